This is an optimization exercise on Yosys and OpenROAD, whose aim is small area and a short achievable clock period, not a production implementation. Where RTL was checked, it was by simulation tests only, not by an equivalence proof against the original. The runs stand in the order in which they began. Some may have run side by side, so a run need not build on the results above it, and the first need not be the original design. Not every run is shown, and edits may drop behaviour that the tests do not exercise. For runs 3 to 10 and 13, only the layout was checked, not whether the RTL still works.

`design/flow/config.mk`:
```
export PLATFORM = sky130hd
export DESIGN_NAME = ram_s1p1c_arb
export DESIGN_NICKNAME = ram_s1p1c_arb
export VERILOG_FILES = /design/flow/design.v
export SDC_FILE = /design/flow/constraint.sdc
export NUM_CORES = 4
export LEC_CHECK = 0
export CAP_MARGIN = 20
export CORE_MARGIN = 2
export CORE_UTILIZATION = 40
export SETUP_SLACK_MARGIN = 0.1
export SLEW_MARGIN = 20
```
`design/flow/constraint.sdc`:
```
create_clock -name core_clock -period 5.0 [get_ports {clk_i}]
set_input_delay 1.0000 -clock core_clock [delete_from_list [all_inputs] [get_ports {clk_i}]]
set_output_delay 1.0000 -clock core_clock [all_outputs]
set_load 0.01 [all_outputs]
```
`design/flow/design.v`:
```
package ram_arb_pkg;
    typedef enum logic {
        LOCK_IDLE = 1'b0,
        LOCK_HELD = 1'b1
    } lock_state_e;
    function automatic int calc_id_width(input int num_req);
        calc_id_width = (num_req > 1) ? $clog2(num_req) : 1;
    endfunction
endpackage
module ram_s1p1c #(
    parameter  int WORD_WIDTH = 8,
    parameter  int WORD_COUNT = 256,
    localparam int ADDR_WIDTH = $clog2(WORD_COUNT)
) (
    input  logic                  clk_i,
    input  logic                  we_i,
    input  logic [ADDR_WIDTH-1:0] addr_i,
    input  logic [WORD_WIDTH-1:0] wdata_i,
    output logic [WORD_WIDTH-1:0] rdata_o
);
    logic [WORD_WIDTH-1:0] mem_q [WORD_COUNT];
    logic [WORD_WIDTH-1:0] rdata_q;
    always_ff @(posedge clk_i) begin
        if (we_i) begin
            mem_q[addr_i] <= wdata_i;
        end
        rdata_q <= mem_q[addr_i];
    end
    assign rdata_o = rdata_q;
endmodule
module ram_s1p1c_arb #(
    parameter  int NUM_REQ    = 4,
    parameter  int WORD_WIDTH = 8,
    parameter  int WORD_COUNT = 256,
    localparam int ADDR_WIDTH = $clog2(WORD_COUNT),
    localparam int ID_WIDTH   = ram_arb_pkg::calc_id_width(NUM_REQ)
) (
    input  logic                                 clk_i,
    input  logic                                 rstn_i,
    input  logic [NUM_REQ-1:0]                   req_valid_i,
    output logic [NUM_REQ-1:0]                   req_ready_o,
    input  logic [NUM_REQ-1:0]                   req_we_i,
    input  logic [NUM_REQ-1:0]                   req_lock_i,
    input  logic [NUM_REQ-1:0][ADDR_WIDTH-1:0]   req_addr_i,
    input  logic [NUM_REQ-1:0][WORD_WIDTH-1:0]   req_data_i,
    output logic [NUM_REQ-1:0]                   rsp_valid_o,
    output logic [ID_WIDTH-1:0]                  rsp_id_o,
    output logic [WORD_WIDTH-1:0]                rsp_data_o
);
    ram_arb_pkg::lock_state_e state_q, state_d;
    logic [ID_WIDTH-1:0]   owner_q, owner_d;
    logic [ID_WIDTH-1:0]   ptr_q, ptr_d;
    logic                  rsp_vld_q, rsp_vld_d;
    logic [ID_WIDTH-1:0]   pend_id_q, pend_id_d;
    logic [ID_WIDTH-1:0]   id_hold_q, id_hold_d;
    logic [WORD_WIDTH-1:0] data_hold_q, data_hold_d;
    logic                  gnt_any;
    logic [ID_WIDTH-1:0]   gnt_idx;
    logic [ID_WIDTH:0]     cand_sum;
    logic                  beat_acc;
    logic                  rsp_fire;
    logic                  ram_we;
    logic [ADDR_WIDTH-1:0] ram_addr;
    logic [WORD_WIDTH-1:0] ram_wdata;
    logic [WORD_WIDTH-1:0] ram_rdata;
    always_comb begin
        gnt_any  = 1'b0;
        gnt_idx  = '0;
        cand_sum = '0;
        if (state_q == ram_arb_pkg::LOCK_HELD) begin
            gnt_any = req_valid_i[owner_q];
            gnt_idx = owner_q;
        end else begin
            for (int k = 0; k < NUM_REQ; k++) begin
                cand_sum = {1'b0, ptr_q} + (ID_WIDTH+1)'(k);
                if (cand_sum >= (ID_WIDTH+1)'(NUM_REQ)) begin
                    cand_sum = cand_sum - (ID_WIDTH+1)'(NUM_REQ);
                end
                if (!gnt_any && req_valid_i[cand_sum[ID_WIDTH-1:0]]) begin
                    gnt_any = 1'b1;
                    gnt_idx = cand_sum[ID_WIDTH-1:0];
                end
            end
        end
    end
    assign beat_acc = gnt_any && rstn_i;
    always_comb begin
        req_ready_o = '0;
        if (beat_acc) begin
            req_ready_o[gnt_idx] = 1'b1;
        end
    end
    assign ram_we    = beat_acc && req_we_i[gnt_idx];
    assign ram_addr  = req_addr_i[gnt_idx];
    assign ram_wdata = req_data_i[gnt_idx];
    always_comb begin
        state_d = state_q;
        owner_d = owner_q;
        ptr_d   = ptr_q;
        if (beat_acc) begin
            ptr_d = (gnt_idx == ID_WIDTH'(NUM_REQ-1)) ? '0 : gnt_idx + 1'b1;
        end
        if (state_q == ram_arb_pkg::LOCK_HELD) begin
            if (!req_valid_i[owner_q] || (beat_acc && !req_lock_i[owner_q])) begin
                state_d = ram_arb_pkg::LOCK_IDLE;
            end
        end else if (beat_acc && req_lock_i[gnt_idx]) begin
            state_d = ram_arb_pkg::LOCK_HELD;
            owner_d = gnt_idx;
        end
    end
    assign rsp_fire = rsp_vld_q && rstn_i;
    always_comb begin
        rsp_vld_d   = beat_acc && !req_we_i[gnt_idx];
        pend_id_d   = rsp_vld_d ? gnt_idx : pend_id_q;
        id_hold_d   = rsp_fire ? pend_id_q : id_hold_q;
        data_hold_d = rsp_fire ? ram_rdata : data_hold_q;
    end
    always_ff @(posedge clk_i) begin
        if (!rstn_i) begin
            state_q     <= ram_arb_pkg::LOCK_IDLE;
            owner_q     <= '0;
            ptr_q       <= '0;
            rsp_vld_q   <= 1'b0;
            pend_id_q   <= '0;
            id_hold_q   <= '0;
            data_hold_q <= '0;
        end else begin
            state_q     <= state_d;
            owner_q     <= owner_d;
            ptr_q       <= ptr_d;
            rsp_vld_q   <= rsp_vld_d;
            pend_id_q   <= pend_id_d;
            id_hold_q   <= id_hold_d;
            data_hold_q <= data_hold_d;
        end
    end
    always_comb begin
        rsp_valid_o = '0;
        if (rsp_fire) begin
            rsp_valid_o[pend_id_q] = 1'b1;
        end
    end
    assign rsp_id_o   = rsp_fire ? pend_id_q : id_hold_q;
    assign rsp_data_o = rsp_fire ? ram_rdata : data_hold_q;
    ram_s1p1c #(
        .WORD_WIDTH (WORD_WIDTH),
        .WORD_COUNT (WORD_COUNT)
    ) u_ram (
        .clk_i   (clk_i),
        .we_i    (ram_we),
        .addr_i  (ram_addr),
        .wdata_i (ram_wdata),
        .rdata_o (ram_rdata)
    );
endmodule
```
`design/flow/run.sh`:
```
#!/bin/bash
# synth_recipe.tcl (not shown) runs the flow's synth.tcl, then flattens the netlist and writes it again
# the make line also repeats each setting of config.mk as NAME=value (left out here)
make -C /OpenROAD-flow-scripts/flow DESIGN_CONFIG=/design/flow/config.mk WORK_HOME=/design/flow/orfs CLKGATE_MAP_FILE= SYNTH_SCRIPT=/design/flow/synth_recipe.tcl finish
```
==> results of run 1 <==
cell families after synthesis:
family	after synthesis	synth area share (%)
compound gates	699	6.07
fa+ha+maj	4	0.0589
buf+inv	467	2.81
flops	2074	73.0
mux	114	1.37
simple gates	3314	16.7
final timing paths:
kind | start | endpoint | slack, ns | cells past startpoint
setup / recovery | state_q | u_ram.mem_q[1][7] | 0.31 | 17
hold / removal | owner_q[1] | owner_q[1] | 0.50 | 2
setup reg to reg | state_q | u_ram.mem_q[1][7] | 0.31 | 17
hold reg to reg | owner_q[1] | owner_q[1] | 0.50 | 2
final cells by class:
type                       instances  share of cell area [%]
inverter                           8                  0.0306
sequential                      2074                    58.4
clock buffer                     255                    5.05
clock inverter                   124                    1.40
antenna                            3                 0.00707
multi-input combinational       4131                    19.8
tap                             2821                    3.32
timing repair buffer            1393                    12.0
what timing repair did:
item                       in CTS  in global routing
cloned                          1                  0
setup buffers                   1                  2
gates resized for setup        14                 23
setup endpoints to repair       9                 19
pin swaps                       1                  3
worst register-to-register path: cells and delay by family, from the launching register on:
| family | cells | cell delay, ns |
|---|---|---|
| buffers and inverters | 9 | 1.92 |
| flip-flops | 1 | 0.54 |
| AND/OR/NAND/NOR | 6 | 1.51 |
| AO/OA/AOI/OAI | 2 | 0.45 |
cells in the final DEF, fill, tap and decap left out, types with 10 or more instances in the layout:
cell / instances
nor3_1: 24
clkinv_2: 23
and2_1: 16
nand2_1: 1947
nor2_4: 11
dfxtp_1: 26
o31ai_1: 11
clkdlybuf4s50_1: 91
nor2b_1: 10
a32oi_1: 51
nor4_1: 16
clkinv_1: 49
and3_1: 162
o21ai_0: 33
edfxtp_1: 2048
a22oi_1: 12
mux2_2: 12
buf_12: 160
buf_4: 1134
a31oi_1: 134
a211oi_1: 37
o22ai_1: 26
clkbuf_16: 206
clkbuf_1: 47
a311oi_1: 121
bufinv_16: 31
mux2i_1: 100
nand3_1: 650
nand4_1: 76
o2111ai_1: 20
o211ai_1: 17
a221oi_1: 12
a21oi_1: 87
nor2_1: 335
registers in the layout, indices dropped and copies added, names as in the netlist:
register,cells
pend_id_q,2
data_hold_q,8
rsp_vld_q,1
ptr_q,2
id_hold_q,2
owner_q,2
u_ram.rdata_q,8
u_ram.mem_q,2048
state_q,1
layer usage:
| metal | GRT usage [%] | share of wire, % | wire length [um] | vias up |
|---|---|---|---|---|
| met5 | 0 | 0.022 | 69 | - |
| met4 | 15.3 | 6.2 | 19500 | 12 |
| met3 | 6.83 | 12 | 36700 | 733 |
| met2 | 42.4 | 44 | 138000 | 4162 |
| met1 | 38.3 | 38 | 119000 | 31300 |
| li1 | - | - | - | 27000 |
through the flow:
step	hold slack, ns	area [um^2]	TNS (ns)
floorplan	0.474	85200	-1662.21
global route	0.570	106000	0
CTS	0.509	106000	0
global placement	0.496	99100	-816.40
finish	0.500	106000	0
detailed placement	0.501	99100	-808.94
==> key figures, run 1 <==
Run status
  • Status: finished clean

Logic synthesis
  • Synth warn: 2
  • Cell variety after synth: 83
  • Synth area leader: edfxtp_1
  • Post-synthesis sequential area ratio: 73.0%
  • Post-synth EDFFs: 2048
  • FF+latch count, synth: 2074
  • Most common library cells after synthesis: 2048 x edfxtp_1, 1949 x nand2_1, 650 x nand3_1
  • Synth area leaders: edfxtp_1 72%, nand2_1 8.6%, nand3_1 3.8%
  • Synth Flop Type: edfxtp_1
  • Ys async rst share: 0%
  • Syn Std Cell Area: 85000 um^2
  • Count leader, synth: edfxtp_1
  • Mean area per synthesized cell: 12.7 um^2
  • Cell count after synthesis: 6672
  • Net Count, Synth: 6754
  • Top cell type's share of synthesized area: 72.4%

Place
  • Place WS: -1.08 ns
  • PortBufs: 95
  • Post-Place Cells: 10400
  • Dpl hpwl: 217000 um
  • RD Place Congestion: 0.982

Cells and area
  • Layout cell share with drive strength beyond 1: 21.1%
  • Layout Utilization: 50.2%
  • Final Net Count: 7893
  • Footprint of the multi-input gates: 21000 um^2
  • Fillers: 18000
  • Area Overhead vs Synth: 24.9%
  • Post-route non-filler standard cell count: 10800
  • FF+latch area: 62000 um^2

Timing
  • Worst Slack Setup Final: 0.307 ns
  • Final setup violating endpoints: 0
  • Pins Over Slew Limit: 0
  • Final Cycle Share: 93.9%
  • Fmax achieved: 0.213 GHz
  • Hold Vio Cnt, Final: 0
  • RSZ-0062 raised after global routing: no
  • Setup Skew: 0.0381 ns
  • Crit path time final: 4.69 ns
  • Least-Margin Pin Slew: 1.13 ns
  • Slew margin rel.: 24.6%

Global route
  • Antenna violations before repair: 20
  • Gr ovfl total: 0
  • Global-route wire length before repair: 442000 um
  • Total track usage: 28.4%
  • Vias in the first global route: 59700
  • Largest net degree at the start of global routing: 83

Floorplan
  • Die extent in x: 465 um
  • Core ar.: 212000 um^2
  • Cell row count: 169
  • Die area: 216000 um^2
  • Die height: 465 um
  • Ports: 96
  • Initial core utilization: 40.2%

Routing
  • Vias per cell: 5.85
  • Pre-antenna DRT Iters: 8
  • Drt drc: 0
  • WL per Instance: 29.0 um
  • Post-DRT Antenna Nets: 0
  • Starting DRT DRC Count: 9715
  • Total number of vias: 63200
  • DRT Wirelength: 313000 um

Worst setup path
  • Slowest stage delay, CP: 0.62 ns
  • Worst path most repeated cell: buf_4
  • Crit Path Category: reg -> reg
  • Crit path max fanout: 27
  • Crit-path cells: nand2_1, buf_4, nand2_1, o211ai_1, a2111oi_2, buf_4, buf_4, nor2_4, buf_12, buf_4, nor2_2, buf_4, buf_4, nand2_1, buf_12, nor2_1, buf_4
  • Worst endpoint required time: 5.57 ns
  • Crit. End Element: register
  • Critical Path Start Type: register
  • Slowest CP cell: nor2_2
  • Delay-heaviest family, CP: buffers and inverters
  • Critical Path AT: 5.26 ns
  • Worst path buffer plus inverter count: 9

CTS
  • Sink Count: 2074
  • Clock latency on the worst-skew pair: 0.89 ns
  • CTS tree: done
  • CTS Buf Count: 203
  • Clk root buf: clkbuf_16
  • CTS clk-pin slew, worst paths: 0.06 ns
  • Number of hold buffers added after cts: 0
  • Clock Path Buffers: 3
  • Htree depth: 4

Run
  • Max cap viols: 0

Worst hold path
  • Hold Path Class: reg -> reg
Power of run 1 is not shown: the default activity estimate is doubtful for this run.
==> run 2, diff against run 1 <==
==> design/flow/design.v (replaced) <==
package ram_arb_pkg;
    function automatic int calc_id_width(input int num_req);
        calc_id_width = (num_req > 1) ? $clog2(num_req) : 1;
    endfunction
endpackage
module ram_s1p1c #(
    parameter  int WORD_WIDTH = 8,
    parameter  int NROW       = 16,
    parameter  int NCOL       = 16
) (
    input  logic                              clk_i,
    input  logic [NROW-1:0]                   row_rd_i,
    input  logic [NCOL-1:0]                   col_i,
    input  logic [NROW-1:0]                   wrow_n_i,
    input  logic [NCOL-1:0]                   wcol_n_i,
    input  logic [WORD_WIDTH-1:0]             wdata_i,
    output logic [WORD_WIDTH-1:0][NROW/4-1:0] rgrp_o
);
    logic [WORD_WIDTH-1:0] mem_q [NROW][NCOL];
    logic [NCOL-1:0]       wen [NROW];
    for (genvar r = 0; r < NROW; r++) begin : g_wen_row
        for (genvar c = 0; c < NCOL; c++) begin : g_wen_col
            ram_nor2 u_nor (.a_i (wrow_n_i[r]), .b_i (wcol_n_i[c]), .y_o (wen[r][c]));
        end
    end
    always_ff @(posedge clk_i) begin
        for (int r = 0; r < NROW; r++) begin
            for (int c = 0; c < NCOL; c++) begin
                if (wen[r][c]) begin
                    mem_q[r][c] <= wdata_i;
                end
            end
        end
    end
    logic [NROW-1:0] row_n [WORD_WIDTH];
    for (genvar b = 0; b < WORD_WIDTH; b++) begin : g_bit
        for (genvar r = 0; r < NROW; r++) begin : g_row
            logic [NCOL/8-1:0] s;
            for (genvar k = 0; k < NCOL/8; k++) begin : g_ao
                logic [7:0] d;
                for (genvar j = 0; j < 8; j++) begin : g_d
                    assign d[j] = mem_q[r][8*k+j][b];
                end
                ram_ao8 u_ao (.sel_i (col_i[8*k +: 8]), .d_i (d), .y_o (s[k]));
            end
            ram_oai21 u_oai (
                .a1_i (s[0]), .a2_i (s[1]), .b_i (row_rd_i[r]), .y_o (row_n[b][r])
            );
        end
        for (genvar k = 0; k < NROW/4; k++) begin : g_rnand
            ram_nand4 u_nand (
                .a_i (row_n[b][4*k]), .b_i (row_n[b][4*k+1]),
                .c_i (row_n[b][4*k+2]), .d_i (row_n[b][4*k+3]),
                .y_o (rgrp_o[b][k])
            );
        end
    end
endmodule
module ram_ao8 (
    input  logic [7:0] sel_i,
    input  logic [7:0] d_i,
    output logic       y_o
);
    assign y_o = |(sel_i & d_i);
endmodule
module ram_ao4 (
    input  logic [3:0] sel_i,
    input  logic [3:0] d_i,
    output logic       y_o
);
    assign y_o = |(sel_i & d_i);
endmodule
module ram_nor2 (
    input  logic a_i, b_i,
    output logic y_o
);
    assign y_o = !(a_i | b_i);
endmodule
module ram_nand2 (
    input  logic a_i, b_i,
    output logic y_o
);
    assign y_o = !(a_i & b_i);
endmodule
module ram_a21o (
    input  logic a1_i, a2_i, b_i,
    output logic y_o
);
    assign y_o = (a1_i & a2_i) | b_i;
endmodule
module ram_a31o (
    input  logic a1_i, a2_i, a3_i, b_i,
    output logic y_o
);
    assign y_o = (a1_i & a2_i & a3_i) | b_i;
endmodule
module ram_nand4 (
    input  logic a_i, b_i, c_i, d_i,
    output logic y_o
);
    assign y_o = !(a_i & b_i & c_i & d_i);
endmodule
module ram_oai21 (
    input  logic a1_i, a2_i, b_i,
    output logic y_o
);
    assign y_o = !((a1_i | a2_i) & b_i);
endmodule
module ram_s1p1c_arb #(
    parameter  int NUM_REQ    = 4,
    parameter  int WORD_WIDTH = 8,
    parameter  int WORD_COUNT = 256,
    localparam int ADDR_WIDTH = $clog2(WORD_COUNT),
    localparam int ID_WIDTH   = ram_arb_pkg::calc_id_width(NUM_REQ)
) (
    input  logic                                 clk_i,
    input  logic                                 rstn_i,
    input  logic [NUM_REQ-1:0]                   req_valid_i,
    output logic [NUM_REQ-1:0]                   req_ready_o,
    input  logic [NUM_REQ-1:0]                   req_we_i,
    input  logic [NUM_REQ-1:0]                   req_lock_i,
    input  logic [NUM_REQ-1:0][ADDR_WIDTH-1:0]   req_addr_i,
    input  logic [NUM_REQ-1:0][WORD_WIDTH-1:0]   req_data_i,
    output logic [NUM_REQ-1:0]                   rsp_valid_o,
    output logic [ID_WIDTH-1:0]                  rsp_id_o,
    output logic [WORD_WIDTH-1:0]                rsp_data_o
);
    localparam int CB   = ADDR_WIDTH / 2;
    localparam int RB   = ADDR_WIDTH - CB;
    localparam int NCOL = 1 << CB;
    localparam int NROW = 1 << RB;
    logic [NUM_REQ-1:0][NUM_REQ-1:0] blk_q, blk_d;
    logic [NUM_REQ-1:0]    ptr_q;
    logic [NUM_REQ-1:0]    term, gnt, gnt_rd;
    logic [NUM_REQ-1:0]    ptr_d, own_d;
    logic                  lock_d;
    logic [NUM_REQ-1:0]                   rd_q;
    logic [ID_WIDTH-1:0]                  rd_id_q, rd_id_d;
    logic [WORD_WIDTH-1:0][NROW/4-1:0]    rgrp_q;
    logic [ID_WIDTH-1:0]                  id_hold_q, id_hold_d, id_hm_q;
    logic [WORD_WIDTH-1:0]                data_hold_q, data_hold_d, data_hm_q;
    logic                                 rd_vld_d;
    logic [NROW-1:0]       x_rd [NUM_REQ];
    logic [NROW-1:0]       x_we [NUM_REQ];
    logic [NCOL-1:0]       x_col [NUM_REQ];
    logic [WORD_WIDTH-1:0] x_dat [NUM_REQ];
    logic [NROW-1:0]       row_rd, row_we;
    logic [NCOL-1:0]       col;
    logic [WORD_WIDTH-1:0] wdata;
    logic [WORD_WIDTH-1:0][NROW/4-1:0] ram_rgrp;
    logic [WORD_WIDTH-1:0] rdata;
    logic [WORD_WIDTH-1:0] data_oth;
    logic [NROW-1:0]       pw_row_n_q;
    logic [NCOL-1:0]       pw_col_n_q;
    logic [WORD_WIDTH-1:0] pw_data_q;
    logic                  hit;
    logic [WORD_WIDTH-1:0] hd_q;
    logic                  nh_q;
    logic [WORD_WIDTH-1:0] rtree;
    logic [ID_WIDTH-1:0]   id_oth;
    for (genvar i = 0; i < NUM_REQ; i++) begin : g_term
        ram_unblk #(.N (NUM_REQ)) u_term (
            .blk_i (blk_q[i]), .valid_i (req_valid_i), .y_o (term[i])
        );
    end
    ram_grant #(.N (NUM_REQ)) u_gnt_out (
        .rstn_i (rstn_i), .blk_i (blk_q), .valid_i (req_valid_i), .gnt_o (req_ready_o)
    );
    ram_grant #(.N (NUM_REQ)) u_gnt (
        .rstn_i (rstn_i), .blk_i (blk_q), .valid_i (req_valid_i), .gnt_o (gnt)
    );
    assign gnt_rd = gnt & ~req_we_i;
    always_comb begin
        for (int i = 0; i < NUM_REQ; i++) begin
            for (int r = 0; r < NROW; r++) begin
                x_rd[i][r] = rstn_i & req_valid_i[i] & !req_we_i[i] &
                             (req_addr_i[i][ADDR_WIDTH-1:CB] == RB'(r));
                x_we[i][r] = rstn_i & req_valid_i[i] & req_we_i[i] &
                             (req_addr_i[i][ADDR_WIDTH-1:CB] == RB'(r));
            end
            for (int c = 0; c < NCOL; c++) begin
                x_col[i][c] = req_valid_i[i] & (req_addr_i[i][CB-1:0] == CB'(c));
            end
            x_dat[i] = {WORD_WIDTH{req_valid_i[i]}} & req_data_i[i];
        end
    end
    for (genvar r = 0; r < NROW; r++) begin : g_row_sel
        logic [NUM_REQ-1:0] drd, dwe;
        for (genvar i = 0; i < NUM_REQ; i++) begin : g_req
            assign drd[i] = x_rd[i][r];
            assign dwe[i] = x_we[i][r];
        end
        ram_ao4 u_rd (.sel_i (term), .d_i (drd), .y_o (row_rd[r]));
        ram_ao4 u_we (.sel_i (term), .d_i (dwe), .y_o (row_we[r]));
    end
    for (genvar c = 0; c < NCOL; c++) begin : g_col_sel
        logic [NUM_REQ-1:0] dc;
        for (genvar i = 0; i < NUM_REQ; i++) begin : g_req
            assign dc[i] = x_col[i][c];
        end
        ram_ao4 u_col (.sel_i (term), .d_i (dc), .y_o (col[c]));
    end
    for (genvar b = 0; b < WORD_WIDTH; b++) begin : g_dat_sel
        logic [NUM_REQ-1:0] dd;
        for (genvar i = 0; i < NUM_REQ; i++) begin : g_req
            assign dd[i] = x_dat[i][b];
        end
        ram_ao4 u_dat (.sel_i (term), .d_i (dd), .y_o (wdata[b]));
    end
    always_comb begin
        own_d  = gnt & req_lock_i;
        lock_d = |own_d;
        for (int i = 0; i < NUM_REQ; i++) begin
            ptr_d[i] = (|gnt) ? gnt[(i + NUM_REQ - 1) % NUM_REQ] : ptr_q[i];
        end
        for (int i = 0; i < NUM_REQ; i++) begin
            for (int j = 0; j < NUM_REQ; j++) begin
                logic is_before;
                is_before = 1'b0;
                for (int p = 0; p < NUM_REQ; p++) begin
                    if (((j - p + NUM_REQ) % NUM_REQ) < ((i - p + NUM_REQ) % NUM_REQ)) begin
                        is_before = is_before | ptr_d[p];
                    end
                end
                blk_d[i][j] = lock_d ? ((i == j) && !own_d[i]) : is_before;
            end
        end
    end
    always_ff @(posedge clk_i) begin
        if (!rstn_i) begin
            ptr_q <= NUM_REQ'(1);
            for (int i = 0; i < NUM_REQ; i++) begin
                for (int j = 0; j < NUM_REQ; j++) begin
                    blk_q[i][j] <= (j < i);
                end
            end
        end else begin
            ptr_q <= ptr_d;
            blk_q <= blk_d;
        end
    end
    ram_s1p1c #(
        .WORD_WIDTH (WORD_WIDTH),
        .NROW       (NROW),
        .NCOL       (NCOL)
    ) u_ram (
        .clk_i    (clk_i),
        .row_rd_i (row_rd),
        .col_i    (col),
        .wrow_n_i (pw_row_n_q),
        .wcol_n_i (pw_col_n_q),
        .wdata_i  (pw_data_q),
        .rgrp_o   (ram_rgrp)
    );
    assign hit = (|(row_rd & ~pw_row_n_q)) & (|(col & ~pw_col_n_q));
    always_ff @(posedge clk_i) begin
        pw_row_n_q <= ~row_we;
        pw_col_n_q <= ~col;
        pw_data_q  <= wdata;
        hd_q       <= pw_data_q & {WORD_WIDTH{hit}};
        nh_q       <= !hit;
    end
    always_comb begin
        rd_id_d = '0;
        for (int i = 0; i < NUM_REQ; i++) begin
            if (gnt_rd[i]) rd_id_d = rd_id_d | ID_WIDTH'(i);
        end
        rd_vld_d = |gnt_rd;
        data_hold_d = {WORD_WIDTH{rstn_i}} & (rdata | data_hm_q);
        id_hold_d   = {ID_WIDTH{rstn_i}} & (rd_id_q | id_hm_q);
        data_oth = rstn_i ? (hd_q | data_hm_q) : data_hold_q;
        id_oth   = rstn_i ? id_hm_q : id_hold_q;
    end
    for (genvar b = 0; b < WORD_WIDTH; b++) begin : g_rsp_data
        logic n01, n23;
        ram_nor2  u_n01 (.a_i (rgrp_q[b][0]), .b_i (rgrp_q[b][1]), .y_o (n01));
        ram_nor2  u_n23 (.a_i (rgrp_q[b][2]), .b_i (rgrp_q[b][3]), .y_o (n23));
        ram_nand2 u_or  (.a_i (n01), .b_i (n23), .y_o (rtree[b]));
        ram_a31o  u_out (.a1_i (rstn_i), .a2_i (rtree[b]), .a3_i (nh_q), .b_i (data_oth[b]),
                         .y_o (rsp_data_o[b]));
        assign rdata[b] = (rtree[b] & nh_q) | hd_q[b];
    end
    for (genvar k = 0; k < ID_WIDTH; k++) begin : g_rsp_id
        ram_a21o  u_out (.a1_i (rstn_i), .a2_i (rd_id_q[k]), .b_i (id_oth[k]),
                         .y_o (rsp_id_o[k]));
    end
    always_ff @(posedge clk_i) begin
        rd_q        <= gnt_rd;
        rd_id_q     <= rd_id_d;
        rgrp_q      <= ram_rgrp;
        data_hold_q <= data_hold_d;
        id_hold_q   <= id_hold_d;
        data_hm_q   <= data_hold_d & {WORD_WIDTH{!rd_vld_d}};
        id_hm_q     <= id_hold_d & {ID_WIDTH{!rd_vld_d}};
    end
    assign rsp_valid_o = rd_q & {NUM_REQ{rstn_i}};
endmodule
module ram_unblk #(
    parameter int N = 4
) (
    input  logic [N-1:0] blk_i,
    input  logic [N-1:0] valid_i,
    output logic         y_o
);
    assign y_o = !(|(blk_i & valid_i));
endmodule
module ram_grant #(
    parameter int N = 4
) (
    input  logic                  rstn_i,
    input  logic [N-1:0][N-1:0]   blk_i,
    input  logic [N-1:0]          valid_i,
    output logic [N-1:0]          gnt_o
);
    always_comb begin
        for (int i = 0; i < N; i++) begin
            gnt_o[i] = rstn_i & valid_i[i] & !(|(blk_i[i] & valid_i));
        end
    end
endmodule
==> design/flow/flow/run.sh (new file) <==
#!/bin/bash
# Layout flow: the standard flow, with port buffers of a fixed cell type and with
# resizing free to change a cell's footprint.
export BUFFER_PORTS_ARGS="-buffer_cell sky130_fd_sc_hd__buf_4"
bash standard.sh MATCH_CELL_FOOTPRINT=0 finish > standard.log 2>&1
==> design/flow/standard.sh (new file) <==
#!/bin/bash
# synth_recipe.tcl (not shown) runs the flow's synth.tcl, then flattens the netlist and writes it again
# the make line also repeats each setting of config.mk as NAME=value (left out here)
make -C /OpenROAD-flow-scripts/flow DESIGN_CONFIG=/design/flow/config.mk WORK_HOME=/design/flow/orfs CLKGATE_MAP_FILE= SYNTH_SCRIPT=/design/flow/synth_recipe.tcl "${@:-finish}"
--- a/design/flow/config.mk
+++ b/design/flow/config.mk
@@ -7,6 +7,10 @@
 export LEC_CHECK = 0
 export CAP_MARGIN = 20
 export CORE_MARGIN = 2
-export CORE_UTILIZATION = 40
-export SETUP_SLACK_MARGIN = 0.1
+export CORE_UTILIZATION = 60
+export CTS_CLUSTER_DIAMETER = 100
+export CTS_CLUSTER_SIZE = 26
+export PLACE_DENSITY = 0.7
+export SETUP_SLACK_MARGIN = 2.0
 export SLEW_MARGIN = 20
+export SYNTH_HIERARCHICAL = 1
removed: design/flow/run.sh
==> run 2 against run 1 <==
Still clean on timing, DRC and antenna. Register-to-register slack better by 1.7 ns. Synthesized cell count shrank 30%. Utilization increased by 17 points. Wire length fell by 23%. Sequential cell count increased by 101. Clock skew decreased by 0.0034 ns. Count of clock-buffer cells in the layout decreased by 102. Critical path type is now in -> reg. Largest cell class unchanged.
==> key figures, run 2 <==
Run status
  • Status: finished clean

Logic synthesis
  • Top cell type's share of synthesized area: 77.6%
  • Post-synthesis sequential area ratio: 80.8%
  • Compound-Gate Fraction of Synth Area: 12.2%
  • Synth area leader: edfxtp_1
  • Net Count, Synth: 4717
  • Multiplexer area fraction after synthesis: 0.0284%
  • Post-synth EDFFs: 2048
  • Largest family of logic cells by synthesized area: compound AO/OA/AOI/OAI gates
  • Most common library cells after synthesis: 2048 x edfxtp_1, 1138 x a22oi_1, 467 x nor2_1
  • FF+latch count, synth: 2175
  • Ys async rst share: 0%
  • Synth warn: 18
  • Syn Std Cell Area: 79300 um^2
  • Xor/xnor cell area share of the yosys netlist: 0%
  • Cell variety after synth: 41
  • Synth area leaders: edfxtp_1 78%, a22oi_1 11%, dfxtp_1 3.2%
  • Count leader, synth: edfxtp_1
  • Cell count after synthesis: 4639
  • Adder-Cell Fraction of Synth Area: 0%
  • Synth Flop Type: edfxtp_1
  • Simple-Gate Fraction of Synth Area: 6.64%
  • Mean area per synthesized cell: 17.1 um^2

Worst setup path
  • Crit-path cells: buf_16, buf_4, a22o_1, a221oi_4, buf_12, buf_12, buf_4, a22oi_2, buf_6, nand2_8, buf_12, a22oi_1, nand4_1, o21ai_2, nand4_1
  • Worst path most repeated cell: buf_12
  • Slowest CP cell: o21ai_2
  • Crit Path Category: in -> reg
  • Slowest stage delay, CP: 0.33 ns
  • Critical Path Start Type: primary input
  • Crit path max fanout: 29
  • Crit. End Element: register
  • Worst endpoint required time: 5.62 ns
  • Critical Path AT: 3.67 ns

Timing
  • RSZ-0062 raised after global routing: yes
  • Hold Vio Cnt, Final: 0
  • Crit path time final: 3.05 ns
  • Final Cycle Share: 61.1%
  • Pins Over Slew Limit: 0
  • Fmax achieved: 0.327 GHz
  • Setup TNS: 0 ns
  • Slew margin rel.: 13.7%
  • Setup Skew: 0.0347 ns
  • Final setup violating endpoints: 0
  • Least-Margin Pin Slew: 1.29 ns

Routing
  • Drt drc: 0
  • Vias per cell: 7.20
  • Pre-antenna DRT Iters: 7
  • Total number of vias: 49400
  • DRT Wirelength: 242000 um
  • Starting DRT DRC Count: 9581
  • WL per Instance: 35.3 um
  • Post-DRT Antenna Nets: 0

Cells and area
  • Layout cell share with drive strength beyond 1: 11.5%
  • Commonest cells after routing, fill and taps aside: 2048 x edfxtp_1, 1104 x a22oi_1, 460 x nor2_1, 288 x nand4_1, 233 x buf_4
  • FF+latch area: 64100 um^2
  • Area Overhead vs Synth: 11.4%
  • Fillers: 8693
  • Largest registers: u_ram.mem_q: 2048 flops, rgrp_q: 32 flops
  • Final Net Count: 5115
  • Number of flip-flops in the largest register: 2048
  • Most common cell after layout, fill and taps aside: edfxtp_1
  • Footprint of the multi-input gates: 16200 um^2
  • Layout Utilization: 67.3%
  • Largest Register: u_ram.mem_q

Run
  • Max cap viols: 0

Floorplan
  • Die height: 368 um
  • Ports: 96
  • Die extent in x: 368 um
  • Cell row count: 133
  • Initial core utilization: 60.4%
  • Die area: 135000 um^2
  • Core ar.: 131000 um^2

Global route
  • Gr ovfl total: 0
  • Largest net degree at the start of global routing: 177
  • Global-route wire length before repair: 331000 um
  • Total track usage: 34.3%
  • Vias in the first global route: 45300
  • Antenna violations before repair: 11

CTS
  • CTS tree: done
  • CTS Buf Count: 94
  • Clock latency on the worst-skew pair: 0.75 ns
  • Clock Path Buffers: 3
  • Sink Count: 2175
  • Clk root buf: clkbuf_16
  • CTS clk-pin slew, worst paths: 0.11 ns
  • Htree depth: 3

Place
  • RD Place Congestion: 0.893
  • Dpl hpwl: 131000 um
  • PortBufs: 95

Worst hold path
  • Hold Path Class: in -> reg
==> run 2: area by class of cell <==
class / instances / share of cell area [%]
Sequential cell: 2175 / 72.6
Tap cell: 1755 / 2.49
Clock inverter: 8 / 0.0978
Clock buffer: 153 / 2.99
Multi-Input combinational cell: 2429 / 18.3
Inverter: 41 / 0.174
Antenna cell: 3 / 0.00850
Timing Repair Buffer: 296 / 3.33
==> run 2: logic make-up (layout without fill, tap and decap cells) <==
family,Yosys count,after routing
buf+inv,69,498
other cells,0,3
mux,2,2
flops,2175,2175
simple gates,1062,1094
compound gates,1331,1333
==> run 2: through the flow <==
step | setup slack, ns | hold slack [ns] | area [um^2] | cells
floorplan | 0.754 | 0.440 | 79600 | 4639
global placement | 0.794 | 0.453 | 83500 | 6557
detailed placement | 0.759 | 0.473 | 83500 | 6557
CTS | 1.91 | 0.412 | 87500 | 6805
global route | 1.92 | 0.449 | 88300 | 6857
finish | 1.95 | 0.446 | 88300 | 6860
==> run 2: worst max-delay path: cells and delay by family <==
family	cells	cell delay (ns)
compound gates	5	1.01
simple gates	3	0.53
buf+inv	7	1.10
==> run 2: routing by layer <==
layer	global-route usage, %	wire length (um)
met3	8.73	35100
met5	0	124
met4	12.2	9890
met2	50.4	107000
met1	50.5	90000
==> run 2: path summary, 6_finish.rpt <==
path	start	end	slack [ns]	cells past startpoint
worst max-delay path	req_valid_i[1]	rgrp_q[12]	1.95	15
worst min-delay path	req_lock_i[0]	blk_q[0]	0.45	2
worst max register to register	blk_q[5]	rgrp_q[12]	1.99	13
worst min register to register	id_hm_q[0]	id_hold_q[0]	0.50	2
==> run 2: what timing repair did <==
action | CTS | global route
pin swaps | 50 | 27
setup endpoints to repair | 54 | 51
setup buffers | 62 | 39
hold buffers | 0 | 0
gates resized for setup | 91 | 50
gates cloned | 25 | 13
==> run 2: Yosys stat by module (local to each module, per instance), a selection <==
| module | cell area (um^2) | flops+latches |
|---|---|---|
| ram_s1p1c_arb | 5220 | 127 |
| ram_nor2 | 3.75 | 0 |
| ram_oai21 | 5.00 | 0 |
| ram_a21o | 7.51 | 0 |
| ram_nand4 | 6.26 | 0 |
| ram_ao8 | 36.3 | 0 |
| ram_ao4 | 18.8 | 0 |
Power of run 2 is not shown: the default activity estimate is doubtful for this run.
==> run 3, diff against run 2 <==
--- a/design/flow/design.v
+++ b/design/flow/design.v
@@ -131,7 +131,7 @@
     localparam int NROW = 1 << RB;
     logic [NUM_REQ-1:0][NUM_REQ-1:0] blk_q, blk_d;
     logic [NUM_REQ-1:0]    ptr_q;
-    logic [NUM_REQ-1:0]    term, gnt, gnt_rd;
+    logic [NUM_REQ-1:0]    term, term_c, term_w, gnt, gnt_rd;
     logic [NUM_REQ-1:0]    ptr_d, own_d;
     logic                  lock_d;
     logic [NUM_REQ-1:0]                   rd_q;
@@ -162,6 +162,12 @@
         ram_unblk #(.N (NUM_REQ)) u_term (
             .blk_i (blk_q[i]), .valid_i (req_valid_i), .y_o (term[i])
         );
+        ram_unblk #(.N (NUM_REQ)) u_term_c (
+            .blk_i (blk_q[i]), .valid_i (req_valid_i), .y_o (term_c[i])
+        );
+        ram_unblk #(.N (NUM_REQ)) u_term_w (
+            .blk_i (blk_q[i]), .valid_i (req_valid_i), .y_o (term_w[i])
+        );
     end
     ram_grant #(.N (NUM_REQ)) u_gnt_out (
         .rstn_i (rstn_i), .blk_i (blk_q), .valid_i (req_valid_i), .gnt_o (req_ready_o)
@@ -191,21 +197,21 @@
             assign dwe[i] = x_we[i][r];
         end
         ram_ao4 u_rd (.sel_i (term), .d_i (drd), .y_o (row_rd[r]));
-        ram_ao4 u_we (.sel_i (term), .d_i (dwe), .y_o (row_we[r]));
+        ram_ao4 u_we (.sel_i (term_w), .d_i (dwe), .y_o (row_we[r]));
     end
     for (genvar c = 0; c < NCOL; c++) begin : g_col_sel
         logic [NUM_REQ-1:0] dc;
         for (genvar i = 0; i < NUM_REQ; i++) begin : g_req
             assign dc[i] = x_col[i][c];
         end
-        ram_ao4 u_col (.sel_i (term), .d_i (dc), .y_o (col[c]));
+        ram_ao4 u_col (.sel_i (term_c), .d_i (dc), .y_o (col[c]));
     end
     for (genvar b = 0; b < WORD_WIDTH; b++) begin : g_dat_sel
         logic [NUM_REQ-1:0] dd;
         for (genvar i = 0; i < NUM_REQ; i++) begin : g_req
             assign dd[i] = x_dat[i][b];
         end
-        ram_ao4 u_dat (.sel_i (term), .d_i (dd), .y_o (wdata[b]));
+        ram_ao4 u_dat (.sel_i (term_w), .d_i (dd), .y_o (wdata[b]));
     end
     always_comb begin
         own_d  = gnt & req_lock_i;
@@ -312,9 +318,25 @@
     input  logic [N-1:0]          valid_i,
     output logic [N-1:0]          gnt_o
 );
-    always_comb begin
-        for (int i = 0; i < N; i++) begin
-            gnt_o[i] = rstn_i & valid_i[i] & !(|(blk_i[i] & valid_i));
-        end
+    for (genvar i = 0; i < N; i++) begin : g_req
+        logic y01, y23;
+        ram_aoi22 u_a01 (.a1_i (blk_i[i][0]), .a2_i (valid_i[0]),
+                         .b1_i (blk_i[i][1]), .b2_i (valid_i[1]), .y_o (y01));
+        ram_aoi22 u_a23 (.a1_i (blk_i[i][2]), .a2_i (valid_i[2]),
+                         .b1_i (blk_i[i][3]), .b2_i (valid_i[3]), .y_o (y23));
+        ram_and4  u_and (.a_i (rstn_i), .b_i (valid_i[i]), .c_i (y01), .d_i (y23),
+                         .y_o (gnt_o[i]));
     end
 endmodule
+module ram_aoi22 (
+    input  logic a1_i, a2_i, b1_i, b2_i,
+    output logic y_o
+);
+    assign y_o = !((a1_i & a2_i) | (b1_i & b2_i));
+endmodule
+module ram_and4 (
+    input  logic a_i, b_i, c_i, d_i,
+    output logic y_o
+);
+    assign y_o = a_i & b_i & c_i & d_i;
+endmodule
==> run 3 against run 2 <==
Non-clock buffer count down 6. Final area is essentially flat. Sequential share of layout area fell by 0.053 points. Die area up 0.37%. Area after synthesis up 0.38%. Hold slack got worse by 0.012 ns.
==> key figures, run 3 <==
Worst setup path
  • Critical Path AT: 3.69 ns
  • Crit-path cells: clkbuf_8, a221oi_4, buf_12, a22oi_2, buf_4, nand2_8, buf_4, a22oi_1, nand4_1, o21ai_1, nand4_1
  • Worst endpoint required time: 5.61 ns
  • Reg2reg start: blk_q[0]
  • Slowest CP cell: clkbuf_8
  • Crit Path Category: in -> reg
  • Worst setup path start: req_valid_i[3]
  • R2R cell count: 11
  • Crit path to: rgrp_q[30]
  • Critical Path Start Type: primary input
  • Crit. End Element: register
  • Slowest stage delay, CP: 0.35 ns
  • Reg2reg end: rgrp_q[28]
  • Crit path max fanout: 38
  • R2R Setup Slk: 1.92 ns

Cells and area
  • Number of flip-flops in the largest register: 2048
  • Layout cell share with drive strength beyond 1: 11.7%
  • Largest Register: u_ram.mem_q
  • Most common cell after layout, fill and taps aside: edfxtp_1
  • Final Net Count: 5123
  • Fillers: 8667
  • Largest registers: u_ram.mem_q: 2048 flops, rgrp_q: 32 flops
  • Area Overhead vs Synth: 11.1%
  • Commonest cells after routing, fill and taps aside: 2048 x edfxtp_1, 1100 x a22oi_1, 462 x nor2_1, 288 x nand4_1, 237 x buf_4

Logic synthesis
  • Cell count after synthesis: 4663
  • FF+latch count, synth: 2175
  • Synth warn: 17
  • Ys async rst share: 0%
  • Most common library cells after synthesis: 2048 x edfxtp_1, 1138 x a22oi_1, 467 x nor2_1
  • Mean area per synthesized cell: 17.1 um^2
  • Post-synthesis sequential area ratio: 80.5%
  • Synth area leaders: edfxtp_1 77%, a22oi_1 11%, dfxtp_1 3.2%
  • Net Count, Synth: 4741
  • Synth area leader: edfxtp_1
  • Cell variety after synth: 41
  • Synth Flop Type: edfxtp_1
  • Post-synth EDFFs: 2048
  • Top cell type's share of synthesized area: 77.3%
  • Syn Std Cell Area: 79600 um^2
  • Count leader, synth: edfxtp_1

Global route
  • Largest net degree at the start of global routing: 220
  • Total track usage: 34.0%
  • Vias in the first global route: 45700
  • Antenna violations before repair: 7
  • Global-route wire length before repair: 330000 um
  • Gr ovfl total: 0

Timing
  • Hold Vio Cnt, Final: 0
  • Least-Margin Pin Slew: 1.24 ns
  • RSZ-0062 raised after global routing: yes
  • Slew margin rel.: 17.5%
  • Crit path time final: 3.08 ns
  • Final Cycle Share: 61.6%
  • Setup TNS: 0 ns
  • Pins Over Slew Limit: 0
  • Fmax achieved: 0.325 GHz
  • Setup Skew: 0.0469 ns
  • Final setup violating endpoints: 0

Routing
  • Starting DRT DRC Count: 8784
  • Pre-antenna DRT Iters: 9
  • WL per Instance: 34.9 um
  • Vias per cell: 7.19
  • Total number of vias: 49500
  • Post-DRT Antenna Nets: 0
  • Drt drc: 0
  • DRT Wirelength: 241000 um

CTS
  • Htree depth: 3
  • Clock latency on the worst-skew pair: 0.76 ns
  • Sink Count: 2175
  • CTS clk-pin slew, worst paths: 0.10 ns
  • Clk root buf: clkbuf_16
  • CTS tree: done
  • Clock Path Buffers: 3
  • CTS Buf Count: 94
  • Number of hold buffers added after cts: 0

Floorplan
  • Core ar.: 132000 um^2
  • Die height: 368 um
  • Die area: 136000 um^2
  • Ports: 96
  • Cell row count: 133
  • Initial core utilization: 60.5%
  • Die extent in x: 368 um

Place
  • PortBufs: 95
  • Dpl hpwl: 133000 um
  • RD Place Congestion: 0.936

Run
  • Max cap viols: 0

Worst hold path
  • Hold Path Class: in -> reg

Run status
  • Status: finished clean
run 3: cell types whose count changed in the layout (fill, tap and decap cells not counted), sizes merged, moves of 8 or more:
| cell | before | now |
|---|---|---|
| buf | 292 | 284 |
| and4b | 8 | 0 |
| clkbuf | 157 | 173 |
| a221oi | 6 | 14 |
| a22oi | 1138 | 1154 |
| a222oi | 8 | 0 |
| nand2 | 133 | 125 |
| a22o | 4 | 12 |
| and4 | 0 | 8 |
run 3: cells by family after synthesis:
| group | share of synthesized area [%] |
|---|---|
| buf+inv | 0.344 |
| compound gates | 12.6 |
| simple gates | 6.61 |
| mux | 0.0283 |
| flops | 80.5 |
run 3: how the worst min path moves through the flow:
stage	startpoint	to	slack [ns]	depth (start not counted)
2_1_floorplan	id_hm_q[0]	id_hold_q[0]	0.44	2
3_3_place_gp	id_hm_q[1]	id_hold_q[1]	0.45	2
3_5_place_dp	id_hm_q[1]	id_hold_q[1]	0.47	2
4_1_cts	req_lock_i[1]	blk_q[5]	0.41	2
5_1_grt	req_lock_i[1]	blk_q[5]	0.46	2
6_report	req_lock_i[2]	blk_q[10]	0.43	2
run 3: per-module statistics from Yosys (local to each module, per instance), a selection:
| module | cells | copies in the design | flops+latches | cell area [um^2] |
|---|---|---|---|---|
| ram_a21o | 1 | 2 | 0 | 7.51 |
| ram_a31o | 1 | 8 | 0 | 8.76 |
| ram_and4 | 1 | 8 | 0 | 8.76 |
| ram_ao4 | 3 | 56 | 0 | 18.8 |
| ram_ao8 | 5 | 256 | 0 | 36.3 |
| ram_aoi22 | 1 | 16 | 0 | 12.5 |
| ram_nand2 | 1 | 8 | 0 | 3.75 |
| ram_nand4 | 1 | 32 | 0 | 6.26 |
| ram_nor2 | 1 | 272 | 0 | 3.75 |
| ram_oai21 | 1 | 128 | 0 | 5.00 |
| ram_s1p1c_arb | 669 | 1 | 127 | 5220 |
run 3: stage by stage:
| step | utilization (%) | area [um^2] | worst slack, ns | std cells | hold slack, ns |
|---|---|---|---|---|---|
| floorplan | - | 80000 | 1.76 | 4663 | 0.440 |
| global placement | 63.7 | 83900 | 0.667 | 6581 | 0.452 |
| detailed placement | 63.7 | 83900 | 0.648 | 6581 | 0.466 |
| CTS | 66.7 | 87800 | 1.98 | 6839 | 0.411 |
| global route | 67.1 | 88400 | 1.92 | 6880 | 0.457 |
| finish | 67.2 | 88400 | 1.92 | 6887 | 0.434 |
run 3: final cells by class:
type                            count  area, um^2  share of cell area, %
Multi-Input combinational cell   2443       16300                   18.5
Inverter                           41         154                  0.174
Antenna cell                        8        20.0                 0.0226
Sequential cell                  2175       64100                   72.5
Clock buffer                      167        2650                   3.00
Timing Repair Buffer              290        2830                   3.20
Tap cell                         1755        2200                   2.48
Clock inverter                      8        98.8                  0.112
run 3: critical path: cells and delay by family:
| kind | cells | cell delay [ns] |
|---|---|---|
| compound gates | 4 | 0.97 |
| simple gates | 3 | 0.69 |
| buf+inv | 4 | 1.00 |
run 3: metal layers:
metal	track usage (%)	share of wire (%)	vias to the layer above
met5	0	0.0029	-
met4	13.7	4.7	2
met3	7.57	14	507
met2	50.7	44	3781
met1	49.4	37	25000
li1	-	-	20300
run 3: timing repair:
item                       CTS  global route
resized for setup           74            45
cloned                      20             9
setup endpoints to repair   55            43
pin swaps                   42            27
setup buffers               63            31
hold endpoints to repair     0             0
Power of run 3 is not shown: the default activity estimate is doubtful for this run.
==> run 4, diff against run 3 <==
--- a/design/flow/design.v
+++ b/design/flow/design.v
@@ -10,7 +10,7 @@
 ) (
     input  logic                              clk_i,
     input  logic [NROW-1:0]                   row_rd_i,
-    input  logic [NCOL-1:0]                   col_i,
+    input  logic [1:0][NCOL-1:0]              col_i,
     input  logic [NROW-1:0]                   wrow_n_i,
     input  logic [NCOL-1:0]                   wcol_n_i,
     input  logic [WORD_WIDTH-1:0]             wdata_i,
@@ -41,7 +41,7 @@
                 for (genvar j = 0; j < 8; j++) begin : g_d
                     assign d[j] = mem_q[r][8*k+j][b];
                 end
-                ram_ao8 u_ao (.sel_i (col_i[8*k +: 8]), .d_i (d), .y_o (s[k]));
+                ram_ao8 u_ao (.sel_i (col_i[2*b/WORD_WIDTH][8*k +: 8]), .d_i (d), .y_o (s[k]));
             end
             ram_oai21 u_oai (
                 .a1_i (s[0]), .a2_i (s[1]), .b_i (row_rd_i[r]), .y_o (row_n[b][r])
@@ -131,7 +131,8 @@
     localparam int NROW = 1 << RB;
     logic [NUM_REQ-1:0][NUM_REQ-1:0] blk_q, blk_d;
     logic [NUM_REQ-1:0]    ptr_q;
-    logic [NUM_REQ-1:0]    term, term_c, term_w, gnt, gnt_rd;
+    logic [NUM_REQ-1:0]    term, term_w, gnt, gnt_rd;
+    logic [1:0][NUM_REQ-1:0] term_c;
     logic [NUM_REQ-1:0]    ptr_d, own_d;
     logic                  lock_d;
     logic [NUM_REQ-1:0]                   rd_q;
@@ -145,7 +146,7 @@
     logic [NCOL-1:0]       x_col [NUM_REQ];
     logic [WORD_WIDTH-1:0] x_dat [NUM_REQ];
     logic [NROW-1:0]       row_rd, row_we;
-    logic [NCOL-1:0]       col;
+    logic [1:0][NCOL-1:0]  col;           
     logic [WORD_WIDTH-1:0] wdata;
     logic [WORD_WIDTH-1:0][NROW/4-1:0] ram_rgrp;
     logic [WORD_WIDTH-1:0] rdata;
@@ -162,9 +163,11 @@
         ram_unblk #(.N (NUM_REQ)) u_term (
             .blk_i (blk_q[i]), .valid_i (req_valid_i), .y_o (term[i])
         );
-        ram_unblk #(.N (NUM_REQ)) u_term_c (
-            .blk_i (blk_q[i]), .valid_i (req_valid_i), .y_o (term_c[i])
-        );
+        for (genvar h = 0; h < 2; h++) begin : g_half
+            ram_unblk #(.N (NUM_REQ)) u_term_c (
+                .blk_i (blk_q[i]), .valid_i (req_valid_i), .y_o (term_c[h][i])
+            );
+        end
         ram_unblk #(.N (NUM_REQ)) u_term_w (
             .blk_i (blk_q[i]), .valid_i (req_valid_i), .y_o (term_w[i])
         );
@@ -204,7 +207,9 @@
         for (genvar i = 0; i < NUM_REQ; i++) begin : g_req
             assign dc[i] = x_col[i][c];
         end
-        ram_ao4 u_col (.sel_i (term_c), .d_i (dc), .y_o (col[c]));
+        for (genvar h = 0; h < 2; h++) begin : g_half
+            ram_ao4 u_col (.sel_i (term_c[h]), .d_i (dc), .y_o (col[h][c]));
+        end
     end
     for (genvar b = 0; b < WORD_WIDTH; b++) begin : g_dat_sel
         logic [NUM_REQ-1:0] dd;
@@ -258,10 +263,10 @@
         .wdata_i  (pw_data_q),
         .rgrp_o   (ram_rgrp)
     );
-    assign hit = (|(row_rd & ~pw_row_n_q)) & (|(col & ~pw_col_n_q));
+    assign hit = (|(row_rd & ~pw_row_n_q)) & (|(col[0] & ~pw_col_n_q));
     always_ff @(posedge clk_i) begin
         pw_row_n_q <= ~row_we;
-        pw_col_n_q <= ~col;
+        pw_col_n_q <= ~col[0];
         pw_data_q  <= wdata;
         hd_q       <= pw_data_q & {WORD_WIDTH{hit}};
         nh_q       <= !hit;
--- a/design/flow/config.mk
+++ b/design/flow/config.mk
@@ -11,6 +11,6 @@
 export CTS_CLUSTER_DIAMETER = 100
 export CTS_CLUSTER_SIZE = 26
 export PLACE_DENSITY = 0.7
-export SETUP_SLACK_MARGIN = 2.0
+export SETUP_SLACK_MARGIN = 2.1
 export SLEW_MARGIN = 20
 export SYNTH_HIERARCHICAL = 1
==> run 4 against run 3 <==
Wire length is 6.2% higher. Register-to-register slack improved by 0.17 ns. Sequential cell count is the same. Final cell count up 1.4%. Setup slack better by 0.13 ns. Count of clock-buffer cells in the layout is 7 lower. Fmax is 4.3% higher. Utilization is 0.94 points higher. Hold slack better by 0.0017 ns. Synthesized cell count grew 1.2%. Critical path type unchanged. Critical endpoint is now rgrp_q[16].
==> key figures, run 4 <==
Cells and area
  • Most common cell after layout, fill and taps aside: edfxtp_1
  • Largest registers: u_ram.mem_q: 2048 flops, rgrp_q: 32 flops
  • Commonest cells after routing, fill and taps aside: 2048 x edfxtp_1, 1128 x a22oi_1, 455 x nor2_1, 288 x nand4_1, 253 x buf_4
  • Largest Register: u_ram.mem_q
  • Layout cell share with drive strength beyond 1: 13.1%
  • Number of flip-flops in the largest register: 2048
  • Area Overhead vs Synth: 12.3%
  • Fillers: 8593
  • Final Net Count: 5231

CTS
  • Htree depth: 3
  • CTS tree: done
  • Clock Path Buffers: 3
  • CTS Buf Count: 94
  • Clk root buf: clkbuf_16
  • CTS clk-pin slew, worst paths: 0.11 ns
  • Sink Count: 2175
  • Clock latency on the worst-skew pair: 0.76 ns

Logic synthesis
  • Top cell type's share of synthesized area: 76.9%
  • Syn Std Cell Area: 80000 um^2
  • Synth area leader: edfxtp_1
  • Most common library cells after synthesis: 2048 x edfxtp_1, 1170 x a22oi_1, 467 x nor2_1
  • Synth Flop Type: edfxtp_1
  • Net Count, Synth: 4797
  • Cell variety after synth: 41
  • Synth warn: 17
  • Cell count after synthesis: 4719
  • Post-synth EDFFs: 2048
  • Mean area per synthesized cell: 16.9 um^2
  • Count leader, synth: edfxtp_1
  • Synth area leaders: edfxtp_1 77%, a22oi_1 11%, dfxtp_1 3.2%
  • FF+latch count, synth: 2175
  • Ys async rst share: 0%
  • Post-synthesis sequential area ratio: 80.1%

Worst setup path
  • Slowest CP cell: o21ai_1
  • Crit path max fanout: 44
  • Critical Path AT: 3.56 ns
  • Crit Path Category: in -> reg
  • Crit-path cells: buf_12, a22o_2, a221oi_4, a22oi_1, nand2_4, buf_12, buf_4, a22oi_1, nand4_1, o21ai_1, nand4_1
  • Slowest stage delay, CP: 0.42 ns
  • Worst endpoint required time: 5.61 ns
  • Crit. End Element: register
  • Critical Path Start Type: primary input

Floorplan
  • Die height: 369 um
  • Die extent in x: 369 um
  • Initial core utilization: 60.6%
  • Cell row count: 133
  • Ports: 96
  • Core ar.: 132000 um^2
  • Die area: 136000 um^2

Routing
  • Drt drc: 0
  • Pre-antenna DRT Iters: 12
  • Vias per cell: 7.37
  • Starting DRT DRC Count: 9426
  • Post-DRT Antenna Nets: 0
  • WL per Instance: 36.6 um
  • Total number of vias: 51400
  • DRT Wirelength: 255000 um

Place
  • RD Place Congestion: 0.915
  • PortBufs: 95
  • Place WS: 0.746 ns
  • Dpl hpwl: 144000 um

Run
  • Max cap viols: 0

Global route
  • Antenna violations before repair: 5
  • Total track usage: 36.8%
  • Global-route wire length before repair: 354000 um
  • Vias in the first global route: 48300
  • Gr ovfl total: 0
  • Largest net degree at the start of global routing: 191

Timing
  • Slew margin rel.: 14.9%
  • Final Cycle Share: 59.0%
  • Least-Margin Pin Slew: 1.28 ns
  • Final setup violating endpoints: 0
  • Pins Over Slew Limit: 0
  • Setup Skew: 0.0449 ns
  • RSZ-0062 raised after global routing: yes
  • Hold Vio Cnt, Final: 0
  • Worst Slack Setup Final: 2.05 ns
  • Setup TNS: 0 ns
  • Fmax achieved: 0.339 GHz
  • Crit path time final: 2.95 ns

Worst hold path
  • Hold Path Class: in -> reg

Run status
  • Status: finished clean
[run 4: cell types whose count changed after synthesis]
| cell | change |
|---|---|
| nand2_1 | +16 |
| a22oi_1 | +32 |
| a22o_1 | +4 |
| a221oi_2 | +4 |
[run 4: per-layer routing]
metal  share of wire, %  track usage (%)
met1                 35             50.2
met2                 45             55.0
met3                 14             10.6
met4                6.1             18.1
met5             0.0082                0
[run 4: cell families (layout without fill, tap and decap cells)]
family	after synthesis	count (layout)	share of synthesized area [%]
multiplexers	2	2	0.0282
AO/OA/AOI/OAI	1395	1402	12.9
other	0	2	0
buffers and inverters	69	544	0.343
flip-flops	2175	2175	80.1
AND/OR/NAND/NOR	1078	1100	6.65
[run 4: per-module statistics from Yosys, one instance, submodules excluded, excerpt]
module	cells	flops+latches
ram_aoi22	1	0
ram_a31o	1	0
ram_nor2	1	0
ram_ao4	3	0
ram_and4	1	0
ram_ao8	5	0
ram_oai21	1	0
[run 4: timing repair]
item / CTS / global route
hold buffers: 0 / 0
endpoints found under the setup margin: 60 / 48
pin swaps: 51 / 25
resized for setup: 122 / 70
setup buffers: 95 / 27
gates cloned: 27 / 8
[run 4: final cells by class]
type | count | area, um^2 | share of cell area, %
Multi-Input combinational cell | 2504 | 17100 | 19.0
Tap cell | 1755 | 2200 | 2.44
Sequential cell | 2175 | 64100 | 71.4
Clock buffer | 160 | 2620 | 2.92
Clock inverter | 6 | 101 | 0.113
Timing Repair Buffer | 337 | 3570 | 3.97
Inverter | 41 | 158 | 0.175
Antenna cell | 2 | 5.00 | 0.00557
[run 4: worst paths after layout]
path	startpoint	endpoint	slack [ns]	depth (start not counted)
worst min register to register	rd_id_q[1]	id_hold_q[1]	0.50	2
worst min-delay path	req_lock_i[2]	blk_q[10]	0.44	2
worst max-delay path	req_valid_i[1]	rgrp_q[16]	2.05	11
worst max register to register	blk_q[8]	rgrp_q[7]	2.09	11
[run 4: through the flow]
| stage | cell area (um^2) | std cells | util [%] | hold slack, ns |
|---|---|---|---|---|
| floorplan | 80400 | 4719 | - | 0.440 |
| global placement | 84500 | 6650 | 64.0 | 0.457 |
| detailed placement | 84500 | 6651 | 64.0 | 0.475 |
| CTS | 89100 | 6939 | 67.5 | 0.402 |
| global route | 89800 | 6978 | 68.1 | 0.436 |
| finish | 89800 | 6980 | 68.1 | 0.436 |
[run 4: critical path: cells and delay by family]
kind,cells,cell delay (ns)
AOI/OAI and AO/OA,5,1.36
buffers and inverters,3,0.56
and+or+nand+nor,3,0.61
Power of run 4 is not shown: the default activity estimate is doubtful for this run.
==> run 5, diff against run 4 <==
==> design/flow/design.v: back to that of run 3 <==
--- a/design/flow/config.mk
+++ b/design/flow/config.mk
@@ -7,10 +7,10 @@
 export LEC_CHECK = 0
 export CAP_MARGIN = 20
 export CORE_MARGIN = 2
-export CORE_UTILIZATION = 60
+export CORE_UTILIZATION = 70
 export CTS_CLUSTER_DIAMETER = 100
 export CTS_CLUSTER_SIZE = 26
-export PLACE_DENSITY = 0.7
-export SETUP_SLACK_MARGIN = 2.1
+export PLACE_DENSITY = 0.78
+export SETUP_SLACK_MARGIN = 2.0
 export SLEW_MARGIN = 20
 export SYNTH_HIERARCHICAL = 1
==> run 5 against run 4 <==
Utilization rose by 10 points. Die area shrank 15%. First-iteration DRC count rose by 6.5%. Sequential share of layout area grew 1.4 points. Largest cell class unchanged. Hold slack improved by 0.063 ns. Setup slack got worse by 0.16 ns. Non-clock buffer count down 72.
==> key figures, run 5 <==
Run status
  • Status: finished clean

Worst setup path
  • Crit. End Element: register
  • Critical Path Start Type: primary input
  • Worst path buffer plus inverter count: 5
  • Worst path most repeated cell: buf_12
  • Crit path max fanout: 40
  • Slowest CP cell: o21ai_1
  • Worst endpoint required time: 5.60 ns
  • Delay-heaviest family, CP: compound AO/OA/AOI/OAI gates
  • Crit Path Category: in -> reg
  • Critical Path AT: 3.71 ns
  • Crit-path cells: buf_12, a22o_2, a221oi_4, buf_12, buf_4, a22oi_2, buf_6, nand2_8, buf_12, a22oi_1, nand4_1, o21ai_1, nand4_1
  • Slowest stage delay, CP: 0.31 ns

CTS
  • Clock latency on the worst-skew pair: 0.76 ns
  • Clock Path Buffers: 3
  • CTS Buf Count: 93
  • Sink Count: 2175
  • CTS clk-pin slew, worst paths: 0.10 ns
  • Clk root buf: clkbuf_16
  • CTS tree: done
  • Htree depth: 3

Timing
  • WHS: 0.499 ns
  • Setup TNS: 0 ns
  • RSZ-0062 raised after global routing: yes
  • Slew margin rel.: 14.7%
  • Least-Margin Pin Slew: 1.28 ns
  • Final Cycle Share: 62.3%
  • Final setup violating endpoints: 0
  • Setup Skew: 0.0635 ns
  • Crit path time final: 3.11 ns
  • Hold Vio Cnt, Final: 0
  • Pins Over Slew Limit: 0
  • Worst Slack Setup Final: 1.89 ns
  • Fmax achieved: 0.321 GHz

Place
  • RD Place Congestion: 0.922
  • PortBufs: 95
  • Post-Place Cell Area: 83600 um^2
  • Place WS: 0.807 ns
  • Dpl hpwl: 128000 um

Floorplan
  • Die height: 341 um
  • Ports: 96
  • Die area: 116000 um^2
  • Core ar.: 113000 um^2
  • Die extent in x: 341 um
  • Cell row count: 123
  • Initial core utilization: 70.7%

Cells and area
  • Number of flip-flops in the largest register: 2048
  • Post-Layout Inst Area: 88100 um^2
  • Final Net Count: 5102
  • Layout cell share with drive strength beyond 1: 11.3%
  • Most common cell after layout, fill and taps aside: edfxtp_1
  • Commonest cells after routing, fill and taps aside: 2048 x edfxtp_1, 1104 x a22oi_1, 460 x nor2_1, 288 x nand4_1, 210 x buf_4
  • Largest Register: u_ram.mem_q
  • Area Overhead vs Synth: 10.7%
  • Largest registers: u_ram.mem_q: 2048 flops, rgrp_q: 32 flops

Routing
  • WL per Instance: 35.7 um
  • Starting DRT DRC Count: 10000
  • Post-DRT Antenna Nets: 0
  • Total number of vias: 50500
  • Drt drc: 0
  • DRT Wirelength: 237000 um
  • Pre-antenna DRT Iters: 10
  • Vias per cell: 7.63

Logic synthesis
  • Most common library cells after synthesis: 2048 x edfxtp_1, 1138 x a22oi_1, 467 x nor2_1
  • FF+latch count, synth: 2175
  • Top cell type's share of synthesized area: 77.3%
  • Post-synth EDFFs: 2048
  • Synth Flop Type: edfxtp_1
  • Cell variety after synth: 41
  • Syn Std Cell Area: 79600 um^2
  • Net Count, Synth: 4741
  • Post-synthesis sequential area ratio: 80.5%
  • Synth area leader: edfxtp_1
  • Ys async rst share: 0%
  • Synth area leaders: edfxtp_1 77%, a22oi_1 11%, dfxtp_1 3.2%
  • Mean area per synthesized cell: 17.1 um^2
  • Synth warn: 17
  • Cell count after synthesis: 4663
  • Count leader, synth: edfxtp_1

Run
  • Max cap viols: 0

Worst hold path
  • Hold Path Class: in -> reg

Global route
  • Total track usage: 38.7%
  • Largest net degree at the start of global routing: 216
  • Gr ovfl total: 0
  • Vias in the first global route: 46200
  • Antenna violations before repair: 9
  • Global-route wire length before repair: 322000 um
run 5: changes by cell type in the layout (fill, tap and decap cells not counted), moves of 10 or more:
cell,before,now
buf_4,253,210
buf_12,65,40
a22oi_1,1128,1104
nand2_4,35,18
o21ai_1,121,109
a221oi_4,18,8
diode_2,2,12
o21ai_2,8,18
run 5: worst register-to-register path, delay by kind of cell (launching register included):
kind	cells	cell delay (ns)
simple gates	3	0.51
buf+inv	4	0.82
compound gates	5	1.18
flops	1	0.44
run 5: routing by layer:
| layer | global-route usage [%] | routed length [um] | up-vias |
|---|---|---|---|
| met5 | 0 | 162 | - |
| met4 | 17.9 | 12500 | 2 |
| met3 | 8.93 | 37600 | 699 |
| met2 | 56.9 | 106000 | 4690 |
| met1 | 56.4 | 80600 | 24900 |
| li1 | - | - | 20200 |
run 5: area by class of cell:
cell class / count / area [um^2]
Sequential cell: 2175 / 64100
Fill cell: 6071 / 24600
Multi-Input combinational cell: 2448 / 16400
Timing Repair Buffer: 265 / 2760
Clock buffer: 170 / 2660
Tap cell: 1500 / 1880
Inverter: 41 / 154
Clock inverter: 5 / 58.8
Antenna cell: 12 / 30.0
run 5: repair_timing:
item / in CTS / in global routing
gates resized for setup: 72 / 60
hold buffers: 0 / 0
endpoints found under the setup margin: 57 / 49
cloned: 16 / 20
setup buffers: 53 / 30
pin swaps: 31 / 32
run 5: cells by family after synthesis:
family,after synthesis,share of synthesized area (%)
AO/OA/AOI/OAI,1355,12.6
buffers and inverters,69,0.344
multiplexers,2,0.0283
flip-flops,2175,80.5
AND/OR/NAND/NOR,1062,6.61
run 5: Yosys stat by module, one instance, submodules excluded, a selection:
module	flops+latches	cells inside	cell area, um^2
ram_a31o	0	1	8.76
ram_and4	0	1	8.76
ram_nand4	0	1	6.26
ram_a21o	0	1	7.51
ram_aoi22	0	1	12.5
ram_ao8	0	5	36.3
ram_ao4	0	3	18.8
ram_s1p1c_arb	127	669	5220
ram_oai21	0	1	5.00
ram_nand2	0	1	3.75
run 5: final timing paths:
kind,slack [ns],cells past startpoint,endpoint,from
setup / recovery,1.89,13,rgrp_q[3],req_valid_i[1]
hold reg to reg,0.51,2,id_hold_q[0],id_hm_q[0]
setup reg to reg,1.93,12,rgrp_q[3],blk_q[0]
hold / removal,0.50,2,blk_q[5],req_lock_i[1]
run 5: per-stage QoR:
| step | cells | util [%] |
|---|---|---|
| floorplan | 4663 | - |
| global placement | 6309 | 74.2 |
| detailed placement | 6309 | 74.2 |
| CTS | 6553 | 77.5 |
| global route | 6611 | 78.2 |
| finish | 6616 | 78.2 |
Power of run 5 is not shown: the default activity estimate is doubtful for this run.
==> run 6, diff against run 5 <==
--- a/design/flow/design.v
+++ b/design/flow/design.v
@@ -10,7 +10,7 @@
 ) (
     input  logic                              clk_i,
     input  logic [NROW-1:0]                   row_rd_i,
-    input  logic [NCOL-1:0]                   col_i,
+    input  logic [1:0][NCOL-1:0]              col_i,
     input  logic [NROW-1:0]                   wrow_n_i,
     input  logic [NCOL-1:0]                   wcol_n_i,
     input  logic [WORD_WIDTH-1:0]             wdata_i,
@@ -41,7 +41,7 @@
                 for (genvar j = 0; j < 8; j++) begin : g_d
                     assign d[j] = mem_q[r][8*k+j][b];
                 end
-                ram_ao8 u_ao (.sel_i (col_i[8*k +: 8]), .d_i (d), .y_o (s[k]));
+                ram_ao8 u_ao (.sel_i (col_i[2*b/WORD_WIDTH][8*k +: 8]), .d_i (d), .y_o (s[k]));
             end
             ram_oai21 u_oai (
                 .a1_i (s[0]), .a2_i (s[1]), .b_i (row_rd_i[r]), .y_o (row_n[b][r])
@@ -131,7 +131,7 @@
     localparam int NROW = 1 << RB;
     logic [NUM_REQ-1:0][NUM_REQ-1:0] blk_q, blk_d;
     logic [NUM_REQ-1:0]    ptr_q;
-    logic [NUM_REQ-1:0]    term, term_c, term_w, gnt, gnt_rd;
+    logic [NUM_REQ-1:0]    term_w, gnt, gnt_rd;
     logic [NUM_REQ-1:0]    ptr_d, own_d;
     logic                  lock_d;
     logic [NUM_REQ-1:0]                   rd_q;
@@ -145,7 +145,7 @@
     logic [NCOL-1:0]       x_col [NUM_REQ];
     logic [WORD_WIDTH-1:0] x_dat [NUM_REQ];
     logic [NROW-1:0]       row_rd, row_we;
-    logic [NCOL-1:0]       col;
+    logic [1:0][NCOL-1:0]  col;           
     logic [WORD_WIDTH-1:0] wdata;
     logic [WORD_WIDTH-1:0][NROW/4-1:0] ram_rgrp;
     logic [WORD_WIDTH-1:0] rdata;
@@ -159,16 +159,22 @@
     logic [WORD_WIDTH-1:0] rtree;
     logic [ID_WIDTH-1:0]   id_oth;
     for (genvar i = 0; i < NUM_REQ; i++) begin : g_term
-        ram_unblk #(.N (NUM_REQ)) u_term (
-            .blk_i (blk_q[i]), .valid_i (req_valid_i), .y_o (term[i])
-        );
-        ram_unblk #(.N (NUM_REQ)) u_term_c (
-            .blk_i (blk_q[i]), .valid_i (req_valid_i), .y_o (term_c[i])
-        );
         ram_unblk #(.N (NUM_REQ)) u_term_w (
             .blk_i (blk_q[i]), .valid_i (req_valid_i), .y_o (term_w[i])
         );
     end
+    logic [2:0][NUM_REQ-1:0][1:0] ub;
+    for (genvar g = 0; g < 3; g++) begin : g_ub
+        for (genvar i = 0; i < NUM_REQ; i++) begin : g_req
+            for (genvar k = 0; k < 2; k++) begin : g_half
+                ram_aoi22 u_aoi (
+                    .a1_i (blk_q[i][2*k]),   .a2_i (req_valid_i[2*k]),
+                    .b1_i (blk_q[i][2*k+1]), .b2_i (req_valid_i[2*k+1]),
+                    .y_o  (ub[g][i][k])
+                );
+            end
+        end
+    end
     ram_grant #(.N (NUM_REQ)) u_gnt_out (
         .rstn_i (rstn_i), .blk_i (blk_q), .valid_i (req_valid_i), .gnt_o (req_ready_o)
     );
@@ -191,20 +197,26 @@
         end
     end
     for (genvar r = 0; r < NROW; r++) begin : g_row_sel
-        logic [NUM_REQ-1:0] drd, dwe;
+        logic [NUM_REQ-1:0] drd, dwe, t_n;
         for (genvar i = 0; i < NUM_REQ; i++) begin : g_req
             assign drd[i] = x_rd[i][r];
             assign dwe[i] = x_we[i][r];
+            ram_nand3 u_t (.a_i (drd[i]), .b_i (ub[0][i][0]), .c_i (ub[0][i][1]), .y_o (t_n[i]));
         end
-        ram_ao4 u_rd (.sel_i (term), .d_i (drd), .y_o (row_rd[r]));
+        ram_nand4 u_rd (.a_i (t_n[0]), .b_i (t_n[1]), .c_i (t_n[2]), .d_i (t_n[3]),
+                        .y_o (row_rd[r]));
         ram_ao4 u_we (.sel_i (term_w), .d_i (dwe), .y_o (row_we[r]));
     end
     for (genvar c = 0; c < NCOL; c++) begin : g_col_sel
-        logic [NUM_REQ-1:0] dc;
-        for (genvar i = 0; i < NUM_REQ; i++) begin : g_req
-            assign dc[i] = x_col[i][c];
+        for (genvar h = 0; h < 2; h++) begin : g_half
+            logic [NUM_REQ-1:0] t_n;
+            for (genvar i = 0; i < NUM_REQ; i++) begin : g_req
+                ram_nand3 u_t (.a_i (x_col[i][c]), .b_i (ub[1+h][i][0]), .c_i (ub[1+h][i][1]),
+                               .y_o (t_n[i]));
+            end
+            ram_nand4 u_col (.a_i (t_n[0]), .b_i (t_n[1]), .c_i (t_n[2]), .d_i (t_n[3]),
+                             .y_o (col[h][c]));
         end
-        ram_ao4 u_col (.sel_i (term_c), .d_i (dc), .y_o (col[c]));
     end
     for (genvar b = 0; b < WORD_WIDTH; b++) begin : g_dat_sel
         logic [NUM_REQ-1:0] dd;
@@ -258,10 +270,10 @@
         .wdata_i  (pw_data_q),
         .rgrp_o   (ram_rgrp)
     );
-    assign hit = (|(row_rd & ~pw_row_n_q)) & (|(col & ~pw_col_n_q));
+    assign hit = (|(row_rd & ~pw_row_n_q)) & (|(col[0] & ~pw_col_n_q));
     always_ff @(posedge clk_i) begin
         pw_row_n_q <= ~row_we;
-        pw_col_n_q <= ~col;
+        pw_col_n_q <= ~col[0];
         pw_data_q  <= wdata;
         hd_q       <= pw_data_q & {WORD_WIDTH{hit}};
         nh_q       <= !hit;
@@ -334,6 +346,12 @@
 );
     assign y_o = !((a1_i & a2_i) | (b1_i & b2_i));
 endmodule
+module ram_nand3 (
+    input  logic a_i, b_i, c_i,
+    output logic y_o
+);
+    assign y_o = !(a_i & b_i & c_i);
+endmodule
 module ram_and4 (
     input  logic a_i, b_i, c_i, d_i,
     output logic y_o
--- a/design/flow/config.mk
+++ b/design/flow/config.mk
@@ -7,10 +7,10 @@
 export LEC_CHECK = 0
 export CAP_MARGIN = 20
 export CORE_MARGIN = 2
-export CORE_UTILIZATION = 70
+export CORE_UTILIZATION = 60
 export CTS_CLUSTER_DIAMETER = 100
 export CTS_CLUSTER_SIZE = 26
-export PLACE_DENSITY = 0.78
-export SETUP_SLACK_MARGIN = 2.0
+export PLACE_DENSITY = 0.7
+export SETUP_SLACK_MARGIN = 2.1
 export SLEW_MARGIN = 20
 export SYNTH_HIERARCHICAL = 1
==> run 6 against run 5 <==
Highest routed layer unchanged. Final cell count increased by 5.2%. Setup slack improved by 0.22 ns. Utilization is 12 points lower. Wire length is 0.24% lower. Final area about the same.
==> key figures, run 6 <==
Run status
  • Status: finished clean

Timing
  • Final setup violating endpoints: 0
  • WHS: 0.458 ns
  • Worst Slack Setup Final: 2.10 ns
  • Fmax achieved: 0.345 GHz
  • Setup Skew: 0.0469 ns
  • Pins Over Slew Limit: 0
  • Crit path time final: 2.90 ns
  • Hold Vio Cnt, Final: 0
  • Setup TNS: 0 ns
  • Least-Margin Pin Slew: 1.18 ns
  • RSZ-0062 raised after global routing: yes
  • Final Cycle Share: 58.0%
  • Slew margin rel.: 21.0%

Run
  • Max cap viols: 0

Global route
  • Global-route wire length before repair: 333000 um
  • Antenna violations before repair: 4
  • Largest net degree at the start of global routing: 199
  • Vias in the first global route: 46900
  • Total track usage: 34.0%
  • Gr ovfl total: 0

Routing
  • Starting DRT DRC Count: 8572
  • WL per Instance: 33.9 um
  • Pre-antenna DRT Iters: 6
  • Post-DRT Antenna Nets: 0
  • Total number of vias: 49900
  • DRT Wirelength: 236000 um
  • Drt drc: 0
  • Vias per cell: 7.17

Worst setup path
  • Critical Path AT: 3.59 ns
  • Critical Path Start Type: primary input
  • Crit path max fanout: 64
  • Delay-heaviest family, CP: simple AND/OR/NAND/NOR gates
  • Crit Path Category: in -> reg
  • Slowest CP cell: or3b_4
  • Slowest stage delay, CP: 0.47 ns
  • Crit. End Element: register
  • Worst path buffer plus inverter count: 2
  • Worst path most repeated cell: nand4_1
  • Crit-path cells: clkbuf_8, or3b_4, nor3_2, nand3_1, nand4_1, buf_12, a22oi_1, nand4_1, o21ai_1, nand4_1
  • Worst endpoint required time: 5.69 ns

Floorplan
  • Die extent in x: 370 um
  • Core ar.: 133000 um^2
  • Cell row count: 134
  • Initial core utilization: 60.4%
  • Die height: 370 um
  • Die area: 137000 um^2
  • Ports: 96

CTS
  • CTS tree: done
  • CTS Buf Count: 96
  • CTS clk-pin slew, worst paths: 0.09 ns
  • Clock Path Buffers: 3
  • Clock latency on the worst-skew pair: 0.76 ns
  • Htree depth: 3
  • Sink Count: 2175
  • Clk root buf: clkbuf_16

Cells and area
  • Final Net Count: 5199
  • Fillers: 9060
  • Most common cell after layout, fill and taps aside: edfxtp_1
  • Commonest cells after routing, fill and taps aside: 2048 x edfxtp_1, 1074 x a22oi_1, 451 x nor2_1, 336 x nand4_1, 210 x nand3_1
  • Layout cell share with drive strength beyond 1: 8.90%
  • Area Overhead vs Synth: 9.48%
  • Largest Register: u_ram.mem_q
  • Largest registers: u_ram.mem_q: 2048 flops, rgrp_q: 32 flops
  • Number of flip-flops in the largest register: 2048
  • Antenna diode count: 0

Logic synthesis
  • Cell variety after synth: 41
  • Synth Flop Type: edfxtp_1
  • Syn Std Cell Area: 80400 um^2
  • Synth area leader: edfxtp_1
  • Net Count, Synth: 4893
  • Post-synth EDFFs: 2048
  • Post-synthesis sequential area ratio: 79.7%
  • Ys async rst share: 0%
  • FF+latch count, synth: 2175
  • Synth warn: 21
  • Mean area per synthesized cell: 16.7 um^2
  • Top cell type's share of synthesized area: 76.5%
  • Most common library cells after synthesis: 2048 x edfxtp_1, 1074 x a22oi_1, 467 x nor2_1
  • Count leader, synth: edfxtp_1
  • Cell count after synthesis: 4815
  • Synth area leaders: edfxtp_1 77%, a22oi_1 10%, dfxtp_1 3.2%

Worst hold path
  • Hold Path Class: in -> reg

Place
  • Place WS: 0.574 ns
  • Dpl hpwl: 141000 um
  • PortBufs: 95
  • RD Place Congestion: 0.928
-- run 6: timing repair --
| item | 4_1_cts | 5_1_grt |
|---|---|---|
| cloned | 1 | 2 |
| setup buffers | 16 | 7 |
| hold buffers | 0 | 0 |
| hold endpoints to repair | 0 | 0 |
| endpoints found under the setup margin | 55 | 42 |
| gates resized for setup | 54 | 19 |
| pin swaps | 9 | 7 |
-- run 6: worst paths after layout --
kind,end,slack (ns),cells after the start,startpoint
setup reg to reg,rgrp_q[24],2.13,8,blk_q[10]
hold reg to reg,id_hold_q[1],0.49,2,rd_id_q[1]
setup / recovery,rgrp_q[28],2.10,10,req_valid_i[0]
hold / removal,blk_q[0],0.46,2,req_lock_i[0]
-- run 6: cell type report --
type	count	area, um^2	share of cell area [%]
Clock inverter	9	181	0.206
Sequential cell	2175	64100	72.8
Inverter	41	158	0.179
Clock buffer	157	2670	3.04
Tap cell	1768	2210	2.51
Timing Repair Buffer	235	2420	2.75
Multi-Input combinational cell	2572	16300	18.5
-- run 6: per-layer routing --
| layer | share of wire [%] | GRT usage (%) | wire length, um | vias to the layer above |
|---|---|---|---|---|
| met5 | 0.0051 | 0 | 12 | - |
| met4 | 4.4 | 13.1 | 10400 | 2 |
| met3 | 12 | 6.90 | 28100 | 466 |
| met2 | 47 | 53.1 | 110000 | 3401 |
| met1 | 37 | 47.8 | 87400 | 25400 |
| li1 | - | - | - | 20700 |
-- run 6: worst register-to-register path, delay by kind of cell (launching register included) --
family          cells  cell delay [ns]
buf+inv             1             0.25
compound gates      3             1.30
flops               1             0.55
simple gates        4             0.67
-- run 6: Yosys stat by module (local to each module, per instance), excerpt --
module	cells inside	area (um^2)	flip-flops and latches
ram_nand4	1	6.26	0
ram_nand3	1	5.00	0
ram_s1p1c_arb	669	5220	127
ram_ao4	3	18.8	0
ram_a21o	1	7.51	0
ram_and4	1	8.76	0
ram_ao8	5	36.3	0
ram_oai21	1	5.00	0
ram_nor2	1	3.75	0
ram_a31o	1	8.76	0
ram_nand2	1	3.75	0
-- run 6: per-stage QoR --
stage               util, %  instance area (um^2)  std cells
finish                 66.1                 88000       6957
global route           66.1                 88000       6957
CTS                    66.0                 87800       6948
detailed placement     63.6                 84600       6765
global placement       63.6                 84600       6765
floorplan                 -                 80400       4815
-- run 6: cell families after synthesis --
kind of cell | after synthesis | synth area share [%]
buffers and inverters | 69 | 0.341
AOI/OAI and AO/OA | 1299 | 12.0
muxes | 2 | 0.0280
DFF | 2175 | 79.7
and+or+nand+nor | 1270 | 7.96
Power of run 6 is not shown: the default activity estimate is doubtful for this run.
==> run 7, diff against run 6 <==
--- a/design/flow/config.mk
+++ b/design/flow/config.mk
@@ -11,6 +11,6 @@
 export CTS_CLUSTER_DIAMETER = 100
 export CTS_CLUSTER_SIZE = 26
 export PLACE_DENSITY = 0.7
-export SETUP_SLACK_MARGIN = 2.1
+export SETUP_SLACK_MARGIN = 2.25
 export SLEW_MARGIN = 20
 export SYNTH_HIERARCHICAL = 1
==> run 7 against run 6 <==
Still clean. Utilization grew 0.72 points. Register-to-register slack improved by 0.09 ns. Via count is 2.1% higher. Clock skew is 0.021 ns lower. Final area increased by 1.1%. Synthesized cell count did not move. Critical path type is now in -> out. Critical endpoint is now rsp_id_o[1]. Highest routed layer unchanged.
==> key figures, run 7 <==
Floorplan
  • Cell row count: 134
  • Die area: 137000 um^2
  • Initial core utilization: 60.4%
  • Die height: 370 um
  • Die extent in x: 370 um
  • Ports: 96
  • Core ar.: 133000 um^2

Timing
  • Setup TNS: 0 ns
  • Slew margin rel.: 17.8%
  • Least-Margin Pin Slew: 1.23 ns
  • RSZ-0062 raised after global routing: yes
  • Hold Vio Cnt, Final: 0
  • Final Cycle Share: 58.1%
  • WHS: 0.406 ns
  • Fmax achieved: 0.344 GHz
  • Setup Skew: 0.0261 ns
  • Crit path time final: 2.90 ns
  • Pins Over Slew Limit: 0
  • Final setup violating endpoints: 0

Place
  • PortBufs: 95
  • Post-Place Cells: 6753
  • Dpl hpwl: 143000 um
  • RD Place Congestion: 0.944

Cells and area
  • Largest Register: u_ram.mem_q
  • Commonest cells after routing, fill and taps aside: 2048 x edfxtp_1, 1074 x a22oi_1, 442 x nor2_1, 336 x nand4_1, 208 x nand3_1
  • Post-route non-filler standard cell count: 7021
  • Most common cell after layout, fill and taps aside: edfxtp_1
  • Final Net Count: 5258
  • Largest registers: u_ram.mem_q: 2048 flops, rgrp_q: 32 flops
  • Layout cell share with drive strength beyond 1: 11.0%
  • Footprint of the multi-input gates: 16500 um^2
  • Number of flip-flops in the largest register: 2048
  • Area Overhead vs Synth: 10.7%
  • Layout Utilization: 66.8%
  • FF+latch area: 64200 um^2
  • Fillers: 9014

Worst setup path
  • Critical Path AT: 1.90 ns
  • Slowest stage delay, CP: 0.29 ns
  • Slowest CP cell: mux2_4
  • Crit-path cells: buf_16, buf_12, mux2_4, a21o_1, buf_6
  • Delay-heaviest family, CP: buffers and inverters
  • Crit. End Element: primary output
  • Crit path max fanout: 8
  • Worst endpoint required time: 4.00 ns
  • Crit Path Category: in -> out
  • Worst path buffer plus inverter count: 3
  • Critical Path Start Type: primary input

CTS
  • Clock Path Buffers: 3
  • Number of hold buffers added after cts: 0
  • CTS tree: done
  • CTS clk-pin slew, worst paths: 0.10 ns
  • CTS Buf Count: 94
  • Clk root buf: clkbuf_16
  • Clock latency on the worst-skew pair: 0.77 ns
  • Sink Count: 2175
  • Htree depth: 3

Routing
  • Starting DRT DRC Count: 8669
  • DRT Wirelength: 245000 um
  • Vias per cell: 7.26
  • Total number of vias: 50900
  • WL per Instance: 34.8 um
  • Pre-antenna DRT Iters: 6
  • Post-DRT Antenna Nets: 0
  • Drt drc: 0

Logic synthesis
  • Synth warn: 21
  • Synth area leaders: edfxtp_1 77%, a22oi_1 10%, dfxtp_1 3.2%
  • Post-synth EDFFs: 2048
  • Most common library cells after synthesis: 2048 x edfxtp_1, 1074 x a22oi_1, 467 x nor2_1
  • Ys async rst share: 0%
  • Cell variety after synth: 41
  • Synth Flop Type: edfxtp_1
  • Mean area per synthesized cell: 16.7 um^2
  • Net Count, Synth: 4893
  • Syn Std Cell Area: 80400 um^2
  • FF+latch count, synth: 2175
  • Synth area leader: edfxtp_1
  • Count leader, synth: edfxtp_1
  • Cell count after synthesis: 4815
  • Post-synthesis sequential area ratio: 79.7%
  • Top cell type's share of synthesized area: 76.5%

Run status
  • Status: finished clean

Global route
  • Total track usage: 34.9%
  • Antenna violations before repair: 6
  • Vias in the first global route: 47500
  • Largest net degree at the start of global routing: 222
  • Gr ovfl total: 0
  • Global-route wire length before repair: 340000 um

Run
  • Max cap viols: 0

Worst hold path
  • Hold Path Class: in -> reg
## run 7: cell counts after synthesis
No cell type changed its count.
## run 7: per-stage QoR
step	instance area, um^2	setup slack [ns]
final	88900	2.10
after global routing	88900	2.10
after CTS	88300	2.11
after detailed placement	84500	0.956
after global placement	84500	0.960
after floorplan	80400	0.964
## run 7: per-module statistics from Yosys, one instance, submodules excluded, a selection
| module | copies in the design | area, um^2 | cells | flip-flops and latches |
|---|---|---|---|---|
| ram_nand2 | 8 | 3.75 | 1 | 0 |
| ram_a31o | 8 | 8.76 | 1 | 0 |
| ram_a21o | 2 | 7.51 | 1 | 0 |
| ram_nand4 | 80 | 6.26 | 1 | 0 |
| ram_and4 | 8 | 8.76 | 1 | 0 |
| ram_nor2 | 272 | 3.75 | 1 | 0 |
| ram_aoi22 | 40 | 12.5 | 1 | 0 |
| ram_oai21 | 128 | 5.00 | 1 | 0 |
| ram_ao4 | 24 | 18.8 | 3 | 0 |
| ram_nand3 | 192 | 5.00 | 1 | 0 |
## run 7: timing repair
action,4_1_cts,5_1_grt
gates resized for setup,129,74
setup buffers,57,27
gates cloned,8,7
setup endpoints to repair,59,56
pin swaps,37,29
## run 7: area by class of cell
| cell class | count | area share, % |
|---|---|---|
| clock inverter | 10 | 0.148 |
| inverter | 41 | 0.173 |
| tap | 1768 | 2.49 |
| clock buffer | 157 | 2.91 |
| antenna | 2 | 0.00563 |
| sequential | 2175 | 72.1 |
| multi-input combinational | 2574 | 18.5 |
| timing repair buffer | 294 | 3.63 |
## run 7: worst paths after layout
check                      from            to  slack [ns]  cells past startpoint
setup / recovery         rstn_i   rsp_id_o[1]        2.10                      5
hold / removal    req_lock_i[3]     blk_q[15]        0.41                      2
setup reg to reg       blk_q[4]     rgrp_q[3]        2.22                      9
hold reg to reg      id_hm_q[0]  id_hold_q[0]        0.50                      2
## run 7: layer usage
layer	track usage, %	share of wire [%]	vias to the layer above
li1	-	-	20800
met1	48.3	36	25700
met2	54.4	46	3815
met3	7.01	12	601
met4	15.3	5.4	4
met5	0	0.012	-
## run 7: logic make-up after synthesis
logic type | after synthesis | share of synthesized area [%]
mux | 2 | 0.0280
flops | 2175 | 79.7
compound gates | 1299 | 12.0
simple gates | 1270 | 7.96
buf+inv | 69 | 0.341
Power of run 7 is not shown: the default activity estimate is doubtful for this run.
==> run 8, diff against run 7 <==
--- a/design/flow/design.v
+++ b/design/flow/design.v
@@ -131,19 +131,18 @@
     localparam int NROW = 1 << RB;
     logic [NUM_REQ-1:0][NUM_REQ-1:0] blk_q, blk_d;
     logic [NUM_REQ-1:0]    ptr_q;
-    logic [NUM_REQ-1:0]    term_w, gnt, gnt_rd;
+    logic [NUM_REQ-1:0]    gnt, gnt_rd;
     logic [NUM_REQ-1:0]    ptr_d, own_d;
     logic                  lock_d;
     logic [NUM_REQ-1:0]                   rd_q;
-    logic [ID_WIDTH-1:0]                  rd_id_q, rd_id_d;
+    logic [ID_WIDTH-1:0]                  rd_id_d, xid_q;
     logic [WORD_WIDTH-1:0][NROW/4-1:0]    rgrp_q;
-    logic [ID_WIDTH-1:0]                  id_hold_q, id_hold_d, id_hm_q;
-    logic [WORD_WIDTH-1:0]                data_hold_q, data_hold_d, data_hm_q;
+    logic [ID_WIDTH-1:0]                  id_hold_q, id_hold_d;
+    logic [WORD_WIDTH-1:0]                data_hold_q, data_hold_d, hx_q;
     logic                                 rd_vld_d;
-    logic [NROW-1:0]       x_rd [NUM_REQ];
-    logic [NROW-1:0]       x_we [NUM_REQ];
-    logic [NCOL-1:0]       x_col [NUM_REQ];
-    logic [WORD_WIDTH-1:0] x_dat [NUM_REQ];
+    logic [NUM_REQ-1:0][3:0] lo_row, hi_row, lo_col, hi_col;
+    logic [NUM_REQ-1:0][NROW-1:0] dec_row;
+    logic [NUM_REQ-1:0]      q_rd, gnt_we;
     logic [NROW-1:0]       row_rd, row_we;
     logic [1:0][NCOL-1:0]  col;           
     logic [WORD_WIDTH-1:0] wdata;
@@ -154,15 +153,8 @@
     logic [NCOL-1:0]       pw_col_n_q;
     logic [WORD_WIDTH-1:0] pw_data_q;
     logic                  hit;
-    logic [WORD_WIDTH-1:0] hd_q;
     logic                  nh_q;
     logic [WORD_WIDTH-1:0] rtree;
-    logic [ID_WIDTH-1:0]   id_oth;
-    for (genvar i = 0; i < NUM_REQ; i++) begin : g_term
-        ram_unblk #(.N (NUM_REQ)) u_term_w (
-            .blk_i (blk_q[i]), .valid_i (req_valid_i), .y_o (term_w[i])
-        );
-    end
     logic [2:0][NUM_REQ-1:0][1:0] ub;
     for (genvar g = 0; g < 3; g++) begin : g_ub
         for (genvar i = 0; i < NUM_REQ; i++) begin : g_req
@@ -184,35 +176,36 @@
     assign gnt_rd = gnt & ~req_we_i;
     always_comb begin
         for (int i = 0; i < NUM_REQ; i++) begin
-            for (int r = 0; r < NROW; r++) begin
-                x_rd[i][r] = rstn_i & req_valid_i[i] & !req_we_i[i] &
-                             (req_addr_i[i][ADDR_WIDTH-1:CB] == RB'(r));
-                x_we[i][r] = rstn_i & req_valid_i[i] & req_we_i[i] &
-                             (req_addr_i[i][ADDR_WIDTH-1:CB] == RB'(r));
+            q_rd[i] = rstn_i & req_valid_i[i] & !req_we_i[i];
+            for (int k = 0; k < 4; k++) begin
+                lo_row[i][k] = q_rd[i] & (req_addr_i[i][5:4] == 2'(k));
+                hi_row[i][k] = (req_addr_i[i][7:6] == 2'(k));
+                lo_col[i][k] = req_valid_i[i] & (req_addr_i[i][1:0] == 2'(k));
+                hi_col[i][k] = (req_addr_i[i][3:2] == 2'(k));
             end
-            for (int c = 0; c < NCOL; c++) begin
-                x_col[i][c] = req_valid_i[i] & (req_addr_i[i][CB-1:0] == CB'(c));
+            for (int r = 0; r < NROW; r++) begin
+                dec_row[i][r] = (req_addr_i[i][ADDR_WIDTH-1:CB] == RB'(r));
             end
-            x_dat[i] = {WORD_WIDTH{req_valid_i[i]}} & req_data_i[i];
         end
+        gnt_we = gnt & req_we_i;
     end
     for (genvar r = 0; r < NROW; r++) begin : g_row_sel
-        logic [NUM_REQ-1:0] drd, dwe, t_n;
+        logic [NUM_REQ-1:0] dwe, t_n;
         for (genvar i = 0; i < NUM_REQ; i++) begin : g_req
-            assign drd[i] = x_rd[i][r];
-            assign dwe[i] = x_we[i][r];
-            ram_nand3 u_t (.a_i (drd[i]), .b_i (ub[0][i][0]), .c_i (ub[0][i][1]), .y_o (t_n[i]));
+            assign dwe[i] = dec_row[i][r];
+            ram_nand4 u_t (.a_i (lo_row[i][r%4]), .b_i (hi_row[i][r/4]),
+                           .c_i (ub[0][i][0]), .d_i (ub[0][i][1]), .y_o (t_n[i]));
         end
         ram_nand4 u_rd (.a_i (t_n[0]), .b_i (t_n[1]), .c_i (t_n[2]), .d_i (t_n[3]),
                         .y_o (row_rd[r]));
-        ram_ao4 u_we (.sel_i (term_w), .d_i (dwe), .y_o (row_we[r]));
+        ram_ao4 u_we (.sel_i (gnt_we), .d_i (dwe), .y_o (row_we[r]));
     end
     for (genvar c = 0; c < NCOL; c++) begin : g_col_sel
         for (genvar h = 0; h < 2; h++) begin : g_half
             logic [NUM_REQ-1:0] t_n;
             for (genvar i = 0; i < NUM_REQ; i++) begin : g_req
-                ram_nand3 u_t (.a_i (x_col[i][c]), .b_i (ub[1+h][i][0]), .c_i (ub[1+h][i][1]),
-                               .y_o (t_n[i]));
+                ram_nand4 u_t (.a_i (lo_col[i][c%4]), .b_i (hi_col[i][c/4]),
+                               .c_i (ub[1+h][i][0]), .d_i (ub[1+h][i][1]), .y_o (t_n[i]));
             end
             ram_nand4 u_col (.a_i (t_n[0]), .b_i (t_n[1]), .c_i (t_n[2]), .d_i (t_n[3]),
                              .y_o (col[h][c]));
@@ -221,9 +214,9 @@
     for (genvar b = 0; b < WORD_WIDTH; b++) begin : g_dat_sel
         logic [NUM_REQ-1:0] dd;
         for (genvar i = 0; i < NUM_REQ; i++) begin : g_req
-            assign dd[i] = x_dat[i][b];
+            assign dd[i] = req_data_i[i][b];
         end
-        ram_ao4 u_dat (.sel_i (term_w), .d_i (dd), .y_o (wdata[b]));
+        ram_ao4 u_dat (.sel_i (gnt), .d_i (dd), .y_o (wdata[b]));
     end
     always_comb begin
         own_d  = gnt & req_lock_i;
@@ -275,7 +268,6 @@
         pw_row_n_q <= ~row_we;
         pw_col_n_q <= ~col[0];
         pw_data_q  <= wdata;
-        hd_q       <= pw_data_q & {WORD_WIDTH{hit}};
         nh_q       <= !hit;
     end
     always_comb begin
@@ -284,32 +276,36 @@
             if (gnt_rd[i]) rd_id_d = rd_id_d | ID_WIDTH'(i);
         end
         rd_vld_d = |gnt_rd;
-        data_hold_d = {WORD_WIDTH{rstn_i}} & (rdata | data_hm_q);
-        id_hold_d   = {ID_WIDTH{rstn_i}} & (rd_id_q | id_hm_q);
-        data_oth = rstn_i ? (hd_q | data_hm_q) : data_hold_q;
-        id_oth   = rstn_i ? id_hm_q : id_hold_q;
+        data_hold_d = {WORD_WIDTH{rstn_i}} & rdata;
+        id_hold_d   = {ID_WIDTH{rstn_i}} & xid_q;
+        data_oth = rstn_i ? hx_q : data_hold_q;
     end
     for (genvar b = 0; b < WORD_WIDTH; b++) begin : g_rsp_data
         logic n01, n23;
         ram_nor2  u_n01 (.a_i (rgrp_q[b][0]), .b_i (rgrp_q[b][1]), .y_o (n01));
         ram_nor2  u_n23 (.a_i (rgrp_q[b][2]), .b_i (rgrp_q[b][3]), .y_o (n23));
         ram_nand2 u_or  (.a_i (n01), .b_i (n23), .y_o (rtree[b]));
-        ram_a31o  u_out (.a1_i (rstn_i), .a2_i (rtree[b]), .a3_i (nh_q), .b_i (data_oth[b]),
-                         .y_o (rsp_data_o[b]));
-        assign rdata[b] = (rtree[b] & nh_q) | hd_q[b];
+        logic x01_n, x23_n, oth_n;
+        assign oth_n = !data_oth[b];
+        ram_o211ai u_x01 (.a1_i (rgrp_q[b][0]), .a2_i (rgrp_q[b][1]), .b_i (rstn_i),
+                          .c_i (nh_q), .y_o (x01_n));
+        ram_o211ai u_x23 (.a1_i (rgrp_q[b][2]), .a2_i (rgrp_q[b][3]), .b_i (rstn_i),
+                          .c_i (nh_q), .y_o (x23_n));
+        ram_nand3  u_out (.a_i (x01_n), .b_i (x23_n), .c_i (oth_n), .y_o (rsp_data_o[b]));
+        assign rdata[b] = (rtree[b] & nh_q) | hx_q[b];
     end
     for (genvar k = 0; k < ID_WIDTH; k++) begin : g_rsp_id
-        ram_a21o  u_out (.a1_i (rstn_i), .a2_i (rd_id_q[k]), .b_i (id_oth[k]),
+        ram_mux2  u_out (.s_i (rstn_i), .a1_i (xid_q[k]), .a0_i (id_hold_q[k]),
                          .y_o (rsp_id_o[k]));
     end
     always_ff @(posedge clk_i) begin
         rd_q        <= gnt_rd;
-        rd_id_q     <= rd_id_d;
+        xid_q       <= rd_id_d | (id_hold_d & {ID_WIDTH{!rd_vld_d}});
         rgrp_q      <= ram_rgrp;
         data_hold_q <= data_hold_d;
         id_hold_q   <= id_hold_d;
-        data_hm_q   <= data_hold_d & {WORD_WIDTH{!rd_vld_d}};
-        id_hm_q     <= id_hold_d & {ID_WIDTH{!rd_vld_d}};
+        hx_q        <= (pw_data_q & {WORD_WIDTH{hit}}) |
+                       (data_hold_d & {WORD_WIDTH{!rd_vld_d}});
     end
     assign rsp_valid_o = rd_q & {NUM_REQ{rstn_i}};
 endmodule
@@ -352,6 +348,18 @@
 );
     assign y_o = !(a_i & b_i & c_i);
 endmodule
+module ram_o211ai (
+    input  logic a1_i, a2_i, b_i, c_i,
+    output logic y_o
+);
+    assign y_o = !((a1_i | a2_i) & b_i & c_i);
+endmodule
+module ram_mux2 (
+    input  logic s_i, a1_i, a0_i,
+    output logic y_o
+);
+    assign y_o = s_i ? a1_i : a0_i;
+endmodule
 module ram_and4 (
     input  logic a_i, b_i, c_i, d_i,
     output logic y_o
==> run 8 against run 7 <==
Die area is 0.84% lower. Final cell count fell by 2.5%. Wire length down 0.76%. Critical path depth grew 5. Final area fell by 1.0%. Largest cell class unchanged.
==> key figures, run 8 <==
Worst setup path
  • Crit path max fanout: 64
  • R2R Setup Slk: 2.10 ns
  • Crit. End Element: register
  • Reg2reg end: rgrp_q[23]
  • R2R cell count: 10
  • Crit path to: rgrp_q[23]
  • Worst setup path start: blk_q[10]
  • Reg2reg start: blk_q[10]
  • Crit Path Category: reg -> reg
  • Critical Path AT: 3.52 ns
  • Worst endpoint required time: 5.62 ns
  • Critical Path Start Type: register

Cells and area
  • FF+latch area: 63900 um^2
  • Area Overhead vs Synth: 10.5%
  • Commonest cells after routing, fill and taps aside: 2048 x edfxtp_1, 1066 x a22oi_1, 529 x nand4_1, 344 x nor2_1, 231 x buf_4
  • Layout Utilization: 66.9%
  • Post-route non-filler standard cell count: 6848
  • Footprint of the multi-input gates: 16000 um^2
  • Final Net Count: 5084
  • Most common cell after layout, fill and taps aside: edfxtp_1
  • Largest registers: u_ram.mem_q: 2048 flops, rgrp_q: 32 flops
  • Layout cell share with drive strength beyond 1: 11.6%
  • Largest Register: u_ram.mem_q
  • Number of flip-flops in the largest register: 2048
  • Fillers: 8780

Logic synthesis
  • Cell variety after synth: 41
  • Syn Std Cell Area: 79700 um^2
  • Synth area leader: edfxtp_1
  • Synth Flop Type: edfxtp_1
  • Post-synthesis sequential area ratio: 80.1%
  • Synth warn: 13
  • Ys async rst share: 0%
  • Post-synth EDFFs: 2048
  • Count leader, synth: edfxtp_1
  • Synth area leaders: edfxtp_1 77%, a22oi_1 10%, nand4_1 4.2%
  • Mean area per synthesized cell: 17.2 um^2
  • Cell count after synthesis: 4624
  • Top cell type's share of synthesized area: 77.2%
  • FF+latch count, synth: 2165
  • Net Count, Synth: 4702
  • Most common library cells after synthesis: 2048 x edfxtp_1, 1072 x a22oi_1, 529 x nand4_1

Global route
  • Global-route wire length before repair: 342000 um
  • Vias in the first global route: 46900
  • Gr ovfl total: 0
  • Total track usage: 35.4%
  • Largest net degree at the start of global routing: 202
  • Antenna violations before repair: 16

Routing
  • Total number of vias: 50300
  • DRT Wirelength: 243000 um
  • WL per Instance: 35.4 um
  • Pre-antenna DRT Iters: 7
  • Post-DRT Antenna Nets: 0
  • Vias per cell: 7.34
  • Drt drc: 0
  • Starting DRT DRC Count: 8957

CTS
  • Clock latency on the worst-skew pair: 0.77 ns
  • Clk root buf: clkbuf_16
  • CTS tree: done
  • Clock Path Buffers: 3
  • Number of hold buffers added after cts: 0
  • Htree depth: 3
  • CTS Buf Count: 93
  • CTS clk-pin slew, worst paths: 0.10 ns
  • Sink Count: 2165

Floorplan
  • Cell row count: 133
  • Die extent in x: 368 um
  • Die height: 368 um
  • Ports: 96
  • Die area: 136000 um^2
  • Initial core utilization: 60.5%
  • Core ar.: 132000 um^2

Place
  • RD Place Congestion: 1.00
  • Post-Place Cells: 6568
  • PortBufs: 95
  • Dpl hpwl: 146000 um

Worst hold path
  • Hold Path Class: in -> reg

Timing
  • Least-Margin Pin Slew: 1.33 ns
  • Setup TNS: 0 ns
  • Final Cycle Share: 58.0%
  • Fmax achieved: 0.345 GHz
  • RSZ-0062 raised after global routing: yes
  • Slew margin rel.: 11.3%
  • Pins Over Slew Limit: 0
  • Crit path time final: 2.90 ns
  • Final setup violating endpoints: 0
  • Setup Skew: 0.0518 ns
  • Hold Vio Cnt, Final: 0

Run status
  • Status: finished clean

Run
  • Max cap viols: 0
## run 8: layout make-up
cell class	instances	share of cell area (%)
Sequential cell	2165	72.6
Multi-Input combinational cell	2389	18.1
Timing Repair Buffer	296	3.35
Clock buffer	167	3.02
Tap cell	1755	2.49
Inverter	61	0.260
Clock inverter	6	0.0995
Antenna cell	9	0.0256
## run 8: worst min path at each step
stage | start | to | slack (ns) | cells past startpoint
final | req_lock_i[1] | blk_q[5] | 0.44 | 2
after global routing | req_lock_i[1] | blk_q[5] | 0.44 | 2
after CTS | req_lock_i[1] | blk_q[5] | 0.40 | 2
after detailed placement | xid_q[1] | id_hold_q[1] | 0.49 | 1
after global placement | xid_q[0] | id_hold_q[0] | 0.48 | 1
after floorplan | xid_q[0] | id_hold_q[0] | 0.46 | 1
## run 8: critical path: stages (launching register included)
cell	delay (ns)
dfxtp_4	0.40
buf_4	0.12
a22oi_2	0.12
buf_4	0.21
nand4_1	0.10
nand4_1	0.18
buf_12	0.23
a22oi_1	0.40
nand4_1	0.27
o21ai_1	0.38
nand4_1	0.15
## run 8: per-module statistics from Yosys, one instance, submodules excluded, excerpt
module         area, um^2  cells  times used  flops+latches
ram_and4             8.76      1           8              0
ram_ao4              18.8      3          24              0
ram_ao8              36.3      5         256              0
ram_aoi22            12.5      1          40              0
ram_mux2             15.0      1           2              0
ram_nand2            3.75      1           8              0
ram_nand3            5.00      1           8              0
ram_nand4            6.26      1         272              0
ram_nor2             3.75      1         272              0
ram_o211ai           12.5      1          16              0
ram_oai21            5.00      1         128              0
ram_s1p1c_arb        4210    470           1            117
## run 8: what timing repair did
action | CTS | global route
endpoints found under the setup margin | 59 | 50
pin swaps | 34 | 27
endpoints found under the hold margin | 0 | 0
setup buffers | 52 | 36
gates cloned | 6 | 2
gates resized for setup | 124 | 44
## run 8: metrics by stage
stage | hold WS, ns | instance area [um^2] | setup slack [ns]
floorplan | 0.459 | 79700 | 1.03
global placement | 0.476 | 83800 | 0.646
detailed placement | 0.488 | 83800 | 0.865
CTS | 0.402 | 87500 | 2.22
global route | 0.438 | 88000 | 2.15
finish | 0.442 | 88000 | 2.10
## run 8: cells by family (layout without fill, tap and decap cells)
family | count (synthesis) | in the layout | synth area share [%]
flip-flops | 2165 | 2165 | 80.1
AND/OR/NAND/NOR | 1079 | 1080 | 7.25
other | 0 | 9 | 0
buffers and inverters | 73 | 530 | 0.347
AO/OA/AOI/OAI | 1297 | 1299 | 12.1
multiplexers | 10 | 10 | 0.138
## run 8: routing by layer
metal / vias to the layer above / global-route usage [%] / part of all wire (%)
li1: 20400 / - / -
met1: 25400 / 51.2 / 37
met2: 3825 / 51.9 / 44
met3: 546 / 8.56 / 14
met4: 22 / 15.4 / 4.5
met5: - / 0 / 0.062
Power of run 8 is not shown: the default activity estimate is doubtful for this run.
==> run 9, diff against run 8 <==
--- a/design/flow/design.v
+++ b/design/flow/design.v
@@ -167,16 +167,18 @@
             end
         end
     end
+    logic rst_int;
+    ram_inv u_rst (.a_i (rstn_i), .y_o (rst_int));
     ram_grant #(.N (NUM_REQ)) u_gnt_out (
         .rstn_i (rstn_i), .blk_i (blk_q), .valid_i (req_valid_i), .gnt_o (req_ready_o)
     );
     ram_grant #(.N (NUM_REQ)) u_gnt (
-        .rstn_i (rstn_i), .blk_i (blk_q), .valid_i (req_valid_i), .gnt_o (gnt)
+        .rstn_i (!rst_int), .blk_i (blk_q), .valid_i (req_valid_i), .gnt_o (gnt)
     );
     assign gnt_rd = gnt & ~req_we_i;
     always_comb begin
         for (int i = 0; i < NUM_REQ; i++) begin
-            q_rd[i] = rstn_i & req_valid_i[i] & !req_we_i[i];
+            q_rd[i] = !rst_int & req_valid_i[i] & !req_we_i[i];
             for (int k = 0; k < 4; k++) begin
                 lo_row[i][k] = q_rd[i] & (req_addr_i[i][5:4] == 2'(k));
                 hi_row[i][k] = (req_addr_i[i][7:6] == 2'(k));
@@ -238,7 +240,7 @@
         end
     end
     always_ff @(posedge clk_i) begin
-        if (!rstn_i) begin
+        if (rst_int) begin
             ptr_q <= NUM_REQ'(1);
             for (int i = 0; i < NUM_REQ; i++) begin
                 for (int j = 0; j < NUM_REQ; j++) begin
@@ -276,8 +278,8 @@
             if (gnt_rd[i]) rd_id_d = rd_id_d | ID_WIDTH'(i);
         end
         rd_vld_d = |gnt_rd;
-        data_hold_d = {WORD_WIDTH{rstn_i}} & rdata;
-        id_hold_d   = {ID_WIDTH{rstn_i}} & xid_q;
+        data_hold_d = {WORD_WIDTH{!rst_int}} & rdata;
+        id_hold_d   = {ID_WIDTH{!rst_int}} & xid_q;
         data_oth = rstn_i ? hx_q : data_hold_q;
     end
     for (genvar b = 0; b < WORD_WIDTH; b++) begin : g_rsp_data
@@ -360,6 +362,12 @@
 );
     assign y_o = s_i ? a1_i : a0_i;
 endmodule
+module ram_inv (
+    input  logic a_i,
+    output logic y_o
+);
+    assign y_o = !a_i;
+endmodule
 module ram_and4 (
     input  logic a_i, b_i, c_i, d_i,
     output logic y_o
==> run 9 against run 8 <==
Critical path depth shrank 5. Highest routed layer unchanged. Synthesized cell count grew 0.13%. Die area is essentially flat. Non-clock buffer count grew 70. Clock skew shrank 0.027 ns. Critical path type is now in -> out. Utilization grew 0.92 points. Count of clock-buffer cells in the layout grew 1. First-iteration DRC count grew 9.3%. Global-route usage shrank 0.98 points. Sequential share of layout area shrank 1.0 points. Via count grew 1.2%. Critical endpoint is now rsp_data_o[3]. Setup slack lost 0.077 ns.
==> key figures, run 9 <==
Run status
  • Status: finished clean

Cells and area
  • Post-route non-filler standard cell count: 6926
  • Fillers: 8685
  • Largest registers: u_ram.mem_q: 2048 flops, rgrp_q: 32 flops
  • Area Overhead vs Synth: 12.0%
  • Number of flip-flops in the largest register: 2048
  • Largest Register: u_ram.mem_q
  • FF+latch area: 63900 um^2
  • Most common cell after layout, fill and taps aside: edfxtp_1
  • Commonest cells after routing, fill and taps aside: 2048 x edfxtp_1, 1065 x a22oi_1, 529 x nand4_1, 340 x nor2_1, 249 x buf_4
  • Layout cell share with drive strength beyond 1: 13.0%
  • Final Net Count: 5159
  • Footprint of the multi-input gates: 16200 um^2

Global route
  • Antenna violations before repair: 19
  • Gr ovfl total: 0
  • Global-route wire length before repair: 335000 um
  • Largest net degree at the start of global routing: 176
  • Total track usage: 34.4%
  • Vias in the first global route: 46700

Logic synthesis
  • Synth warn: 13
  • Ys async rst share: 0%
  • FF+latch count, synth: 2165
  • Net Count, Synth: 4708
  • Synth area leader: edfxtp_1
  • Mean area per synthesized cell: 17.2 um^2
  • Synth area leaders: edfxtp_1 77%, a22oi_1 10%, nand4_1 4.2%
  • Synth Flop Type: edfxtp_1
  • Cell count after synthesis: 4630
  • Top cell type's share of synthesized area: 77.2%
  • Most common library cells after synthesis: 2048 x edfxtp_1, 1072 x a22oi_1, 529 x nand4_1
  • Syn Std Cell Area: 79700 um^2
  • Count leader, synth: edfxtp_1
  • Post-synthesis sequential area ratio: 80.1%
  • Post-synth EDFFs: 2048
  • Cell variety after synth: 43

Worst setup path
  • Worst endpoint required time: 4.00 ns
  • Critical Path Start Type: primary input
  • Crit path max fanout: 8
  • Worst path buffer plus inverter count: 3
  • Crit Path Category: in -> out
  • Delay-heaviest family, CP: buffers and inverters
  • Crit. End Element: primary output
  • Crit-path cells: buf_12, buf_16, mux2i_1, nand3_2, buf_6
  • Slowest stage delay, CP: 0.24 ns
  • Slowest CP cell: mux2i_1
  • Critical Path AT: 1.98 ns

CTS
  • Number of hold buffers added after cts: 0
  • CTS Buf Count: 94
  • CTS clk-pin slew, worst paths: 0.10 ns
  • Clock latency on the worst-skew pair: 0.77 ns
  • Htree depth: 3
  • CTS tree: done
  • Sink Count: 2165
  • Clock Path Buffers: 3
  • Clk root buf: clkbuf_16

Timing
  • Setup TNS: 0 ns
  • Setup Skew: 0.0250 ns
  • Pins Over Slew Limit: 0
  • Worst Slack Setup Final: 2.02 ns
  • Hold Vio Cnt, Final: 0
  • Least-Margin Pin Slew: 1.21 ns
  • RSZ-0062 raised after global routing: yes
  • Final setup violating endpoints: 0
  • Fmax achieved: 0.336 GHz
  • Crit path time final: 2.98 ns
  • Final Cycle Share: 59.6%
  • Slew margin rel.: 19.3%
  • WHS: 0.455 ns

Routing
  • Starting DRT DRC Count: 9792
  • DRT Wirelength: 249000 um
  • WL per Instance: 35.9 um
  • Vias per cell: 7.34
  • Total number of vias: 50800
  • Post-DRT Antenna Nets: 0
  • Pre-antenna DRT Iters: 7
  • Drt drc: 0

Place
  • Dpl hpwl: 143000 um
  • Post-Place Cells: 6583
  • Place WS: 0.325 ns
  • PortBufs: 95
  • RD Place Congestion: 0.935

Floorplan
  • Die extent in x: 368 um
  • Cell row count: 133
  • Die area: 136000 um^2
  • Ports: 96
  • Initial core utilization: 60.5%
  • Core ar.: 132000 um^2
  • Die height: 368 um

Run
  • Max cap viols: 0

Worst hold path
  • Hold Path Class: in -> reg
==> run 9: metal layers <==
metal / GRT usage [%] / part of all wire (%) / vias to the layer above
met2: 50.7 / 44 / 3985
met1: 50.7 / 37 / 25700
met3: 7.40 / 14 / 558
met4: 13.7 / 5.0 / 18
met5: 0 / 0.097 / -
li1: - / - / 20600
==> run 9: path summary, 6_finish.rpt <==
check                  from             to  slack (ns)  cells after the start
max                  rstn_i  rsp_data_o[3]        2.02                      5
min          req_data_i[28]   pw_data_q[4]        0.45                      3
max reg2reg        blk_q[4]        hx_q[6]        2.22                     11
min reg2reg        xid_q[0]   id_hold_q[0]        0.49                      1
==> run 9: layout make-up <==
cell class              count  area share [%]
multi-input cells        2392            18.1
well taps                1755            2.46
diodes                     11          0.0308
flip-flops and latches   2165            71.6
clock inverters             7           0.126
repair buffers            366            4.40
clock buffers             168            3.02
inverters                  62           0.265
==> run 9: cell families (layout without fill, tap and decap cells) <==
logic type	count (synthesis)	in the layout	synth area share, %
buffers and inverters	75	603	0.355
flip-flops	2165	2165	80.1
other	0	11	0
AO/OA/AOI/OAI	1297	1299	12.1
multiplexers	10	10	0.138
AND/OR/NAND/NOR	1083	1083	7.25
==> run 9: per-module statistics from Yosys (local to each module, per instance), excerpt <==
module         cell area [um^2]  cells  flops+latches
ram_and4                   8.76      1              0
ram_ao4                    18.8      3              0
ram_ao8                    36.3      5              0
ram_aoi22                  12.5      1              0
ram_inv                    3.75      1              0
ram_mux2                   15.0      1              0
ram_nand2                  3.75      1              0
ram_nand3                  5.00      1              0
ram_nand4                  6.26      1              0
ram_nor2                   3.75      1              0
ram_o211ai                 12.5      1              0
ram_oai21                  5.00      1              0
ram_s1p1c_arb              4210    475            117
==> run 9: per-stage QoR <==
step                utilization, %  area [um^2]
global route                  67.8        89200
finish                        67.8        89300
floorplan                        -        79700
global placement              63.8        84000
CTS                           66.8        87900
detailed placement            63.8        84000
==> run 9: what timing repair did <==
item,in CTS,in global routing
cloned,2,16
endpoints found under the setup margin,60,73
setup buffers,76,62
pin swaps,36,42
gates resized for setup,106,125
==> run 9: tightest hold or removal path, stage by stage <==
cell	delay, ns
buf_4	0.08
a22oi_1	0.05
nand2_1	0.06
Power of run 9 is not shown: the default activity estimate is doubtful for this run.
==> run 10, diff against run 9 <==
--- a/design/flow/design.v
+++ b/design/flow/design.v
@@ -10,7 +10,7 @@
 ) (
     input  logic                              clk_i,
     input  logic [NROW-1:0]                   row_rd_i,
-    input  logic [1:0][NCOL-1:0]              col_i,
+    input  logic [3:0][NCOL-1:0]              col_i,
     input  logic [NROW-1:0]                   wrow_n_i,
     input  logic [NCOL-1:0]                   wcol_n_i,
     input  logic [WORD_WIDTH-1:0]             wdata_i,
@@ -41,7 +41,7 @@
                 for (genvar j = 0; j < 8; j++) begin : g_d
                     assign d[j] = mem_q[r][8*k+j][b];
                 end
-                ram_ao8 u_ao (.sel_i (col_i[2*b/WORD_WIDTH][8*k +: 8]), .d_i (d), .y_o (s[k]));
+                ram_ao8 u_ao (.sel_i (col_i[4*b/WORD_WIDTH][8*k +: 8]), .d_i (d), .y_o (s[k]));
             end
             ram_oai21 u_oai (
                 .a1_i (s[0]), .a2_i (s[1]), .b_i (row_rd_i[r]), .y_o (row_n[b][r])
@@ -140,11 +140,12 @@
     logic [ID_WIDTH-1:0]                  id_hold_q, id_hold_d;
     logic [WORD_WIDTH-1:0]                data_hold_q, data_hold_d, hx_q;
     logic                                 rd_vld_d;
-    logic [NUM_REQ-1:0][3:0] lo_row, hi_row, lo_col, hi_col;
+    logic [NUM_REQ-1:0][3:0] lo_row, hi_row;
+    logic [1:0][NUM_REQ-1:0][3:0] lo_col, hi_col;    
     logic [NUM_REQ-1:0][NROW-1:0] dec_row;
     logic [NUM_REQ-1:0]      q_rd, gnt_we;
     logic [NROW-1:0]       row_rd, row_we;
-    logic [1:0][NCOL-1:0]  col;           
+    logic [3:0][NCOL-1:0]  col;           
     logic [WORD_WIDTH-1:0] wdata;
     logic [WORD_WIDTH-1:0][NROW/4-1:0] ram_rgrp;
     logic [WORD_WIDTH-1:0] rdata;
@@ -182,8 +183,6 @@
             for (int k = 0; k < 4; k++) begin
                 lo_row[i][k] = q_rd[i] & (req_addr_i[i][5:4] == 2'(k));
                 hi_row[i][k] = (req_addr_i[i][7:6] == 2'(k));
-                lo_col[i][k] = req_valid_i[i] & (req_addr_i[i][1:0] == 2'(k));
-                hi_col[i][k] = (req_addr_i[i][3:2] == 2'(k));
             end
             for (int r = 0; r < NROW; r++) begin
                 dec_row[i][r] = (req_addr_i[i][ADDR_WIDTH-1:CB] == RB'(r));
@@ -191,6 +190,13 @@
         end
         gnt_we = gnt & req_we_i;
     end
+    for (genvar p = 0; p < 2; p++) begin : g_col_dec
+        for (genvar i = 0; i < NUM_REQ; i++) begin : g_req
+            ram_dec2q u_lo (.q_i (req_valid_i[i]), .a_i (req_addr_i[i][1:0]),
+                            .y_o (lo_col[p][i]));
+            ram_dec2  u_hi (.a_i (req_addr_i[i][3:2]), .y_o (hi_col[p][i]));
+        end
+    end
     for (genvar r = 0; r < NROW; r++) begin : g_row_sel
         logic [NUM_REQ-1:0] dwe, t_n;
         for (genvar i = 0; i < NUM_REQ; i++) begin : g_req
@@ -203,11 +209,11 @@
         ram_ao4 u_we (.sel_i (gnt_we), .d_i (dwe), .y_o (row_we[r]));
     end
     for (genvar c = 0; c < NCOL; c++) begin : g_col_sel
-        for (genvar h = 0; h < 2; h++) begin : g_half
+        for (genvar h = 0; h < 4; h++) begin : g_copy
             logic [NUM_REQ-1:0] t_n;
             for (genvar i = 0; i < NUM_REQ; i++) begin : g_req
-                ram_nand4 u_t (.a_i (lo_col[i][c%4]), .b_i (hi_col[i][c/4]),
-                               .c_i (ub[1+h][i][0]), .d_i (ub[1+h][i][1]), .y_o (t_n[i]));
+                ram_nand4 u_t (.a_i (lo_col[h/2][i][c%4]), .b_i (hi_col[h/2][i][c/4]),
+                               .c_i (ub[1+h/2][i][0]), .d_i (ub[1+h/2][i][1]), .y_o (t_n[i]));
             end
             ram_nand4 u_col (.a_i (t_n[0]), .b_i (t_n[1]), .c_i (t_n[2]), .d_i (t_n[3]),
                              .y_o (col[h][c]));
@@ -362,6 +368,23 @@
 );
     assign y_o = s_i ? a1_i : a0_i;
 endmodule
+module ram_dec2q (
+    input  logic       q_i,
+    input  logic [1:0] a_i,
+    output logic [3:0] y_o
+);
+    always_comb begin
+        for (int k = 0; k < 4; k++) y_o[k] = q_i & (a_i == 2'(k));
+    end
+endmodule
+module ram_dec2 (
+    input  logic [1:0] a_i,
+    output logic [3:0] y_o
+);
+    always_comb begin
+        for (int k = 0; k < 4; k++) y_o[k] = (a_i == 2'(k));
+    end
+endmodule
 module ram_inv (
     input  logic a_i,
     output logic y_o
==> run 10 against run 9 <==
Still clean on timing, DRC and antenna. Final area up 3.6%. Via count increased by 8.9%. Register-to-register slack worse by 0.23 ns. Final cell count up 4.6%. Hold slack lost 0.053 ns. Largest cell class unchanged. Highest routed layer unchanged.
==> key figures, run 10 <==
Run status
  • Status: finished clean

Routing
  • Total number of vias: 55400
  • Vias per cell: 7.64
  • WL per Instance: 39.4 um
  • DRT Wirelength: 286000 um
  • Post-DRT Antenna Nets: 0
  • Drt drc: 0
  • Pre-antenna DRT Iters: 10
  • Starting DRT DRC Count: 11500

CTS
  • Clock Path Buffers: 3
  • Clk root buf: clkbuf_16
  • CTS Buf Count: 93
  • CTS clk-pin slew, worst paths: 0.11 ns
  • Sink Count: 2165
  • Clock latency on the worst-skew pair: 0.78 ns
  • Htree depth: 3
  • CTS tree: done

Worst setup path
  • Critical Path AT: 3.63 ns
  • Delay-heaviest family, CP: simple AND/OR/NAND/NOR gates
  • Worst endpoint required time: 5.63 ns
  • Worst path most repeated cell: nand4_1
  • Crit. End Element: register
  • Slowest stage delay, CP: 0.46 ns
  • Crit Path Category: reg -> reg
  • Worst path buffer plus inverter count: 4
  • Critical Path Start Type: register
  • Crit-path cells: buf_6, a22oi_2, buf_6, nand4_1, nand4_1, buf_4, clkbuf_16, a22oi_1, nand4_1, o21ai_2, nand4_1
  • Crit path max fanout: 8
  • Slowest CP cell: nand4_1

Timing
  • Setup Skew: 0.0442 ns
  • Least-Margin Pin Slew: 1.25 ns
  • Slew margin rel.: 16.8%
  • Hold Vio Cnt, Final: 0
  • Fmax achieved: 0.332 GHz
  • Setup TNS: 0 ns
  • Crit path time final: 3.01 ns
  • Final Cycle Share: 60.2%
  • Pins Over Slew Limit: 0
  • RSZ-0062 raised after global routing: yes
  • Final setup violating endpoints: 0

Floorplan
  • Cell row count: 134
  • Initial core utilization: 60.5%
  • Core ar.: 134000 um^2
  • Die height: 371 um
  • Die extent in x: 371 um
  • Ports: 96
  • Die area: 138000 um^2

Cells and area
  • Number of flip-flops in the largest register: 2048
  • Largest Register: u_ram.mem_q
  • Area Overhead vs Synth: 14.2%
  • Most common cell after layout, fill and taps aside: edfxtp_1
  • Layout cell share with drive strength beyond 1: 16.5%
  • Final Net Count: 5477
  • Layout Utilization: 69.1%
  • Commonest cells after routing, fill and taps aside: 2048 x edfxtp_1, 1016 x a22oi_1, 688 x nand4_1, 337 x nor2_1, 320 x buf_4
  • Largest registers: u_ram.mem_q: 2048 flops, rgrp_q: 32 flops
  • Fillers: 8673

Logic synthesis
  • Top cell type's share of synthesized area: 75.9%
  • Synth Flop Type: edfxtp_1
  • Syn Std Cell Area: 81000 um^2
  • FF+latch count, synth: 2165
  • Post-synthesis sequential area ratio: 78.8%
  • Synth area leaders: edfxtp_1 76%, a22oi_1 10%, nand4_1 5.3%
  • Cell count after synthesis: 4811
  • Mean area per synthesized cell: 16.8 um^2
  • Net Count, Synth: 4889
  • Synth area leader: edfxtp_1
  • Post-synth EDFFs: 2048
  • Cell variety after synth: 42
  • Synth warn: 15
  • Count leader, synth: edfxtp_1
  • Ys async rst share: 0%
  • Most common library cells after synthesis: 2048 x edfxtp_1, 1074 x a22oi_1, 688 x nand4_1

Global route
  • Largest net degree at the start of global routing: 187
  • Vias in the first global route: 50000
  • Gr ovfl total: 0
  • Total track usage: 39.7%
  • Antenna violations before repair: 8
  • Global-route wire length before repair: 379000 um

Worst hold path
  • Hold Path Class: in -> reg

Run
  • Max cap viols: 0

Place
  • PortBufs: 95
  • RD Place Congestion: 1.01
  • Dpl hpwl: 165000 um
-- run 10: path summary, 6_finish.rpt --
path / to / startpoint / slack [ns] / cells past startpoint
worst min-delay path: blk_q[5] / req_lock_i[1] / 0.40 / 2
worst max register to register: rgrp_q[23] / blk_q[4] / 1.99 / 11
worst max-delay path: rgrp_q[23] / blk_q[4] / 1.99 / 11
worst min register to register: id_hold_q[1] / xid_q[1] / 0.50 / 1
-- run 10: layout make-up --
cell class	instances	area, um^2	share of cell area, %
Sequential cell	2165	63900	69.2
Multi-Input combinational cell	2575	17800	19.2
Timing Repair Buffer	502	5550	6.00
Clock buffer	158	2610	2.83
Tap cell	1768	2210	2.39
Inverter	62	233	0.252
Clock inverter	9	116	0.126
Antenna cell	4	10.0	0.0108
-- run 10: kinds of logic (layout without fill, tap and decap cells) --
logic type | count (synthesis) | count (layout) | share of synthesized area (%)
AND/OR/NAND/NOR | 1263 | 1263 | 8.75
multiplexers | 10 | 10 | 0.136
other | 0 | 4 | 0
AO/OA/AOI/OAI | 1299 | 1302 | 11.9
flip-flops | 2165 | 2165 | 78.8
buffers and inverters | 74 | 731 | 0.345
-- run 10: per-stage QoR --
step | cell area, um^2 | hold slack (ns) | setup WS (ns) | std cells
after floorplan | 81000 | 0.464 | 1.59 | 4811
after global placement | 85800 | 0.475 | 0.298 | 6813
after detailed placement | 85800 | 0.479 | 0.280 | 6813
after CTS | 90100 | 0.384 | 2.08 | 7093
after global routing | 92500 | 0.410 | 2.03 | 7239
final | 92500 | 0.402 | 1.99 | 7243
-- run 10: Yosys stat by module (local to each module, per instance), excerpt --
| module | copies in the design | cell area (um^2) |
|---|---|---|
| ram_dec2q | 8 | 37.5 |
| ram_mux2 | 2 | 15.0 |
| ram_inv | 1 | 3.75 |
| ram_ao4 | 24 | 18.8 |
| ram_aoi22 | 40 | 12.5 |
| ram_o211ai | 16 | 12.5 |
| ram_dec2 | 8 | 26.3 |
| ram_oai21 | 128 | 5.00 |
| ram_nor2 | 272 | 3.75 |
| ram_ao8 | 256 | 36.3 |
| ram_s1p1c_arb | 1 | 4000 |
| ram_nand3 | 8 | 5.00 |
| ram_and4 | 8 | 8.76 |
| ram_nand2 | 8 | 3.75 |
| ram_nand4 | 432 | 6.26 |
-- run 10: what timing repair did --
action	CTS	global route
hold buffers	0	0
gates cloned	9	28
gates resized for setup	140	222
setup buffers	104	118
pin swaps	68	147
endpoints found under the setup margin	60	68
-- run 10: layer usage --
metal  part of all wire [%]  up-vias  wire (um)  global-route usage, %
met4                    8.6        8      24700                   27.0
met2                     43     5096     122000                   57.5
met3                     15      913      42900                   9.94
li1                       -    21800          -                      -
met1                     34    27600      95800                   53.4
met5                  0.016        -         46                      0
Power of run 10 is not shown: the default activity estimate is doubtful for this run.
==> run 11, diff against run 10 <==
--- a/design/flow/design.v
+++ b/design/flow/design.v
@@ -10,7 +10,7 @@
 ) (
     input  logic                              clk_i,
     input  logic [NROW-1:0]                   row_rd_i,
-    input  logic [3:0][NCOL-1:0]              col_i,
+    input  logic [1:0][NCOL-1:0]              col_i,
     input  logic [NROW-1:0]                   wrow_n_i,
     input  logic [NCOL-1:0]                   wcol_n_i,
     input  logic [WORD_WIDTH-1:0]             wdata_i,
@@ -41,7 +41,7 @@
                 for (genvar j = 0; j < 8; j++) begin : g_d
                     assign d[j] = mem_q[r][8*k+j][b];
                 end
-                ram_ao8 u_ao (.sel_i (col_i[4*b/WORD_WIDTH][8*k +: 8]), .d_i (d), .y_o (s[k]));
+                ram_ao8 u_ao (.sel_i (col_i[2*b/WORD_WIDTH][8*k +: 8]), .d_i (d), .y_o (s[k]));
             end
             ram_oai21 u_oai (
                 .a1_i (s[0]), .a2_i (s[1]), .b_i (row_rd_i[r]), .y_o (row_n[b][r])
@@ -135,17 +135,16 @@
     logic [NUM_REQ-1:0]    ptr_d, own_d;
     logic                  lock_d;
     logic [NUM_REQ-1:0]                   rd_q;
-    logic [ID_WIDTH-1:0]                  rd_id_d, xid_q;
+    logic [ID_WIDTH-1:0]                  rd_id_q, rd_id_d;
     logic [WORD_WIDTH-1:0][NROW/4-1:0]    rgrp_q;
-    logic [ID_WIDTH-1:0]                  id_hold_q, id_hold_d;
-    logic [WORD_WIDTH-1:0]                data_hold_q, data_hold_d, hx_q;
+    logic [ID_WIDTH-1:0]                  id_hold_q, id_hold_d, id_hm_q;
+    logic [WORD_WIDTH-1:0]                data_hold_q, data_hold_d, data_hm_q;
     logic                                 rd_vld_d;
-    logic [NUM_REQ-1:0][3:0] lo_row, hi_row;
-    logic [1:0][NUM_REQ-1:0][3:0] lo_col, hi_col;    
+    logic [NUM_REQ-1:0][3:0] lo_row, hi_row, lo_col, hi_col;
     logic [NUM_REQ-1:0][NROW-1:0] dec_row;
     logic [NUM_REQ-1:0]      q_rd, gnt_we;
     logic [NROW-1:0]       row_rd, row_we;
-    logic [3:0][NCOL-1:0]  col;           
+    logic [1:0][NCOL-1:0]  col;           
     logic [WORD_WIDTH-1:0] wdata;
     logic [WORD_WIDTH-1:0][NROW/4-1:0] ram_rgrp;
     logic [WORD_WIDTH-1:0] rdata;
@@ -154,8 +153,10 @@
     logic [NCOL-1:0]       pw_col_n_q;
     logic [WORD_WIDTH-1:0] pw_data_q;
     logic                  hit;
+    logic [WORD_WIDTH-1:0] hd_q;
     logic                  nh_q;
     logic [WORD_WIDTH-1:0] rtree;
+    logic [ID_WIDTH-1:0]   id_oth;
     logic [2:0][NUM_REQ-1:0][1:0] ub;
     for (genvar g = 0; g < 3; g++) begin : g_ub
         for (genvar i = 0; i < NUM_REQ; i++) begin : g_req
@@ -168,21 +169,21 @@
             end
         end
     end
-    logic rst_int;
-    ram_inv u_rst (.a_i (rstn_i), .y_o (rst_int));
     ram_grant #(.N (NUM_REQ)) u_gnt_out (
         .rstn_i (rstn_i), .blk_i (blk_q), .valid_i (req_valid_i), .gnt_o (req_ready_o)
     );
     ram_grant #(.N (NUM_REQ)) u_gnt (
-        .rstn_i (!rst_int), .blk_i (blk_q), .valid_i (req_valid_i), .gnt_o (gnt)
+        .rstn_i (rstn_i), .blk_i (blk_q), .valid_i (req_valid_i), .gnt_o (gnt)
     );
     assign gnt_rd = gnt & ~req_we_i;
     always_comb begin
         for (int i = 0; i < NUM_REQ; i++) begin
-            q_rd[i] = !rst_int & req_valid_i[i] & !req_we_i[i];
+            q_rd[i] = rstn_i & req_valid_i[i] & !req_we_i[i];
             for (int k = 0; k < 4; k++) begin
                 lo_row[i][k] = q_rd[i] & (req_addr_i[i][5:4] == 2'(k));
                 hi_row[i][k] = (req_addr_i[i][7:6] == 2'(k));
+                lo_col[i][k] = req_valid_i[i] & (req_addr_i[i][1:0] == 2'(k));
+                hi_col[i][k] = (req_addr_i[i][3:2] == 2'(k));
             end
             for (int r = 0; r < NROW; r++) begin
                 dec_row[i][r] = (req_addr_i[i][ADDR_WIDTH-1:CB] == RB'(r));
@@ -190,13 +191,6 @@
         end
         gnt_we = gnt & req_we_i;
     end
-    for (genvar p = 0; p < 2; p++) begin : g_col_dec
-        for (genvar i = 0; i < NUM_REQ; i++) begin : g_req
-            ram_dec2q u_lo (.q_i (req_valid_i[i]), .a_i (req_addr_i[i][1:0]),
-                            .y_o (lo_col[p][i]));
-            ram_dec2  u_hi (.a_i (req_addr_i[i][3:2]), .y_o (hi_col[p][i]));
-        end
-    end
     for (genvar r = 0; r < NROW; r++) begin : g_row_sel
         logic [NUM_REQ-1:0] dwe, t_n;
         for (genvar i = 0; i < NUM_REQ; i++) begin : g_req
@@ -209,11 +203,11 @@
         ram_ao4 u_we (.sel_i (gnt_we), .d_i (dwe), .y_o (row_we[r]));
     end
     for (genvar c = 0; c < NCOL; c++) begin : g_col_sel
-        for (genvar h = 0; h < 4; h++) begin : g_copy
+        for (genvar h = 0; h < 2; h++) begin : g_half
             logic [NUM_REQ-1:0] t_n;
             for (genvar i = 0; i < NUM_REQ; i++) begin : g_req
-                ram_nand4 u_t (.a_i (lo_col[h/2][i][c%4]), .b_i (hi_col[h/2][i][c/4]),
-                               .c_i (ub[1+h/2][i][0]), .d_i (ub[1+h/2][i][1]), .y_o (t_n[i]));
+                ram_nand4 u_t (.a_i (lo_col[i][c%4]), .b_i (hi_col[i][c/4]),
+                               .c_i (ub[1+h][i][0]), .d_i (ub[1+h][i][1]), .y_o (t_n[i]));
             end
             ram_nand4 u_col (.a_i (t_n[0]), .b_i (t_n[1]), .c_i (t_n[2]), .d_i (t_n[3]),
                              .y_o (col[h][c]));
@@ -246,7 +240,7 @@
         end
     end
     always_ff @(posedge clk_i) begin
-        if (rst_int) begin
+        if (!rstn_i) begin
             ptr_q <= NUM_REQ'(1);
             for (int i = 0; i < NUM_REQ; i++) begin
                 for (int j = 0; j < NUM_REQ; j++) begin
@@ -276,6 +270,7 @@
         pw_row_n_q <= ~row_we;
         pw_col_n_q <= ~col[0];
         pw_data_q  <= wdata;
+        hd_q       <= pw_data_q & {WORD_WIDTH{hit}};
         nh_q       <= !hit;
     end
     always_comb begin
@@ -284,9 +279,10 @@
             if (gnt_rd[i]) rd_id_d = rd_id_d | ID_WIDTH'(i);
         end
         rd_vld_d = |gnt_rd;
-        data_hold_d = {WORD_WIDTH{!rst_int}} & rdata;
-        id_hold_d   = {ID_WIDTH{!rst_int}} & xid_q;
-        data_oth = rstn_i ? hx_q : data_hold_q;
+        data_hold_d = {WORD_WIDTH{rstn_i}} & (rdata | data_hm_q);
+        id_hold_d   = {ID_WIDTH{rstn_i}} & (rd_id_q | id_hm_q);
+        data_oth = rstn_i ? (hd_q | data_hm_q) : data_hold_q;
+        id_oth   = rstn_i ? id_hm_q : id_hold_q;
     end
     for (genvar b = 0; b < WORD_WIDTH; b++) begin : g_rsp_data
         logic n01, n23;
@@ -300,20 +296,20 @@
         ram_o211ai u_x23 (.a1_i (rgrp_q[b][2]), .a2_i (rgrp_q[b][3]), .b_i (rstn_i),
                           .c_i (nh_q), .y_o (x23_n));
         ram_nand3  u_out (.a_i (x01_n), .b_i (x23_n), .c_i (oth_n), .y_o (rsp_data_o[b]));
-        assign rdata[b] = (rtree[b] & nh_q) | hx_q[b];
+        assign rdata[b] = (rtree[b] & nh_q) | hd_q[b];
     end
     for (genvar k = 0; k < ID_WIDTH; k++) begin : g_rsp_id
-        ram_mux2  u_out (.s_i (rstn_i), .a1_i (xid_q[k]), .a0_i (id_hold_q[k]),
+        ram_a21o  u_out (.a1_i (rstn_i), .a2_i (rd_id_q[k]), .b_i (id_oth[k]),
                          .y_o (rsp_id_o[k]));
     end
     always_ff @(posedge clk_i) begin
         rd_q        <= gnt_rd;
-        xid_q       <= rd_id_d | (id_hold_d & {ID_WIDTH{!rd_vld_d}});
+        rd_id_q     <= rd_id_d;
         rgrp_q      <= ram_rgrp;
         data_hold_q <= data_hold_d;
         id_hold_q   <= id_hold_d;
-        hx_q        <= (pw_data_q & {WORD_WIDTH{hit}}) |
-                       (data_hold_d & {WORD_WIDTH{!rd_vld_d}});
+        data_hm_q   <= data_hold_d & {WORD_WIDTH{!rd_vld_d}};
+        id_hm_q     <= id_hold_d & {ID_WIDTH{!rd_vld_d}};
     end
     assign rsp_valid_o = rd_q & {NUM_REQ{rstn_i}};
 endmodule
@@ -362,35 +358,6 @@
 );
     assign y_o = !((a1_i | a2_i) & b_i & c_i);
 endmodule
-module ram_mux2 (
-    input  logic s_i, a1_i, a0_i,
-    output logic y_o
-);
-    assign y_o = s_i ? a1_i : a0_i;
-endmodule
-module ram_dec2q (
-    input  logic       q_i,
-    input  logic [1:0] a_i,
-    output logic [3:0] y_o
-);
-    always_comb begin
-        for (int k = 0; k < 4; k++) y_o[k] = q_i & (a_i == 2'(k));
-    end
-endmodule
-module ram_dec2 (
-    input  logic [1:0] a_i,
-    output logic [3:0] y_o
-);
-    always_comb begin
-        for (int k = 0; k < 4; k++) y_o[k] = (a_i == 2'(k));
-    end
-endmodule
-module ram_inv (
-    input  logic a_i,
-    output logic y_o
-);
-    assign y_o = !a_i;
-endmodule
 module ram_and4 (
     input  logic a_i, b_i, c_i, d_i,
     output logic y_o
==> run 11 against run 10 <==
Via count down 9.7%. Critical path depth down 6. Final cell count down 5.5%. Utilization down 2.3 points. Non-clock buffer count down 237. Setup slack better by 0.15 ns. Sequential share of layout area up 3.7 points. Register-to-register slack better by 0.25 ns. Global-route usage down 5.4 points.
==> key figures, run 11 <==
Run status
  • Status: finished clean

Worst setup path
  • Slowest CP cell: mux2_4
  • Crit Path Category: in -> out
  • Critical Path AT: 1.86 ns
  • Worst endpoint required time: 4.00 ns
  • Delay-heaviest family, CP: buffers and inverters
  • Worst path most repeated cell: buf_16
  • R2R cell count: 9
  • Crit-path cells: buf_16, buf_16, mux2_4, a21o_1, buf_6
  • Crit path depth: 5
  • Critical Path Start Type: primary input
  • Worst path buffer plus inverter count: 3
  • Crit path max fanout: 6
  • Crit. End Element: primary output
  • Slowest stage delay, CP: 0.29 ns

Cells and area
  • Number of flip-flops in the largest register: 2048
  • Area Overhead vs Synth: 10.1%
  • Commonest cells after routing, fill and taps aside: 2048 x edfxtp_1, 1075 x a22oi_1, 529 x nand4_1, 348 x nor2_1, 192 x buf_4
  • Most common cell after layout, fill and taps aside: edfxtp_1
  • Layout cell share with drive strength beyond 1: 10.7%
  • Footprint of the multi-input gates: 16000 um^2
  • Fillers: 8980
  • Final Net Count: 5079
  • Largest Register: u_ram.mem_q
  • Largest registers: u_ram.mem_q: 2048 flops, rgrp_q: 32 flops
  • FF+latch area: 64100 um^2

Logic synthesis
  • Synth Flop Type: edfxtp_1
  • Most common library cells after synthesis: 2048 x edfxtp_1, 1072 x a22oi_1, 529 x nand4_1
  • Xor/xnor cell area share of the yosys netlist: 0%
  • Synth warn: 13
  • Cell variety after synth: 42
  • Count leader, synth: edfxtp_1
  • Mean area per synthesized cell: 17.2 um^2
  • FF+latch count, synth: 2175
  • Post-synthesis sequential area ratio: 80.1%
  • Ys async rst share: 0%
  • Compound-Gate Fraction of Synth Area: 12.1%
  • Cell count after synthesis: 4651
  • Adder-Cell Fraction of Synth Area: 0%
  • Net Count, Synth: 4729
  • Syn Std Cell Area: 79900 um^2
  • Largest family of logic cells by synthesized area: compound AO/OA/AOI/OAI gates
  • Multiplexer area fraction after synthesis: 0.0282%
  • Synth area leader: edfxtp_1
  • Post-synth EDFFs: 2048
  • Synth area leaders: edfxtp_1 77%, a22oi_1 10%, nand4_1 4.1%
  • Simple-Gate Fraction of Synth Area: 7.38%
  • Top cell type's share of synthesized area: 76.9%

Timing
  • Final setup violating endpoints: 0
  • Setup TNS: 0 ns
  • Setup Skew: 0.0394 ns
  • Pins Over Slew Limit: 0
  • Hold Vio Cnt, Final: 0
  • Least-Margin Pin Slew: 1.22 ns
  • Crit path time final: 2.86 ns
  • Fmax achieved: 0.350 GHz
  • Final Cycle Share: 57.2%
  • Slew margin rel.: 18.5%
  • RSZ-0062 raised after global routing: yes

CTS
  • Number of hold buffers added after cts: 0
  • Clock latency on the worst-skew pair: 0.78 ns
  • Sink Count: 2175
  • CTS Buf Count: 95
  • CTS tree: done
  • Clk root buf: clkbuf_16
  • Htree depth: 3
  • Clock Path Buffers: 3
  • CTS clk-pin slew, worst paths: 0.08 ns

Floorplan
  • Core ar.: 132000 um^2
  • Die height: 369 um
  • Initial core utilization: 60.6%
  • Cell row count: 133
  • Die extent in x: 369 um
  • Die area: 136000 um^2
  • Ports: 96

Routing
  • DRT Wirelength: 236000 um
  • Met3 WL: 30300 um
  • Post-DRT Antenna Nets: 0
  • WL met2: 106000 um
  • Pre-antenna DRT Iters: 7
  • Met1 WL: 91500 um
  • Max layer used: met5
  • Vias per cell: 7.30
  • Starting DRT DRC Count: 9027
  • Drt drc: 0
  • WL per Instance: 34.5 um
  • Total number of vias: 50000

Worst hold path
  • Hold Path Class: in -> reg
  • Hold depth: 2

Place
  • RD Place Congestion: 0.996
  • PortBufs: 95
  • Dpl hpwl: 143000 um

Global route
  • Gr ovfl total: 0
  • Largest net degree at the start of global routing: 210
  • Antenna violations before repair: 15
  • Vias in the first global route: 46600
  • Global-route wire length before repair: 334000 um
  • Total track usage: 34.3%

Run
  • Max cap viols: 0
[run 11: changes by cell type after synthesis, moves of 8 or more]
cell	before	now
nand4_1	688	529
and3b_1	16	4
nor3b_1	0	12
dfxtp_1	117	127
o21ai_0	0	10
inv_1	61	52
nand2_1	53	62
and2_2	8	0
and2b_2	8	0
and3_2	8	0
mux2i_1	8	0
nor3b_2	8	0
o31ai_1	8	0
[run 11: cells by family (layout without fill, tap and decap cells)]
| group | after synthesis | in the layout |
|---|---|---|
| and+or+nand+nor | 1102 | 1102 |
| DFF | 2175 | 2175 |
| other | 0 | 5 |
| muxes | 2 | 2 |
| AOI/OAI and AO/OA | 1301 | 1306 |
| buffers and inverters | 71 | 499 |
[run 11: layout make-up]
| type | instances | area share (%) |
|---|---|---|
| well taps | 1755 | 2.49 |
| clock inverters | 12 | 0.190 |
| clock buffers | 168 | 3.04 |
| repair buffers | 265 | 3.05 |
| diodes | 5 | 0.0142 |
| flip-flops and latches | 2175 | 72.8 |
| multi-input cells | 2410 | 18.1 |
| inverters | 54 | 0.230 |
[run 11: modules after synthesis, one instance, submodules excluded, excerpt]
module,cells inside,copies in the design,flip-flops and latches,cell area (um^2)
ram_a21o,1,2,0,7.51
ram_and4,1,8,0,8.76
ram_ao4,3,24,0,18.8
ram_ao8,5,256,0,36.3
ram_aoi22,1,40,0,12.5
ram_nand2,1,8,0,3.75
ram_nand3,1,8,0,5.00
ram_nand4,1,272,0,6.26
ram_nor2,1,272,0,3.75
ram_o211ai,1,16,0,12.5
ram_oai21,1,128,0,5.00
ram_s1p1c_arb,497,1,127,4470
[run 11: routing by layer]
layer / vias up / global-route usage, %
met5: - / 0
met1: 25400 / 51.3
met4: 12 / 11.1
met3: 420 / 7.36
li1: 20400 / -
met2: 3702 / 50.8
[run 11: path summary, 6_finish.rpt]
| path | to | slack (ns) | from |
|---|---|---|---|
| max | rsp_id_o[0] | 2.14 | rstn_i |
| min | blk_q[10] | 0.42 | req_lock_i[2] |
| max reg2reg | rgrp_q[14] | 2.24 | blk_q[6] |
| min reg2reg | id_hold_q[0] | 0.52 | id_hm_q[0] |
[run 11: repair_timing]
action                                 4_1_cts  5_1_grt
pin swaps                                   29       19
resized for setup                          129       37
endpoints found under the hold margin        0        0
setup buffers                               38       18
setup endpoints to repair                   71       54
gates cloned                                 6        5
[run 11: through the flow]
| stage | cells | area, um^2 | util [%] | setup WS [ns] | hold slack, ns |
|---|---|---|---|---|---|
| floorplan | 4651 | 80000 | - | 1.08 | 0.449 |
| global placement | 6591 | 84000 | 63.7 | 0.739 | 0.459 |
| detailed placement | 6591 | 84000 | 63.7 | 0.736 | 0.475 |
| CTS | 6815 | 87700 | 66.5 | 2.15 | 0.390 |
| global route | 6842 | 88000 | 66.8 | 2.13 | 0.424 |
| finish | 6844 | 88000 | 66.8 | 2.14 | 0.424 |
Power of run 11 is not shown: the default activity estimate is doubtful for this run.
==> run 12, diff against run 11 <==
--- a/design/flow/config.mk
+++ b/design/flow/config.mk
@@ -10,7 +10,7 @@
 export CORE_UTILIZATION = 60
 export CTS_CLUSTER_DIAMETER = 100
 export CTS_CLUSTER_SIZE = 26
-export PLACE_DENSITY = 0.7
+export PLACE_DENSITY = 0.85
 export SETUP_SLACK_MARGIN = 2.25
 export SLEW_MARGIN = 20
 export SYNTH_HIERARCHICAL = 1
==> run 12 against run 11 <==
Sequential share of layout area is 0.20 points lower. Hold slack better by 0.017 ns. Fmax is 0.39% lower.
==> key figures, run 12 <==
Timing
  • Least-Margin Pin Slew: 1.30 ns
  • Setup TNS: 0 ns
  • Pins Over Slew Limit: 0
  • Worst Slack Setup Final: 2.13 ns
  • Setup Skew: 0.0421 ns
  • Slew margin rel.: 13.4%
  • RSZ-0062 raised after global routing: yes
  • Final setup violating endpoints: 0
  • Fmax achieved: 0.348 GHz
  • Crit path time final: 2.87 ns
  • Hold Vio Cnt, Final: 0
  • WHS: 0.441 ns
  • Final Cycle Share: 57.4%

Worst setup path
  • Crit. End Element: primary output
  • Slowest CP cell: mux2_4
  • Worst path buffer plus inverter count: 3
  • Critical Path Start Type: primary input
  • Delay-heaviest family, CP: buffers and inverters
  • Reg2reg end: rgrp_q[0]
  • Crit path max fanout: 6
  • R2R Setup Slk: 2.21 ns
  • Critical Path AT: 1.87 ns
  • Crit Path Category: in -> out
  • Reg2reg start: blk_q[15]
  • Worst path most repeated cell: buf_16
  • R2R cell count: 10
  • Crit-path cells: buf_16, buf_16, mux2_4, a21o_1, buf_6
  • Worst endpoint required time: 4.00 ns
  • Slowest stage delay, CP: 0.29 ns

CTS
  • Htree depth: 3
  • CTS tree: done
  • Clock latency on the worst-skew pair: 0.76 ns
  • Clock Path Buffers: 3
  • Sink Count: 2175
  • CTS Buf Count: 95
  • CTS clk-pin slew, worst paths: 0.09 ns
  • Clk root buf: clkbuf_16

Floorplan
  • Initial core utilization: 60.6%
  • Die height: 369 um
  • Ports: 96
  • Core ar.: 132000 um^2
  • Die area: 136000 um^2
  • Cell row count: 133
  • Die extent in x: 369 um

Global route
  • Gr ovfl total: 0
  • Largest net degree at the start of global routing: 177
  • Antenna violations before repair: 19
  • Vias in the first global route: 49000
  • Total track usage: 34.4%
  • Global-route wire length before repair: 338000 um

Logic synthesis
  • Multiplexer area fraction after synthesis: 0.0282%
  • Syn Std Cell Area: 79900 um^2
  • Simple-Gate Fraction of Synth Area: 7.38%
  • Cell variety after synth: 42
  • Xor/xnor cell area share of the yosys netlist: 0%
  • Count leader, synth: edfxtp_1
  • Synth area leader: edfxtp_1
  • Compound-Gate Fraction of Synth Area: 12.1%
  • Synth warn: 13
  • Cell count after synthesis: 4651
  • Largest family of logic cells by synthesized area: compound AO/OA/AOI/OAI gates
  • Top cell type's share of synthesized area: 76.9%
  • Most common library cells after synthesis: 2048 x edfxtp_1, 1072 x a22oi_1, 529 x nand4_1
  • FF+latch count, synth: 2175
  • Post-synthesis sequential area ratio: 80.1%
  • Adder-Cell Fraction of Synth Area: 0%
  • Post-synth EDFFs: 2048
  • Synth area leaders: edfxtp_1 77%, a22oi_1 10%, nand4_1 4.1%
  • Mean area per synthesized cell: 17.2 um^2
  • Ys async rst share: 0%
  • Net Count, Synth: 4729
  • Synth Flop Type: edfxtp_1

Routing
  • Vias per cell: 7.58
  • Total number of vias: 52100
  • Drt drc: 0
  • DRT Wirelength: 240000 um
  • Post-DRT Antenna Nets: 0
  • Starting DRT DRC Count: 11400
  • Pre-antenna DRT Iters: 9
  • WL per Instance: 34.9 um

Cells and area
  • Fillers: 8078
  • Final Net Count: 5113
  • Largest Register: u_ram.mem_q
  • Number of flip-flops in the largest register: 2048
  • Largest registers: u_ram.mem_q: 2048 flops, rgrp_q: 32 flops
  • Area Overhead vs Synth: 10.4%
  • Most common cell after layout, fill and taps aside: edfxtp_1
  • Commonest cells after routing, fill and taps aside: 2048 x edfxtp_1, 1070 x a22oi_1, 529 x nand4_1, 348 x nor2_1, 221 x buf_4
  • Layout cell share with drive strength beyond 1: 11.1%
  • Post-Layout Inst Area: 88300 um^2

Run
  • Max cap viols: 0

Worst hold path
  • Hold Path Class: in -> reg
  • Worst Hold Launch: req_lock_i[1]
  • Hold endpoint: blk_q[5]
  • Hold depth: 2

Place
  • Dpl hpwl: 143000 um
  • Post-Place Cell Area: 83900 um^2
  • Place WS: 0.978 ns
  • RD Place Congestion: 1.04
  • PortBufs: 95

Run status
  • Status: finished clean
## run 12: changes by cell type in the layout (fill, tap and decap cells not counted), moves of 6 or more
cell      delta
buf_4       +29
clkbuf_1    -13
diode_2      +6
dfxtp_4      +8
dfxtp_1     +13
buf_12       +6
dfxtp_2     -21
a22oi_2      +6
## run 12: layout make-up
cell class | instances | area [um^2] | area share, %
diodes | 11 | 27.5 | 0.0312
clock buffers | 154 | 2600 | 2.94
clock inverters | 11 | 150 | 0.170
inverters | 54 | 203 | 0.230
multi-input cells | 2412 | 16000 | 18.1
flip-flops and latches | 2175 | 64100 | 72.6
well taps | 1755 | 2200 | 2.49
repair buffers | 297 | 2970 | 3.36
## run 12: Yosys stat by module, one instance, submodules excluded, excerpt
| module | copies in the design | cells | flip-flops and latches | area, um^2 |
|---|---|---|---|---|
| ram_and4 | 8 | 1 | 0 | 8.76 |
| ram_nand4 | 272 | 1 | 0 | 6.26 |
| ram_o211ai | 16 | 1 | 0 | 12.5 |
| ram_ao4 | 24 | 3 | 0 | 18.8 |
| ram_nor2 | 272 | 1 | 0 | 3.75 |
| ram_aoi22 | 40 | 1 | 0 | 12.5 |
| ram_oai21 | 128 | 1 | 0 | 5.00 |
| ram_ao8 | 256 | 5 | 0 | 36.3 |
## run 12: what timing repair did
| item | 4_1_cts | 5_1_grt |
|---|---|---|
| pin swaps | 39 | 36 |
| setup buffers | 50 | 45 |
| hold buffers | 0 | 0 |
| gates cloned | 10 | 3 |
| endpoints found under the setup margin | 71 | 46 |
| resized for setup | 118 | 76 |
## run 12: cell families (layout without fill, tap and decap cells)
group / Yosys count / in the layout
flip-flops: 2175 / 2175
AO/OA/AOI/OAI: 1301 / 1307
AND/OR/NAND/NOR: 1102 / 1103
buffers and inverters: 71 / 516
multiplexers: 2 / 2
other: 0 / 11
## run 12: stage by stage
stage / utilization (%) / std cells
detailed placement: 63.7 / 6584
CTS: 66.4 / 6809
global placement: 63.6 / 6582
global route: 67.0 / 6862
finish: 67.0 / 6869
floorplan: - / 4651
## run 12: worst register-to-register path, stage by stage (launching register included)
cell and delay, ns:
dfxtp_2 0.49, a22oi_2 0.10, buf_4 0.18, nand4_1 0.09, nand4_1 0.14, buf_4 0.26
buf_6 0.25, a22oi_1 0.33, nand4_1 0.18, o21ai_1 0.35, nand4_1 0.25
## run 12: worst max path at each step
stage	startpoint	slack [ns]	cells past startpoint	endpoint
after floorplan	req_valid_i[2]	1.08	7	hd_q[0]
after global placement	req_valid_i[2]	0.52	9	rgrp_q[24]
after detailed placement	req_valid_i[2]	0.98	9	rgrp_q[18]
after CTS	rstn_i	2.13	5	rsp_id_o[0]
after global routing	rstn_i	2.11	12	hd_q[6]
final	rstn_i	2.13	5	rsp_id_o[1]
## run 12: layer usage
metal | vias up | GRT usage (%) | share of wire, %
met5 | - | 0 | 0.037
li1 | 20500 | - | -
met2 | 5381 | 51.0 | 44
met1 | 25300 | 45.9 | 32
met4 | 14 | 17.6 | 6.3
met3 | 923 | 11.2 | 17
Power of run 12 is not shown: the default activity estimate is doubtful for this run.
==> run 13, diff against run 12 <==
==> design/flow/design.v: back to that of run 8 <==
==> run 13 against run 12 <==
Fmax shrank 3.3%. First-iteration DRC count shrank 8.7%. Via count shrank 0.80%. Setup slack lost 0.098 ns. Sequential cell count shrank 10. Clock skew grew 0.00083 ns. Global-route usage shrank 0.62 points. Final area shrank 0.31%. Critical path depth is the same. Area after synthesis shrank 0.31%. Register-to-register slack gained 0.02 ns.
==> key figures, run 13 <==
Logic synthesis
  • Synth Flop Type: edfxtp_1
  • FF+latch count, synth: 2165
  • Post-synthesis sequential area ratio: 80.1%
  • Net Count, Synth: 4702
  • Ys async rst share: 0%
  • Post-synth EDFFs: 2048
  • Synth area leader: edfxtp_1
  • Syn Std Cell Area: 79700 um^2
  • Most common library cells after synthesis: 2048 x edfxtp_1, 1072 x a22oi_1, 529 x nand4_1
  • Cell count after synthesis: 4624
  • Synth area leaders: edfxtp_1 77%, a22oi_1 10%, nand4_1 4.2%
  • Count leader, synth: edfxtp_1
  • Cell variety after synth: 41
  • Top cell type's share of synthesized area: 77.2%
  • Synth warn: 13
  • Mean area per synthesized cell: 17.2 um^2

Cells and area
  • Layout cell share with drive strength beyond 1: 10.8%
  • Number of flip-flops in the largest register: 2048
  • Largest Register: u_ram.mem_q
  • Commonest cells after routing, fill and taps aside: 2048 x edfxtp_1, 1072 x a22oi_1, 529 x nand4_1, 344 x nor2_1, 214 x buf_4
  • Largest registers: u_ram.mem_q: 2048 flops, rgrp_q: 32 flops
  • Area Overhead vs Synth: 10.5%
  • Most common cell after layout, fill and taps aside: edfxtp_1
  • Final Net Count: 5073

Routing
  • Pre-antenna DRT Iters: 7
  • Drt drc: 0
  • Starting DRT DRC Count: 10400
  • WL per Instance: 34.3 um
  • Total number of vias: 51700
  • Vias per cell: 7.55
  • Post-DRT Antenna Nets: 0
  • DRT Wirelength: 235000 um

Timing
  • WHS: 0.443 ns
  • RSZ-0062 raised after global routing: yes
  • Crit path time final: 2.97 ns
  • Setup TNS: 0 ns
  • Slew margin rel.: 24.4%
  • Hold Vio Cnt, Final: 0
  • Fmax achieved: 0.337 GHz
  • Least-Margin Pin Slew: 1.13 ns
  • Pins Over Slew Limit: 0
  • Final Cycle Share: 59.3%
  • Setup Skew: 0.0429 ns
  • Final setup violating endpoints: 0

CTS
  • CTS Buf Count: 95
  • Clk root buf: clkbuf_16
  • Number of hold buffers added after cts: 0
  • Sink Count: 2165
  • CTS clk-pin slew, worst paths: 0.10 ns
  • CTS tree: done
  • Clock latency on the worst-skew pair: 0.77 ns
  • Clock Path Buffers: 3
  • Htree depth: 3

Worst setup path
  • Crit. End Element: primary output
  • Crit path max fanout: 7
  • Critical Path AT: 1.97 ns
  • Crit Path Category: in -> out
  • Worst endpoint required time: 4.00 ns
  • R2R cell count: 11
  • Critical Path Start Type: primary input

Worst hold path
  • Hold Path Class: in -> reg
  • Hold depth: 2

Floorplan
  • Ports: 96
  • Die height: 368 um
  • Core ar.: 132000 um^2
  • Cell row count: 133
  • Die extent in x: 368 um
  • Initial core utilization: 60.5%
  • Die area: 136000 um^2

Place
  • Dpl hpwl: 139000 um
  • RD Place Congestion: 0.974
  • PortBufs: 95

Global route
  • Antenna violations before repair: 20
  • Largest net degree at the start of global routing: 206
  • Gr ovfl total: 0
  • Total track usage: 33.8%
  • Global-route wire length before repair: 333000 um
  • Vias in the first global route: 49200

Run status
  • Status: finished clean

Run
  • Max cap viols: 0
## run 13: cell count changes after synthesis, sizes merged, moves of 5 or more
cell	change
inv	+5
o21ai	-11
nor3b	-8
mux2i	+8
nor2b	-6
dfxtp	-10
o31ai	+8
## run 13: cells by family after synthesis
logic type | synth area share [%]
flops | 80.1
compound gates | 12.1
simple gates | 7.25
buf+inv | 0.347
mux | 0.138
## run 13: metal layers
layer / GRT usage [%] / vias to the layer above / wire length [um]
met5: 0 / - / 129
met3: 11.3 / 943 / 37900
met4: 16.9 / 20 / 13700
met1: 43.9 / 25300 / 76400
li1: - / 20400 / -
met2: 51.3 / 5017 / 107000
## run 13: worst max-delay path: stages
cell	delay (ns)
buf_16	0.13
buf_4	0.15
mux2i_2	0.26
nand3_2	0.23
buf_6	0.19
## run 13: per-stage QoR
| stage | area [um^2] | util, % | worst slack, ns | cells |
|---|---|---|---|---|
| 6_report | 88000 | 66.9 | 2.03 | 6842 |
| 5_1_grt | 88000 | 66.8 | 2.05 | 6832 |
| 4_1_cts | 87700 | 66.6 | 2.10 | 6815 |
| 3_5_place_dp | 83700 | 63.6 | 1.01 | 6545 |
| 3_3_place_gp | 83700 | 63.6 | 0.983 | 6545 |
| 2_1_floorplan | 79700 | - | 1.03 | 4624 |
## run 13: final timing paths
check / slack, ns / to / startpoint
worst max-delay path: 2.03 / rsp_data_o[1] / rstn_i
worst min-delay path: 0.44 / blk_q[5] / req_lock_i[1]
worst max register to register: 2.23 / rgrp_q[16] / blk_q[3]
worst min register to register: 0.54 / id_hold_q[1] / xid_q[1]
## run 13: area by class of cell
| class | instances | area, um^2 |
|---|---|---|
| multi-input cells | 2388 | 15900 |
| fillers | 8091 | 43600 |
| well taps | 1755 | 2200 |
| clock inverters | 8 | 145 |
| diodes | 11 | 27.5 |
| flip-flops and latches | 2165 | 63900 |
| clock buffers | 170 | 2750 |
| repair buffers | 284 | 2880 |
| inverters | 61 | 229 |
## run 13: timing repair
item                                    in CTS  in global routing
setup buffers                               88                 13
resized for setup                           76                 44
endpoints found under the setup margin      59                 54
pin swaps                                   46                 17
cloned                                       4                  3
## run 13: modules after synthesis, one instance, submodules excluded, excerpt
| module | times used | flip-flops and latches | cells |
|---|---|---|---|
| ram_s1p1c_arb | 1 | 117 | 470 |
| ram_ao4 | 24 | 0 | 3 |
| ram_mux2 | 2 | 0 | 1 |
| ram_o211ai | 16 | 0 | 1 |
| ram_aoi22 | 40 | 0 | 1 |
| ram_nand4 | 272 | 0 | 1 |
| ram_nand3 | 8 | 0 | 1 |
| ram_oai21 | 128 | 0 | 1 |
| ram_nor2 | 272 | 0 | 1 |
| ram_nand2 | 8 | 0 | 1 |
Power of run 13 is not shown: the default activity estimate is doubtful for this run.
==> run 14, diff against run 13 <==
==> design/flow/design.v: back to that of run 11 <==
--- a/design/flow/config.mk
+++ b/design/flow/config.mk
@@ -7,7 +7,7 @@
 export LEC_CHECK = 0
 export CAP_MARGIN = 20
 export CORE_MARGIN = 2
-export CORE_UTILIZATION = 60
+export CORE_UTILIZATION = 76
 export CTS_CLUSTER_DIAMETER = 100
 export CTS_CLUSTER_SIZE = 26
 export PLACE_DENSITY = 0.85
==> run 14 against run 13 <==
Still clean on timing, DRC and antenna. Synthesized cell count rose by 0.58%. First-iteration DRC count rose by 19%. Non-clock buffer count rose by 11. Register-to-register slack got worse by 0.19 ns. Die area fell by 21%. Sequential cell count rose by 10. Highest routed layer unchanged.
==> key figures, run 14 <==
Run status
  • Status: finished clean

Routing
  • WL per Instance: 39.6 um
  • Total number of vias: 54000
  • Starting DRT DRC Count: 12300
  • Drt drc: 0
  • Post-DRT Antenna Nets: 0
  • Vias per cell: 8.30
  • Pre-antenna DRT Iters: 9
  • DRT Wirelength: 258000 um

Logic synthesis
  • Cell count after synthesis: 4651
  • Top cell type's share of synthesized area: 76.9%
  • Synth area leaders: edfxtp_1 77%, a22oi_1 10%, nand4_1 4.1%
  • Synth Flop Type: edfxtp_1
  • Post-synth EDFFs: 2048
  • Post-synthesis sequential area ratio: 80.1%
  • Ys async rst share: 0%
  • Net Count, Synth: 4729
  • Cell variety after synth: 42
  • Most common library cells after synthesis: 2048 x edfxtp_1, 1072 x a22oi_1, 529 x nand4_1
  • FF+latch count, synth: 2175
  • Synth warn: 13
  • Mean area per synthesized cell: 17.2 um^2
  • Syn Std Cell Area: 79900 um^2
  • Count leader, synth: edfxtp_1
  • Synth area leader: edfxtp_1

Cells and area
  • Fillers: 4393
  • Largest registers: u_ram.mem_q: 2048 flops, rgrp_q: 32 flops
  • Final Net Count: 5108
  • Area Overhead vs Synth: 10.3%
  • Number of flip-flops in the largest register: 2048
  • Most common cell after layout, fill and taps aside: edfxtp_1
  • Commonest cells after routing, fill and taps aside: 2048 x edfxtp_1, 1067 x a22oi_1, 529 x nand4_1, 349 x nor2_1, 202 x buf_4
  • Largest Register: u_ram.mem_q
  • Layout cell share with drive strength beyond 1: 11.4%

Floorplan
  • Initial core utilization: 76.9%
  • Die area: 108000 um^2
  • Die extent in x: 328 um
  • Die height: 328 um
  • Ports: 96
  • Core ar.: 104000 um^2
  • Cell row count: 118

Global route
  • Largest net degree at the start of global routing: 258
  • Global-route wire length before repair: 349000 um
  • Total track usage: 45.9%
  • Antenna violations before repair: 19
  • Vias in the first global route: 50500
  • Gr ovfl total: 0

Place
  • PortBufs: 95
  • Dpl hpwl: 145000 um
  • RD Place Congestion: 0.988

Worst setup path
  • Crit. End Element: register
  • Slowest CP cell: a22oi_1
  • Worst path most repeated cell: nand4_1
  • Crit-path cells: a22oi_1, nand4_1, nand4_1, buf_4, buf_6, a22oi_1, nand4_1, o21ai_1, nand4_1
  • Reg2reg start: blk_q[8]
  • Critical Path AT: 3.65 ns
  • Slowest stage delay, CP: 0.57 ns
  • Crit Path Category: reg -> reg
  • Worst endpoint required time: 5.69 ns
  • Crit path max fanout: 16
  • Critical Path Start Type: register
  • Worst setup path start: blk_q[8]

CTS
  • Number of hold buffers added after cts: 0
  • CTS clk-pin slew, worst paths: 0.10 ns
  • CTS Buf Count: 94
  • Clk root buf: clkbuf_16
  • CTS tree: done
  • Sink Count: 2175
  • Htree depth: 3
  • Clock latency on the worst-skew pair: 0.77 ns
  • Clock Path Buffers: 3

Run
  • Max cap viols: 0

Timing
  • Final setup violating endpoints: 0
  • Final Cycle Share: 59.2%
  • Crit path time final: 2.96 ns
  • RSZ-0062 raised after global routing: yes
  • Slew margin rel.: 24.3%
  • Hold Vio Cnt, Final: 0
  • Setup TNS: 0 ns
  • Setup Skew: 0.0382 ns
  • Fmax achieved: 0.338 GHz
  • Pins Over Slew Limit: 0
  • Least-Margin Pin Slew: 1.13 ns

Worst hold path
  • Hold Path Class: in -> reg
  • Worst Hold Launch: req_lock_i[0]
==> run 14: critical path, delay by kind of cell, from the launching register on <==
kind                   cells  cell delay, ns
DFF                        1            0.42
and+or+nand+nor            4            0.77
buffers and inverters      2            0.73
AOI/OAI and AO/OA          3            0.94
==> run 14: metal layers <==
layer / up-vias / part of all wire (%) / global-route usage, %
li1: 20500 / - / -
met3: 1224 / 19 / 15.8
met2: 6426 / 43 / 66.9
met4: 24 / 7.3 / 26.0
met1: 25800 / 30 / 61.8
met5: - / 0.082 / 0
==> run 14: layout make-up <==
cell class	count	area [um^2]	share of cell area, %
Tap cell	1380	1730	1.96
Inverter	54	203	0.230
Antenna cell	12	30.0	0.0341
Timing Repair Buffer	295	3160	3.59
Sequential cell	2175	64100	72.7
Multi-Input combinational cell	2410	16200	18.3
Clock buffer	164	2620	2.97
Clock inverter	10	139	0.158
==> run 14: modules after synthesis (local to each module, per instance), excerpt <==
module | cells | cell area (um^2) | copies in the design
ram_s1p1c_arb | 497 | 4470 | 1
ram_ao8 | 5 | 36.3 | 256
ram_ao4 | 3 | 18.8 | 24
ram_aoi22 | 1 | 12.5 | 40
ram_o211ai | 1 | 12.5 | 16
ram_and4 | 1 | 8.76 | 8
ram_a21o | 1 | 7.51 | 2
ram_nand4 | 1 | 6.26 | 272
ram_nand3 | 1 | 5.00 | 8
ram_oai21 | 1 | 5.00 | 128
ram_nand2 | 1 | 3.75 | 8
ram_nor2 | 1 | 3.75 | 272
==> run 14: path summary, 6_finish.rpt <==
kind	to	slack (ns)	cells past startpoint
min	blk_q[0]	0.44	2
max reg2reg	rgrp_q[17]	2.04	9
max	rgrp_q[17]	2.04	9
min reg2reg	id_hold_q[1]	0.52	2
==> run 14: kinds of logic (layout without fill, tap and decap cells) <==
family / count (synthesis) / count (layout) / synth area share, %
other: 0 / 12 / 0
buffers and inverters: 71 / 523 / 0.355
AO/OA/AOI/OAI: 1301 / 1306 / 12.1
flip-flops: 2175 / 2175 / 80.1
AND/OR/NAND/NOR: 1102 / 1102 / 7.38
multiplexers: 2 / 2 / 0.0282
==> run 14: per-stage QoR <==
stage / util, % / instance area (um^2) / std cells / setup slack (ns) / hold WS [ns]
after floorplan: - / 80000 / 4651 / 1.08 / 0.449
after global placement: 80.4 / 83500 / 6214 / 0.396 / 0.458
after detailed placement: 80.4 / 83600 / 6217 / 0.817 / 0.475
after CTS: 83.9 / 87200 / 6439 / 2.16 / 0.430
after global routing: 84.8 / 88100 / 6490 / 2.11 / 0.430
final: 84.8 / 88200 / 6500 / 2.04 / 0.436
==> run 14: what timing repair did <==
action	4_1_cts	5_1_grt
setup buffers	42	31
pin swaps	34	36
resized for setup	104	100
setup endpoints to repair	55	53
gates cloned	6	15
Power of run 14 is not shown: the default activity estimate is doubtful for this run.
==> run 15, diff against run 14 <==
--- a/design/flow/config.mk
+++ b/design/flow/config.mk
@@ -7,7 +7,7 @@
 export LEC_CHECK = 0
 export CAP_MARGIN = 20
 export CORE_MARGIN = 2
-export CORE_UTILIZATION = 76
+export CORE_UTILIZATION = 68
 export CTS_CLUSTER_DIAMETER = 100
 export CTS_CLUSTER_SIZE = 26
 export PLACE_DENSITY = 0.85
==> run 15 against run 14 <==
Non-clock buffer count fell by 10. Sequential share of layout area increased by 0.49 points. Clock skew increased by 0.0079 ns.
==> key figures, run 15 <==
Run status
  • Status: finished clean

Cells and area
  • Final Net Count: 5098
  • Number of flip-flops in the largest register: 2048
  • Post-route non-filler standard cell count: 6629
  • Most common cell after layout, fill and taps aside: edfxtp_1
  • Commonest cells after routing, fill and taps aside: 2048 x edfxtp_1, 1074 x a22oi_1, 529 x nand4_1, 349 x nor2_1, 225 x buf_4
  • Largest Register: u_ram.mem_q
  • Area Overhead vs Synth: 9.54%
  • Largest registers: u_ram.mem_q: 2048 flops, rgrp_q: 32 flops
  • Layout cell share with drive strength beyond 1: 10.4%

Global route
  • Largest net degree at the start of global routing: 218
  • Global-route wire length before repair: 338000 um
  • Total track usage: 39.0%
  • Vias in the first global route: 49800
  • Antenna violations before repair: 13
  • Gr ovfl total: 0

Worst setup path
  • Crit. End Element: register
  • Worst endpoint required time: 5.63 ns
  • Crit path max fanout: 50
  • Delay-heaviest family, CP: simple AND/OR/NAND/NOR gates
  • Slowest CP cell: nor2_1
  • Critical Path Start Type: primary input
  • Slowest stage delay, CP: 0.58 ns
  • Critical Path AT: 3.51 ns
  • Worst path most repeated cell: nand4_1
  • Crit-path cells: buf_4, nor2_1, nand4_1, nand4_1, buf_6, nand2b_1, o2111ai_2, nor4_2, or2_1
  • Worst path buffer plus inverter count: 2
  • Crit Path Category: in -> reg

Logic synthesis
  • Top cell type's share of synthesized area: 76.9%
  • Post-synthesis sequential area ratio: 80.1%
  • Synth area leader: edfxtp_1
  • Multiplexer area fraction after synthesis: 0.0282%
  • Ys async rst share: 0%
  • Largest family of logic cells by synthesized area: compound AO/OA/AOI/OAI gates
  • Cell count after synthesis: 4651
  • Adder-Cell Fraction of Synth Area: 0%
  • Compound-Gate Fraction of Synth Area: 12.1%
  • Simple-Gate Fraction of Synth Area: 7.38%
  • Syn Std Cell Area: 79900 um^2
  • Post-synth EDFFs: 2048
  • Net Count, Synth: 4729
  • FF+latch count, synth: 2175
  • Most common library cells after synthesis: 2048 x edfxtp_1, 1072 x a22oi_1, 529 x nand4_1
  • Xor/xnor cell area share of the yosys netlist: 0%
  • Mean area per synthesized cell: 17.2 um^2
  • Synth area leaders: edfxtp_1 77%, a22oi_1 10%, nand4_1 4.1%
  • Count leader, synth: edfxtp_1
  • Synth warn: 13
  • Synth Flop Type: edfxtp_1
  • Cell variety after synth: 42

CTS
  • Clock Path Buffers: 3
  • CTS clk-pin slew, worst paths: 0.10 ns
  • CTS Buf Count: 94
  • CTS tree: done
  • Sink Count: 2175
  • Htree depth: 3
  • Clock latency on the worst-skew pair: 0.75 ns
  • Clk root buf: clkbuf_16
  • Number of hold buffers added after cts: 0

Place
  • Dpl hpwl: 139000 um
  • RD Place Congestion: 1.03
  • Post-Place Cells: 6354
  • PortBufs: 95

Routing
  • Met3 WL: 41500 um
  • Drt drc: 0
  • Met1 WL: 76900 um
  • Pre-antenna DRT Iters: 9
  • Starting DRT DRC Count: 11900
  • DRT Wirelength: 242000 um
  • Vias per cell: 7.95
  • Max layer used: met5
  • Post-DRT Antenna Nets: 0
  • WL per Instance: 36.5 um
  • WL met2: 108000 um
  • Total number of vias: 52700

Timing
  • RSZ-0062 raised after global routing: yes
  • Fmax achieved: 0.347 GHz
  • Final setup violating endpoints: 0
  • Final Cycle Share: 57.7%
  • Crit path time final: 2.88 ns
  • Pins Over Slew Limit: 0
  • Least-Margin Pin Slew: 1.29 ns
  • Setup Skew: 0.0462 ns
  • Setup TNS: 0 ns
  • Hold Vio Cnt, Final: 0
  • Slew margin rel.: 14.3%

Floorplan
  • Die extent in x: 347 um
  • Cell row count: 125
  • Core ar.: 116000 um^2
  • Die height: 347 um
  • Die area: 120000 um^2
  • Ports: 96
  • Initial core utilization: 68.7%

Run
  • Max cap viols: 0

Worst hold path
  • Hold Path Class: in -> reg
run 15: cell counts after synthesis:
No cell type changed its count.
run 15: modules after synthesis, one instance, submodules excluded, excerpt:
module      cell area, um^2  cells  flops+latches
ram_a21o               7.51      1              0
ram_oai21              5.00      1              0
ram_ao4                18.8      3              0
ram_nor2               3.75      1              0
ram_aoi22              12.5      1              0
ram_o211ai             12.5      1              0
ram_nand2              3.75      1              0
ram_ao8                36.3      5              0
run 15: stage by stage:
stage / worst slack [ns] / hold slack, ns / instance area [um^2] / util [%]
3_5_place_dp: 0.982 / 0.477 / 83600 / 71.9
2_1_floorplan: 1.08 / 0.449 / 80000 / -
5_1_grt: 2.11 / 0.428 / 87500 / 75.2
3_3_place_gp: 1.06 / 0.465 / 83600 / 71.9
6_report: 2.12 / 0.437 / 87600 / 75.2
4_1_cts: 2.12 / 0.409 / 87000 / 74.8
run 15: path summary, 6_finish.rpt:
kind	start	to	slack [ns]	cells after the start
setup reg to reg	blk_q[0]	nh_q	2.22	9
setup / recovery	req_addr_i[27]	nh_q	2.12	9
hold reg to reg	id_hm_q[1]	id_hold_q[1]	0.51	2
hold / removal	req_lock_i[2]	blk_q[10]	0.44	2
run 15: area by class of cell:
class / instances / area (um^2)
timing repair buffer: 285 / 2740
antenna: 13 / 32.5
sequential: 2175 / 64100
clock buffer: 161 / 2660
tap: 1524 / 1910
inverter: 54 / 203
fill: 6275 / 28800
clock inverter: 7 / 100
multi-input combinational: 2410 / 15800
run 15: what timing repair did:
| action | CTS | global route |
|---|---|---|
| setup endpoints to repair | 74 | 52 |
| pin swaps | 28 | 19 |
| gates cloned | 2 | 10 |
| gates resized for setup | 62 | 37 |
| setup buffers | 48 | 33 |
run 15: metal layers:
layer	GRT usage, %	vias up
li1	-	20500
met1	52.7	25500
met2	58.5	5747
met3	11.3	996
met4	20.7	4
met5	0	-
run 15: kinds of logic after synthesis:
kind of cell / Yosys count
DFF: 2175
AOI/OAI and AO/OA: 1301
and+or+nand+nor: 1102
buffers and inverters: 71
muxes: 2
Power of run 15 is not shown: the default activity estimate is doubtful for this run.
==> run 16, diff against run 15 <==
==> design/flow/flow/run.sh (replaced) <==
#!/bin/bash
# Layout flow: the standard flow, with port buffers of a fixed cell type, resizing free
# to change a cell's footprint, and clock tree synthesis without dummy loads.
export BUFFER_PORTS_ARGS="-buffer_cell sky130_fd_sc_hd__buf_4"
bash standard.sh MATCH_CELL_FOOTPRINT=0 \
  "CTS_ARGS=-sink_clustering_enable -repair_clock_nets -sink_clustering_size 26 -sink_clustering_max_diameter 100 -dont_use_dummy_load" \
  finish > standard.log 2>&1
--- a/design/flow/config.mk
+++ b/design/flow/config.mk
@@ -7,7 +7,7 @@
 export LEC_CHECK = 0
 export CAP_MARGIN = 20
 export CORE_MARGIN = 2
-export CORE_UTILIZATION = 68
+export CORE_UTILIZATION = 60
 export CTS_CLUSTER_DIAMETER = 100
 export CTS_CLUSTER_SIZE = 26
 export PLACE_DENSITY = 0.85
==> run 16 against run 15 <==
Still clean on timing, DRC and antenna. Setup slack improved by 0.011 ns. Die area rose by 13%. Synthesized cell count stayed put. Non-clock buffer count up 17. Hold slack better by 0.0055 ns. Final cell count grew 2.5%. Utilization fell by 8.4 points. Wire length rose by 0.49%. Sequential cell count unchanged. Area after synthesis unchanged. Critical path type is now in -> out. Largest cell class unchanged.
==> key figures, run 16 <==
Run status
  • Status: finished clean

Logic synthesis
  • Cell variety after synth: 42
  • Syn Std Cell Area: 79900 um^2
  • Post-synth EDFFs: 2048
  • Synth area leader: edfxtp_1
  • Synth warn: 13
  • Compound-Gate Fraction of Synth Area: 12.1%
  • Count leader, synth: edfxtp_1
  • Adder-Cell Fraction of Synth Area: 0%
  • Largest family of logic cells by synthesized area: compound AO/OA/AOI/OAI gates
  • Mean area per synthesized cell: 17.2 um^2
  • Xor/xnor cell area share of the yosys netlist: 0%
  • Simple-Gate Fraction of Synth Area: 7.38%
  • Cell count after synthesis: 4651
  • Most common library cells after synthesis: 2048 x edfxtp_1, 1072 x a22oi_1, 529 x nand4_1
  • Synth area leaders: edfxtp_1 77%, a22oi_1 10%, nand4_1 4.1%
  • Multiplexer area fraction after synthesis: 0.0282%
  • FF+latch count, synth: 2175
  • Synth Flop Type: edfxtp_1
  • Ys async rst share: 0%
  • Top cell type's share of synthesized area: 76.9%
  • Net Count, Synth: 4729
  • Post-synthesis sequential area ratio: 80.1%

CTS
  • CTS tree: done
  • Htree depth: 3
  • CTS clk-pin slew, worst paths: 0.09 ns
  • Sink Count: 2175
  • Clock Path Buffers: 3
  • Clock latency on the worst-skew pair: 0.78 ns
  • CTS Buf Count: 95
  • Clk root buf: clkbuf_16

Global route
  • Busiest layer in global routing: met2
  • Antenna violations before repair: 20
  • GRT met1 Usage: 46.4%
  • Total track usage: 34.5%
  • Gr ovfl total: 0
  • Largest net degree at the start of global routing: 177
  • Met3 Track Usage GR: 10.9%
  • Global-route wire length before repair: 339000 um
  • Vias in the first global route: 48900
  • Met2 Resource Use GR: 51.2%

Timing
  • Final setup violating endpoints: 0
  • Pins Over Slew Limit: 0
  • Final Cycle Share: 57.5%
  • Setup Skew: 0.0786 ns
  • RSZ-0062 raised after global routing: yes
  • Setup TNS: 0 ns
  • Least-Margin Pin Slew: 1.22 ns
  • Crit path time final: 2.87 ns
  • Slew margin rel.: 18.7%
  • Fmax achieved: 0.348 GHz
  • Hold Vio Cnt, Final: 0

Cells and area
  • Final Net Count: 5115
  • Post-Layout Inst Area: 88100 um^2
  • Largest registers: u_ram.mem_q: 2048 flops, rgrp_q: 32 flops
  • Area Overhead vs Synth: 10.2%
  • Commonest cells after routing, fill and taps aside: 2048 x edfxtp_1, 1066 x a22oi_1, 529 x nand4_1, 351 x nor2_1, 205 x buf_4
  • Layout cell share with drive strength beyond 1: 11.3%
  • Largest Register: u_ram.mem_q
  • Number of flip-flops in the largest register: 2048
  • Most common cell after layout, fill and taps aside: edfxtp_1

Worst setup path
  • Critical Path AT: 1.87 ns
  • Crit path max fanout: 6
  • Slowest CP cell: mux2_4
  • Crit Path Category: in -> out
  • Worst path buffer plus inverter count: 3
  • Worst endpoint required time: 4.00 ns
  • Worst path most repeated cell: buf_16
  • Crit. End Element: primary output
  • Crit-path cells: buf_16, buf_16, mux2_4, a21o_1, buf_6
  • Slowest stage delay, CP: 0.30 ns
  • Delay-heaviest family, CP: buffers and inverters
  • Critical Path Start Type: primary input

Routing
  • Starting DRT DRC Count: 11600
  • Pre-antenna DRT Iters: 7
  • Drt drc: 0
  • Vias per cell: 7.64
  • WL per Instance: 35.7 um
  • DRT Wirelength: 243000 um
  • Total number of vias: 51900
  • Post-DRT Antenna Nets: 0

Floorplan
  • Die extent in x: 369 um
  • Cell row count: 133
  • Core ar.: 132000 um^2
  • Initial core utilization: 60.6%
  • Die height: 369 um
  • Ports: 96
  • Die area: 136000 um^2

Run
  • Max cap viols: 0

Place
  • RD Place Congestion: 1.04
  • PortBufs: 95
  • Post-Place Cell Area: 83900 um^2
  • Dpl hpwl: 143000 um

Worst hold path
  • Hold Path Class: in -> reg
## run 16: final cells by class
type | count | area [um^2]
clock buffer | 95 | 2380
tap | 1755 | 2200
timing repair buffer | 302 | 3240
fill | 8113 | 43700
antenna | 8 | 20.0
inverter | 54 | 203
sequential | 2175 | 64100
multi-input combinational | 2409 | 16000
## run 16: through the flow
stage          util [%]  cells  worst slack, ns  hold slack, ns
3_5_place_dp       63.7   6584            0.978           0.488
5_1_grt            66.9   6794             2.08           0.444
3_3_place_gp       63.6   6582            0.525           0.464
2_1_floorplan         -   4651             1.08           0.449
4_1_cts            66.3   6758             2.14           0.422
6_report           66.9   6798             2.13           0.443
## run 16: kinds of logic (layout without fill, tap and decap cells)
| kind of cell | count (synthesis) | in the layout |
|---|---|---|
| compound gates | 1301 | 1305 |
| buf+inv | 71 | 451 |
| flops | 2175 | 2175 |
| mux | 2 | 2 |
| other cells | 0 | 8 |
| simple gates | 1102 | 1102 |
## run 16: worst paths after layout
kind | startpoint | endpoint | slack [ns] | cells past startpoint
worst min register to register | id_hm_q[0] | id_hold_q[0] | 0.51 | 2
worst max-delay path | rstn_i | rsp_id_o[0] | 2.13 | 5
worst min-delay path | req_lock_i[0] | blk_q[0] | 0.44 | 2
worst max register to register | blk_q[15] | rgrp_q[0] | 2.20 | 11
## run 16: Yosys stat by module, one instance, submodules excluded, a selection
module	cells inside	copies in the design	flops+latches	area [um^2]
ram_and4	1	8	0	8.76
ram_ao8	5	256	0	36.3
ram_o211ai	1	16	0	12.5
ram_a21o	1	2	0	7.51
ram_nand4	1	272	0	6.26
ram_ao4	3	24	0	18.8
ram_nand2	1	8	0	3.75
ram_s1p1c_arb	497	1	127	4470
ram_nor2	1	272	0	3.75
## run 16: repair_timing
action | CTS | global route
gates resized for setup | 135 | 84
setup endpoints to repair | 75 | 47
hold buffers | 0 | 0
setup buffers | 70 | 23
gates cloned | 9 | 7
pin swaps | 47 | 22
## run 16: worst reg2reg max path, cell delays in order, from the launching register on
cell and delay [ns]:
dfxtp_2 0.49, a22oi_2 0.11, buf_4 0.17, buf_4 0.13
nand4_1 0.08, nand4_1 0.24, buf_12 0.25, buf_4 0.20
a22oi_1 0.26, nand4_1 0.19, o21ai_1 0.30, nand4_1 0.24
## run 16: layer usage
metal  wire length (um)  vias to the layer above
met1              79100                    25100
li1                   -                    20500
met3              41700                      917
met2             107000                     5418
met4              15300                       14
met5                 96                        -
Power of run 16 is not shown: the default activity estimate is doubtful for this run.
==> run 17, diff against run 16 <==
==> design/flow/flow/run.sh (replaced) <==
#!/bin/bash
# Layout flow: the standard flow, with port buffers of a fixed cell type and with
# resizing free to change a cell's footprint.
export BUFFER_PORTS_ARGS="-buffer_cell sky130_fd_sc_hd__buf_4"
bash standard.sh MATCH_CELL_FOOTPRINT=0 finish > standard.log 2>&1
--- a/design/flow/config.mk
+++ b/design/flow/config.mk
@@ -11,6 +11,6 @@
 export CTS_CLUSTER_DIAMETER = 100
 export CTS_CLUSTER_SIZE = 26
 export PLACE_DENSITY = 0.85
-export SETUP_SLACK_MARGIN = 2.25
+export SETUP_SLACK_MARGIN = 2.3
 export SLEW_MARGIN = 20
 export SYNTH_HIERARCHICAL = 1
==> run 17 against run 16 <==
Still clean on timing, DRC and antenna. Die area is the same. Fmax shrank 0.15%. Register-to-register slack gained 0.03 ns. Global-route usage grew 0.056 points. Wire length grew 0.58%. Setup slack lost 0.0044 ns. Critical endpoint is now rsp_data_o[2].
==> key figures, run 17 <==
Run status
  • Status: finished clean

Timing
  • Final Cycle Share: 57.6%
  • Hold Vio Cnt, Final: 0
  • Crit path time final: 2.88 ns
  • Setup Skew: 0.0434 ns
  • Fmax achieved: 0.347 GHz
  • Final setup violating endpoints: 0
  • Pins Over Slew Limit: 0
  • Setup TNS: 0 ns
  • WHS: 0.423 ns
  • Least-Margin Pin Slew: 1.26 ns
  • RSZ-0062 raised after global routing: yes
  • Slew margin rel.: 16.2%

Cells and area
  • Footprint of the multi-input gates: 16100 um^2
  • Layout cell share with drive strength beyond 1: 11.8%
  • Final Net Count: 5139
  • FF+latch area: 64100 um^2
  • Largest Register: u_ram.mem_q
  • Most common cell after layout, fill and taps aside: edfxtp_1
  • Commonest cells after routing, fill and taps aside: 2048 x edfxtp_1, 1072 x a22oi_1, 529 x nand4_1, 348 x nor2_1, 235 x buf_4
  • Area Overhead vs Synth: 11.0%
  • Largest registers: u_ram.mem_q: 2048 flops, rgrp_q: 32 flops
  • Fillers: 7998
  • Number of flip-flops in the largest register: 2048

Floorplan
  • Ports: 96
  • Die area: 136000 um^2
  • Core ar.: 132000 um^2
  • Die height: 369 um
  • Initial core utilization: 60.6%
  • Die extent in x: 369 um
  • Cell row count: 133

Worst setup path
  • Worst endpoint required time: 4.00 ns
  • Worst path most repeated cell: buf_16
  • Crit path max fanout: 6
  • Crit. End Element: primary output
  • Crit-path cells: buf_16, buf_16, buf_4, nand2_1, o21ai_0, nand3_1, buf_6
  • Crit Path Category: in -> out
  • Critical Path AT: 1.88 ns
  • Reg2reg start: blk_q[8]
  • Slowest stage delay, CP: 0.19 ns
  • Slowest CP cell: buf_6
  • Reg2reg end: rgrp_q[26]
  • R2R cell count: 10
  • Critical Path Start Type: primary input
  • R2R Setup Slk: 2.23 ns

CTS
  • Number of hold buffers added after cts: 0
  • CTS Buf Count: 95
  • CTS tree: done
  • Sink Count: 2175
  • CTS clk-pin slew, worst paths: 0.09 ns
  • Htree depth: 3
  • Clock Path Buffers: 3
  • Clk root buf: clkbuf_16
  • Clock latency on the worst-skew pair: 0.77 ns

Global route
  • Vias in the first global route: 49000
  • Largest net degree at the start of global routing: 177
  • Global-route wire length before repair: 340000 um
  • Total track usage: 34.6%
  • Antenna violations before repair: 21
  • Gr ovfl total: 0

Routing
  • Pre-antenna DRT Iters: 9
  • DRT Wirelength: 244000 um
  • WL per Instance: 35.4 um
  • Starting DRT DRC Count: 11600
  • Post-DRT Antenna Nets: 0
  • Drt drc: 0
  • Total number of vias: 52500
  • Vias per cell: 7.61

Logic synthesis
  • Ys async rst share: 0%
  • Syn Std Cell Area: 79900 um^2
  • Synth warn: 13
  • Count leader, synth: edfxtp_1
  • Cell count after synthesis: 4651
  • Post-synthesis sequential area ratio: 80.1%
  • Mean area per synthesized cell: 17.2 um^2
  • Synth area leader: edfxtp_1
  • Most common library cells after synthesis: 2048 x edfxtp_1, 1072 x a22oi_1, 529 x nand4_1
  • Post-synth EDFFs: 2048
  • Synth area leaders: edfxtp_1 77%, a22oi_1 10%, nand4_1 4.1%
  • FF+latch count, synth: 2175
  • Cell variety after synth: 42
  • Net Count, Synth: 4729
  • Top cell type's share of synthesized area: 76.9%
  • Synth Flop Type: edfxtp_1

Worst hold path
  • Hold Path Class: in -> reg
  • Hold endpoint: blk_q[0]
  • Hold depth: 2
  • Worst Hold Launch: req_lock_i[0]

Run
  • Max cap viols: 0

Place
  • Dpl hpwl: 143000 um
  • RD Place Congestion: 1.04
  • PortBufs: 95
## run 17: cell counts after synthesis
No cell type changed its count.
## run 17: area by class of cell
type	instances	area share [%]
tap	1755	2.48
clock inverter	11	0.169
inverter	54	0.228
timing repair buffer	323	3.77
sequential	2175	72.3
multi-input combinational	2412	18.1
antenna	10	0.0282
clock buffer	154	2.93
## run 17: cell families (layout without fill, tap and decap cells)
logic type / Yosys count / count (layout) / share of synthesized area [%]
DFF: 2175 / 2175 / 80.1
and+or+nand+nor: 1102 / 1103 / 7.38
buffers and inverters: 71 / 542 / 0.355
AOI/OAI and AO/OA: 1301 / 1307 / 12.1
muxes: 2 / 2 / 0.0282
other: 0 / 10 / 0
## run 17: Yosys stat by module, one instance, submodules excluded, excerpt
module | flops+latches | copies in the design | cells inside | area, um^2
ram_nor2 | 0 | 272 | 1 | 3.75
ram_nand3 | 0 | 8 | 1 | 5.00
ram_a21o | 0 | 2 | 1 | 7.51
ram_oai21 | 0 | 128 | 1 | 5.00
ram_aoi22 | 0 | 40 | 1 | 12.5
ram_nand2 | 0 | 8 | 1 | 3.75
ram_nand4 | 0 | 272 | 1 | 6.26
## run 17: metrics by stage
stage	worst slack, ns	util, %	cells	instance area (um^2)
floorplan	1.08	-	4651	80000
global placement	0.525	63.6	6582	83900
detailed placement	0.978	63.7	6584	83900
CTS	2.13	66.6	6825	87800
global route	2.12	67.3	6888	88700
finish	2.12	67.3	6894	88700
## run 17: worst max path at each step
| stage | start | endpoint | slack [ns] | depth (start not counted) |
|---|---|---|---|---|
| finish | rstn_i | rsp_data_o[2] | 2.12 | 7 |
| global route | rstn_i | rsp_id_o[0] | 2.12 | 5 |
| CTS | rstn_i | rsp_id_o[0] | 2.13 | 5 |
| detailed placement | req_valid_i[2] | rgrp_q[18] | 0.98 | 9 |
| global placement | req_valid_i[2] | rgrp_q[24] | 0.52 | 9 |
| floorplan | req_valid_i[2] | hd_q[0] | 1.08 | 7 |
## run 17: worst max-delay path, delay by kind of cell
kind / cells / cell delay (ns)
AO/OA/AOI/OAI: 1 / 0.07
AND/OR/NAND/NOR: 2 / 0.22
buffers and inverters: 4 / 0.59
## run 17: timing repair
action / in CTS / in global routing
resized for setup: 148 / 82
pin swaps: 45 / 42
endpoints found under the setup margin: 75 / 52
hold endpoints to repair: 0 / 0
setup buffers: 64 / 50
gates cloned: 12 / 8
## run 17: routing by layer
layer | up-vias | wire length, um | global-route usage [%] | part of all wire, %
met2 | 5532 | 107000 | 51.2 | 44
met4 | 10 | 15700 | 17.5 | 6.4
met3 | 932 | 42900 | 11.2 | 18
li1 | 20600 | - | - | -
met5 | - | 66 | 0 | 0.027
met1 | 25400 | 78900 | 46.5 | 32
Power of run 17 is not shown: the default activity estimate is doubtful for this run.

afterwards: timing with drivers on the ports:
Ports are ideal in the flow. The routed layouts listed here were re-timed in OpenROAD.
Step 1: set_driving_cell puts a clkbuf_16 on clk_i and a buf_2 on each other input, an assumption about the parent block.
Step 2, shift: input delay + t, output delay - t, t = (earliest + latest rising clock arrival at the registers) / 2. This alone moves slack from input paths to output paths.
Slacks: no drivers / after step 1 / after step 2; pairs: no drivers / after step 1.
run	t (ns)	slack for setup (ns)	worst register clock-pin slew, ns
run 1	0.959	0.307 / 0.280 / -0.579	0.07 / 0.07
run 2	0.822	1.945 / 1.850 / 1.043	0.11 / 0.11
run 3	0.810	1.922 / 1.739 / 1.106	0.11 / 0.11
run 4	0.817	2.048 / 1.946 / 1.243	0.11 / 0.11
run 5	0.809	1.885 / 1.798 / 1.083	0.11 / 0.11
run 6	0.821	2.101 / 1.921 / 1.326	0.11 / 0.11
run 7	0.835	2.096 / 2.014 / 1.384	0.11 / 0.11
run 8	0.809	2.099 / 1.929 / 1.157	0.11 / 0.11
run 9	0.838	2.022 / 1.957 / 1.260	0.11 / 0.11
run 10	0.837	1.991 / 1.935 / 1.098	0.11 / 0.11
run 11	0.839	2.142 / 2.061 / 1.291	0.11 / 0.11
run 12	0.825	2.131 / 2.044 / 1.381	0.10 / 0.10
run 13	0.834	2.032 / 1.732 / 1.367	0.11 / 0.11
run 14	0.823	2.040 / 1.924 / 1.250	0.11 / 0.11
run 15	0.796	2.115 / 2.064 / 1.350	0.10 / 0.10
run 16	0.819	2.126 / 2.038 / 1.383	0.10 / 0.10
run 17	0.829	2.122 / 2.021 / 1.414	0.11 / 0.11
Met with ideal ports but missed after step 2: setup timing in run 1. For run 8, which loses most, drivers alone change the setup slack by -0.170 ns; drivers and shift together by -0.942 ns.
